This is an optimization exercise on Yosys and OpenROAD, whose aim is small area, a short achievable clock period and few clock cycles per item, not a production implementation. RTL that was checked went through simulation tests only; none was proved equivalent to the original. The runs stand in the order in which they began. Some may have run side by side, so a run need not build on the results above it, and the first need not be the original design. Some runs may be left out. An edit can pass the tests and still lose a function that they never use. The RTL of runs 3 to 5, 15, 16, 22 and 25 was laid out without a check of its function. Power figures rest on the tool's default switching activity, not on a simulated workload.

## design.v

```verilog
package cwcc_pkg;
  localparam int WINDOW_SIZE = 120;
  localparam int POS_W       = 12;
  localparam int SYM_W       = 3;
  localparam int T_W         = 23;
endpackage
module cwcc_classify (
  input  logic signed [cwcc_pkg::T_W-1:0] t_blue,
  input  logic signed [cwcc_pkg::T_W-1:0] t_green,
  input  logic signed [cwcc_pkg::T_W-1:0] t_red,
  input  logic                            octal_mode,
  output logic [cwcc_pkg::SYM_W-1:0]      symbol
);
  logic signed [cwcc_pkg::T_W+1:0] t_sum;
  logic [2:0] neg, pos;    
  logic [7:0] ok;
  logic [cwcc_pkg::SYM_W-1:0] oct_sym;
  always_comb begin
    t_sum = (cwcc_pkg::T_W+2)'(t_blue) + (cwcc_pkg::T_W+2)'(t_green) +
            (cwcc_pkg::T_W+2)'(t_red);
    neg = {t_blue[cwcc_pkg::T_W-1], t_green[cwcc_pkg::T_W-1], t_red[cwcc_pkg::T_W-1]};
    pos = {!t_blue[cwcc_pkg::T_W-1]  && (t_blue  != '0),
           !t_green[cwcc_pkg::T_W-1] && (t_green != '0),
           !t_red[cwcc_pkg::T_W-1]   && (t_red   != '0)};
    ok[0] = (neg & ~3'b000) == '0 && (pos & 3'b000) == '0;
    ok[1] = (neg & ~3'b111) == '0 && (pos & 3'b111) == '0;
    ok[2] = (neg & ~3'b001) == '0 && (pos & 3'b001) == '0;
    ok[3] = (neg & ~3'b100) == '0 && (pos & 3'b100) == '0;
    ok[4] = (neg & ~3'b010) == '0 && (pos & 3'b010) == '0;
    ok[5] = (neg & ~3'b101) == '0 && (pos & 3'b101) == '0;
    ok[6] = (neg & ~3'b011) == '0 && (pos & 3'b011) == '0;
    ok[7] = (neg & ~3'b110) == '0 && (pos & 3'b110) == '0;
    oct_sym = 3'd7;
    for (int i = 6; i >= 0; i--) begin
      if (ok[i]) oct_sym = 3'(i);
    end
    if (octal_mode) symbol = oct_sym;
    else            symbol = {2'b00, (t_sum > 0)};
  end
endmodule
module center_window_color_classifier (
  input  logic             clk,
  input  logic             rst_n,
  input  logic             cfg_valid,
  output logic             cfg_ready,
  input  logic [1:0]       cfg_index,
  input  logic [cwcc_pkg::POS_W-1:0] cfg_data,
  input  logic             in_valid,
  output logic             in_ready,
  input  logic [7:0]       in_pixel_blue,
  input  logic [7:0]       in_pixel_green,
  input  logic [7:0]       in_pixel_red,
  input  logic             in_frame_start,
  output logic             out_valid,
  input  logic             out_ready,
  output logic [cwcc_pkg::SYM_W-1:0] out_symbol
);
  localparam int PW = cwcc_pkg::POS_W;
  localparam int TW = cwcc_pkg::T_W;
  typedef struct packed {
    logic ix;
    logic le;
    logic iy;
    logic ye;
  } flags_t;
  function automatic logic [1:0] axis(input logic [PW-1:0] p, input logic [PW-1:0] e_reg);
    logic [PW-1:0] e;
    logic [PW:0]   half, p1;
    e    = (e_reg == '0) ? PW'(1) : e_reg;
    half = {2'b00, e[PW-1:1]};
    p1   = {1'b0, p} + (PW+1)'(1);
    axis[1] = ({1'b0, p} + (PW+1)'(60) >= half) && ({1'b0, p} < half + (PW+1)'(60)) &&
              (p1 <= {1'b0, e});
    axis[0] = (p1 >= {1'b0, e});
  endfunction
  function automatic flags_t flags(input logic [PW-1:0] c, input logic [PW-1:0] r,
                                   input logic [PW-1:0] w, input logic [PW-1:0] h);
    logic [1:0] fx, fy;
    fx = axis(c, w);
    fy = axis(r, h);
    flags = {fx[1], fx[0], fy[1], fy[0]};
  endfunction
  logic [PW-1:0] frame_width_r, frame_height_r;
  logic          octal_mode_r, octal_mode_d;
  logic [PW-1:0] column_r, row_r;
  flags_t        flags_r;
  logic          recompute_r;
  logic          fresh_r;
  logic          frame_done_r;
  logic signed [TW-1:0] t_blue_r, t_green_r, t_red_r;
  logic          in_ready_r;
  logic          out_valid_r;
  logic [cwcc_pkg::SYM_W-1:0] out_symbol_r, symbol;
  flags_t        f_zero, f_after_zero, f_cmp, cur;
  logic [PW-1:0] c_cmp, r_cmp;
  logic          accept, clear, in_win, frame_end, can_end, size_write;
  logic signed [TW-1:0] v_blue, v_green, v_red;
  assign cfg_ready = 1'b1;
  always_comb begin
    f_zero = flags('0, '0, frame_width_r, frame_height_r);
    if (f_zero.le && f_zero.ye) f_after_zero = f_zero;
    else if (f_zero.le)         f_after_zero = flags('0, PW'(1), frame_width_r, frame_height_r);
    else                        f_after_zero = flags(PW'(1), '0, frame_width_r, frame_height_r);
    if (recompute_r) begin
      c_cmp = column_r;
      r_cmp = row_r;
    end else if (flags_r.le) begin
      c_cmp = '0;
      r_cmp = row_r + PW'(1);
    end else begin
      c_cmp = column_r + PW'(1);
      r_cmp = row_r;
    end
    f_cmp = flags(c_cmp, r_cmp, frame_width_r, frame_height_r);
    accept    = in_valid && in_ready_r;
    cur       = in_frame_start ? f_zero : flags_r;
    clear     = in_frame_start || fresh_r;
    in_win    = cur.ix && cur.iy;
    frame_end = cur.le && cur.ye;
    can_end   = (flags_r.le && flags_r.ye) || (f_zero.le && f_zero.ye);
    size_write = cfg_valid && !cfg_index[1];
    v_blue  = TW'($signed({in_pixel_blue  ^ 8'h7F, 1'b1}));
    v_green = TW'($signed({in_pixel_green ^ 8'h7F, 1'b1}));
    v_red   = TW'($signed({in_pixel_red   ^ 8'h7F, 1'b1}));
  end
  cwcc_classify u_classify (
    .t_blue     (t_blue_r),
    .t_green    (t_green_r),
    .t_red      (t_red_r),
    .octal_mode (octal_mode_d),
    .symbol     (symbol)
  );
  always_ff @(posedge clk) begin
    octal_mode_d <= octal_mode_r;
    if (!rst_n) begin
      frame_width_r  <= PW'(1280);
      frame_height_r <= PW'(720);
      octal_mode_r   <= 1'b0;
      column_r       <= '0;
      row_r          <= '0;
      recompute_r    <= 1'b1;
      fresh_r        <= 1'b1;
      frame_done_r   <= 1'b0;
      in_ready_r     <= 1'b0;
      out_valid_r    <= 1'b0;
    end else begin
      if (cfg_valid) begin
        case (cfg_index)
          2'd0: frame_width_r  <= cfg_data;
          2'd1: frame_height_r <= cfg_data;
          2'd2: octal_mode_r   <= cfg_data[0];
          default: ;
        endcase
      end
      recompute_r  <= size_write;
      frame_done_r <= accept && frame_end;
      if (accept) begin
        fresh_r <= frame_end;
        if (frame_end) begin
          column_r <= '0;
          row_r    <= '0;
        end else if (cur.le) begin
          column_r <= '0;
          row_r    <= (in_frame_start ? '0 : row_r) + PW'(1);
        end else begin
          column_r <= (in_frame_start ? '0 : column_r) + PW'(1);
          if (in_frame_start) row_r <= '0;
        end
      end
      in_ready_r <= !size_write && !frame_done_r && !(out_valid_r && !out_ready) &&
                    !(accept && frame_end);
      if (frame_done_r) begin
        out_valid_r <= 1'b1;
      end else if (out_ready) begin
        out_valid_r <= 1'b0;
      end
    end
  end
  always_ff @(posedge clk) begin
    if (recompute_r) begin
      flags_r <= f_cmp;
    end else if (accept) begin
      if (frame_end)           flags_r <= f_zero;
      else if (in_frame_start) flags_r <= f_after_zero;
      else                     flags_r <= f_cmp;
    end
    if (accept && (in_win || clear)) begin
      t_blue_r  <= (clear ? '0 : t_blue_r)  + (in_win ? v_blue  : '0);
      t_green_r <= (clear ? '0 : t_green_r) + (in_win ? v_green : '0);
      t_red_r   <= (clear ? '0 : t_red_r)   + (in_win ? v_red   : '0);
    end
    if (frame_done_r) out_symbol_r <= symbol;
  end
  assign in_ready   = in_ready_r;
  assign out_valid  = out_valid_r;
  assign out_symbol = out_symbol_r;
endmodule
```

## constraint.sdc

```tcl
create_clock -name core_clock -period 10.0 [get_ports {clk}]
set_input_delay 2.0000 -clock core_clock [delete_from_list [all_inputs] [get_ports {clk}]]
set_output_delay 2.0000 -clock core_clock [all_outputs]
set_load 0.01 [all_outputs]
```

## run.sh

```bash
#!/bin/bash
# synth_recipe.tcl (not shown) runs the flow's synth.tcl, then flattens the netlist and writes it again
# the make line also repeats each setting of config.mk as NAME=value (left out here)
make -C /OpenROAD-flow-scripts/flow DESIGN_CONFIG=/design/flow/config.mk WORK_HOME=/design/flow/orfs CLKGATE_MAP_FILE= SYNTH_SCRIPT=/design/flow/synth_recipe.tcl finish
```

## config.mk

```make
export PLATFORM = sky130hd
export DESIGN_NAME = center_window_color_classifier
export DESIGN_NICKNAME = center_window_color_classifier
export VERILOG_FILES = /design/flow/design.v
export SDC_FILE = /design/flow/constraint.sdc
export NUM_CORES = 4
export LEC_CHECK = 0
export CAP_MARGIN = 20
export CORE_MARGIN = 2
export CORE_UTILIZATION = 40
export SLEW_MARGIN = 20
```

==> results of run 1 <==
==> area by class of cell <==
class / instances / area, um2 / share of cell area [%]
clock buffer: 22 / 497 / 3.20
clock inverter: 10 / 93.8 / 0.604
inverter: 89 / 334 / 2.15
multi-input combinational: 1445 / 10100 / 64.9
sequential: 131 / 3380 / 21.8
tap: 455 / 569 / 3.66
timing repair buffer: 59 / 583 / 3.75
==> worst max-delay path by stage <==
stage / slack (ps) / startpoint / end / depth (start not counted)
after floorplan: 3000 / in_frame_start / t_blue_r[0]$_DFFE_PP_ / 6
after CTS: 2850 / in_frame_start / t_green_r[19]$_DFFE_PP_ / 21
after detailed placement: 2380 / in_frame_start / t_green_r[19]$_DFFE_PP_ / 21
after global routing: 2400 / in_frame_start / t_red_r[19]$_DFFE_PP_ / 21
after global placement: 2540 / in_frame_start / t_green_r[19]$_DFFE_PP_ / 21
final: 2850 / in_frame_start / t_green_r[19]$_DFFE_PP_ / 21
==> power breakdown <==
| part | switching (mW) | leakage [nW] | internal (mW) |
|---|---|---|---|
| sequential | 0.0323 | 1.17 | 0.591 |
| combinational | 0.167 | 4.71 | 0.125 |
| clock | 0.261 | 0.288 | 0.379 |
| total | 0.460 | 6.18 | 1.10 |
==> through the flow <==
step / instance area, um2 / setup slack, ps
global route: 15500 / 2400
finish: 15500 / 2850
floorplan: 14000 / 3000
global placement: 14900 / 2540
CTS: 15500 / 2850
detailed placement: 14900 / 2380
==> synth_stat cells, types with 5 or more instances <==
library cell	number	area (um2)
nand2_1	176	661
ha_1	149	1860
nor2_1	134	503
a21oi_1	118	591
xnor2_1	105	920
o21ai_0	99	495
inv_1	86	323
edfxtp_1	76	2280
and2_1	60	375
clkbuf_1	57	214
dfxtp_1	55	1100
nand3_1	53	265
nor3_1	53	265
nor2b_1	39	244
a21boi_0	35	263
a21o_1	31	233
nand2b_1	30	188
nor4_1	30	188
fa_1	27	541
nand4_1	25	156
a31oi_1	22	138
xor2_1	20	175
or2_2	16	100
and3_1	15	93.8
o21a_1	15	113
o211ai_1	14	105
or3_1	14	87.6
a211oi_1	13	97.6
o31ai_1	11	82.6
mux2i_1	9	90.1
nand3b_1	9	67.6
o22ai_1	8	50.1
o41ai_1	8	70.1
buf_2	7	35.0
o31a_1	7	61.3
a41oi_1	6	52.6
o21ai_1	6	30.0
nor3b_1	5	37.5
==> per-layer routing <==
layer | vias to the layer above | track usage [%]
met4 | 0 | 7.10
met2 | 262 | 37.7
met1 | 6033 | 27.2
met5 | - | 0
met3 | 51 | 2.70
li1 | 6314 | -
==> flip-flops by register name, summed over array words and instances, names as in the netlist <==
signal and flops:
recompute_r 1, t_red_r 23, fresh_r 1, octal_mode_r 1, t_green_r 23, frame_height_r 12, column_r 12, out_valid_r 1
t_blue_r 23, frame_width_r 12, row_r 12, out_symbol_r 3, octal_mode_d 1, flags_r 4, in_ready_r 1, frame_done_r 1
==> cells by family (layout without fill, tap and decap cells) <==
logic type                 after synthesis  count (layout)  synth area share [%]
AOI/OAI and AO/OA                      449             449                  21.0
xor gates and xnor gates               125             125                  7.80
adders and majority gates              176             176                  17.1
buffers and inverters                  156             180                  4.31
DFF                                    131             131                  24.1
muxes                                   12              12                 0.882
other                                    1               1                0.0267
and+or+nand+nor                        682             682                  24.8
==> impl_metrics.csv, run 1 <==
group,metric,value,unit
cts,cts_buffer_depth,2,
synthesis,synth.lib_cells_used.distinct,90,
pwr,powerDensity,100,mW/mm2
synthesis,synth.avg_cell_area,8.11,um2
cts,h-tree-depth,4,
global_route,antenna_found_initial,0,
sta,setup_viol,0,
detailed_routing,dr_wl_met2,18700,um
detailed_routing,via_per_inst,5.73,
finish,fin_cells,2211,
finish,diodes,0,
finish,final_util,45.0,%
finish,final_cell_mix,"nand2_1 (176), ha_1 (149), nor2_1 (132), a21oi_1 (117), xnor2_1 (105)",
synthesis,synth-main-ff-cell,"edfxtp_1",
cts,cts_root_buf,"clkbuf_16",
finish,nets,1963,
sta,tightest_slew,1110,ps
place,finalWeightedCongestion,0.907,
cts,cts_made_buffers,17,
synthesis,synth_seq_cells,131,
global_route,grt_pass1_wl,63000,um
job,maxCapViolations,0,
sta,drv_slew,0,
sta,fin_crit_sh,71.5,%
sta,clock_skew,11.5,ps
cts,clk_pin_slew_worst_paths,60,ps
detailed_routing,wl,38700,um
cts,cts_tree,"done",
detailed_routing,firstDrtPassIters,5,
sta,fin_crit,7150,ps
min_path,holdPathEnd,"octal_mode_d$_DFF_P_",
setup_path,crit_slowest_cell,"clkdlybuf4s50_1",
floorplanning,fp.coreArea,0.0345,mm2
sta,hold_viol_final,0,
synthesis,synthCells,1732,
sta,setup_tns,0,ps
cts,postCtsSetupBuffers,0,
place,dpl.cell_count,2178,
floorplanning,rows,68,
floorplanning,ios,50,
synthesis,synthArstFlopShare,0,%
setup_path,cp-end-kind,"flip-flop",
floorplanning,die_area,0.0366,mm2
cts,cts_resized,0,
floorplanning,start_util,40.7,%
floorplanning,die_w,191,um
synthesis,synth_sequential_area_ratio,24.1,%
floorplanning,die_height,191,um
setup_path,cp_top_family,"compound AO/OA/AOI/OAI gates",
place,dp_hpwl,30000,um
detailed_routing,drc,0,
pwr,power,1.56,mW
setup_path,crit_chain,"clkdlybuf4s50_1 -> buf_4 -> clkinv_1 -> or3_4 -> nor4_4 -> nor2_2 -> buf_4 -> inv_1 -> nand2b_1 -> inv_1 -> ha_1 -> a211oi_1 -> o21bai_1 -> o311a_1 -> o21a_1 -> o311ai_1 -> a311oi_2 -> or3_1 -> o31a_1 -> o21ai_1 -> nand4_1",
pwr,peakVddDrop,0.126,mV
setup_path,critical_path_peak_fanout,24,
sta,fin_hold_ws,415,ps
synthesis,yosysWarnings,2,
detailed_routing,wl_per_cell,17.5,um
setup_path,cp.required,10170,ps
setup_path,crit_path_start_kind,"input pin",
detailed_routing,ant_nets,0,
finish,drive_gt1_share,5.01,%
cts,cts_hold_buf,0,
pwr,leakagePower,6.18,nW
synthesis,netlist_area,0.0140,mm2
detailed_routing,via_count,12700,
setup_path,ff2ff_setup_slack,4440,ps
global_route,grt_start_max_net_pins,57,
min_path,hold_path_depth,0,
setup_path,rr_worst_depth,21,
finish,fillers,3455,
synthesis,syn_nets,1952,
detailed_routing,met3WireLength,1260,um
global_route,grt_util_all_layers,21.5,%
sta,max_freq,140,MHz
setup_path,max_stage_delay,460,ps
setup_path,timing.critical_path.buf_inv,6,
sta,maxSlewHeadroom,25.2,%
detailed_routing,routed.top_layer,"met4",
global_route,grt_overflow,0,
setup_path,r2r-end,"t_red_r[20]$_DFFE_PP_",
detailed_routing,drt-met1-wl,17900,um
cts,cts_sinks,131,
setup_path,arrival,7330,ps
setup_path,r2r-start,"frame_height_r[3]$_SDFFE_PN0P_",
place,port_buffers,48,
min_path,hp-start,"octal_mode_r$_SDFFE_PN0P_",
finish,area_growth,10.6,%
detailed_routing,drt_iter0_drc,771,
global_route,grt_pass1_vias,12300,
sta,rsz0062_at_grt,"false",
min_path,hp-class,"flip-flop to flip-flop",
cts,clk_latency,440,ps
setup_path,worstSetupPathType,"input pin to flip-flop",
synthesis,synth_enable_flop_cells,76,
status,status,"complete, no violations",
finish,final_common_cell,"nand2_1",
Testbench counts, summed over its fixed seeds: cycles 2,736,652, pixels 2,736,476.
==> run 2: changes to the inputs <==
--- a/config.mk
+++ b/config.mk
@@ -9,3 +9,4 @@
 export CORE_MARGIN = 2
 export CORE_UTILIZATION = 40
+export SETUP_SLACK_MARGIN = 5
 export SLEW_MARGIN = 20
==> impl_metrics.csv, run 2 <==
group,metric,value,unit
synthesis,yosys.area.top_type_share,16.3,%
global_route,grt_pass1_wl,67700,um
detailed_routing,drt_iter0_drc,926,
detailed_routing,via_count,13300,
cts,cts_root_buf,"clkbuf_16",
synthesis,synth_top_area_cell,"edfxtp_1",
finish,fillers,3303,
setup_path,critical_path_peak_fanout,6,
pwr,powerDensity,91.1,mW/mm2
floorplanning,die_area,0.0366,mm2
sta,fin_crit_sh,54.2,%
place,port_buffers,48,
sta,max_freq,185,MHz
synthesis,synth-main-ff-cell,"edfxtp_1",
synthesis,syn_nets,1952,
synthesis,synth.avg_cell_area,8.11,um2
synthesis,synthCells,1732,
detailed_routing,wl_per_cell,18.4,um
cts,h-tree-depth,4,
synthesis,synthArstFlopShare,0,%
floorplanning,die_w,191,um
sta,setup_viol,0,
synthesis,ys_top_cells_by_area,"edfxtp_1 (16%), ha_1 (13%), dfxtp_1 (7.8%)",
detailed_routing,via_per_inst,5.75,
synthesis,synth_sequential_area_ratio,24.1,%
setup_path,rr_worst_depth,23,
cts,cts_sinks,131,
global_route,grt_overflow,0,
global_route,grt_util_all_layers,23.2,%
finish,final_common_cell,"nand2_1",
sta,clock_skew,16.5,ps
global_route,antenna_found_initial,1,
job,maxCapViolations,0,
finish,diodes,0,
sta,drv_slew,0,
sta,fin_crit,5420,ps
pwr,leakagePower,6.85,nW
cts,clk_pin_slew_worst_paths,60,ps
finish,reg.largest.list,"t_blue_r: 23 flops, t_green_r: 23 flops, t_red_r: 23 flops",
setup_path,r2r-end,"t_red_r[20]$_DFFE_PP_",
floorplanning,die_height,191,um
setup_path,cp.required,10160,ps
setup_path,critPathLaunch,"in_frame_start",
synthesis,netlist_area,0.0140,mm2
place,finalWeightedCongestion,0.886,
setup_path,ff2ff_setup_slack,5270,ps
min_path,hp-class,"flip-flop to flip-flop",
detailed_routing,ant_nets,0,
detailed_routing,drc,0,
cts,cts_buffer_depth,2,
sta,tightest_slew,978,ps
cts,cts_made_buffers,17,
sta,rsz0062_at_grt,"true",
setup_path,arrival,5580,ps
setup_path,r2r-start,"frame_height_r[3]$_SDFFE_PN0P_",
pwr,power,1.58,mW
setup_path,endpoint,"t_green_r[17]$_DFFE_PP_",
floorplanning,fp.coreArea,0.0345,mm2
setup_path,cp-end-kind,"flip-flop",
synthesis,synth_enable_flop_cells,76,
place,dp_hpwl,30100,um
detailed_routing,firstDrtPassIters,6,
finish,final_cell_mix,"nand2_1 (175), ha_1 (135), nor2_1 (121), xnor2_1 (105), a21oi_1 (97)",
floorplanning,rows,68,
finish,area_growth,23.5,%
finish,nets,2063,
sta,maxSlewHeadroom,34.5,%
synthesis,yosysWarnings,2,
detailed_routing,wl,42500,um
setup_path,crit_path_start_kind,"input pin",
synthesis,synthTopCellsByCount,"nand2_1 (176), ha_1 (149), nor2_1 (134)",
cts,clk_latency,440,ps
sta,hold_viol_final,0,
floorplanning,ios,50,
sta,setup_tns,0,ps
global_route,grt_start_max_net_pins,74,
global_route,grt_pass1_vias,13100,
setup_path,worstSetupPathType,"input pin to flip-flop",
synthesis,synth_seq_cells,131,
finish,drive_gt1_share,16.6,%
pwr,peakVddDrop,0.124,mV
floorplanning,start_util,40.7,%
cts,cts_tree,"done",
synthesis,synth.lib_cells_used.distinct,90,
status,status,"complete, no violations",
synthesis,synth_most_common_cell,"nand2_1",
-- run 2: cell counts after synthesis --
No cell type changed its count.
-- run 2: cell families after synthesis --
family	count (synthesis)	synth area share (%)
AO/OA/AOI/OAI	449	21.0
XOR/XNOR	125	7.80
adder cells (fa/ha/maj)	176	17.1
buffers and inverters	156	4.31
flip-flops	131	24.1
multiplexers	12	0.882
other	1	0.0267
AND/OR/NAND/NOR	682	24.8
-- run 2: stage by stage --
| stage | hold WS (ps) | utilization, % | area, um2 | cells | setup slack, ps |
|---|---|---|---|---|---|
| final | 423 | 50.2 | 17300 | 2311 | 4580 |
| after global routing | 426 | 50.2 | 17300 | 2311 | 4470 |
| after CTS | 421 | 48.5 | 16700 | 2276 | 4640 |
| after detailed placement | 414 | 43.8 | 15100 | 2174 | 2780 |
| after global placement | 427 | 43.8 | 15100 | 2174 | 2880 |
| after floorplan | 330 | - | 14300 | 1732 | 4190 |
-- run 2: area by class of cell --
cell class                 instances  area (um2)  share of cell area (%)
sequential                       131        3380                    19.5
multi-input combinational       1447       10900                    62.8
inverter                          89         384                    2.21
clock buffer                      21         503                    2.90
tap                              455         569                    3.28
timing repair buffer             157        1520                    8.77
clock inverter                    11        83.8                   0.483
-- run 2: layer usage --
metal,share of wire [%],routed length (um),up-vias,global-route usage [%]
met4,2.5,1050,2,7.57
met3,4.4,1890,67,2.94
met5,0.026,11,-,0
li1,-,-,6526,-
met2,50,21100,361,40.9
met1,43,18500,6329,29.1
-- run 2: where the power goes --
group	internal [mW]	leakage, nW	switching [mW]
Sequential	0.591	1.17	0.0335
Combinational	0.139	5.39	0.179
Clock	0.364	0.286	0.274
-- run 2: worst min path at each step --
stage | from | to | slack [ps] | cells after the start
final | octal_mode_r$_SDFFE_PN0P_ | octal_mode_d$_DFF_P_ | 420 | 0
after CTS | octal_mode_r$_SDFFE_PN0P_ | octal_mode_d$_DFF_P_ | 420 | 0
after floorplan | octal_mode_r$_SDFFE_PN0P_ | octal_mode_d$_DFF_P_ | 330 | 0
after global routing | octal_mode_r$_SDFFE_PN0P_ | octal_mode_d$_DFF_P_ | 430 | 0
after detailed placement | octal_mode_r$_SDFFE_PN0P_ | octal_mode_d$_DFF_P_ | 410 | 0
after global placement | octal_mode_r$_SDFFE_PN0P_ | octal_mode_d$_DFF_P_ | 430 | 0
-- run 2: worst max-delay path, stage by stage --
cell,delay [ps]
buf_8,80
buf_12,120
clkinv_16,40
or3_4,330
nor4_4,230
nor2_4,70
buf_12,160
inv_12,60
nand2b_4,60
inv_4,60
ha_4,190
a211oi_2,160
o21bai_1,120
o311a_1,330
o21a_1,210
o311ai_4,260
a311oi_2,180
buf_4,170
o31a_1,260
and2_1,180
a31oi_1,170
o211ai_1,120
-- run 2: what timing repair did --
action                                  4_1_cts  5_1_grt
endpoints found under the hold margin         0        0
setup buffers                                66       35
gates cloned                                  4        0
hold buffers                                  0        0
resized for setup                           101       69
pin swaps                                    68       58
endpoints found under the setup margin      118       37
==> run 3: changes to the inputs <==
==> design.v (replaced) <==
package cwcc_pkg;
  localparam int WINDOW_SIZE = 120;
  localparam int POS_W       = 12;
  localparam int SYM_W       = 3;
  localparam int T_W         = 23;
  localparam int CHUNK       = 6;
  localparam int N_CHUNK     = (T_W + CHUNK - 1) / CHUNK;
  localparam int FLUSH       = N_CHUNK - 1;
  localparam int SUM_BITS    = T_W + 2;
endpackage
module cwcc_term (
  input  logic       clk,
  input  logic [7:0] pixel,
  input  logic       add,
  input  logic       keep,
  input  logic       shift,
  output logic [cwcc_pkg::T_W-1:0] t
);
  localparam int TW = cwcc_pkg::T_W;
  localparam int CH = cwcc_pkg::CHUNK;
  logic [8:0]    v;
  logic [TW-1:0] a, b, s;
  logic [TW:0]   c;
  logic [cwcc_pkg::N_CHUNK-1:0] carry_r;
  always_comb begin
    v = {pixel ^ 8'h7F, 1'b1};
    for (int i = 0; i < TW; i++) begin
      a[i] = t[i] & keep;
      b[i] = (add & v[(i < 8) ? i : 8]) | (shift & t[(i < TW - 1) ? i + 1 : TW - 1]);
    end
    c[0] = 1'b0;
    for (int i = 0; i < TW; i++) begin
      logic ci;
      if (i % CH == 0 && i != 0) ci = carry_r[i / CH - 1] & keep;
      else ci = c[i];
      s[i]   = a[i] ^ b[i] ^ ci;
      c[i+1] = (a[i] & b[i]) | (ci & (a[i] ^ b[i]));
    end
  end
  always_ff @(posedge clk) begin
    t <= s;
    for (int j = 0; j < cwcc_pkg::N_CHUNK - 1; j++) carry_r[j] <= c[(j + 1) * CH];
  end
endmodule
module cwcc_classify (
  input  logic [2:0] neg,        
  input  logic [2:0] nonzero,    
  input  logic       sum_neg,
  input  logic       sum_nonzero,
  input  logic       octal_mode,
  output logic [cwcc_pkg::SYM_W-1:0] symbol
);
  logic [2:0] pos;
  logic [7:0] ok;
  logic [cwcc_pkg::SYM_W-1:0] oct_sym;
  always_comb begin
    pos = nonzero & ~neg;
    ok[0] = (neg & ~3'b000) == '0 && (pos & 3'b000) == '0;
    ok[1] = (neg & ~3'b111) == '0 && (pos & 3'b111) == '0;
    ok[2] = (neg & ~3'b001) == '0 && (pos & 3'b001) == '0;
    ok[3] = (neg & ~3'b100) == '0 && (pos & 3'b100) == '0;
    ok[4] = (neg & ~3'b010) == '0 && (pos & 3'b010) == '0;
    ok[5] = (neg & ~3'b101) == '0 && (pos & 3'b101) == '0;
    ok[6] = (neg & ~3'b011) == '0 && (pos & 3'b011) == '0;
    ok[7] = (neg & ~3'b110) == '0 && (pos & 3'b110) == '0;
    oct_sym = 3'd7;
    for (int i = 6; i >= 0; i--) begin
      if (ok[i]) oct_sym = 3'(i);
    end
    if (octal_mode) symbol = oct_sym;
    else            symbol = {2'b00, !sum_neg && sum_nonzero};
  end
endmodule
module center_window_color_classifier (
  input  logic             clk,
  input  logic             rst_n,
  input  logic             cfg_valid,
  output logic             cfg_ready,
  input  logic [1:0]       cfg_index,
  input  logic [cwcc_pkg::POS_W-1:0] cfg_data,
  input  logic             in_valid,
  output logic             in_ready,
  input  logic [7:0]       in_pixel_blue,
  input  logic [7:0]       in_pixel_green,
  input  logic [7:0]       in_pixel_red,
  input  logic             in_frame_start,
  output logic             out_valid,
  input  logic             out_ready,
  output logic [cwcc_pkg::SYM_W-1:0] out_symbol
);
  localparam int PW        = cwcc_pkg::POS_W;
  localparam int FLUSH_END = cwcc_pkg::FLUSH;                      
  localparam int SHIFT_END = cwcc_pkg::FLUSH + cwcc_pkg::SUM_BITS;  
  localparam int CNT_W     = $clog2(SHIFT_END + 3);
  function automatic logic [1:0] axis(input logic [PW-1:0] p, input logic [PW-1:0] e_reg);
    logic [PW-1:0] e;
    logic [PW:0]   d, m;
    e = {e_reg[PW-1:1], e_reg[0] | (e_reg == '0)};
    d = {1'b0, p} - {2'b00, e[PW-1:1]};
    m = {1'b0, p} - {1'b0, e};
    axis[1] = (d[PW] ? (d[PW-1:6] == '1 && d[5:0] >= 6'd4)
                     : (d[PW-1:6] == '0 && d[5:0] <= 6'd59)) && m[PW];
    axis[0] = !m[PW] || (m == '1);
  endfunction
  logic [PW-1:0] frame_width_r, frame_height_r;
  logic          octal_mode_r, mode_f;
  logic [PW-1:0] column_r, row_r;
  logic          in_ready_r;
  logic          out_valid_r;
  logic [cwcc_pkg::SYM_W-1:0] out_symbol_r, symbol;
  logic [7:0]    pix_blue_r, pix_green_r, pix_red_r;
  logic          add_r, keep_r, shift_r;
  logic          busy_r;
  logic [CNT_W-1:0] count_r;
  logic [1:0]    sum_carry_r;
  logic          sum_bit_r, sum_nz_r;
  logic [2:0]    term_nz_r, term_neg_r;
  logic [1:0]    fx, fy;
  logic          ix, le, iy, ye;
  logic          accept, in_win, frame_end, finishing;
  logic [cwcc_pkg::T_W-1:0] t_blue, t_green, t_red;
  logic [2:0]    lsb;
  logic [2:0]    sum_now;
  assign cfg_ready = 1'b1;
  always_comb begin
    fx = axis(column_r, frame_width_r);
    fy = axis(row_r, frame_height_r);
    if (in_frame_start) begin
      ix = (frame_width_r  <= PW'(121));
      le = (frame_width_r  <= PW'(1));
      iy = (frame_height_r <= PW'(121));
      ye = (frame_height_r <= PW'(1));
    end else begin
      {ix, le} = fx;
      {iy, ye} = fy;
    end
    accept    = in_valid && in_ready_r;
    in_win    = ix && iy;
    frame_end = le && ye;
    finishing = busy_r && (count_r > CNT_W'(SHIFT_END + 1)) && (!out_valid_r || out_ready);
    lsb     = {t_blue[0], t_green[0], t_red[0]};
    sum_now = 3'(lsb[2]) + 3'(lsb[1]) + 3'(lsb[0]) + 3'(sum_carry_r);
  end
  cwcc_term u_term_blue  (.clk(clk), .pixel(pix_blue_r),  .add(add_r), .keep(keep_r),
                          .shift(shift_r), .t(t_blue));
  cwcc_term u_term_green (.clk(clk), .pixel(pix_green_r), .add(add_r), .keep(keep_r),
                          .shift(shift_r), .t(t_green));
  cwcc_term u_term_red   (.clk(clk), .pixel(pix_red_r),   .add(add_r), .keep(keep_r),
                          .shift(shift_r), .t(t_red));
  cwcc_classify u_classify (
    .neg         (term_neg_r),
    .nonzero     (term_nz_r),
    .sum_neg     (sum_bit_r),
    .sum_nonzero (sum_nz_r),
    .octal_mode  (mode_f),
    .symbol      (symbol)
  );
  always_ff @(posedge clk) begin
    if (!rst_n) begin
      frame_width_r  <= PW'(1280);
      frame_height_r <= PW'(720);
      octal_mode_r   <= 1'b0;
      column_r       <= '0;
      row_r          <= '0;
      in_ready_r     <= 1'b0;
      out_valid_r    <= 1'b0;
      add_r          <= 1'b0;
      keep_r         <= 1'b0;
      shift_r        <= 1'b0;
      busy_r         <= 1'b0;
    end else begin
      if (cfg_valid) begin
        case (cfg_index)
          2'd0: frame_width_r  <= cfg_data;
          2'd1: frame_height_r <= cfg_data;
          2'd2: octal_mode_r   <= cfg_data[0];
          default: ;
        endcase
      end
      add_r <= accept && in_win;
      keep_r  <= !(accept && in_frame_start) &&
                 !(busy_r && count_r >= CNT_W'(FLUSH_END) && count_r <= CNT_W'(SHIFT_END));
      shift_r <= busy_r && count_r >= CNT_W'(FLUSH_END) && count_r < CNT_W'(SHIFT_END);
      if (accept) begin
        if (le) column_r <= '0;
        else column_r <= (in_frame_start ? '0 : column_r) + PW'(1);
        if (frame_end) row_r <= '0;
        else if (le) row_r <= (in_frame_start ? '0 : row_r) + PW'(1);
        else if (in_frame_start) row_r <= '0;
      end
      if (accept && frame_end) busy_r <= 1'b1;
      else if (finishing)      busy_r <= 1'b0;
      in_ready_r <= !(accept && frame_end) && (!busy_r || finishing);
      if (finishing) begin
        out_valid_r <= 1'b1;
      end else if (out_ready) begin
        out_valid_r <= 1'b0;
      end
    end
  end
  always_ff @(posedge clk) begin
    pix_blue_r  <= in_pixel_blue;
    pix_green_r <= in_pixel_green;
    pix_red_r   <= in_pixel_red;
    if (accept && frame_end) mode_f <= octal_mode_r;
    if (!busy_r) count_r <= '0;
    else if (count_r <= CNT_W'(SHIFT_END + 1)) count_r <= count_r + CNT_W'(1);
    if (!busy_r) begin
      sum_carry_r <= '0;
      sum_bit_r   <= 1'b0;
      sum_nz_r    <= 1'b0;
      term_nz_r   <= '0;
    end else if (shift_r) begin
      sum_carry_r <= sum_now[2:1];
      sum_bit_r   <= sum_now[0];
      sum_nz_r    <= sum_nz_r || sum_now[0];
      term_nz_r   <= term_nz_r | lsb;
      term_neg_r  <= {t_blue[cwcc_pkg::T_W-1], t_green[cwcc_pkg::T_W-1], t_red[cwcc_pkg::T_W-1]};
    end
    if (finishing) out_symbol_r <= symbol;
  end
  assign in_ready   = in_ready_r;
  assign out_valid  = out_valid_r;
  assign out_symbol = out_symbol_r;
endmodule
--- a/config.mk
+++ b/config.mk
@@ -9,4 +9,3 @@
 export CORE_MARGIN = 2
 export CORE_UTILIZATION = 40
-export SETUP_SLACK_MARGIN = 5
 export SLEW_MARGIN = 20
==> impl_metrics.csv, run 3 <==
group,metric,value,unit
setup_path,crit_path_start_kind,"input pin",
synthesis,synthArstFlopShare,0,%
detailed_routing,via_count,7843,
setup_path,cp-end-kind,"flip-flop",
cts,cts_hold_buf,0,
synthesis,synth_comb_area_leader,"adder cells",
cts,clk_pin_slew_worst_paths,70,ps
sta,setup_tns,0,ps
setup_path,cp.required,10350,ps
setup_path,arrival,4870,ps
synthesis,post_synth_fa_ha_maj_area_fraction,20.1,%
global_route,grtUsageMet2,29.3,%
synthesis,ys_top_cells_by_area,"dfxtp_1 (33%), fa_1 (13%), ha_1 (6.7%)",
finish,reg.largest.list,"u_term_blue.t: 23 flops, u_term_green.t: 23 flops, u_term_red.t: 23 flops",
job,maxCapViolations,0,
finish,drive_gt1_share,4.76,%
global_route,grt_pass1_vias,7684,
pwr,peakVddDrop,0.106,mV
synthesis,synth_compound_area_share,17.3,%
place,place_ws,5090,ps
synthesis,synth_seq_cells,176,
sta,maxSlewHeadroom,35.8,%
setup_path,crit_top_cell,"or4_1",
setup_path,critical_path_peak_fanout,17,
finish,nets,1331,
detailed_routing,via_per_inst,5.21,
global_route,grt_pass1_wl,36800,um
sta,fin_crit_sh,45.2,%
cts,postCtsSetupBuffers,0,
sta,setup_slack,5480,ps
setup_path,cp_top_family,"simple AND/OR/NAND/NOR gates",
synthesis,synthSimpleGateAreaFrac,17.9,%
global_route,grt_overflow,0,
detailed_routing,wl,21600,um
synthesis,synth_top_area_cell,"dfxtp_1",
place,finalWeightedCongestion,0.851,
setup_path,timing.critical_path.buf_inv,1,
cts,cts_tree,"done",
cts,cts_made_buffers,17,
pwr,powerDensity,130,mW/mm2
synthesis,synthTopCellsByCount,"dfxtp_1 (169), nand2_1 (152), inv_1 (113)",
place,dp_hpwl,15600,um
synthesis,synthCells,1133,
synthesis,synth.avg_cell_area,9.08,um2
sta,setup_viol,0,
detailed_routing,drc,0,
cts,h-tree-depth,4,
synthesis,synth.lib_cells_used.distinct,83,
place,dpl.cell_count,1474,
cts,cts_resized,0,
synthesis,synth-main-ff-cell,"dfxtp_1",
sta,rsz0062_at_grt,"false",
synthesis,synth_sequential_area_ratio,34.9,%
global_route,grt_util_all_layers,16.9,%
finish,final_cell_mix,"dfxtp_1 (167), nand2_1 (152), inv_1 (113), a21oi_1 (95), fa_1 (69)",
detailed_routing,firstDrtPassIters,5,
finish,diodes,0,
sta,drv_slew,0,
synthesis,synth_most_common_cell,"dfxtp_1",
sta,clock_skew,16.5,ps
global_route,grt_start_max_net_pins,79,
min_path,hp-class,"flip-flop to flip-flop",
global_route,antenna_found_initial,0,
synthesis,netlist_area,0.0103,mm2
synthesis,syn_nets,1301,
finish,area_growth,13.1,%
finish,fin_cells,1506,
cts,cts_sinks,176,
synthesis,yosys.area.top_type_share,32.9,%
finish,final_common_cell,"dfxtp_1",
floorplanning,start_util,40.8,%
setup_path,crit_slowest_cell,"clkdlybuf4s50_1",
synthesis,synth_enable_flop_cells,7,
synthesis,synth-xor-area-share,3.31,%
pwr,leakagePower,4.75,nW
sta,fin_crit,4520,ps
detailed_routing,drt_iter0_drc,414,
status,status,"complete, no violations",
place,port_buffers,48,
sta,tightest_slew,957,ps
setup_path,max_stage_delay,780,ps
synthesis,synthMuxAreaShare,0.487,%
global_route,grt_use_met1,21.7,%
floorplanning,rows,58,
detailed_routing,ant_nets,0,
cts,clk_latency,430,ps
cts,cts_buffer_depth,2,
floorplanning,fp.coreArea,0.0252,mm2
floorplanning,ios,50,
sta,hold_viol_final,0,
global_route,met3_usage,2.88,%
floorplanning,die_w,164,um
synthesis,yosysWarnings,3,
cts,cts_root_buf,"clkbuf_16",
global_route,top_usage_layer,"met2",
floorplanning,die_height,164,um
detailed_routing,wl_per_cell,14.4,um
setup_path,worstSetupPathType,"input pin to flip-flop",
floorplanning,die_area,0.0270,mm2
setup_path,crit_chain,"clkdlybuf4s50_1 -> or4_1 -> o311ai_0 -> a21oi_1 -> and2_1 -> or4_1 -> o21ai_0",
sta,max_freq,221,MHz
==> run 3: cell types whose count changed after synthesis, sizes merged, moves of 26 or more <==
cell	before	now
dfxtp	55	169
nand3	53	22
edfxtp	76	7
ha	149	55
o21ai	108	43
nor3	55	8
fa	27	69
a21boi	35	6
xnor2	105	27
nor2	134	48
inv	87	113
==> run 3: final cells by class <==
type	instances	area (um2)
clock inverter	11	115
clock buffer	21	462
sequential	176	3600
timing repair buffer	54	526
tap	330	413
fill	2436	13600
inverter	114	428
multi-input combinational	800	6090
==> run 3: through the flow <==
step	hold WS (ps)	total power, mW	cell area, um2	utilization, %
after CTS	462	1.53	11600	46.2
after floorplan	408	0.820	10300	-
after global placement	443	0.863	11100	43.9
after detailed placement	447	0.863	11100	43.9
final	464	1.51	11600	46.2
after global routing	471	1.57	11600	46.2
==> run 3: cells by family after synthesis <==
family,count (synthesis)
AO/OA/AOI/OAI,263
multiplexers,5
buffers and inverters,157
other,1
adder cells (fa/ha/maj),124
AND/OR/NAND/NOR,369
XOR/XNOR,38
flip-flops,176
==> run 3: final timing paths <==
path                            depth (start not counted)                             to  slack (ps)                          start
worst min register to register                          2  frame_width_r[0]$_SDFFE_PN0P_         460  frame_width_r[0]$_SDFFE_PN0P_
worst min-delay path                                    2  frame_width_r[0]$_SDFFE_PN0P_         460  frame_width_r[0]$_SDFFE_PN0P_
worst max register to register                         13          row_r[5]$_SDFFE_PN0P_        5670  frame_width_r[3]$_SDFFE_PN0P_
worst max-delay path                                    7          row_r[8]$_SDFFE_PN0P_        5480                 in_frame_start
==> run 3: metal layers <==
metal | part of all wire (%) | wire (um) | up-vias
met2 | 49 | 10600 | 127
met5 | 0 | 0 | -
met3 | 3.4 | 736 | 29
met1 | 46 | 10000 | 3768
li1 | - | - | 3919
met4 | 1.5 | 321 | 0
==> run 3: power by group <==
part           switching (mW)  internal [mW]  leakage (nW)  total [mW]
combinational          0.0705         0.0554          3.04       0.126
clock                   0.298          0.365         0.282       0.663
sequential            0.00708          0.715          1.43       0.722
total                   0.375           1.14          4.75        1.51
==> run 3: worst min-delay path, stage by stage, from the launching register on <==
cell and delay, ps:
dfxtp_1 310, nand2_1 50, a21oi_1 50
==> run 4: changes to the inputs <==
--- a/design.v
+++ b/design.v
@@ -93,17 +93,25 @@
   localparam int SHIFT_END = cwcc_pkg::FLUSH + cwcc_pkg::SUM_BITS;  
   localparam int CNT_W     = $clog2(SHIFT_END + 3);
-  function automatic logic [1:0] axis(input logic [PW-1:0] p, input logic [PW-1:0] e_reg);
-    logic [PW-1:0] e;
-    logic [PW:0]   d, m;
-    e = {e_reg[PW-1:1], e_reg[0] | (e_reg == '0)};
-    d = {1'b0, p} - {2'b00, e[PW-1:1]};
-    m = {1'b0, p} - {1'b0, e};
-    axis[1] = (d[PW] ? (d[PW-1:6] == '1 && d[5:0] >= 6'd4)
-                     : (d[PW-1:6] == '0 && d[5:0] <= 6'd59)) && m[PW];
-    axis[0] = !m[PW] || (m == '1);
+  function automatic logic lt(input logic [PW:0] a, input logic [PW:0] b);
+    logic br;
+    br = 1'b0;
+    for (int i = 0; i <= PW; i++) br = (~a[i] & b[i]) | (~a[i] & br) | (b[i] & br);
+    lt = br;
+  endfunction
+  typedef struct packed {
+    logic in_win;    
+    logic at_end;    
+  } axis_t;
+  function automatic axis_t axis_0(input logic [PW-1:0] ext);
+    axis_0 = {ext <= PW'(121), ext <= PW'(1)};
+  endfunction
+  function automatic axis_t axis_1(input logic [PW-1:0] ext);
+    axis_1 = {(ext <= PW'(123)) && (ext >= PW'(2)), ext <= PW'(2)};
   endfunction
   logic [PW-1:0] frame_width_r, frame_height_r;
   logic          octal_mode_r, mode_f;
   logic [PW-1:0] column_r, row_r;
+  axis_t         fx_r, fy_r;         
+  logic          recompute_x_r, recompute_y_r;
   logic          in_ready_r;
   logic          out_valid_r;
@@ -116,7 +124,12 @@
   logic          sum_bit_r, sum_nz_r;
   logic [2:0]    term_nz_r, term_neg_r;
-  logic [1:0]    fx, fy;
+  logic          unit_y, unit_inc;
+  logic [PW-1:0] unit_pos, unit_ext_reg, unit_ext, unit_half, unit_em1;
+  logic [PW:0]   unit_p, unit_lo, unit_hi;
+  axis_t         unit_f;
+  axis_t         x0, x1, y0, y1;
+  axis_t         fx_nf, fy_nf, fx_f, fy_f;    
   logic          ix, le, iy, ye;
-  logic          accept, in_win, frame_end, finishing;
+  logic          accept, in_win, frame_end, finishing, size_write;
   logic [cwcc_pkg::T_W-1:0] t_blue, t_green, t_red;
   logic [2:0]    lsb;
@@ -124,19 +137,47 @@
   assign cfg_ready = 1'b1;
   always_comb begin
-    fx = axis(column_r, frame_width_r);
-    fy = axis(row_r, frame_height_r);
+    unit_y       = recompute_y_r || (!recompute_x_r && fx_r.at_end);
+    unit_inc     = !recompute_x_r && !recompute_y_r;
+    unit_pos     = unit_y ? row_r : column_r;
+    unit_ext_reg = unit_y ? frame_height_r : frame_width_r;
+    unit_p       = {1'b0, unit_pos} + (PW+1)'(unit_inc);
+    unit_ext     = {unit_ext_reg[PW-1:1], unit_ext_reg[0] | (unit_ext_reg == '0)};
+    unit_half    = {1'b0, unit_ext_reg[PW-1:1]};
+    unit_em1     = unit_ext - PW'(1);
+    unit_lo      = {1'b0, unit_half} - (PW+1)'(60);
+    unit_hi      = {1'b0, unit_half} + (PW+1)'(60);
+    unit_f = {(unit_half <= PW'(60) || !lt(unit_p, unit_lo)) && lt(unit_p, unit_hi) &&
+              lt(unit_p, {1'b0, unit_ext}),
+              !lt(unit_p, {1'b0, unit_em1})};
+    x0 = axis_0(frame_width_r);
+    x1 = axis_1(frame_width_r);
+    y0 = axis_0(frame_height_r);
+    y1 = axis_1(frame_height_r);
+    if (fx_r.at_end) begin
+      fx_nf = x0;
+      fy_nf = unit_f;
+    end else begin
+      fx_nf = unit_f;
+      fy_nf = fy_r;
+    end
+    if (x0.at_end) begin
+      fx_f = x0;
+      fy_f = y1;
+    end else begin
+      fx_f = x1;
+      fy_f = y0;
+    end
+    accept = in_valid && in_ready_r;
     if (in_frame_start) begin
-      ix = (frame_width_r  <= PW'(121));
-      le = (frame_width_r  <= PW'(1));
-      iy = (frame_height_r <= PW'(121));
-      ye = (frame_height_r <= PW'(1));
-    end else begin
-      {ix, le} = fx;
-      {iy, ye} = fy;
-    end
-    accept    = in_valid && in_ready_r;
-    in_win    = ix && iy;
-    frame_end = le && ye;
-    finishing = busy_r && (count_r > CNT_W'(SHIFT_END + 1)) && (!out_valid_r || out_ready);
+      {ix, le} = x0;
+      {iy, ye} = y0;
+    end else begin
+      {ix, le} = fx_r;
+      {iy, ye} = fy_r;
+    end
+    in_win     = ix && iy;
+    frame_end  = le && ye;
+    size_write = cfg_valid && !cfg_index[1];
+    finishing  = busy_r && (count_r > CNT_W'(SHIFT_END + 1)) && (!out_valid_r || out_ready);
     lsb     = {t_blue[0], t_green[0], t_red[0]};
     sum_now = 3'(lsb[2]) + 3'(lsb[1]) + 3'(lsb[0]) + 3'(sum_carry_r);
@@ -163,4 +204,6 @@
       column_r       <= '0;
       row_r          <= '0;
+      recompute_x_r  <= 1'b1;
+      recompute_y_r  <= 1'b0;
       in_ready_r     <= 1'b0;
       out_valid_r    <= 1'b0;
@@ -178,4 +221,6 @@
         endcase
       end
+      recompute_x_r <= size_write;
+      recompute_y_r <= recompute_x_r && !size_write;
       add_r <= accept && in_win;
       keep_r  <= !(accept && in_frame_start) &&
@@ -183,13 +228,21 @@
       shift_r <= busy_r && count_r >= CNT_W'(FLUSH_END) && count_r < CNT_W'(SHIFT_END);
       if (accept) begin
-        if (le) column_r <= '0;
-        else column_r <= (in_frame_start ? '0 : column_r) + PW'(1);
-        if (frame_end) row_r <= '0;
-        else if (le) row_r <= (in_frame_start ? '0 : row_r) + PW'(1);
-        else if (in_frame_start) row_r <= '0;
+        if (in_frame_start) begin
+          column_r <= x0.at_end ? '0 : PW'(1);
+          row_r    <= (x0.at_end && !y0.at_end) ? PW'(1) : '0;
+        end else if (frame_end) begin
+          column_r <= '0;
+          row_r    <= '0;
+        end else if (fx_r.at_end) begin
+          column_r <= '0;
+          row_r    <= unit_p[PW-1:0];
+        end else begin
+          column_r <= unit_p[PW-1:0];
+        end
       end
       if (accept && frame_end) busy_r <= 1'b1;
       else if (finishing)      busy_r <= 1'b0;
-      in_ready_r <= !(accept && frame_end) && (!busy_r || finishing);
+      in_ready_r <= !size_write && !recompute_x_r && !(accept && frame_end) &&
+                    (!busy_r || finishing);
       if (finishing) begin
         out_valid_r <= 1'b1;
@@ -200,4 +253,20 @@
   end
   always_ff @(posedge clk) begin
+    if (recompute_x_r) begin
+      fx_r <= unit_f;
+    end else if (recompute_y_r) begin
+      fy_r <= unit_f;
+    end else if (accept) begin
+      if (frame_end) begin
+        fx_r <= x0;
+        fy_r <= y0;
+      end else if (in_frame_start) begin
+        fx_r <= fx_f;
+        fy_r <= fy_f;
+      end else begin
+        fx_r <= fx_nf;
+        fy_r <= fy_nf;
+      end
+    end
     pix_blue_r  <= in_pixel_blue;
     pix_green_r <= in_pixel_green;
==> flow/run.sh (new file) <==
#!/bin/bash
# Standard layout, with the timing repair steps asked to leave setup slack
# beyond the clock period (SETUP_SLACK_MARGIN), so that the achieved period
# drops below the set one. Everything else is the standard flow.
set -euo pipefail
bash standard.sh SETUP_SLACK_MARGIN=7 finish > standard_flow.log 2>&1
==> standard.sh (new file) <==
#!/bin/bash
# synth_recipe.tcl (not shown) runs the flow's synth.tcl, then flattens the netlist and writes it again
# the make line also repeats each setting of config.mk as NAME=value (left out here)
make -C /OpenROAD-flow-scripts/flow DESIGN_CONFIG=/design/flow/config.mk WORK_HOME=/design/flow/orfs CLKGATE_MAP_FILE= SYNTH_SCRIPT=/design/flow/synth_recipe.tcl "${@:-finish}"
removed: run.sh
==> impl_metrics.csv, run 4 <==
group,metric,value,unit
status,status,"complete, no violations",
pwr,internal-power,1.18,mW
setup_path,r2r-start,"fx_r[0]$_DFFE_PP_",
synthesis,yosys.area.top_type_share,32.8,%
synthesis,synth_seq_cells,182,
pwr,swShare,29.3,%
detailed_routing,firstDrtPassIters,7,
finish,area_growth,27.5,%
synthesis,ys_top_cells_by_area,"dfxtp_1 (33%), fa_1 (12%), nand2_1 (6.1%)",
sta,clock_skew,14.8,ps
synthesis,synth-main-ff-cell,"dfxtp_1",
sta,maxSlewHeadroom,34.1,%
setup_path,endpoint,"fy_r[0]$_DFFE_PP_",
sta,setup_tns,0,ps
synthesis,synth.lib_cells_used.distinct,87,
sta,drv_slew,0,
sta,fin_crit_sh,37.0,%
cts,clk_latency,450,ps
synthesis,syn_nets,1280,
place,finalWeightedCongestion,0.941,
cts,cts_made_buffers,17,
sta,fin_crit,3700,ps
setup_path,ff2ff_setup_slack,6300,ps
finish,final_common_cell,"dfxtp_1",
cts,clk_pin_slew_worst_paths,80,ps
synthesis,synthTopCellsByCount,"dfxtp_1 (171), nand2_1 (171), inv_1 (81)",
floorplanning,die_area,0.0274,mm2
synthesis,synth.avg_cell_area,9.00,um2
sta,rsz0062_at_grt,"true",
detailed_routing,drt_iter0_drc,717,
detailed_routing,drc,0,
detailed_routing,via_per_inst,5.60,
setup_path,rr_worst_depth,17,
global_route,grt_start_max_net_pins,56,
pwr,p_comb_share,13.7,%
synthesis,synth_sequential_area_ratio,35.9,%
finish,reg.largest.list,"u_term_blue.t: 23 flops, u_term_green.t: 23 flops, u_term_red.t: 23 flops",
cts,cts_root_buf,"clkbuf_16",
pwr,p_seq_share,45.1,%
floorplanning,die_w,166,um
place,port_buffers,48,
floorplanning,die_height,166,um
detailed_routing,ant_nets,0,
finish,final_cell_mix,"dfxtp_1 (166), nand2_1 (163), inv_1 (76), a21oi_1 (70), buf_4 (53)",
setup_path,critical_path_peak_fanout,7,
sta,fin_hold_ws,461,ps
synthesis,synthCells,1160,
job,maxCapViolations,0,
setup_path,r2r-end,"fy_r[0]$_DFFE_PP_",
detailed_routing,wl_per_cell,18.4,um
setup_path,cp.required,10290,ps
global_route,grt_overflow,0,
setup_path,worstSetupPathType,"flip-flop to flip-flop",
finish,drive_gt1_share,21.8,%
global_route,grt_pass1_vias,8855,
detailed_routing,wl,29300,um
cts,h-tree-depth,4,
min_path,hold_path_depth,0,
pwr,powerDensity,126,mW/mm2
synthesis,yosysWarnings,3,
min_path,hp-class,"flip-flop to flip-flop",
pwr,power,1.67,mW
cts,cts_tree,"done",
global_route,grt_util_all_layers,21.8,%
sta,max_freq,270,MHz
min_path,hp-start,"octal_mode_r$_SDFFE_PN0P_",
global_route,antenna_found_initial,0,
finish,fillers,2343,
setup_path,cp-end-kind,"flip-flop",
pwr,pwr-share-clk,41.2,%
pwr,peakVddDrop,0.0908,mV
synthesis,synthArstFlopShare,0,%
finish,nets,1365,
setup_path,crit_path_start_kind,"flip-flop",
place,dp_hpwl,17300,um
finish,diodes,0,
sta,setup_viol,0,
floorplanning,fp.coreArea,0.0258,mm2
floorplanning,rows,59,
sta,hold_viol_final,0,
setup_path,critPathLaunch,"fx_r[0]$_DFFE_PP_",
pwr,p_sw,489,uW
pwr,leakagePower,5.13,nW
synthesis,synth_enable_flop_cells,11,
floorplanning,ios,50,
synthesis,synth_top_area_cell,"dfxtp_1",
cts,cts_buffer_depth,2,
synthesis,netlist_area,0.0104,mm2
global_route,grt_pass1_wl,46800,um
cts,cts_hold_buf,0,
detailed_routing,via_count,8915,
cts,cts_sinks,182,
floorplanning,start_util,40.4,%
sta,tightest_slew,982,ps
setup_path,arrival,3990,ps
==> run 4: cell families (layout without fill, tap and decap cells) <==
group	after synthesis	in the layout	synth area share [%]
compound gates	272	272	18.3
flops	182	182	35.9
fa+ha+maj	81	81	14.3
buf+inv	150	246	6.07
mux	29	29	2.87
xor+xnor	45	45	3.85
other cells	1	1	0.0359
simple gates	400	402	18.7
==> run 4: area by class of cell <==
class / count / area, um2 / share of cell area (%)
Clock buffer: 17 / 425 / 3.19
Clock inverter: 15 / 178 / 1.33
Inverter: 83 / 328 / 2.46
Multi-Input combinational cell: 830 / 6790 / 51.0
Sequential cell: 182 / 3770 / 28.3
Tap cell: 335 / 419 / 3.15
Timing Repair Buffer: 130 / 1400 / 10.5
Timing Repair inverter: 1 / 7.51 / 0.0564
==> run 4: worst min path at each step <==
stage,to,slack [ps]
after CTS,mode_f$_DFFE_PP_,470
after global placement,mode_f$_DFFE_PP_,440
after floorplan,mode_f$_DFFE_PP_,410
after global routing,mode_f$_DFFE_PP_,460
final,mode_f$_DFFE_PP_,460
after detailed placement,mode_f$_DFFE_PP_,450
==> run 4: power groups by stage <==
stage / clock (mW) / combinational [mW] / sequential (mW)
floorplan: 0 / 0.131 / 0.766
global placement: 0 / 0.172 / 0.771
detailed placement: 0 / 0.172 / 0.771
CTS: 0.703 / 0.210 / 0.754
global route: 0.732 / 0.244 / 0.756
finish: 0.689 / 0.229 / 0.755
==> run 4: metrics by stage <==
step                cells  setup slack [ps]  area, um2  utilization, %
floorplan            1160              6390      10700               -
global placement     1483              5230      11200            43.5
detailed placement   1483              5090      11200            43.5
CTS                  1576              6460      12900            50.0
global route         1593              6190      13300            51.6
finish               1593              6300      13300            51.6
==> run 4: critical path, stage by stage (launching register included) <==
cell	delay, ps
edfxtp_1	430
buf_6	150
nand2b_4	100
nand2_8	100
nand2_4	80
nand2_4	50
ha_4	190
ha_4	200
buf_6	130
xnor2_4	160
o32a_1	390
and3b_1	220
o221ai_2	210
a31oi_1	120
a211o_1	370
a311oi_4	410
nand2_1	100
a31oi_1	140
==> run 4: what timing repair did <==
item | 4_1_cts | 5_1_grt
setup buffers | 50 | 17
gates cloned | 11 | 0
pin swaps | 30 | 35
resized for setup | 128 | 62
endpoints found under the setup margin | 90 | 51
==> run 4: routing by layer <==
| metal | global-route usage (%) | up-vias | part of all wire [%] |
|---|---|---|---|
| met4 | 9.05 | 0 | 3.2 |
| met1 | 26.8 | 4390 | 43 |
| li1 | - | 4158 | - |
| met5 | 0 | - | 0 |
| met3 | 4.05 | 82 | 5.0 |
| met2 | 37.6 | 285 | 49 |
==> run 5: changes to the inputs <==
==> run.sh (new file) <==
#!/bin/bash
# synth_recipe.tcl (not shown) runs the flow's synth.tcl, then flattens the netlist and writes it again
# the make line also repeats each setting of config.mk as NAME=value (left out here)
make -C /OpenROAD-flow-scripts/flow DESIGN_CONFIG=/design/flow/config.mk WORK_HOME=/design/flow/orfs CLKGATE_MAP_FILE= SYNTH_SCRIPT=/design/flow/synth_recipe.tcl finish
removed: flow/run.sh
removed: standard.sh
==> impl_metrics.csv, run 5 <==
group,metric,value,unit
setup_path,r2r-start,"recompute_y_r$_SDFF_PN0_",
detailed_routing,firstDrtPassIters,5,
finish,multiInputGateArea,0.00607,mm2
setup_path,rr_worst_depth,15,
sta,max_freq,179,MHz
synthesis,ys_top_cells_by_area,"dfxtp_1 (33%), fa_1 (12%), nand2_1 (6.1%)",
setup_path,arrival,5910,ps
cts,cts_resized,0,
floorplanning,fp.coreArea,0.0258,mm2
finish,final_util,45.3,%
setup_path,critPathLaunch,"recompute_y_r$_SDFF_PN0_",
synthesis,synthTopCellsByCount,"dfxtp_1 (171), nand2_1 (171), inv_1 (81)",
sta,fin_crit_sh,56.0,%
floorplanning,rows,59,
synthesis,synth_sequential_area_ratio,35.9,%
finish,reg.largest.list,"u_term_blue.t: 23 flops, u_term_green.t: 23 flops, u_term_red.t: 23 flops",
sta,drv_slew,0,
cts,cts_tree,"done",
detailed_routing,drc,0,
cts,cts_sinks,182,
sta,setup_tns,0,ps
finish,diodes,0,
global_route,grt_start_max_net_pins,79,
cts,clk_pin_slew_worst_paths,70,ps
sta,maxSlewHeadroom,33.9,%
cts,cts_hold_buf,0,
setup_path,cp-end-kind,"flip-flop",
synthesis,synth-main-ff-cell,"dfxtp_1",
detailed_routing,drt_iter0_drc,617,
floorplanning,die_height,166,um
pwr,peakVddDrop,0.112,mV
detailed_routing,wl_per_cell,16.0,um
cts,cts_root_buf,"clkbuf_16",
setup_path,critical_path_peak_fanout,41,
status,status,"complete, no violations",
cts,h-tree-depth,4,
synthesis,synth.lib_cells_used.distinct,87,
detailed_routing,via_count,8184,
pwr,leakagePower,4.47,nW
setup_path,cp.required,10310,ps
sta,hold_viol_final,0,
sta,tightest_slew,964,ps
global_route,grt_overflow,0,
floorplanning,die_area,0.0274,mm2
synthesis,synth_top_area_cell,"dfxtp_1",
pwr,powerDensity,139,mW/mm2
cts,postCtsSetupBuffers,0,
min_path,hp-class,"flip-flop to flip-flop",
cts,clk_latency,450,ps
finish,area_growth,12.0,%
place,port_buffers,48,
synthesis,syn_nets,1280,
floorplanning,die_w,166,um
setup_path,r2r-end,"fx_r[1]$_DFFE_PP_",
finish,final_common_cell,"nand2_1",
finish,seqCellArea,0.00376,mm2
global_route,grt_util_all_layers,18.6,%
detailed_routing,via_per_inst,5.41,
synthesis,synth.avg_cell_area,9.00,um2
setup_path,crit_path_start_kind,"flip-flop",
global_route,antenna_found_initial,0,
floorplanning,start_util,40.4,%
setup_path,worstSetupPathType,"flip-flop to flip-flop",
synthesis,netlist_area,0.0104,mm2
floorplanning,ios,50,
sta,rsz0062_at_grt,"false",
synthesis,yosysWarnings,3,
sta,setup_viol,0,
job,maxCapViolations,0,
setup_path,endpoint,"fx_r[1]$_DFFE_PP_",
synthesis,synthArstFlopShare,0,%
setup_path,ff2ff_setup_slack,4400,ps
detailed_routing,wl,24300,um
finish,fillers,2510,
sta,fin_hold_ws,462,ps
place,dp_hpwl,16900,um
global_route,grt_pass1_vias,7910,
synthesis,synthCells,1160,
synthesis,synth_enable_flop_cells,11,
cts,cts_buffer_depth,2,
finish,final_cell_mix,"nand2_1 (171), dfxtp_1 (169), inv_1 (81), a21oi_1 (73), fa_1 (65)",
sta,clock_skew,15.2,ps
cts,cts_made_buffers,17,
sta,fin_crit,5600,ps
finish,nets,1286,
finish,drive_gt1_share,6.45,%
synthesis,synth_seq_cells,182,
synthesis,yosys.area.top_type_share,32.8,%
detailed_routing,ant_nets,0,
place,finalWeightedCongestion,0.929,
global_route,grt_pass1_wl,40300,um
## run 5: cell count changes in the layout (fill, tap and decap cells not counted), moves of 7 or more
cell / before / now
fa_1: 30 / 65
fa_2: 35 / 0
mux2i_1: 14 / 21
and2_4: 7 / 0
buf_12: 8 / 0
buf_6: 11 / 0
buf_2: 7 / 0
buf_4: 53 / 5
nand2_1: 163 / 171
clkdlybuf4s50_1: 41 / 48
and2_1: 32 / 39
## run 5: cells by family after synthesis
family	after synthesis	synth area share, %
simple gates	400	18.7
compound gates	272	18.3
flops	182	35.9
buf+inv	150	6.07
fa+ha+maj	81	14.3
xor+xnor	45	3.85
mux	29	2.87
other cells	1	0.0359
## run 5: worst min path at each step
stage,from,to,slack [ps],cells after the start
3_3_place_gp,u_term_blue.t[22]$_DFF_P_,term_neg_r[2]$_DFFE_PP_,450,0
3_5_place_dp,u_term_blue.t[22]$_DFF_P_,term_neg_r[2]$_DFFE_PP_,450,0
2_1_floorplan,octal_mode_r$_SDFFE_PN0P_,mode_f$_DFFE_PP_,410,0
4_1_cts,u_term_blue.t[22]$_DFF_P_,term_neg_r[2]$_DFFE_PP_,470,0
6_report,octal_mode_r$_SDFFE_PN0P_,mode_f$_DFFE_PP_,460,0
5_1_grt,octal_mode_r$_SDFFE_PN0P_,mode_f$_DFFE_PP_,470,0
## run 5: layout make-up
| type | instances | share of cell area [%] |
|---|---|---|
| clock buffer | 17 | 3.64 |
| clock inverter | 15 | 1.67 |
| inverter | 83 | 2.66 |
| multi-input combinational | 828 | 51.9 |
| sequential | 182 | 32.1 |
| tap | 335 | 3.58 |
| timing repair buffer | 54 | 4.49 |
## run 5: metrics by stage
step | setup slack [ps] | cells | power, mW | instance area, um2
after floorplan | 6070 | 1160 | 0.888 | 10400
after global placement | 4700 | 1481 | 0.937 | 11100
after detailed placement | 4570 | 1481 | 0.936 | 11100
after CTS | 4490 | 1513 | 1.64 | 11700
after global routing | 3930 | 1514 | 1.69 | 11700
final | 4400 | 1514 | 1.63 | 11700
## run 5: power by group
| part | total (mW) | switching (mW) | internal (mW) |
|---|---|---|---|
| Sequential | 0.757 | 0.0142 | 0.743 |
| Combinational | 0.165 | 0.0963 | 0.0691 |
| Clock | 0.703 | 0.357 | 0.346 |
## run 5: critical path, cell delays in order, from the launching register on
cell       delay [ps]
dfxtp_1           960
inv_2             450
nand2_4           580
nand2_1           100
nand2_1            90
ha_1              370
ha_1              460
nand2_1            90
a2111oi_0         340
a41oi_1           170
xnor2_1           450
o21a_1            200
nor2_1             40
or4_1             480
a2111oi_2         440
a31o_1            220
## run 5: metal layers
metal	global-route usage, %	wire length [um]	up-vias
met5	0	0	-
met4	5.88	486	0
met3	3.02	1080	42
met2	31.8	11800	202
met1	24.0	10900	3954
li1	-	-	3986
==> run 6: changes to the inputs <==
--- a/design.v
+++ b/design.v
@@ -111,5 +111,5 @@
   logic [PW-1:0] frame_width_r, frame_height_r;
   logic          octal_mode_r, mode_f;
-  logic [PW-1:0] column_r, row_r;
+  logic [PW-1:0] column_r, row_r;    
   axis_t         fx_r, fy_r;         
   logic          recompute_x_r, recompute_y_r;
@@ -123,13 +123,14 @@
   logic [1:0]    sum_carry_r;
   logic          sum_bit_r, sum_nz_r;
-  logic [2:0]    term_nz_r, term_neg_r;
+  logic [2:0]    term_nz_r;
   logic          unit_y, unit_inc;
-  logic [PW-1:0] unit_pos, unit_ext_reg, unit_ext, unit_half, unit_em1;
+  logic [PW-1:0] unit_pos, unit_ext_reg, unit_ext, unit_half;
   logic [PW:0]   unit_p, unit_lo, unit_hi;
   axis_t         unit_f;
+  logic          unit_lt_e;
   axis_t         x0, x1, y0, y1;
   axis_t         fx_nf, fy_nf, fx_f, fy_f;    
   logic          ix, le, iy, ye;
-  logic          accept, in_win, frame_end, finishing, size_write;
+  logic          accept, in_win, frame_end, go, finishing, size_write;
   logic [cwcc_pkg::T_W-1:0] t_blue, t_green, t_red;
   logic [2:0]    lsb;
@@ -144,10 +145,10 @@
     unit_ext     = {unit_ext_reg[PW-1:1], unit_ext_reg[0] | (unit_ext_reg == '0)};
     unit_half    = {1'b0, unit_ext_reg[PW-1:1]};
-    unit_em1     = unit_ext - PW'(1);
-    unit_lo      = {1'b0, unit_half} - (PW+1)'(60);
-    unit_hi      = {1'b0, unit_half} + (PW+1)'(60);
+    unit_lo      = {1'b0, unit_half} - (PW+1)'(59);
+    unit_hi      = {1'b0, unit_half} + (PW+1)'(61);
+    unit_lt_e    = lt(unit_p, {1'b0, unit_ext});
     unit_f = {(unit_half <= PW'(60) || !lt(unit_p, unit_lo)) && lt(unit_p, unit_hi) &&
-              lt(unit_p, {1'b0, unit_ext}),
-              !lt(unit_p, {1'b0, unit_em1})};
+              (unit_lt_e || unit_p == {1'b0, unit_ext}),
+              !unit_lt_e};
     x0 = axis_0(frame_width_r);
     x1 = axis_1(frame_width_r);
@@ -179,5 +180,6 @@
     frame_end  = le && ye;
     size_write = cfg_valid && !cfg_index[1];
-    finishing  = busy_r && (count_r > CNT_W'(SHIFT_END + 1)) && (!out_valid_r || out_ready);
+    go         = busy_r && count_r == CNT_W'(FLUSH_END) && (!out_valid_r || out_ready);
+    finishing  = busy_r && count_r == CNT_W'(SHIFT_END + 1);
     lsb     = {t_blue[0], t_green[0], t_red[0]};
     sum_now = 3'(lsb[2]) + 3'(lsb[1]) + 3'(lsb[0]) + 3'(sum_carry_r);
@@ -190,5 +192,5 @@
                           .shift(shift_r), .t(t_red));
   cwcc_classify u_classify (
-    .neg         (term_neg_r),
+    .neg         ({t_blue[cwcc_pkg::T_W-1], t_green[cwcc_pkg::T_W-1], t_red[cwcc_pkg::T_W-1]}),
     .nonzero     (term_nz_r),
     .sum_neg     (sum_bit_r),
@@ -202,6 +204,6 @@
       frame_height_r <= PW'(720);
       octal_mode_r   <= 1'b0;
-      column_r       <= '0;
-      row_r          <= '0;
+      column_r       <= PW'(1);
+      row_r          <= PW'(1);
       recompute_x_r  <= 1'b1;
       recompute_y_r  <= 1'b0;
@@ -224,16 +226,16 @@
       recompute_y_r <= recompute_x_r && !size_write;
       add_r <= accept && in_win;
-      keep_r  <= !(accept && in_frame_start) &&
-                 !(busy_r && count_r >= CNT_W'(FLUSH_END) && count_r <= CNT_W'(SHIFT_END));
-      shift_r <= busy_r && count_r >= CNT_W'(FLUSH_END) && count_r < CNT_W'(SHIFT_END);
+      keep_r  <= !(accept && in_frame_start) && !go &&
+                 !(busy_r && count_r > CNT_W'(FLUSH_END) && count_r <= CNT_W'(SHIFT_END));
+      shift_r <= go || (busy_r && count_r > CNT_W'(FLUSH_END) && count_r < CNT_W'(SHIFT_END));
       if (accept) begin
         if (in_frame_start) begin
-          column_r <= x0.at_end ? '0 : PW'(1);
-          row_r    <= (x0.at_end && !y0.at_end) ? PW'(1) : '0;
+          column_r <= x0.at_end ? PW'(1) : PW'(2);
+          row_r    <= (x0.at_end && !y0.at_end) ? PW'(2) : PW'(1);
         end else if (frame_end) begin
-          column_r <= '0;
-          row_r    <= '0;
+          column_r <= PW'(1);
+          row_r    <= PW'(1);
         end else if (fx_r.at_end) begin
-          column_r <= '0;
+          column_r <= PW'(1);
           row_r    <= unit_p[PW-1:0];
         end else begin
@@ -274,5 +276,5 @@
     if (accept && frame_end) mode_f <= octal_mode_r;
     if (!busy_r) count_r <= '0;
-    else if (count_r <= CNT_W'(SHIFT_END + 1)) count_r <= count_r + CNT_W'(1);
+    else if (count_r != CNT_W'(FLUSH_END) || go) count_r <= count_r + CNT_W'(1);
     if (!busy_r) begin
       sum_carry_r <= '0;
@@ -285,5 +287,4 @@
       sum_nz_r    <= sum_nz_r || sum_now[0];
       term_nz_r   <= term_nz_r | lsb;
-      term_neg_r  <= {t_blue[cwcc_pkg::T_W-1], t_green[cwcc_pkg::T_W-1], t_red[cwcc_pkg::T_W-1]};
     end
     if (finishing) out_symbol_r <= symbol;
==> flow/run.sh (new file) <==
#!/bin/bash
# Standard layout, with the timing repair steps asked to leave setup slack
# beyond the clock period (SETUP_SLACK_MARGIN), so that the achieved period
# drops below the set one. Everything else is the standard flow.
set -euo pipefail
bash standard.sh SETUP_SLACK_MARGIN=7 finish > standard_flow.log 2>&1
==> standard.sh (new file) <==
#!/bin/bash
# synth_recipe.tcl (not shown) runs the flow's synth.tcl, then flattens the netlist and writes it again
# the make line also repeats each setting of config.mk as NAME=value (left out here)
make -C /OpenROAD-flow-scripts/flow DESIGN_CONFIG=/design/flow/config.mk WORK_HOME=/design/flow/orfs CLKGATE_MAP_FILE= SYNTH_SCRIPT=/design/flow/synth_recipe.tcl "${@:-finish}"
removed: run.sh
==> impl_metrics.csv, run 6 <==
group,metric,value,unit
sta,maxSlewHeadroom,47.0,%
synthesis,synth_seq_cells,179,
synthesis,synth_most_common_cell,"dfxtp_1",
finish,drive_gt1_share,23.0,%
setup_path,cp-end-kind,"flip-flop",
setup_path,crit_chain,"buf_6 -> nand2b_4 -> nand2_8 -> nand2_4 -> nand2_4 -> ha_4 -> ha_4 -> buf_6 -> nand2b_4 -> a211oi_2 -> or2_4 -> inv_4 -> maj3_2 -> maj3_2 -> maj3_2 -> maj3_2 -> o211ai_1 -> a221o_1 -> o22ai_1",
finish,fin_cells,1572,
sta,clock_skew,17.9,ps
synthesis,synth-main-ff-cell,"dfxtp_1",
finish,nets,1361,
place,place_area,0.0110,mm2
cts,cts_root_buf,"clkbuf_16",
sta,setup_viol,0,
detailed_routing,ant_nets,0,
detailed_routing,drc,0,
setup_path,crit_top_cell,"maj3_2",
place,port_buffers,48,
synthesis,synth_sequential_area_ratio,35.5,%
synthesis,synth_top_area_cell,"dfxtp_1",
detailed_routing,via_count,8425,
sta,rsz0062_at_grt,"true",
global_route,grt_util_all_layers,20.6,%
finish,area_growth,25.3,%
cts,h-tree-depth,4,
job,maxCapViolations,0,
pwr,powerDensity,130,mW/mm2
synthesis,syn_nets,1275,
sta,setup_slack,6260,ps
min_path,hp-class,"flip-flop to flip-flop",
synthesis,synthTopCellsByCount,"dfxtp_1 (171), nand2_1 (162), inv_1 (100)",
synthesis,synth.lib_cells_used.distinct,97,
setup_path,timing.critical_path.buf_inv,3,
finish,postLayoutCellArea,0.0129,mm2
finish,final_cell_mix,"dfxtp_1 (165), nand2_1 (151), inv_1 (92), buf_4 (56), a21oi_1 (54)",
sta,max_freq,268,MHz
setup_path,max_stage_delay,430,ps
place,dpl.cell_count,1466,
setup_path,critical_path_peak_fanout,5,
place,finalWeightedCongestion,0.913,
synthesis,ys_top_cells_by_area,"dfxtp_1 (33%), fa_1 (13%), nand2_1 (5.9%)",
setup_path,worstSetupPathType,"flip-flop to flip-flop",
detailed_routing,wl,26800,um
cts,cts_buffer_depth,2,
cts,cts_hold_buf,0,
cts,cts_made_buffers,17,
floorplanning,die_height,165,um
floorplanning,die_w,165,um
sta,fin_crit_sh,37.4,%
synthesis,synth_enable_flop_cells,8,
floorplanning,ios,50,
global_route,grt_pass1_vias,8494,
setup_path,arrival,3930,ps
place,place_ws,5340,ps
cts,clk_pin_slew_worst_paths,90,ps
synthesis,netlist_area,0.0103,mm2
global_route,grt_overflow,0,
synthesis,synthCells,1143,
detailed_routing,firstDrtPassIters,5,
synthesis,synth.avg_cell_area,9.02,um2
synthesis,yosys.area.top_type_share,33.2,%
global_route,grt_pass1_wl,43900,um
pwr,peakVddDrop,0.0938,mV
floorplanning,fp.coreArea,0.0253,mm2
sta,setup_tns,0,ps
synthesis,synthArstFlopShare,0,%
synthesis,yosysWarnings,3,
setup_path,cp_top_family,"adder cells",
finish,reg.largest.list,"u_term_blue.t: 23 flops, u_term_green.t: 23 flops, u_term_red.t: 23 flops",
finish,final_common_cell,"dfxtp_1",
detailed_routing,via_per_inst,5.36,
setup_path,crit_slowest_cell,"edfxtp_1",
status,status,"complete, no violations",
cts,cts_sinks,179,
sta,fin_crit,3740,ps
floorplanning,die_area,0.0271,mm2
pwr,leakagePower,5.05,nW
finish,diodes,0,
global_route,antenna_found_initial,0,
sta,drv_slew,0,
floorplanning,start_util,40.8,%
floorplanning,rows,58,
place,dp_hpwl,16400,um
cts,clk_latency,450,ps
detailed_routing,wl_per_cell,17.1,um
sta,tightest_slew,788,ps
cts,cts_tree,"done",
detailed_routing,drt_iter0_drc,682,
sta,hold_viol_final,0,
global_route,grt_start_max_net_pins,40,
setup_path,cp.required,10190,ps
setup_path,crit_path_start_kind,"flip-flop",
==> run 6: cell count changes in the layout (fill, tap and decap cells not counted), sizes merged, moves of 7 or more <==
| cell | before | now |
|---|---|---|
| clkdlybuf4s50 | 48 | 40 |
| inv | 92 | 109 |
| xor2 | 20 | 9 |
| buf | 5 | 76 |
| a21oi | 73 | 57 |
| nand2 | 172 | 165 |
| ha | 11 | 23 |
| or3 | 1 | 9 |
==> run 6: logic make-up (layout without fill, tap and decap cells) <==
| logic type | after synthesis | in the layout | synth area share [%] |
|---|---|---|---|
| compound gates | 245 | 245 | 16.5 |
| xor+xnor | 35 | 35 | 2.97 |
| fa+ha+maj | 93 | 93 | 16.0 |
| buf+inv | 164 | 260 | 7.12 |
| flops | 179 | 179 | 35.5 |
| mux | 19 | 19 | 2.08 |
| other cells | 1 | 1 | 0.0364 |
| simple gates | 407 | 410 | 19.8 |
==> run 6: worst paths after layout <==
check	start	to	slack, ps	cells after the start
hold / removal	octal_mode_r$_SDFFE_PN0P_	mode_f$_DFFE_PP_	470	0
setup reg to reg	fx_r[0]$_DFFE_PP_	fx_r[1]$_DFFE_PP_	6260	19
setup / recovery	fx_r[0]$_DFFE_PP_	fx_r[1]$_DFFE_PP_	6260	19
hold reg to reg	octal_mode_r$_SDFFE_PN0P_	mode_f$_DFFE_PP_	470	0
==> run 6: report_power, final <==
group	switching (mW)	total [mW]	internal, mW	leakage [nW]
sequential	0.0123	0.741	0.729	1.47
combinational	0.110	0.205	0.0950	3.28
clock	0.377	0.730	0.353	0.306
==> run 6: metrics by stage <==
step           util, %  power, mW  hold WS (ps)
2_1_floorplan        -      0.874           408
3_3_place_gp      43.6      0.919           453
3_5_place_dp      43.6      0.917           455
4_1_cts           49.8       1.68           476
5_1_grt           51.1       1.74           500
6_report          51.1       1.68           474
==> run 6: layout make-up <==
cell class / instances / area (um2)
timing repair inverter: 1 / 7.51
inverter: 103 / 408
timing repair buffer: 124 / 1240
multi-input combinational: 803 / 6520
clock inverter: 15 / 224
clock buffer: 17 / 425
tap: 330 / 413
sequential: 179 / 3680
fill: 2365 / 12300
==> run 6: what timing repair did <==
| item | 4_1_cts | 5_1_grt |
|---|---|---|
| pin swaps | 30 | 15 |
| setup buffers | 52 | 13 |
| cloned | 9 | 0 |
| endpoints found under the hold margin | 0 | 0 |
| gates resized for setup | 128 | 62 |
| endpoints found under the setup margin | 102 | 57 |
==> run 6: layer usage <==
layer / GRT usage (%) / up-vias / share of wire (%)
li1: - / 4077 / -
met1: 28.5 / 4026 / 47
met2: 33.3 / 281 / 46
met3: 3.39 / 41 / 5.4
met4: 6.01 / 0 / 1.8
met5: 0 / - / 0
Testbench counts for the RTL of run 6, summed over its fixed seeds: cycles 2,738,436, pixels 2,736,476.
==> run 7: changes to the inputs <==
--- a/design.v
+++ b/design.v
@@ -103,15 +103,22 @@
     logic at_end;    
   } axis_t;
+  function automatic axis_t axis(input logic [PW-1:0] q, input logic [PW-1:0] ext_reg);
+    logic [PW-1:0] e, half;
+    logic [PW:0]   lo, hi;
+    logic          lt_e;
+    e    = {ext_reg[PW-1:1], ext_reg[0] | (ext_reg == '0)};
+    half = {1'b0, ext_reg[PW-1:1]};
+    lo   = {1'b0, half} - (PW+1)'(59);
+    hi   = {1'b0, half} + (PW+1)'(61);
+    lt_e = lt({1'b0, q}, {1'b0, e});
+    axis = {(half <= PW'(60) || !lt({1'b0, q}, lo)) && lt({1'b0, q}, hi) && (lt_e || q == e),
+            !lt_e};
+  endfunction
   function automatic axis_t axis_0(input logic [PW-1:0] ext);
     axis_0 = {ext <= PW'(121), ext <= PW'(1)};
-  endfunction
-  function automatic axis_t axis_1(input logic [PW-1:0] ext);
-    axis_1 = {(ext <= PW'(123)) && (ext >= PW'(2)), ext <= PW'(2)};
   endfunction
   logic [PW-1:0] frame_width_r, frame_height_r;
   logic          octal_mode_r, mode_f;
   logic [PW-1:0] column_r, row_r;    
-  axis_t         fx_r, fy_r;         
-  logic          recompute_x_r, recompute_y_r;
   logic          in_ready_r;
   logic          out_valid_r;
@@ -124,13 +131,8 @@
   logic          sum_bit_r, sum_nz_r;
   logic [2:0]    term_nz_r;
-  logic          unit_y, unit_inc;
-  logic [PW-1:0] unit_pos, unit_ext_reg, unit_ext, unit_half;
-  logic [PW:0]   unit_p, unit_lo, unit_hi;
-  axis_t         unit_f;
-  logic          unit_lt_e;
-  axis_t         x0, x1, y0, y1;
-  axis_t         fx_nf, fy_nf, fx_f, fy_f;    
+  axis_t         fx, fy, x0, y0;
+  logic [PW-1:0] column_inc, row_inc;
   logic          ix, le, iy, ye;
-  logic          accept, in_win, frame_end, go, finishing, size_write;
+  logic          accept, in_win, frame_end, go, finishing;
   logic [cwcc_pkg::T_W-1:0] t_blue, t_green, t_red;
   logic [2:0]    lsb;
@@ -138,35 +140,10 @@
   assign cfg_ready = 1'b1;
   always_comb begin
-    unit_y       = recompute_y_r || (!recompute_x_r && fx_r.at_end);
-    unit_inc     = !recompute_x_r && !recompute_y_r;
-    unit_pos     = unit_y ? row_r : column_r;
-    unit_ext_reg = unit_y ? frame_height_r : frame_width_r;
-    unit_p       = {1'b0, unit_pos} + (PW+1)'(unit_inc);
-    unit_ext     = {unit_ext_reg[PW-1:1], unit_ext_reg[0] | (unit_ext_reg == '0)};
-    unit_half    = {1'b0, unit_ext_reg[PW-1:1]};
-    unit_lo      = {1'b0, unit_half} - (PW+1)'(59);
-    unit_hi      = {1'b0, unit_half} + (PW+1)'(61);
-    unit_lt_e    = lt(unit_p, {1'b0, unit_ext});
-    unit_f = {(unit_half <= PW'(60) || !lt(unit_p, unit_lo)) && lt(unit_p, unit_hi) &&
-              (unit_lt_e || unit_p == {1'b0, unit_ext}),
-              !unit_lt_e};
+    fx = axis(column_r, frame_width_r);
+    fy = axis(row_r, frame_height_r);
     x0 = axis_0(frame_width_r);
-    x1 = axis_1(frame_width_r);
     y0 = axis_0(frame_height_r);
-    y1 = axis_1(frame_height_r);
-    if (fx_r.at_end) begin
-      fx_nf = x0;
-      fy_nf = unit_f;
-    end else begin
-      fx_nf = unit_f;
-      fy_nf = fy_r;
-    end
-    if (x0.at_end) begin
-      fx_f = x0;
-      fy_f = y1;
-    end else begin
-      fx_f = x1;
-      fy_f = y0;
-    end
+    column_inc = column_r + PW'(1);
+    row_inc    = row_r + PW'(1);
     accept = in_valid && in_ready_r;
     if (in_frame_start) begin
@@ -174,10 +151,9 @@
       {iy, ye} = y0;
     end else begin
-      {ix, le} = fx_r;
-      {iy, ye} = fy_r;
+      {ix, le} = fx;
+      {iy, ye} = fy;
     end
     in_win     = ix && iy;
     frame_end  = le && ye;
-    size_write = cfg_valid && !cfg_index[1];
     go         = busy_r && count_r == CNT_W'(FLUSH_END) && (!out_valid_r || out_ready);
     finishing  = busy_r && count_r == CNT_W'(SHIFT_END + 1);
@@ -206,6 +182,4 @@
       column_r       <= PW'(1);
       row_r          <= PW'(1);
-      recompute_x_r  <= 1'b1;
-      recompute_y_r  <= 1'b0;
       in_ready_r     <= 1'b0;
       out_valid_r    <= 1'b0;
@@ -223,6 +197,4 @@
         endcase
       end
-      recompute_x_r <= size_write;
-      recompute_y_r <= recompute_x_r && !size_write;
       add_r <= accept && in_win;
       keep_r  <= !(accept && in_frame_start) && !go &&
@@ -230,20 +202,13 @@
       shift_r <= go || (busy_r && count_r > CNT_W'(FLUSH_END) && count_r < CNT_W'(SHIFT_END));
       if (accept) begin
-        if (in_frame_start) begin
-          column_r <= x0.at_end ? PW'(1) : PW'(2);
-          row_r    <= (x0.at_end && !y0.at_end) ? PW'(2) : PW'(1);
-        end else if (frame_end) begin
-          column_r <= PW'(1);
-          row_r    <= PW'(1);
-        end else if (fx_r.at_end) begin
-          column_r <= PW'(1);
-          row_r    <= unit_p[PW-1:0];
-        end else begin
-          column_r <= unit_p[PW-1:0];
-        end
+        if (le) column_r <= PW'(1);
+        else column_r <= in_frame_start ? PW'(2) : column_inc;
+        if (frame_end) row_r <= PW'(1);
+        else if (le) row_r <= in_frame_start ? PW'(2) : row_inc;
+        else if (in_frame_start) row_r <= PW'(1);
       end
       if (accept && frame_end) busy_r <= 1'b1;
       else if (finishing)      busy_r <= 1'b0;
-      in_ready_r <= !size_write && !recompute_x_r && !(accept && frame_end) &&
+      in_ready_r <= !(accept && frame_end) &&
                     (!busy_r || finishing);
       if (finishing) begin
@@ -255,20 +220,4 @@
   end
   always_ff @(posedge clk) begin
-    if (recompute_x_r) begin
-      fx_r <= unit_f;
-    end else if (recompute_y_r) begin
-      fy_r <= unit_f;
-    end else if (accept) begin
-      if (frame_end) begin
-        fx_r <= x0;
-        fy_r <= y0;
-      end else if (in_frame_start) begin
-        fx_r <= fx_f;
-        fy_r <= fy_f;
-      end else begin
-        fx_r <= fx_nf;
-        fy_r <= fy_nf;
-      end
-    end
     pix_blue_r  <= in_pixel_blue;
     pix_green_r <= in_pixel_green;
==> impl_metrics.csv, run 7 <==
group,metric,value,unit
place,finalWeightedCongestion,0.941,
sta,setup_tns,0,ps
floorplanning,start_util,40.3,%
place,dp_hpwl,16700,um
floorplanning,ios,50,
detailed_routing,via_per_inst,5.40,
cts,clk_latency,450,ps
cts,h-tree-depth,4,
setup_path,crit_chain,"buf_4 -> and2_4 -> nand3_4 -> nor4_4 -> a211o_1 -> a211oi_1 -> a311oi_1 -> o311a_1",
place,place_area,0.0108,mm2
setup_path,crit_path_start_kind,"input pin",
setup_path,timing.critical_path.buf_inv,1,
synthesis,ys_top_cells_by_area,"dfxtp_1 (34%), fa_1 (13%), nand2_1 (5.7%)",
synthesis,synth_sequential_area_ratio,34.8,%
status,status,"complete, no violations",
global_route,grt_overflow,0,
synthesis,yosys.area.top_type_share,33.6,%
sta,fin_crit,3100,ps
finish,final_util,49.0,%
sta,fin_crit_sh,31.0,%
place,place_ws,5410,ps
sta,tightest_slew,834,ps
setup_path,cp-end-kind,"flip-flop",
finish,fillers,2379,
sta,clock_skew,13.4,ps
synthesis,synth_most_common_cell,"dfxtp_1",
detailed_routing,firstDrtPassIters,5,
detailed_routing,wl_per_cell,16.6,um
finish,reg.largest.list,"u_term_blue.t: 23 flops, u_term_green.t: 23 flops, u_term_red.t: 23 flops",
synthesis,synth.avg_cell_area,8.56,um2
pwr,powerDensity,122,mW/mm2
synthesis,synth_enable_flop_cells,4,
synthesis,synthCells,1175,
synthesis,synth.lib_cells_used.distinct,78,
sta,setup_viol,0,
cts,cts_tree,"done",
detailed_routing,drc,0,
synthesis,synth_top_area_cell,"dfxtp_1",
floorplanning,die_height,163,um
setup_path,r2r-start,"frame_height_r[5]$_SDFFE_PN0P_",
floorplanning,fp.coreArea,0.0250,mm2
setup_path,critical_path_peak_fanout,5,
synthesis,syn_nets,1321,
setup_path,critPathLaunch,"in_valid",
global_route,grt_util_all_layers,20.4,%
finish,postLayoutCellArea,0.0122,mm2
synthesis,synthTopCellsByCount,"dfxtp_1 (169), nand2_1 (154), inv_1 (104)",
min_path,hp-start,"term_nz_r[0]$_SDFFE_PN0P_",
synthesis,netlist_area,0.0101,mm2
job,maxCapViolations,0,
floorplanning,rows,58,
sta,setup_slack,6900,ps
finish,nets,1365,
sta,rsz0062_at_grt,"true",
place,port_buffers,48,
finish,drive_gt1_share,17.0,%
global_route,antenna_found_initial,0,
detailed_routing,drt_iter0_drc,578,
cts,cts_buffer_depth,2,
cts,cts_sinks,173,
detailed_routing,via_count,8447,
sta,hold_viol_final,0,
pwr,peakVddDrop,0.115,mV
pwr,leakagePower,4.78,nW
global_route,grt_start_max_net_pins,46,
cts,clk_pin_slew_worst_paths,70,ps
setup_path,cp_top_family,"compound AO/OA/AOI/OAI gates",
setup_path,cp.required,10380,ps
finish,final_common_cell,"nand2_1",
floorplanning,die_area,0.0264,mm2
finish,final_cell_mix,"nand2_1 (151), dfxtp_1 (145), inv_1 (100), a21oi_1 (95), nor2_1 (79)",
detailed_routing,ant_nets,0,
synthesis,synth-main-ff-cell,"dfxtp_1",
cts,cts_hold_buf,0,
synthesis,synthArstFlopShare,0,%
global_route,grt_pass1_vias,8469,
floorplanning,die_w,163,um
sta,max_freq,323,MHz
cts,cts_root_buf,"clkbuf_16",
cts,cts_made_buffers,17,
setup_path,crit_slowest_cell,"nor4_4",
global_route,grt_pass1_wl,42900,um
detailed_routing,wl,26000,um
sta,drv_slew,0,
synthesis,yosysWarnings,3,
setup_path,max_stage_delay,410,ps
min_path,hp-class,"flip-flop to flip-flop",
finish,area_growth,21.5,%
sta,maxSlewHeadroom,43.0,%
finish,seqCellArea,0.00356,mm2
setup_path,worstSetupPathType,"input pin to flip-flop",
setup_path,arrival,3470,ps
synthesis,synth_seq_cells,173,
finish,multiInputGateArea,0.00622,mm2
run 7: path summary, 6_finish.rpt:
path	endpoint	slack, ps	cells after the start
setup / recovery	add_r$_SDFF_PN0_	6900	8
hold / removal	term_nz_r[0]$_SDFFE_PN0P_	470	2
setup reg to reg	row_r[0]$_SDFFE_PN1P_	6990	12
hold reg to reg	term_nz_r[0]$_SDFFE_PN0P_	470	2
run 7: cell type report:
class | count | share of cell area [%]
antenna | 1 | 0.0205
clock buffer | 17 | 3.48
clock inverter | 15 | 1.42
inverter | 106 | 3.39
multi-input combinational | 823 | 50.9
sequential | 173 | 29.1
tap | 330 | 3.38
timing repair buffer | 97 | 8.25
timing repair inverter | 1 | 0.0614
run 7: logic make-up (layout without fill, tap and decap cells):
logic type / Yosys count / count (layout) / synth area share [%]
and+or+nand+nor: 409 / 410 / 19.4
AOI/OAI and AO/OA: 261 / 261 / 16.7
DFF: 173 / 173 / 34.8
buffers and inverters: 180 / 236 / 6.97
adders and majority gates: 106 / 106 / 17.9
other: 1 / 2 / 0.0373
xor gates and xnor gates: 34 / 34 / 2.96
muxes: 11 / 11 / 1.14
run 7: timing repair:
| item | CTS | global route |
|---|---|---|
| setup buffers | 30 | 10 |
| setup endpoints to repair | 98 | 51 |
| pin swaps | 18 | 29 |
| gates cloned | 6 | 1 |
| gates resized for setup | 117 | 52 |
| hold endpoints to repair | 0 | 0 |
run 7: per-stage QoR:
stage	std cells	total power, mW	hold WS, ps
3_3_place_gp	1483	0.822	442
5_1_grt	1562	1.55	510
2_1_floorplan	1175	0.786	408
6_report	1563	1.50	471
4_1_cts	1551	1.50	475
3_5_place_dp	1483	0.823	457
run 7: per-layer routing:
| layer | track usage, % | part of all wire (%) | vias up | routed length [um] |
|---|---|---|---|---|
| met4 | 6.64 | 2.2 | 0 | 568 |
| li1 | - | - | 4080 | - |
| met3 | 3.82 | 4.4 | 43 | 1150 |
| met1 | 26.0 | 44 | 4121 | 11500 |
| met2 | 35.0 | 49 | 203 | 12700 |
| met5 | 0 | 0 | - | 0 |
run 7: where the power goes:
part	internal, mW	switching (mW)
clock	0.337	0.332
combinational	0.0530	0.0572
sequential	0.700	0.0162
total	1.09	0.406
run 7: worst register-to-register path: cells and delay by family, from the launching register on:
kind	cells	cell delay, ps
AND/OR/NAND/NOR	5	1540
flip-flops	1	320
AO/OA/AOI/OAI	4	610
adder cells (fa/ha/maj)	1	180
buffers and inverters	2	270
Testbench counts for the RTL of run 7, summed over its fixed seeds: cycles 2,738,428, pixels 2,736,476.
==> run 8: changes to the inputs <==
==> flow/run.sh (replaced) <==
#!/bin/bash
# Standard layout, with the timing repair steps asked to leave setup slack
# beyond the clock period (SETUP_SLACK_MARGIN), so that the achieved period
# drops below the set one, and with plain buffers on the ports.
set -euo pipefail
bash standard.sh SETUP_SLACK_MARGIN=7 'BUFFER_PORTS_ARGS=-buffer_cell sky130_fd_sc_hd__buf_1' finish > standard_flow.log 2>&1
==> impl_metrics.csv, run 8 <==
group,metric,value,unit
status,status,"complete, no violations",
sta,drv_slew,0,
synthesis,synth.avg_cell_area,8.56,um2
setup_path,crit_chain,"buf_4 -> nor4_4 -> nand3_1 -> a211oi_2 -> a41oi_2 -> a311oi_2 -> o311a_1",
detailed_routing,firstDrtPassIters,5,
detailed_routing,wl_per_cell,16.7,um
setup_path,cp_top_family,"compound AO/OA/AOI/OAI gates",
place,port_buffers,48,
synthesis,synth_enable_flop_cells,4,
floorplanning,fp.coreArea,0.0250,mm2
setup_path,rr_worst_depth,12,
synthesis,synth-xor-area-share,2.96,%
sta,setup_tns,0,ps
synthesis,synth.lib_cells_used.distinct,78,
floorplanning,start_util,40.3,%
finish,final_common_cell,"nand2_1",
global_route,grt_pass1_vias,8462,
floorplanning,die_w,163,um
sta,fin_crit_sh,30.4,%
cts,cts_made_buffers,17,
finish,diodes,0,
place,place_area,0.0104,mm2
floorplanning,die_area,0.0264,mm2
sta,fin_hold_ws,467,ps
finish,seqCellArea,0.00356,mm2
finish,drive_gt1_share,17.8,%
cts,cts_buffer_depth,2,
global_route,antenna_found_initial,0,
synthesis,yosysWarnings,3,
pwr,internal-power,1.09,mW
synthesis,synth_most_common_cell,"dfxtp_1",
cts,cts_root_buf,"clkbuf_16",
synthesis,synthMuxAreaShare,1.14,%
synthesis,synth_top_area_cell,"dfxtp_1",
sta,setup_slack,6960,ps
job,maxCapViolations,0,
cts,cts_tree,"done",
setup_path,r2r-end,"row_r[0]$_SDFFE_PN1P_",
place,finalWeightedCongestion,0.934,
synthesis,synth_sequential_area_ratio,34.8,%
synthesis,synth_comb_area_leader,"simple AND/OR/NAND/NOR gates",
synthesis,synth_seq_cells,173,
global_route,grt_start_max_net_pins,46,
setup_path,ff2ff_setup_slack,6970,ps
finish,reg.largest.list,"u_term_blue.t: 23 flops, u_term_green.t: 23 flops, u_term_red.t: 23 flops",
finish,postLayoutCellArea,0.0121,mm2
finish,multiInputGateArea,0.00620,mm2
pwr,leakagePower,4.69,nW
synthesis,netlist_area,0.0101,mm2
floorplanning,ios,50,
detailed_routing,ant_nets,0,
sta,setup_viol,0,
global_route,grt_overflow,0,
detailed_routing,drc,0,
pwr,peakVddDrop,0.121,mV
synthesis,synth_compound_area_share,16.7,%
finish,nets,1373,
setup_path,arrival,3410,ps
pwr,p_sw,414,uW
cts,cts_sinks,173,
setup_path,cp-end-kind,"flip-flop",
detailed_routing,via_count,8537,
setup_path,timing.critical_path.buf_inv,1,
cts,h-tree-depth,4,
synthesis,synthTopCellsByCount,"dfxtp_1 (169), nand2_1 (154), inv_1 (104)",
cts,clk_latency,430,ps
detailed_routing,wl,26200,um
synthesis,ys_top_cells_by_area,"dfxtp_1 (34%), fa_1 (13%), nand2_1 (5.7%)",
setup_path,critical_path_peak_fanout,8,
pwr,p_comb_share,7.2,%
sta,maxSlewHeadroom,43.8,%
sta,max_freq,329,MHz
synthesis,post_synth_fa_ha_maj_area_fraction,17.9,%
min_path,hold_path_depth,2,
sta,rsz0062_at_grt,"true",
global_route,grt_util_all_layers,20.0,%
min_path,holdPathEnd,"term_nz_r[0]$_SDFFE_PN0P_",
synthesis,synthArstFlopShare,0,%
pwr,pwr-share-clk,45.2,%
sta,clock_skew,11.5,ps
place,place_ws,5790,ps
setup_path,crit_path_start_kind,"input pin",
setup_path,worstSetupPathType,"input pin to flip-flop",
sta,hold_viol_final,0,
synthesis,synth-main-ff-cell,"dfxtp_1",
cts,clk_pin_slew_worst_paths,80,ps
pwr,swShare,27.6,%
sta,fin_crit,3040,ps
place,dp_hpwl,16600,um
detailed_routing,drt_iter0_drc,620,
floorplanning,rows,58,
synthesis,yosys.area.top_type_share,33.6,%
min_path,hp-start,"term_nz_r[0]$_SDFFE_PN0P_",
setup_path,crit_slowest_cell,"a211oi_2",
finish,area_growth,20.1,%
detailed_routing,via_per_inst,5.44,
setup_path,cp.required,10370,ps
pwr,p_seq_share,47.7,%
setup_path,max_stage_delay,280,ps
synthesis,synthSimpleGateAreaFrac,19.4,%
synthesis,syn_nets,1321,
finish,final_cell_mix,"nand2_1 (151), dfxtp_1 (142), inv_1 (100), a21oi_1 (96), nor2_1 (79)",
sta,tightest_slew,822,ps
global_route,grt_pass1_wl,42100,um
pwr,powerDensity,124,mW/mm2
setup_path,r2r-start,"frame_height_r[10]$_SDFFE_PN0P_",
finish,fillers,2385,
synthesis,synthCells,1175,
floorplanning,die_height,163,um
min_path,hp-class,"flip-flop to flip-flop",
==> run 8: cell types whose count changed in the layout (fill, tap and decap cells not counted), sizes merged <==
cell | previous run | this run
buf | 53 | 96
clkdlybuf4s50 | 39 | 0
clkbuf | 17 | 21
clkinv | 8 | 9
diode | 1 | 0
dlymetal6s2s | 1 | 0
inv | 112 | 113
or2 | 5 | 4
==> run 8: timing repair <==
action,in CTS,in global routing
pin swaps,17,23
gates resized for setup,78,71
hold buffers,0,0
endpoints found under the setup margin,65,40
setup buffers,26,22
cloned,6,3
==> run 8: kinds of logic after synthesis <==
| logic type | Yosys count |
|---|---|
| adders and majority gates | 106 |
| buffers and inverters | 180 |
| AOI/OAI and AO/OA | 261 |
| other | 1 |
| xor gates and xnor gates | 34 |
| muxes | 11 |
| DFF | 173 |
| and+or+nand+nor | 409 |
==> run 8: worst min-delay path: stages, from the launching register on <==
cell     delay (ps)
dfxtp_1         330
a21oi_1          40
nor2_1           70
==> run 8: worst max path at each step <==
stage / from / slack, ps / cells past startpoint / to
global route: frame_height_r[10]$_SDFFE_PN0P_ / 6860 / 12 / row_r[0]$_SDFFE_PN1P_
global placement: rst_n / 5880 / 8 / add_r$_SDFF_PN0_
finish: in_frame_start / 6960 / 7 / add_r$_SDFF_PN0_
floorplan: in_valid / 6820 / 8 / add_r$_SDFF_PN0_
CTS: keep_r$_SDFF_PN0_ / 6930 / 10 / u_term_red.t[11]$_DFF_P_
detailed placement: rst_n / 5790 / 8 / add_r$_SDFF_PN0_
==> run 8: power groups by stage <==
stage	sequential (mW)	combinational, mW	clock (mW)
after floorplan	0.723	0.0632	0
after global placement	0.733	0.0777	0
after detailed placement	0.733	0.0783	0
after CTS	0.718	0.0926	0.695
after global routing	0.718	0.118	0.721
final	0.716	0.108	0.679
==> run 8: layout make-up <==
cell class | instances | share of cell area (%)
multi-input cells | 822 | 51.3
flip-flops and latches | 173 | 29.5
repair buffers | 104 | 6.97
inverters | 106 | 3.54
clock buffers | 17 | 3.52
well taps | 330 | 3.42
clock inverters | 15 | 1.54
repair inverters | 3 | 0.248
==> run 8: metal layers <==
layer	vias up	global-route usage, %	wire, um
met5	-	0	0
met4	0	6.56	511
met3	37	2.75	1040
met2	220	34.4	12800
met1	4180	25.9	11800
li1	4100	-	-
==> run 8: through the flow <==
step / instances / total power [mW] / utilization, %
global placement: 1481 / 0.811 / 41.8
detailed placement: 1481 / 0.812 / 41.8
finish: 1570 / 1.50 / 48.4
global route: 1570 / 1.56 / 48.4
floorplan: 1175 / 0.786 / -
CTS: 1545 / 1.51 / 46.6
==> run 9: changes to the inputs <==
==> flow/run.sh (replaced) <==
#!/bin/bash
set -euo pipefail
bash standard.sh SETUP_SLACK_MARGIN=7 'BUFFER_PORTS_ARGS=-buffer_cell sky130_fd_sc_hd__buf_1' 'CTS_BUF_LIST=sky130_fd_sc_hd__clkbuf_4 sky130_fd_sc_hd__clkbuf_8' finish > standard_flow.log 2>&1
==> impl_metrics.csv, run 9 <==
group,metric,value,unit
status,status,"complete, no violations",
cts,cts_buffer_depth,2,
cts,clk_latency,490,ps
setup_path,rr_worst_depth,10,
synthesis,netlist_area,0.0101,mm2
setup_path,r2r-start,"add_r$_SDFF_PN0_",
pwr,leakagePower,4.58,nW
pwr,peakVddDrop,0.0710,mV
cts,cts_tree,"done",
cts,cts_root_buf,"clkbuf_8",
global_route,grt_util_all_layers,19.6,%
cts,h-tree-depth,4,
synthesis,syn_nets,1321,
synthesis,synthCells,1175,
floorplanning,die_height,163,um
global_route,antenna_found_initial,0,
synthesis,synth_enable_flop_cells,4,
global_route,grt_start_max_net_pins,46,
sta,clock_skew,18.9,ps
finish,final_common_cell,"nand2_1",
setup_path,cp_top_family,"flip-flops",
place,dpl.cell_count,1481,
detailed_routing,wl,25400,um
setup_path,critical_path_peak_fanout,1,
global_route,grtUsageMet2,33.2,%
global_route,grt_use_met1,25.7,%
synthesis,synth_seq_cells,173,
finish,fin_cells,1568,
sta,rsz0062_at_grt,"true",
sta,tightest_slew,834,ps
place,finalWeightedCongestion,0.934,
synthesis,synth-main-ff-cell,"dfxtp_1",
setup_path,max_stage_delay,410,ps
sta,hold_viol_final,0,
floorplanning,die_w,163,um
synthesis,synth_sequential_area_ratio,34.8,%
setup_path,worstSetupPathType,"flip-flop to output port",
global_route,grt_overflow,0,
global_route,grt_pass1_vias,8441,
setup_path,r2r-end,"u_term_red.t[11]$_DFF_P_",
sta,fin_crit,3030,ps
cts,cts_hold_buf,0,
synthesis,synth_most_common_cell,"dfxtp_1",
finish,fillers,2436,
setup_path,crit_path_start_kind,"flip-flop",
synthesis,synthTopCellsByCount,"dfxtp_1 (169), nand2_1 (154), inv_1 (104)",
setup_path,cp.required,8000,ps
floorplanning,die_area,0.0264,mm2
floorplanning,fp.coreArea,0.0250,mm2
setup_path,arrival,1030,ps
synthesis,yosysWarnings,3,
setup_path,timing.critical_path.buf_inv,1,
job,maxCapViolations,0,
min_path,holdPathEnd,"term_nz_r[0]$_SDFFE_PN0P_",
setup_path,cp-end-kind,"output port",
finish,area_growth,17.3,%
finish,drive_gt1_share,17.5,%
min_path,hold_path_depth,2,
global_route,grt_pass1_wl,41600,um
detailed_routing,firstDrtPassIters,6,
global_route,top_usage_layer,"met2",
synthesis,ys_top_cells_by_area,"dfxtp_1 (34%), fa_1 (13%), nand2_1 (5.7%)",
setup_path,path_depth,1,
cts,clk_pin_slew_worst_paths,110,ps
sta,max_freq,330,MHz
finish,nets,1371,
place,dp_hpwl,16600,um
finish,final_cell_mix,"nand2_1 (151), dfxtp_1 (140), inv_1 (101), a21oi_1 (96), nor2_1 (79)",
detailed_routing,via_per_inst,5.42,
synthesis,synthArstFlopShare,0,%
global_route,met3_usage,3.36,%
detailed_routing,drt_iter0_drc,646,
synthesis,synth.avg_cell_area,8.56,um2
floorplanning,start_util,40.3,%
sta,drv_slew,0,
finish,diodes,0,
detailed_routing,via_count,8505,
finish,reg.largest.list,"u_term_blue.t: 23 flops, u_term_green.t: 23 flops, u_term_red.t: 23 flops",
synthesis,synth_top_area_cell,"dfxtp_1",
synthesis,yosys.area.top_type_share,33.6,%
place,port_buffers,48,
synthesis,synth.lib_cells_used.distinct,78,
sta,setup_tns,0,ps
min_path,hp-class,"flip-flop to flip-flop",
detailed_routing,ant_nets,0,
pwr,powerDensity,113,mW/mm2
detailed_routing,drc,0,
floorplanning,rows,58,
detailed_routing,wl_per_cell,16.2,um
cts,cts_made_buffers,17,
setup_path,crit_chain,"clkbuf_2",
sta,setup_viol,0,
setup_path,crit_slowest_cell,"edfxtp_1",
floorplanning,ios,50,
setup_path,ff2ff_setup_slack,7010,ps
min_path,hp-start,"term_nz_r[0]$_SDFFE_PN0P_",
sta,fin_crit_sh,30.3,%
sta,maxSlewHeadroom,43.0,%
finish,final_util,47.3,%
cts,cts_sinks,173,
[run 9: cell counts after synthesis]
Identical to the previous run, type by type.
[run 9: power breakdown]
| group | switching, mW | internal (mW) |
|---|---|---|
| logic | 0.0582 | 0.0433 |
| clock network | 0.319 | 0.194 |
| registers | 0.0155 | 0.699 |
[run 9: repair_timing]
action / in CTS / in global routing
cloned: 5 / 0
setup endpoints to repair: 70 / 43
pin swaps: 12 / 19
setup buffers: 26 / 24
gates resized for setup: 80 / 73
[run 9: worst max-delay path by stage]
stage                                        from                  endpoint  slack (ps)
floorplan                                in_valid          add_r$_SDFF_PN0_        6820
global placement                            rst_n          add_r$_SDFF_PN0_        5880
detailed placement                          rst_n          add_r$_SDFF_PN0_        5790
CTS                 out_symbol_r[2]$_SDFFCE_PP0P_             out_symbol[2]        6930
global route                     add_r$_SDFF_PN0_  u_term_red.t[11]$_DFF_P_        6900
finish              out_symbol_r[2]$_SDFFCE_PP0P_             out_symbol[2]        6970
[run 9: cells by family (layout without fill, tap and decap cells)]
family | count (synthesis) | after routing | synth area share [%]
and+or+nand+nor | 409 | 409 | 19.4
AOI/OAI and AO/OA | 261 | 261 | 16.7
buffers and inverters | 180 | 243 | 6.97
DFF | 173 | 173 | 34.8
adders and majority gates | 106 | 106 | 17.9
xor gates and xnor gates | 34 | 34 | 2.96
muxes | 11 | 11 | 1.14
other | 1 | 1 | 0.0373
[run 9: layout make-up]
class | count | area (um2) | share of cell area (%)
clock buffer | 17 | 234 | 1.98
clock inverter | 15 | 186 | 1.58
inverter | 106 | 418 | 3.54
multi-input combinational | 822 | 6190 | 52.4
sequential | 173 | 3580 | 30.3
tap | 330 | 413 | 3.50
timing repair buffer | 104 | 785 | 6.64
timing repair inverter | 1 | 7.51 | 0.0636
[run 9: layer usage]
layer | vias up | part of all wire, %
li1 | 4097 | -
met1 | 4130 | 45
met2 | 231 | 49
met3 | 47 | 4.2
met4 | 0 | 2.1
met5 | - | 0
[run 9: stage by stage]
step	hold WS, ps	total power [mW]	worst slack (ps)	cell area [um2]
after floorplan	408	0.786	6820	10200
after global placement	446	0.811	5880	10400
after detailed placement	452	0.812	5790	10400
after CTS	478	1.33	6930	11400
after global routing	511	1.38	6900	11800
final	473	1.33	6970	11800
==> run 10: changes to the inputs <==
==> flow/run.sh (replaced) <==
#!/bin/bash
set -euo pipefail
bash standard.sh SETUP_SLACK_MARGIN=7 'BUFFER_PORTS_ARGS=-buffer_cell sky130_fd_sc_hd__buf_1' 'CTS_BUF_LIST=sky130_fd_sc_hd__clkbuf_8' finish > standard_flow.log 2>&1
==> impl_metrics.csv, run 10 <==
group,metric,value,unit
finish,final_common_cell,"nand2_1",
detailed_routing,via_per_inst,5.42,
finish,diodes,0,
cts,clk_pin_slew_worst_paths,110,ps
global_route,grt_overflow,0,
pwr,peakVddDrop,0.0710,mV
setup_path,crit_chain,"clkbuf_2",
floorplanning,ios,50,
sta,hold_viol_final,0,
pwr,p_comb_share,7.6,%
cts,clk_latency,490,ps
synthesis,yosys.area.top_type_share,33.6,%
synthesis,synth.lib_cells_used.distinct,78,
synthesis,synth_top_area_cell,"dfxtp_1",
detailed_routing,firstDrtPassIters,6,
floorplanning,die_area,0.0264,mm2
pwr,swShare,29.5,%
setup_path,max_stage_delay,410,ps
finish,drive_gt1_share,17.5,%
synthesis,netlist_area,0.0101,mm2
synthesis,synthArstFlopShare,0,%
setup_path,critical_path_peak_fanout,1,
sta,max_freq,330,MHz
sta,fin_crit_sh,30.3,%
finish,fillers,2436,
setup_path,cp-end-kind,"output port",
job,maxCapViolations,0,
detailed_routing,drc,0,
pwr,powerDensity,113,mW/mm2
finish,final_cell_mix,"nand2_1 (151), dfxtp_1 (140), inv_1 (101), a21oi_1 (96), nor2_1 (79)",
detailed_routing,wl,25400,um
sta,rsz0062_at_grt,"true",
floorplanning,start_util,40.3,%
cts,cts_hold_buf,0,
setup_path,crit_path_start_kind,"flip-flop",
detailed_routing,ant_nets,0,
cts,cts_root_buf,"clkbuf_8",
finish,reg.largest.list,"u_term_blue.t: 23 flops, u_term_green.t: 23 flops, u_term_red.t: 23 flops",
synthesis,synth-main-ff-cell,"dfxtp_1",
sta,clock_skew,18.9,ps
detailed_routing,wl_per_cell,16.2,um
sta,fin_crit,3030,ps
synthesis,synth_seq_cells,173,
synthesis,ys_top_cells_by_area,"dfxtp_1 (34%), fa_1 (13%), nand2_1 (5.7%)",
sta,setup_tns,0,ps
pwr,p_sw,393,uW
finish,nets,1371,
sta,setup_viol,0,
floorplanning,die_height,163,um
synthesis,synth_sequential_area_ratio,34.8,%
finish,area_growth,17.3,%
synthesis,synth_enable_flop_cells,4,
place,place_area,0.0104,mm2
floorplanning,die_w,163,um
min_path,hp-class,"flip-flop to flip-flop",
global_route,grt_util_all_layers,19.6,%
place,finalWeightedCongestion,0.934,
place,dp_hpwl,16600,um
synthesis,yosysWarnings,3,
cts,h-tree-depth,4,
synthesis,synth_most_common_cell,"dfxtp_1",
status,status,"complete, no violations",
global_route,antenna_found_initial,0,
global_route,grt_pass1_vias,8441,
finish,postLayoutCellArea,0.0118,mm2
global_route,grt_start_max_net_pins,46,
setup_path,cp.required,8000,ps
synthesis,syn_nets,1321,
synthesis,synthCells,1175,
setup_path,worstSetupPathType,"flip-flop to output port",
setup_path,crit_slowest_cell,"edfxtp_1",
setup_path,cp_top_family,"flip-flops",
setup_path,timing.critical_path.buf_inv,1,
detailed_routing,drt_iter0_drc,646,
floorplanning,fp.coreArea,0.0250,mm2
sta,tightest_slew,834,ps
sta,maxSlewHeadroom,43.0,%
pwr,leakagePower,4.58,nW
sta,drv_slew,0,
cts,cts_tree,"done",
detailed_routing,via_count,8505,
floorplanning,rows,58,
pwr,internal-power,937,uW
cts,cts_buffer_depth,2,
cts,cts_sinks,173,
global_route,grt_pass1_wl,41600,um
pwr,pwr-share-clk,38.6,%
cts,cts_made_buffers,17,
synthesis,synthTopCellsByCount,"dfxtp_1 (169), nand2_1 (154), inv_1 (104)",
place,port_buffers,48,
pwr,p_seq_share,53.8,%
synthesis,synth.avg_cell_area,8.56,um2
setup_path,arrival,1030,ps
## run 10: cell counts in the layout (fill, tap and decap cells not counted)
Identical to the previous run, type by type.
## run 10: what timing repair did
action                     in CTS  in global routing
resized for setup              80                 73
setup endpoints to repair      70                 43
pin swaps                      12                 19
gates cloned                    5                  0
setup buffers                  26                 24
## run 10: area by class of cell
class / instances / area, um2 / share of cell area (%)
multi-input combinational: 822 / 6190 / 52.4
sequential: 173 / 3580 / 30.3
timing repair buffer: 104 / 785 / 6.64
inverter: 106 / 418 / 3.54
tap: 330 / 413 / 3.50
clock buffer: 17 / 234 / 1.98
clock inverter: 15 / 186 / 1.58
timing repair inverter: 1 / 7.51 / 0.0636
## run 10: cells by family after synthesis
group / after synthesis / share of synthesized area (%)
buf+inv: 180 / 6.97
flops: 173 / 34.8
mux: 11 / 1.14
other cells: 1 / 0.0373
compound gates: 261 / 16.7
xor+xnor: 34 / 2.96
fa+ha+maj: 106 / 17.9
simple gates: 409 / 19.4
## run 10: routing by layer
layer	wire [um]	track usage [%]	part of all wire [%]	vias up
met5	0	0	0	-
met1	11400	25.7	45	4130
met4	538	6.19	2.1	0
li1	-	-	-	4097
met3	1080	3.36	4.2	47
met2	12300	33.2	49	231
## run 10: path summary, 6_finish.rpt
check,startpoint,end,slack [ps],depth (start not counted)
worst max register to register,add_r$_SDFF_PN0_,u_term_red.t[11]$_DFF_P_,7010,10
worst max-delay path,out_symbol_r[2]$_SDFFCE_PP0P_,out_symbol[2],6970,1
worst min register to register,term_nz_r[0]$_SDFFE_PN0P_,term_nz_r[0]$_SDFFE_PN0P_,470,2
worst min-delay path,term_nz_r[0]$_SDFFE_PN0P_,term_nz_r[0]$_SDFFE_PN0P_,470,2
## run 10: worst register-to-register path, cell delays in order, from the launching register on
cell	delay, ps
dfxtp_4	420
clkinvlp_4	190
o21ai_2	190
fa_2	200
inv_1	50
fa_2	340
fa_2	350
fa_2	350
fa_2	330
inv_1	70
fa_1	400
## run 10: power groups by stage
stage / clock [mW] / combinational [mW] / sequential, mW
after floorplan: 0 / 0.0632 / 0.723
after global placement: 0 / 0.0777 / 0.733
after detailed placement: 0 / 0.0783 / 0.733
after CTS: 0.527 / 0.0903 / 0.718
after global routing: 0.553 / 0.112 / 0.716
final: 0.513 / 0.101 / 0.715
## run 10: through the flow
step	power (mW)	util [%]	hold slack [ps]	setup slack (ps)	std cells
CTS	1.33	45.7	478	6930	1544
finish	1.33	47.3	473	6970	1568
global route	1.38	47.3	511	6900	1568
detailed placement	0.812	41.8	452	5790	1481
floorplan	0.786	-	408	6820	1175
global placement	0.811	41.8	446	5880	1481
==> run 11: changes to the inputs <==
==> flow/run.sh (replaced) <==
#!/bin/bash
set -euo pipefail
bash standard.sh SETUP_SLACK_MARGIN=7 'BUFFER_PORTS_ARGS=-buffer_cell sky130_fd_sc_hd__buf_1' 'CTS_BUF_LIST=sky130_fd_sc_hd__clkbuf_4 sky130_fd_sc_hd__clkbuf_8' CORE_UTILIZATION=60 PLACE_DENSITY=0.75 finish > standard_flow.log 2>&1
==> impl_metrics.csv, run 11 <==
group,metric,value,unit
status,status,"complete, no violations",
cts,cts_hold_buf,0,
detailed_routing,firstDrtPassIters,6,
cts,cts_sinks,173,
detailed_routing,met3WireLength,1200,um
place,dp_hpwl,15900,um
sta,setup_tns,0,ps
cts,clk_pin_slew_worst_paths,100,ps
sta,fin_crit_sh,30.4,%
job,maxCapViolations,0,
sta,fin_hold_ws,469,ps
detailed_routing,drt-met1-wl,10400,um
min_path,hp-start,"frame_width_r[0]$_SDFFE_PN0P_",
cts,cts_made_buffers,17,
synthesis,synth-main-ff-cell,"dfxtp_1",
sta,fin_crit,3040,ps
setup_path,timing.critical_path.buf_inv,4,
setup_path,r2r-start,"add_r$_SDFF_PN0_",
detailed_routing,drc,0,
setup_path,crit_slowest_cell,"dfxtp_4",
finish,nets,1370,
setup_path,cp_top_family,"adder cells",
synthesis,synthTopCellsByCount,"dfxtp_1 (169), nand2_1 (154), inv_1 (104)",
global_route,grt_start_max_net_pins,46,
synthesis,syn_nets,1321,
global_route,grt_pass1_vias,8294,
cts,cts_tree,"done",
floorplanning,die_area,0.0178,mm2
sta,maxSlewHeadroom,33.0,%
detailed_routing,dr_wl_met2,12700,um
synthesis,synth.avg_cell_area,8.56,um2
cts,clk_latency,470,ps
setup_path,crit_chain,"clkinvlp_4 -> buf_6 -> o21ai_4 -> fa_2 -> inv_1 -> fa_2 -> fa_2 -> fa_2 -> fa_1 -> inv_1 -> fa_1",
pwr,p_comb_share,8.2,%
setup_path,cp-end-kind,"flip-flop",
detailed_routing,drt_iter0_drc,578,
setup_path,arrival,3400,ps
pwr,powerDensity,112,mW/mm2
pwr,p_sw,345,uW
synthesis,synth_most_common_cell,"dfxtp_1",
finish,reg.largest.list,"u_term_blue.t: 23 flops, u_term_green.t: 23 flops, u_term_red.t: 23 flops",
synthesis,yosys.area.top_type_share,33.6,%
setup_path,crit_top_cell,"fa_2",
synthesis,yosysWarnings,3,
setup_path,max_stage_delay,420,ps
floorplanning,rows,47,
synthesis,synth_seq_cells,173,
detailed_routing,ant_nets,0,
sta,max_freq,329,MHz
min_path,hp-class,"flip-flop to flip-flop",
finish,diodes,0,
sta,setup_viol,0,
floorplanning,start_util,61.1,%
global_route,antenna_found_initial,0,
sta,drv_slew,0,
floorplanning,die_height,134,um
detailed_routing,wl_per_cell,17.3,um
detailed_routing,routed.top_layer,"met4",
floorplanning,ios,50,
detailed_routing,wl,25200,um
synthesis,synthArstFlopShare,0,%
global_route,grt_overflow,0,
finish,drive_gt1_share,17.2,%
pwr,leakagePower,4.57,nW
pwr,p_seq_share,54.4,%
pwr,internal-power,966,uW
place,port_buffers,48,
synthesis,synth_enable_flop_cells,4,
floorplanning,die_w,134,um
detailed_routing,via_per_inst,5.87,
finish,final_common_cell,"nand2_1",
setup_path,cp.required,10360,ps
finish,area_growth,16.1,%
pwr,pwr-share-clk,37.4,%
pwr,power,1.31,mW
global_route,grt_util_all_layers,28.9,%
synthesis,synth.lib_cells_used.distinct,78,
place,finalWeightedCongestion,0.952,
cts,cts_root_buf,"clkbuf_8",
synthesis,ys_top_cells_by_area,"dfxtp_1 (34%), fa_1 (13%), nand2_1 (5.7%)",
cts,h-tree-depth,4,
synthesis,synth_top_area_cell,"dfxtp_1",
cts,cts_buffer_depth,2,
pwr,peakVddDrop,0.156,mV
sta,hold_viol_final,0,
sta,tightest_slew,980,ps
setup_path,critical_path_peak_fanout,6,
setup_path,crit_path_start_kind,"flip-flop",
global_route,grt_pass1_wl,40800,um
setup_path,critPathLaunch,"add_r$_SDFF_PN0_",
synthesis,synth_sequential_area_ratio,34.8,%
sta,clock_skew,15.0,ps
pwr,swShare,26.3,%
floorplanning,fp.coreArea,0.0165,mm2
synthesis,netlist_area,0.0101,mm2
setup_path,worstSetupPathType,"flip-flop to flip-flop",
sta,rsz0062_at_grt,"true",
synthesis,synthCells,1175,
detailed_routing,via_count,8553,
finish,final_cell_mix,"nand2_1 (151), dfxtp_1 (144), inv_1 (98), a21oi_1 (96), nor2_1 (79)",
==> run 11: cell type report <==
cell class              instances  area, um2
clock inverters                11        128
repair inverters                1       7.51
flip-flops and latches        173       3570
multi-input cells             823       6220
clock buffers                  21        270
inverters                     106        418
repair buffers                102        795
fillers                      1266       4780
well taps                     220        275
==> run 11: final timing paths <==
path / end / slack (ps) / depth (start not counted)
worst max-delay path: u_term_blue.t[11]$_DFF_P_ / 6960 / 11
worst min-delay path: frame_width_r[0]$_SDFFE_PN0P_ / 470 / 2
worst max register to register: u_term_blue.t[11]$_DFF_P_ / 6960 / 11
worst min register to register: frame_width_r[0]$_SDFFE_PN0P_ / 470 / 2
==> run 11: tightest hold or removal path, delay by kind of cell, from the launching register on <==
family / cells / cell delay (ps)
compound gates: 1 / 50
flops: 1 / 320
simple gates: 1 / 50
==> run 11: through the flow <==
stage	utilization, %	instance area [um2]	setup WS (ps)	std cells
global route	71.0	11700	6880	1457
finish	71.0	11700	6960	1457
global placement	62.6	10300	5860	1371
detailed placement	62.6	10300	5800	1371
CTS	68.5	11300	6930	1432
floorplan	-	10200	6820	1175
==> run 11: cell families (layout without fill, tap and decap cells) <==
family / after synthesis / after routing / share of synthesized area, %
AOI/OAI and AO/OA: 261 / 261 / 16.7
other: 1 / 1 / 0.0373
DFF: 173 / 173 / 34.8
buffers and inverters: 180 / 241 / 6.97
adders and majority gates: 106 / 106 / 17.9
muxes: 11 / 11 / 1.14
xor gates and xnor gates: 34 / 34 / 2.96
and+or+nand+nor: 409 / 410 / 19.4
==> run 11: per-layer routing <==
layer	vias to the layer above	GRT usage, %
met1	4103	35.9
met5	-	0
met2	292	49.8
met4	0	11.2
li1	4093	-
met3	65	5.52
==> run 11: power by group through the flow <==
stage               combinational (mW)  sequential (mW)  clock, mW
floorplan                       0.0632            0.723          0
global placement                0.0768            0.732          0
detailed placement              0.0774            0.732          0
CTS                             0.0915            0.717      0.501
global route                     0.118            0.715      0.531
finish                           0.108            0.713      0.490
==> run 11: repair_timing <==
item	CTS	global route
setup buffers	23	24
cloned	6	1
pin swaps	13	22
hold endpoints to repair	0	0
endpoints found under the setup margin	62	41
resized for setup	84	67
==> run 12: changes to the inputs <==
==> flow/run.sh (replaced) <==
#!/bin/bash
# The standard layout (standard.sh), with these settings changed:
#  - the timing repair steps aim for setup slack beyond the clock period
#    (SETUP_SLACK_MARGIN), so the achieved period drops below the set one;
#  - the ports get plain buf_1 buffers (sized up by repair where needed);
#  - the clock tree is built from clkbuf_4 and clkbuf_8;
#  - a denser core (CORE_UTILIZATION, PLACE_DENSITY) for shorter wires.
# The clock period, SDC, synthesis, power grid and tap cells are the
# standard ones. make's full output goes to standard_flow.log; each step's
# own log is under orfs/logs/.
set -euo pipefail
bash standard.sh SETUP_SLACK_MARGIN=7 \
  'BUFFER_PORTS_ARGS=-buffer_cell sky130_fd_sc_hd__buf_1' \
  'CTS_BUF_LIST=sky130_fd_sc_hd__clkbuf_4 sky130_fd_sc_hd__clkbuf_8' \
  CORE_UTILIZATION=60 PLACE_DENSITY=0.75 \
  finish > standard_flow.log 2>&1
==> impl_metrics.csv, run 12 <==
group,metric,value,unit
synthesis,synthArstFlopShare,0,%
status,status,"complete, no violations",
setup_path,ff2ff_setup_slack,6960,ps
sta,fin_crit,3040,ps
finish,reg.largest.list,"u_term_blue.t: 23 flops, u_term_green.t: 23 flops, u_term_red.t: 23 flops",
sta,max_freq,329,MHz
setup_path,crit_chain,"clkinvlp_4 -> buf_6 -> o21ai_4 -> fa_2 -> inv_1 -> fa_2 -> fa_2 -> fa_2 -> fa_1 -> inv_1 -> fa_1",
detailed_routing,firstDrtPassIters,6,
global_route,grt_pass1_wl,40800,um
cts,cts_made_buffers,17,
synthesis,synth.lib_cells_used.distinct,78,
pwr,leakagePower,4.57,nW
synthesis,yosysWarnings,3,
detailed_routing,via_per_inst,5.87,
detailed_routing,ant_nets,0,
setup_path,endpoint,"u_term_blue.t[11]$_DFF_P_",
finish,area_growth,16.1,%
detailed_routing,drc,0,
synthesis,yosys.area.top_type_share,33.6,%
setup_path,crit_path_start_kind,"flip-flop",
floorplanning,die_height,134,um
setup_path,crit_slowest_cell,"dfxtp_4",
synthesis,synth_seq_cells,173,
sta,setup_tns,0,ps
cts,clk_latency,470,ps
finish,multiInputGateArea,0.00622,mm2
sta,tightest_slew,980,ps
cts,cts_tree,"done",
synthesis,synthTopCellsByCount,"dfxtp_1 (169), nand2_1 (154), inv_1 (104)",
setup_path,arrival,3400,ps
global_route,grt_pass1_vias,8294,
place,port_buffers,48,
sta,fin_crit_sh,30.4,%
setup_path,cp-end-kind,"flip-flop",
synthesis,ys_top_cells_by_area,"dfxtp_1 (34%), fa_1 (13%), nand2_1 (5.7%)",
setup_path,cp.required,10360,ps
finish,final_common_cell,"nand2_1",
detailed_routing,wl,25200,um
floorplanning,die_w,134,um
synthesis,synth_most_common_cell,"dfxtp_1",
job,maxCapViolations,0,
synthesis,syn_nets,1321,
sta,hold_viol_final,0,
pwr,peakVddDrop,0.156,mV
global_route,antenna_found_initial,0,
synthesis,synth_enable_flop_cells,4,
finish,postLayoutCellArea,0.0117,mm2
setup_path,critPathLaunch,"add_r$_SDFF_PN0_",
floorplanning,rows,47,
finish,nets,1370,
finish,final_cell_mix,"nand2_1 (151), dfxtp_1 (144), inv_1 (98), a21oi_1 (96), nor2_1 (79)",
synthesis,synthCells,1175,
finish,seqCellArea,0.00357,mm2
synthesis,synth-main-ff-cell,"dfxtp_1",
floorplanning,fp.coreArea,0.0165,mm2
floorplanning,ios,50,
synthesis,synth_top_area_cell,"dfxtp_1",
detailed_routing,drt_iter0_drc,578,
pwr,power,1.31,mW
sta,setup_viol,0,
min_path,hp-class,"flip-flop to flip-flop",
place,place_area,0.0103,mm2
sta,maxSlewHeadroom,33.0,%
global_route,grt_overflow,0,
setup_path,r2r-end,"u_term_blue.t[11]$_DFF_P_",
global_route,grt_start_max_net_pins,46,
cts,h-tree-depth,4,
setup_path,max_stage_delay,420,ps
setup_path,rr_worst_depth,11,
setup_path,critical_path_peak_fanout,6,
detailed_routing,via_count,8553,
sta,drv_slew,0,
sta,rsz0062_at_grt,"true",
synthesis,synth_sequential_area_ratio,34.8,%
cts,clk_pin_slew_worst_paths,100,ps
setup_path,r2r-start,"add_r$_SDFF_PN0_",
detailed_routing,wl_per_cell,17.3,um
place,finalWeightedCongestion,0.952,
place,dp_hpwl,15900,um
global_route,grt_util_all_layers,28.9,%
synthesis,synth.avg_cell_area,8.56,um2
cts,cts_sinks,173,
cts,cts_buffer_depth,2,
synthesis,netlist_area,0.0101,mm2
setup_path,crit_top_cell,"fa_2",
setup_path,worstSetupPathType,"flip-flop to flip-flop",
finish,fillers,1266,
cts,cts_hold_buf,0,
floorplanning,start_util,61.1,%
finish,diodes,0,
pwr,powerDensity,112,mW/mm2
floorplanning,die_area,0.0178,mm2
finish,drive_gt1_share,17.2,%
sta,clock_skew,15.0,ps
cts,cts_root_buf,"clkbuf_8",
-- run 12: cell counts in the layout (fill, tap and decap cells not counted) --
No cell type changed its count.
-- run 12: worst max-delay path: cells and delay by family, from the launching register on --
kind | cells | cell delay, ps
buf+inv | 4 | 360
fa+ha+maj | 6 | 2010
compound gates | 1 | 130
flops | 1 | 420
-- run 12: metal layers --
metal	GRT usage [%]	share of wire [%]
met1	35.9	41
met2	49.8	50
met3	5.52	4.8
met4	11.2	3.5
met5	0	0
-- run 12: power by group --
group / switching (mW) / leakage (nW) / internal (mW)
clock: 0.270 / 0.198 / 0.220
sequential: 0.0142 / 1.41 / 0.699
combinational: 0.0606 / 2.96 / 0.0472
total: 0.345 / 4.57 / 0.966
-- run 12: worst min-delay path by stage --
| stage | startpoint | end | slack [ps] | depth (start not counted) |
|---|---|---|---|---|
| after CTS | frame_width_r[0]$_SDFFE_PN0P_ | frame_width_r[0]$_SDFFE_PN0P_ | 460 | 2 |
| after floorplan | octal_mode_r$_SDFFE_PN0P_ | mode_f$_DFFE_PP_ | 410 | 0 |
| after global placement | term_nz_r[0]$_SDFFE_PN0P_ | term_nz_r[0]$_SDFFE_PN0P_ | 450 | 2 |
| after global routing | frame_width_r[0]$_SDFFE_PN0P_ | frame_width_r[0]$_SDFFE_PN0P_ | 490 | 2 |
| final | frame_width_r[0]$_SDFFE_PN0P_ | frame_width_r[0]$_SDFFE_PN0P_ | 470 | 2 |
| after detailed placement | frame_width_r[0]$_SDFFE_PN0P_ | frame_width_r[0]$_SDFFE_PN0P_ | 450 | 2 |
-- run 12: per-stage QoR --
stage	util [%]	std cells	setup slack (ps)	hold slack [ps]
final	71.0	1457	6960	469
after global routing	71.0	1457	6880	487
after CTS	68.5	1432	6930	464
after detailed placement	62.6	1371	5800	452
after global placement	62.6	1371	5860	446
after floorplan	-	1175	6820	408
-- run 12: cell families (layout without fill, tap and decap cells) --
logic type               after synthesis  after routing  synth area share (%)
multiplexers                          11             11                  1.14
AO/OA/AOI/OAI                        261            261                  16.7
XOR/XNOR                              34             34                  2.96
flip-flops                           173            173                  34.8
other                                  1              1                0.0373
buffers and inverters                180            241                  6.97
adder cells (fa/ha/maj)              106            106                  17.9
AND/OR/NAND/NOR                      409            410                  19.4
-- run 12: cell type report --
| type | count | area share [%] |
|---|---|---|
| flip-flops and latches | 173 | 30.6 |
| repair inverters | 1 | 0.0643 |
| well taps | 220 | 2.36 |
| clock inverters | 11 | 1.09 |
| multi-input cells | 823 | 53.2 |
| clock buffers | 21 | 2.31 |
| inverters | 106 | 3.58 |
| repair buffers | 102 | 6.80 |
-- run 12: repair_timing --
action | CTS | global route
resized for setup | 84 | 67
gates cloned | 6 | 1
setup buffers | 23 | 24
pin swaps | 13 | 22
setup endpoints to repair | 62 | 41
==> run 13: changes to the inputs <==
--- a/flow/run.sh
+++ b/flow/run.sh
@@ -10,5 +10,5 @@
 # own log is under orfs/logs/.
 set -euo pipefail
-bash standard.sh SETUP_SLACK_MARGIN=7 \
+bash standard.sh SETUP_SLACK_MARGIN=7.6 \
   'BUFFER_PORTS_ARGS=-buffer_cell sky130_fd_sc_hd__buf_1' \
   'CTS_BUF_LIST=sky130_fd_sc_hd__clkbuf_4 sky130_fd_sc_hd__clkbuf_8' \
==> impl_metrics.csv, run 13 <==
group,metric,value,unit
synthesis,synthTopCellsByCount,"dfxtp_1 (169), nand2_1 (154), inv_1 (104)",
sta,tightest_slew,995,ps
global_route,grt_pass1_vias,9227,
sta,maxSlewHeadroom,32.0,%
finish,area_growth,28.1,%
cts,cts_hold_buf,0,
sta,hold_viol_final,0,
synthesis,synth_most_common_cell,"dfxtp_1",
place,finalWeightedCongestion,0.972,
detailed_routing,ant_nets,0,
pwr,swShare,29.5,%
synthesis,synth_sequential_area_ratio,34.8,%
synthesis,synthArstFlopShare,0,%
detailed_routing,drt_iter0_drc,1081,
setup_path,worstSetupPathType,"input pin to flip-flop",
floorplanning,die_area,0.0178,mm2
synthesis,synth_enable_flop_cells,4,
floorplanning,die_w,134,um
synthesis,yosys.area.top_type_share,33.6,%
cts,cts_tree,"done",
sta,setup_tns,0,ps
detailed_routing,via_per_inst,6.22,
synthesis,netlist_area,0.0101,mm2
detailed_routing,drc,0,
min_path,hp-class,"flip-flop to flip-flop",
finish,final_common_cell,"dfxtp_1",
synthesis,ys_top_cells_by_area,"dfxtp_1 (34%), fa_1 (13%), nand2_1 (5.7%)",
sta,rsz0062_at_grt,"true",
status,status,"complete, no violations",
sta,clock_skew,19.5,ps
setup_path,crit_path_start_kind,"input pin",
sta,fin_crit,3100,ps
global_route,grt_util_all_layers,33.0,%
finish,postLayoutCellArea,0.0129,mm2
cts,h-tree-depth,4,
synthesis,synthCells,1175,
detailed_routing,via_count,9449,
floorplanning,rows,47,
finish,drive_gt1_share,32.4,%
cts,cts_made_buffers,17,
setup_path,arrival,3510,ps
cts,clk_latency,480,ps
setup_path,cp.required,10410,ps
cts,cts_buffer_depth,2,
sta,drv_slew,0,
cts,clk_pin_slew_worst_paths,90,ps
floorplanning,fp.coreArea,0.0165,mm2
detailed_routing,wl_per_cell,20.3,um
detailed_routing,firstDrtPassIters,6,
pwr,p_comb_share,10.3,%
global_route,grt_pass1_wl,46100,um
sta,fin_hold_ws,494,ps
synthesis,synth-main-ff-cell,"dfxtp_1",
finish,reg.largest.list,"u_term_blue.t: 23 flops, u_term_green.t: 23 flops, u_term_red.t: 23 flops",
cts,cts_root_buf,"clkbuf_8",
sta,max_freq,322,MHz
global_route,grt_start_max_net_pins,46,
synthesis,synth.avg_cell_area,8.56,um2
finish,final_cell_mix,"dfxtp_1 (138), nand2_1 (132), a21oi_1 (86), buf_4 (83), inv_1 (78)",
place,place_area,0.0105,mm2
detailed_routing,wl,30800,um
setup_path,cp-end-kind,"flip-flop",
floorplanning,start_util,61.1,%
finish,nets,1433,
job,maxCapViolations,0,
synthesis,synth_seq_cells,173,
sta,setup_slack,6900,ps
pwr,internal-power,954,uW
pwr,pwr-share-clk,37.1,%
setup_path,ff2ff_setup_slack,6960,ps
sta,setup_viol,0,
global_route,grt_overflow,0,
floorplanning,ios,50,
global_route,antenna_found_initial,0,
finish,diodes,0,
pwr,peakVddDrop,0.114,mV
place,port_buffers,48,
setup_path,critical_path_peak_fanout,45,
pwr,powerDensity,105,mW/mm2
pwr,p_seq_share,52.6,%
synthesis,synth_top_area_cell,"dfxtp_1",
pwr,leakagePower,5.03,nW
place,dp_hpwl,16200,um
synthesis,syn_nets,1321,
synthesis,yosysWarnings,3,
pwr,p_sw,398,uW
place,place_ws,5840,ps
cts,cts_sinks,173,
synthesis,synth.lib_cells_used.distinct,78,
sta,fin_crit_sh,31.0,%
floorplanning,die_height,134,um
run 13: final timing paths:
path / from / end / cells past startpoint
worst max-delay path: rst_n / add_r$_SDFF_PN0_ / 8
worst min-delay path: frame_height_r[0]$_SDFFE_PN0P_ / frame_height_r[0]$_SDFFE_PN0P_ / 2
worst max register to register: frame_width_r[5]$_SDFFE_PN0P_ / add_r$_SDFF_PN0_ / 10
worst min register to register: frame_height_r[0]$_SDFFE_PN0P_ / frame_height_r[0]$_SDFFE_PN0P_ / 2
run 13: power groups by stage:
stage | clock network, mW | logic (mW) | registers [mW]
final | 0.501 | 0.140 | 0.711
after global routing | 0.530 | 0.149 | 0.712
after CTS | 0.495 | 0.118 | 0.712
after detailed placement | 0 | 0.0794 | 0.733
after global placement | 0 | 0.0784 | 0.732
after floorplan | 0 | 0.0683 | 0.723
run 13: per-stage QoR:
step / utilization, % / power, mW / std cells
after floorplan: - / 0.792 / 1175
after global placement: 63.5 / 0.811 / 1371
after detailed placement: 63.5 / 0.812 / 1371
after CTS: 74.4 / 1.32 / 1479
after global routing: 78.3 / 1.39 / 1520
final: 78.3 / 1.35 / 1520
run 13: final cells by class:
| cell class | instances | area (um2) |
|---|---|---|
| multi-input combinational | 824 | 6740 |
| sequential | 173 | 3590 |
| fill | 1060 | 3570 |
| timing repair buffer | 164 | 1460 |
| inverter | 106 | 430 |
| tap | 220 | 275 |
| clock buffer | 18 | 248 |
| clock inverter | 14 | 145 |
| timing repair inverter | 1 | 8.76 |
run 13: worst max-delay path, stage by stage:
cell      delay (ps)
buf_12           130
inv_16            90
nor4_2           280
nand3_1          120
a211oi_2         220
a41oi_1          200
a311oi_2         240
o311a_1          210
run 13: per-layer routing:
| layer | share of wire [%] | GRT usage (%) | up-vias |
|---|---|---|---|
| li1 | - | - | 4223 |
| met1 | 37 | 39.3 | 4532 |
| met2 | 50 | 56.0 | 542 |
| met3 | 7.0 | 5.67 | 152 |
| met4 | 5.2 | 19.7 | 0 |
| met5 | 0 | 0 | - |
run 13: cell families (layout without fill, tap and decap cells):
logic type | after synthesis | count (layout) | synth area share, %
flip-flops | 173 | 173 | 34.8
other | 1 | 1 | 0.0373
adder cells (fa/ha/maj) | 106 | 106 | 17.9
AO/OA/AOI/OAI | 261 | 261 | 16.7
AND/OR/NAND/NOR | 409 | 411 | 19.4
buffers and inverters | 180 | 303 | 6.97
XOR/XNOR | 34 | 34 | 2.96
multiplexers | 11 | 11 | 1.14
run 13: what timing repair did:
action                     4_1_cts  5_1_grt
gates resized for setup        211       91
gates cloned                    10        1
hold endpoints to repair         0        0
setup buffers                   66       40
setup endpoints to repair      112       86
pin swaps                       54       64
==> run 14: changes to the inputs <==
--- a/flow/run.sh
+++ b/flow/run.sh
@@ -10,5 +10,5 @@
 # own log is under orfs/logs/.
 set -euo pipefail
-bash standard.sh SETUP_SLACK_MARGIN=7.6 \
+bash standard.sh SETUP_SLACK_MARGIN=6.5 \
   'BUFFER_PORTS_ARGS=-buffer_cell sky130_fd_sc_hd__buf_1' \
   'CTS_BUF_LIST=sky130_fd_sc_hd__clkbuf_4 sky130_fd_sc_hd__clkbuf_8' \
==> impl_metrics.csv, run 14 <==
group,metric,value,unit
status,status,"complete, no violations",
floorplanning,fp.coreArea,0.0165,mm2
pwr,p_seq_share,55.5,%
cts,h-tree-depth,4,
detailed_routing,wl,22500,um
finish,final_common_cell,"dfxtp_1",
sta,fin_crit,3360,ps
finish,reg.largest.list,"u_term_blue.t: 23 flops, u_term_green.t: 23 flops, u_term_red.t: 23 flops",
global_route,antenna_found_initial,0,
detailed_routing,via_per_inst,5.79,
synthesis,synth.avg_cell_area,8.56,um2
cts,cts_hold_buf,0,
global_route,grt_pass1_vias,7833,
setup_path,critical_path_peak_fanout,5,
floorplanning,start_util,61.1,%
pwr,swShare,27.1,%
synthesis,synth_sequential_area_ratio,34.8,%
detailed_routing,drt_iter0_drc,643,
global_route,grt_pass1_wl,37700,um
synthesis,synth.lib_cells_used.distinct,78,
finish,drive_gt1_share,7.71,%
cts,cts_tree,"done",
job,maxCapViolations,0,
synthesis,synth-main-ff-cell,"dfxtp_1",
floorplanning,die_height,134,um
synthesis,yosysWarnings,3,
cts,cts_buffer_depth,2,
setup_path,cp_top_family,"adder cells",
finish,fillers,1373,
finish,multiInputGateArea,0.00593,mm2
finish,nets,1326,
floorplanning,die_w,134,um
synthesis,synthArstFlopShare,0,%
pwr,pwr-share-clk,38.2,%
pwr,powerDensity,119,mW/mm2
place,finalWeightedCongestion,0.950,
pwr,p_sw,350,uW
place,dpl.cell_count,1374,
synthesis,ys_top_cells_by_area,"dfxtp_1 (34%), fa_1 (13%), nand2_1 (5.7%)",
place,dp_hpwl,15700,um
sta,fin_crit_sh,33.6,%
place,port_buffers,48,
finish,area_growth,7.83,%
global_route,grt_util_all_layers,26.2,%
floorplanning,ios,50,
finish,fin_cells,1413,
finish,seqCellArea,0.00352,mm2
detailed_routing,drc,0,
cts,cts_root_buf,"clkbuf_8",
cts,clk_pin_slew_worst_paths,100,ps
sta,drv_slew,0,
setup_path,worstSetupPathType,"flip-flop to flip-flop",
setup_path,cp.required,10350,ps
detailed_routing,via_count,8187,
min_path,hp-class,"flip-flop to flip-flop",
sta,setup_viol,0,
setup_path,crit_top_cell,"fa_1",
setup_path,cp-end-kind,"flip-flop",
synthesis,synth_enable_flop_cells,4,
synthesis,syn_nets,1321,
pwr,p_comb_share,6.2,%
global_route,grt_start_max_net_pins,79,
synthesis,synth_seq_cells,173,
sta,rsz0062_at_grt,"false",
synthesis,synth_top_area_cell,"dfxtp_1",
setup_path,timing.critical_path.buf_inv,3,
sta,hold_viol_final,0,
global_route,grt_overflow,0,
finish,diodes,0,
sta,clock_skew,16.2,ps
setup_path,crit_path_start_kind,"flip-flop",
sta,maxSlewHeadroom,59.2,%
pwr,internal-power,943,uW
cts,cts_sinks,173,
detailed_routing,firstDrtPassIters,5,
detailed_routing,ant_nets,0,
setup_path,crit_slowest_cell,"dfxtp_2",
sta,setup_tns,0,ps
synthesis,synth_most_common_cell,"dfxtp_1",
pwr,leakagePower,4.21,nW
sta,tightest_slew,596,ps
floorplanning,rows,47,
floorplanning,die_area,0.0178,mm2
synthesis,netlist_area,0.0101,mm2
finish,final_cell_mix,"dfxtp_1 (157), nand2_1 (152), inv_1 (103), a21oi_1 (97), nor2_1 (79)",
synthesis,synthCells,1175,
synthesis,yosys.area.top_type_share,33.6,%
setup_path,crit_chain,"clkinvlp_4 -> o21ai_0 -> fa_1 -> inv_1 -> fa_1 -> fa_1 -> fa_1 -> fa_1 -> inv_1 -> fa_1",
setup_path,max_stage_delay,470,ps
finish,final_util,65.9,%
sta,max_freq,297,MHz
cts,cts_made_buffers,17,
cts,clk_latency,470,ps
pwr,peakVddDrop,0.120,mV
synthesis,synthTopCellsByCount,"dfxtp_1 (169), nand2_1 (154), inv_1 (104)",
setup_path,arrival,3710,ps
detailed_routing,wl_per_cell,15.9,um
-- run 14: timing repair --
action / CTS / global route
gates cloned: 1 / 1
resized for setup: 18 / 23
setup endpoints to repair: 33 / 32
setup buffers: 2 / 3
-- run 14: power by group through the flow --
stage	sequential, mW	clock (mW)	combinational (mW)
floorplan	0.723	0	0.0616
global placement	0.732	0	0.0762
detailed placement	0.732	0	0.0770
CTS	0.717	0.503	0.0785
global route	0.720	0.532	0.0905
finish	0.718	0.495	0.0807
-- run 14: area by class of cell --
type / count / area share [%]
inverter: 106 / 3.75
tap: 220 / 2.54
multi-input combinational: 822 / 54.7
sequential: 173 / 32.4
timing repair buffer: 59 / 2.85
clock buffer: 17 / 2.16
timing repair inverter: 1 / 0.0461
clock inverter: 15 / 1.53
-- run 14: final timing paths --
| path | to | slack, ps | startpoint | cells past startpoint |
|---|---|---|---|---|
| max | u_term_red.t[11]$_DFF_P_ | 6640 | add_r$_SDFF_PN0_ | 10 |
| min | frame_width_r[0]$_SDFFE_PN0P_ | 470 | frame_width_r[0]$_SDFFE_PN0P_ | 2 |
| max reg2reg | u_term_red.t[11]$_DFF_P_ | 6640 | add_r$_SDFF_PN0_ | 10 |
| min reg2reg | frame_width_r[0]$_SDFFE_PN0P_ | 470 | frame_width_r[0]$_SDFFE_PN0P_ | 2 |
-- run 14: cell families (layout without fill, tap and decap cells) --
logic type	count (synthesis)	in the layout	synth area share, %
fa+ha+maj	106	106	17.9
mux	11	11	1.14
buf+inv	180	198	6.97
xor+xnor	34	34	2.96
simple gates	409	409	19.4
compound gates	261	261	16.7
other cells	1	1	0.0373
flops	173	173	34.8
-- run 14: per-stage QoR --
stage | worst slack [ps] | instance area (um2) | total power, mW | hold slack [ps]
after floorplan | 6570 | 10100 | 0.785 | 408
after global placement | 5610 | 10300 | 0.808 | 450
after detailed placement | 5640 | 10300 | 0.809 | 453
after CTS | 6510 | 10700 | 1.30 | 467
after global routing | 6470 | 10900 | 1.34 | 495
final | 6640 | 10900 | 1.29 | 466
-- run 14: routing by layer --
| layer | global-route usage [%] | share of wire (%) | up-vias |
|---|---|---|---|
| met3 | 4.34 | 6.0 | 32 |
| met4 | 7.03 | 1.8 | 0 |
| met1 | 36.9 | 46 | 3914 |
| met5 | 0 | 0 | - |
| met2 | 42.2 | 46 | 251 |
| li1 | - | - | 3990 |
-- run 14: worst register-to-register path: stages, from the launching register on --
cell and delay (ps):
dfxtp_2 470, clkinvlp_4 190, o21ai_0 260, fa_1 220
inv_1 60, fa_1 390, fa_1 400, fa_1 410
fa_1 370, inv_1 80, fa_1 400
==> run 15: changes to the inputs <==
--- a/design.v
+++ b/design.v
@@ -92,5 +92,8 @@
   localparam int FLUSH_END = cwcc_pkg::FLUSH;                      
   localparam int SHIFT_END = cwcc_pkg::FLUSH + cwcc_pkg::SUM_BITS;  
-  localparam int CNT_W     = $clog2(SHIFT_END + 3);
+  localparam int SEQ_W     = $clog2(SHIFT_END + 3);
+  localparam logic [SEQ_W-1:0] AT_FLUSH_END = SEQ_W'(FLUSH_END + 1);
+  localparam logic [SEQ_W-1:0] AT_SHIFT_END = SEQ_W'(SHIFT_END + 1);
+  localparam logic [SEQ_W-1:0] AT_FINISH    = SEQ_W'(SHIFT_END + 2);
   function automatic logic lt(input logic [PW:0] a, input logic [PW:0] b);
     logic br;
@@ -127,5 +130,5 @@
   logic          add_r, keep_r, shift_r;
   logic          busy_r;
-  logic [CNT_W-1:0] count_r;
+  logic [SEQ_W-1:0] seq;
   logic [1:0]    sum_carry_r;
   logic          sum_bit_r, sum_nz_r;
@@ -156,6 +159,7 @@
     in_win     = ix && iy;
     frame_end  = le && ye;
-    go         = busy_r && count_r == CNT_W'(FLUSH_END) && (!out_valid_r || out_ready);
-    finishing  = busy_r && count_r == CNT_W'(SHIFT_END + 1);
+    seq        = column_r[SEQ_W-1:0];
+    go         = busy_r && seq == AT_FLUSH_END && (!out_valid_r || out_ready);
+    finishing  = busy_r && seq == AT_FINISH;
     lsb     = {t_blue[0], t_green[0], t_red[0]};
     sum_now = 3'(lsb[2]) + 3'(lsb[1]) + 3'(lsb[0]) + 3'(sum_carry_r);
@@ -199,6 +203,6 @@
       add_r <= accept && in_win;
       keep_r  <= !(accept && in_frame_start) && !go &&
-                 !(busy_r && count_r > CNT_W'(FLUSH_END) && count_r <= CNT_W'(SHIFT_END));
-      shift_r <= go || (busy_r && count_r > CNT_W'(FLUSH_END) && count_r < CNT_W'(SHIFT_END));
+                 !(busy_r && seq > AT_FLUSH_END && seq <= AT_SHIFT_END);
+      shift_r <= go || (busy_r && seq > AT_FLUSH_END && seq < AT_SHIFT_END);
       if (accept) begin
         if (le) column_r <= PW'(1);
@@ -207,4 +211,7 @@
         else if (le) row_r <= in_frame_start ? PW'(2) : row_inc;
         else if (in_frame_start) row_r <= PW'(1);
+      end else if (busy_r) begin
+        if (finishing) column_r <= PW'(1);
+        else if (seq != AT_FLUSH_END || go) column_r <= column_inc;
       end
       if (accept && frame_end) busy_r <= 1'b1;
@@ -224,6 +231,4 @@
     pix_red_r   <= in_pixel_red;
     if (accept && frame_end) mode_f <= octal_mode_r;
-    if (!busy_r) count_r <= '0;
-    else if (count_r != CNT_W'(FLUSH_END) || go) count_r <= count_r + CNT_W'(1);
     if (!busy_r) begin
       sum_carry_r <= '0;
--- a/flow/run.sh
+++ b/flow/run.sh
@@ -10,5 +10,5 @@
 # own log is under orfs/logs/.
 set -euo pipefail
-bash standard.sh SETUP_SLACK_MARGIN=6.5 \
+bash standard.sh SETUP_SLACK_MARGIN=7 \
   'BUFFER_PORTS_ARGS=-buffer_cell sky130_fd_sc_hd__buf_1' \
   'CTS_BUF_LIST=sky130_fd_sc_hd__clkbuf_4 sky130_fd_sc_hd__clkbuf_8' \
==> impl_metrics.csv, run 15 <==
group,metric,value,unit
floorplanning,start_util,60.9,%
min_path,holdPathEnd,"frame_height_r[0]$_SDFFE_PN0P_",
sta,setup_tns,0,ps
synthesis,synth.avg_cell_area,8.67,um2
synthesis,synthCells,1153,
detailed_routing,via_per_inst,5.96,
finish,final_util,71.4,%
finish,fillers,1213,
sta,maxSlewHeadroom,27.9,%
min_path,hold_path_depth,2,
synthesis,syn_nets,1299,
sta,hold_viol_final,0,
detailed_routing,wl,24400,um
cts,cts_buffer_depth,2,
sta,fin_crit,3160,ps
sta,clock_skew,14.7,ps
detailed_routing,ant_nets,0,
setup_path,path_depth,9,
place,finalWeightedCongestion,0.906,
floorplanning,die_area,0.0177,mm2
setup_path,crit_chain,"buf_4 -> a21oi_4 -> or3_1 -> o21ai_0 -> buf_4 -> nor3_4 -> clkbuf_16 -> nand3_2 -> a21oi_2",
finish,diodes,0,
pwr,leakagePower,4.55,nW
synthesis,synth_top_area_cell,"dfxtp_1",
setup_path,crit_top_cell,"buf_4",
setup_path,ff2ff_setup_slack,6960,ps
synthesis,synth_sequential_area_ratio,34.1,%
setup_path,cp.required,10390,ps
finish,area_growth,17.2,%
finish,postLayoutCellArea,0.0117,mm2
setup_path,worstSetupPathType,"input pin to flip-flop",
setup_path,arrival,3550,ps
setup_path,cp-end-kind,"flip-flop",
global_route,grt_util_all_layers,27.6,%
cts,cts_hold_buf,0,
job,maxCapViolations,0,
status,status,"complete, no violations",
place,dp_hpwl,15200,um
setup_path,critical_path_peak_fanout,12,
cts,clk_pin_slew_worst_paths,90,ps
setup_path,crit_path_start_kind,"input pin",
setup_path,timing.critical_path.buf_inv,3,
synthesis,synth-main-ff-cell,"dfxtp_1",
finish,reg.largest.list,"u_term_blue.t: 23 flops, u_term_green.t: 23 flops, u_term_red.t: 23 flops",
setup_path,cp_top_family,"buffers and inverters",
sta,rsz0062_at_grt,"true",
sta,setup_viol,0,
global_route,antenna_found_initial,0,
synthesis,yosys.area.top_type_share,32.9,%
cts,cts_sinks,168,
synthesis,synthArstFlopShare,0,%
detailed_routing,wl_per_cell,16.9,um
sta,max_freq,317,MHz
cts,cts_tree,"done",
synthesis,synth_most_common_cell,"dfxtp_1",
finish,drive_gt1_share,16.6,%
cts,cts_made_buffers,17,
min_path,hp-class,"flip-flop to flip-flop",
floorplanning,rows,47,
sta,tightest_slew,1080,ps
pwr,power,1.32,mW
sta,drv_slew,0,
floorplanning,die_w,133,um
synthesis,ys_top_cells_by_area,"dfxtp_1 (33%), fa_1 (13%), nand2_1 (5.4%)",
synthesis,synth.lib_cells_used.distinct,75,
global_route,grt_pass1_vias,8222,
cts,cts_root_buf,"clkbuf_8",
synthesis,netlist_area,0.00999,mm2
detailed_routing,drt_iter0_drc,619,
floorplanning,die_height,133,um
min_path,hp-start,"frame_height_r[0]$_SDFFE_PN0P_",
finish,final_cell_mix,"dfxtp_1 (143), nand2_1 (142), inv_1 (111), a21oi_1 (89), o21ai_0 (50)",
detailed_routing,drc,0,
detailed_routing,firstDrtPassIters,7,
setup_path,max_stage_delay,280,ps
finish,final_common_cell,"dfxtp_1",
place,port_buffers,48,
setup_path,rr_worst_depth,15,
synthesis,yosysWarnings,3,
synthesis,synthTopCellsByCount,"dfxtp_1 (164), nand2_1 (145), inv_1 (112)",
global_route,grt_pass1_wl,39800,um
detailed_routing,via_count,8608,
floorplanning,fp.coreArea,0.0164,mm2
synthesis,synth_enable_flop_cells,4,
cts,h-tree-depth,4,
global_route,grt_start_max_net_pins,38,
floorplanning,ios,50,
finish,nets,1357,
place,place_area,0.0102,mm2
setup_path,r2r-start,"frame_width_r[5]$_SDFFE_PN0P_",
pwr,peakVddDrop,0.149,mV
pwr,powerDensity,112,mW/mm2
setup_path,r2r-end,"column_r[9]$_SDFFE_PN0P_",
sta,fin_crit_sh,31.6,%
synthesis,synth_seq_cells,168,
setup_path,crit_slowest_cell,"nor3_4",
sta,fin_hold_ws,495,ps
global_route,grt_overflow,0,
cts,clk_latency,460,ps
-- run 15: cell types whose count changed in the layout (fill, tap and decap cells not counted), sizes merged, moves of 7 or more --
cell,change
o21ai,+11
nor2,-31
o32a,+7
xnor2,+7
inv,+7
nand2,-9
buf,+42
nor3,+12
a22oi,-9
-- run 15: report_power, final --
part / total [mW] / switching [mW] / internal, mW
Combinational: 0.114 / 0.0647 / 0.0489
Clock: 0.511 / 0.271 / 0.241
Sequential: 0.691 / 0.0126 / 0.679
Total: 1.32 / 0.348 / 0.968
-- run 15: timing repair --
item / 4_1_cts / 5_1_grt
resized for setup: 80 / 57
setup endpoints to repair: 61 / 40
pin swaps: 17 / 32
cloned: 5 / 2
setup buffers: 27 / 21
-- run 15: per-stage QoR --
| stage | setup WS, ps | instances |
|---|---|---|
| final | 6840 | 1444 |
| after CTS | 7000 | 1421 |
| after global placement | 5960 | 1357 |
| after global routing | 6770 | 1444 |
| after detailed placement | 5890 | 1357 |
| after floorplan | 6830 | 1153 |
-- run 15: cells by family (layout without fill, tap and decap cells) --
family	after synthesis	count (layout)	share of synthesized area, %
AND/OR/NAND/NOR	369	369	17.8
AO/OA/AOI/OAI	287	288	19.0
buffers and inverters	184	254	7.64
flip-flops	168	168	34.1
adder cells (fa/ha/maj)	106	106	18.1
XOR/XNOR	36	36	3.16
multiplexers	2	2	0.200
other	1	1	0.0375
-- run 15: layout make-up --
type	instances	area (um2)	share of cell area (%)
multi-input combinational	802	6240	53.2
sequential	168	3470	29.6
timing repair buffer	108	877	7.49
inverter	114	445	3.80
tap	220	275	2.35
clock buffer	19	255	2.18
clock inverter	13	156	1.34
-- run 15: tightest hold or removal path: cells and delay by family, from the launching register on --
| kind | cells | cell delay [ps] |
|---|---|---|
| compound gates | 1 | 60 |
| flops | 1 | 330 |
| simple gates | 1 | 60 |
-- run 15: routing by layer --
metal / track usage (%) / wire [um]
met1: 35.8 / 10600
met2: 47.2 / 12100
met3: 4.94 / 1160
met4: 8.06 / 507
met5: 0 / 0
-- run 15: worst max-delay path by stage --
stage | startpoint | to
after floorplan | in_valid | add_r$_SDFF_PN0_
after global placement | in_valid | column_r[5]$_SDFFE_PN0P_
after detailed placement | in_valid | column_r[11]$_SDFFE_PN0P_
after CTS | out_symbol_r[0]$_DFFE_PP_ | out_symbol[0]
after global routing | frame_width_r[5]$_SDFFE_PN0P_ | column_r[9]$_SDFFE_PN0P_
final | in_valid | column_r[9]$_SDFFE_PN0P_
==> run 16: changes to the inputs <==
--- a/flow/run.sh
+++ b/flow/run.sh
@@ -10,5 +10,5 @@
 # own log is under orfs/logs/.
 set -euo pipefail
-bash standard.sh SETUP_SLACK_MARGIN=7 \
+bash standard.sh SETUP_SLACK_MARGIN=7 TNS_END_PERCENT=10 \
   'BUFFER_PORTS_ARGS=-buffer_cell sky130_fd_sc_hd__buf_1' \
   'CTS_BUF_LIST=sky130_fd_sc_hd__clkbuf_4 sky130_fd_sc_hd__clkbuf_8' \
==> impl_metrics.csv, run 16 <==
group,metric,value,unit
sta,fin_crit_sh,31.1,%
synthesis,synth_top_area_cell,"dfxtp_1",
detailed_routing,drc,0,
sta,max_freq,321,MHz
setup_path,cp.required,10390,ps
synthesis,synth_enable_flop_cells,4,
global_route,grt_pass1_wl,39900,um
cts,cts_buffer_depth,2,
finish,diodes,0,
global_route,grt_util_all_layers,27.8,%
synthesis,netlist_area,0.00999,mm2
synthesis,synthCells,1153,
pwr,leakagePower,4.40,nW
synthesis,ys_top_cells_by_area,"dfxtp_1 (33%), fa_1 (13%), nand2_1 (5.4%)",
floorplanning,die_area,0.0177,mm2
sta,fin_crit,3110,ps
setup_path,cp-end-kind,"flip-flop",
setup_path,critical_path_peak_fanout,8,
finish,final_cell_mix,"nand2_1 (143), dfxtp_1 (143), inv_1 (111), a21oi_1 (94), fa_1 (53)",
sta,setup_tns,0,ps
floorplanning,fp.coreArea,0.0164,mm2
detailed_routing,ant_nets,0,
synthesis,synth-main-ff-cell,"dfxtp_1",
global_route,grt_start_max_net_pins,38,
sta,rsz0062_at_grt,"true",
sta,clock_skew,15.0,ps
cts,cts_tree,"done",
sta,maxSlewHeadroom,59.4,%
cts,h-tree-depth,4,
setup_path,arrival,3500,ps
place,dp_hpwl,15400,um
synthesis,synth_sequential_area_ratio,34.1,%
floorplanning,die_height,133,um
cts,clk_latency,470,ps
synthesis,synth_seq_cells,168,
cts,cts_hold_buf,0,
floorplanning,rows,47,
floorplanning,start_util,60.9,%
sta,tightest_slew,604,ps
detailed_routing,wl,23600,um
setup_path,crit_path_start_kind,"input pin",
floorplanning,ios,50,
floorplanning,die_w,133,um
detailed_routing,via_per_inst,5.89,
synthesis,yosysWarnings,3,
detailed_routing,via_count,8421,
detailed_routing,wl_per_cell,16.5,um
pwr,powerDensity,115,mW/mm2
setup_path,worstSetupPathType,"input pin to flip-flop",
finish,fillers,1295,
sta,hold_viol_final,0,
pwr,power,1.31,mW
global_route,grt_overflow,0,
job,maxCapViolations,0,
place,finalWeightedCongestion,0.899,
finish,multiInputGateArea,0.00606,mm2
synthesis,yosys.area.top_type_share,32.9,%
finish,reg.largest.list,"u_term_blue.t: 23 flops, u_term_green.t: 23 flops, u_term_red.t: 23 flops",
detailed_routing,firstDrtPassIters,6,
synthesis,synth.lib_cells_used.distinct,75,
min_path,hp-class,"flip-flop to flip-flop",
synthesis,syn_nets,1299,
pwr,peakVddDrop,0.143,mV
detailed_routing,drt_iter0_drc,601,
global_route,antenna_found_initial,0,
cts,cts_made_buffers,17,
synthesis,synth.avg_cell_area,8.67,um2
cts,cts_sinks,168,
cts,cts_root_buf,"clkbuf_8",
finish,seqCellArea,0.00345,mm2
synthesis,synth_most_common_cell,"dfxtp_1",
global_route,grt_pass1_vias,8300,
finish,nets,1342,
sta,setup_viol,0,
synthesis,synthArstFlopShare,0,%
finish,area_growth,13.3,%
status,status,"complete, no violations",
sta,drv_slew,0,
synthesis,synthTopCellsByCount,"dfxtp_1 (164), nand2_1 (145), inv_1 (112)",
finish,drive_gt1_share,13.2,%
place,port_buffers,48,
cts,clk_pin_slew_worst_paths,100,ps
==> run 16: cell counts after synthesis <==
No cell type changed its count.
==> run 16: area by class of cell <==
type                    count  area share, %
repair buffers             94           6.02
multi-input cells         801           53.5
flip-flops and latches    168           30.5
clock inverters            14           1.61
well taps                 220           2.43
inverters                 114           3.82
clock buffers              18           2.19
==> run 16: path summary, 6_finish.rpt <==
| kind | startpoint | end | slack, ps | cells after the start |
|---|---|---|---|---|
| min | sum_carry_r[1]$_SDFFE_PN0P_ | sum_carry_r[1]$_SDFFE_PN0P_ | 490 | 1 |
| min reg2reg | sum_carry_r[1]$_SDFFE_PN0P_ | sum_carry_r[1]$_SDFFE_PN0P_ | 490 | 1 |
| max reg2reg | add_r$_SDFF_PN0_ | u_term_blue.t[11]$_DFF_P_ | 6890 | 11 |
| max | in_valid | add_r$_SDFF_PN0_ | 6890 | 9 |
==> run 16: cell families (layout without fill, tap and decap cells) <==
family / count (synthesis) / count (layout) / share of synthesized area (%)
xor gates and xnor gates: 36 / 36 / 3.16
and+or+nand+nor: 369 / 369 / 17.8
other: 1 / 1 / 0.0375
DFF: 168 / 168 / 34.1
adders and majority gates: 106 / 106 / 18.1
buffers and inverters: 184 / 240 / 7.64
muxes: 2 / 2 / 0.200
AOI/OAI and AO/OA: 287 / 287 / 19.0
==> run 16: routing by layer <==
layer / vias up / track usage [%] / routed length, um
li1: 4041 / - / -
met1: 4036 / 35.6 / 9910
met2: 303 / 48.0 / 11800
met3: 41 / 5.06 / 1420
met4: 0 / 8.48 / 501
met5: - / 0 / 0
==> run 16: timing repair <==
item	CTS	global route
gates cloned	3	0
endpoints found under the hold margin	0	0
setup buffers	22	13
resized for setup	56	32
pin swaps	7	10
endpoints found under the setup margin	67	42
==> run 16: critical path, cell delays in order <==
cell and delay (ps):
buf_2 170, nand2_8 90, nor2_4 170, and3_1 180, o311ai_1 110, a211o_1 290
a2111oi_4 200, nand4_1 120, a32oi_1 170
==> run 16: where the power goes <==
group	total, mW	internal [mW]	switching (mW)
sequential	0.694	0.680	0.0142
combinational	0.0984	0.0416	0.0568
clock	0.514	0.220	0.294
total	1.31	0.942	0.365
==> run 16: metrics by stage <==
stage                     cell area, um2  std cells  setup slack (ps)  util (%)  hold WS, ps
after floorplan                    10100       1153              6830         -          408
after global placement             10200       1359              6040      62.3          460
after detailed placement           10200       1359              6030      62.3          471
after CTS                          11100       1416              6890      67.7          492
after global routing               11300       1429              6790      69.0          503
final                              11300       1429              6890      69.0          493
==> run 17: changes to the inputs <==
--- a/design.v
+++ b/design.v
@@ -92,8 +92,5 @@
   localparam int FLUSH_END = cwcc_pkg::FLUSH;                      
   localparam int SHIFT_END = cwcc_pkg::FLUSH + cwcc_pkg::SUM_BITS;  
-  localparam int SEQ_W     = $clog2(SHIFT_END + 3);
-  localparam logic [SEQ_W-1:0] AT_FLUSH_END = SEQ_W'(FLUSH_END + 1);
-  localparam logic [SEQ_W-1:0] AT_SHIFT_END = SEQ_W'(SHIFT_END + 1);
-  localparam logic [SEQ_W-1:0] AT_FINISH    = SEQ_W'(SHIFT_END + 2);
+  localparam int CNT_W     = $clog2(SHIFT_END + 3);
   function automatic logic lt(input logic [PW:0] a, input logic [PW:0] b);
     logic br;
@@ -130,5 +127,5 @@
   logic          add_r, keep_r, shift_r;
   logic          busy_r;
-  logic [SEQ_W-1:0] seq;
+  logic [CNT_W-1:0] count_r;
   logic [1:0]    sum_carry_r;
   logic          sum_bit_r, sum_nz_r;
@@ -159,7 +156,6 @@
     in_win     = ix && iy;
     frame_end  = le && ye;
-    seq        = column_r[SEQ_W-1:0];
-    go         = busy_r && seq == AT_FLUSH_END && (!out_valid_r || out_ready);
-    finishing  = busy_r && seq == AT_FINISH;
+    go         = busy_r && count_r == CNT_W'(FLUSH_END) && (!out_valid_r || out_ready);
+    finishing  = busy_r && count_r == CNT_W'(SHIFT_END + 1);
     lsb     = {t_blue[0], t_green[0], t_red[0]};
     sum_now = 3'(lsb[2]) + 3'(lsb[1]) + 3'(lsb[0]) + 3'(sum_carry_r);
@@ -203,6 +199,6 @@
       add_r <= accept && in_win;
       keep_r  <= !(accept && in_frame_start) && !go &&
-                 !(busy_r && seq > AT_FLUSH_END && seq <= AT_SHIFT_END);
-      shift_r <= go || (busy_r && seq > AT_FLUSH_END && seq < AT_SHIFT_END);
+                 !(busy_r && count_r > CNT_W'(FLUSH_END) && count_r <= CNT_W'(SHIFT_END));
+      shift_r <= go || (busy_r && count_r > CNT_W'(FLUSH_END) && count_r < CNT_W'(SHIFT_END));
       if (accept) begin
         if (le) column_r <= PW'(1);
@@ -211,7 +207,4 @@
         else if (le) row_r <= in_frame_start ? PW'(2) : row_inc;
         else if (in_frame_start) row_r <= PW'(1);
-      end else if (busy_r) begin
-        if (finishing) column_r <= PW'(1);
-        else if (seq != AT_FLUSH_END || go) column_r <= column_inc;
       end
       if (accept && frame_end) busy_r <= 1'b1;
@@ -231,4 +224,6 @@
     pix_red_r   <= in_pixel_red;
     if (accept && frame_end) mode_f <= octal_mode_r;
+    if (!busy_r) count_r <= '0;
+    else if (count_r != CNT_W'(FLUSH_END) || go) count_r <= count_r + CNT_W'(1);
     if (!busy_r) begin
       sum_carry_r <= '0;
==> impl_metrics.csv, run 17 <==
group,metric,value,unit
sta,rsz0062_at_grt,"true",
synthesis,synth_sequential_area_ratio,34.8,%
pwr,leakagePower,4.51,nW
finish,drive_gt1_share,13.5,%
floorplanning,ios,50,
place,port_buffers,48,
pwr,peakVddDrop,0.113,mV
cts,h-tree-depth,4,
synthesis,synth.avg_cell_area,8.56,um2
setup_path,r2r-start,"add_r$_SDFF_PN0_",
cts,cts_made_buffers,17,
min_path,hold_path_depth,2,
pwr,power,1.30,mW
setup_path,crit_path_start_kind,"flip-flop",
global_route,grt_start_max_net_pins,46,
cts,cts_root_buf,"clkbuf_8",
cts,cts_sinks,173,
synthesis,netlist_area,0.0101,mm2
sta,tightest_slew,883,ps
detailed_routing,wl_per_cell,17.1,um
finish,diodes,0,
setup_path,crit_slowest_cell,"dfxtp_4",
global_route,grt_pass1_vias,8343,
place,dp_hpwl,15700,um
global_route,antenna_found_initial,0,
global_route,grt_util_all_layers,28.1,%
global_route,grt_overflow,0,
cts,clk_pin_slew_worst_paths,100,ps
synthesis,synth_seq_cells,173,
job,maxCapViolations,0,
finish,fin_cells,1454,
setup_path,critical_path_peak_fanout,8,
setup_path,cp.required,10350,ps
detailed_routing,via_count,8484,
setup_path,crit_chain,"clkinvlp_4 -> buf_6 -> o21ai_2 -> fa_2 -> inv_1 -> fa_2 -> fa_2 -> fa_2 -> fa_1 -> inv_1 -> fa_1",
detailed_routing,firstDrtPassIters,5,
sta,clock_skew,16.4,ps
setup_path,cp_top_family,"adder cells",
cts,cts_tree,"done",
setup_path,max_stage_delay,410,ps
cts,cts_buffer_depth,2,
synthesis,synth.lib_cells_used.distinct,78,
place,dpl.cell_count,1372,
synthesis,synthCells,1175,
min_path,holdPathEnd,"frame_width_r[0]$_SDFFE_PN0P_",
sta,fin_crit,3110,ps
global_route,grt_pass1_wl,40100,um
floorplanning,die_area,0.0178,mm2
finish,reg.largest.list,"u_term_blue.t: 23 flops, u_term_green.t: 23 flops, u_term_red.t: 23 flops",
floorplanning,fp.coreArea,0.0165,mm2
cts,clk_latency,460,ps
sta,maxSlewHeadroom,39.6,%
floorplanning,die_w,134,um
detailed_routing,via_per_inst,5.83,
detailed_routing,wl,24800,um
pwr,powerDensity,113,mW/mm2
floorplanning,rows,47,
synthesis,ys_top_cells_by_area,"dfxtp_1 (34%), fa_1 (13%), nand2_1 (5.7%)",
setup_path,ff2ff_setup_slack,6890,ps
sta,hold_viol_final,0,
detailed_routing,drt_iter0_drc,712,
sta,drv_slew,0,
synthesis,synthArstFlopShare,0,%
detailed_routing,drc,0,
setup_path,timing.critical_path.buf_inv,4,
synthesis,synth_top_area_cell,"dfxtp_1",
place,finalWeightedCongestion,0.959,
setup_path,cp-end-kind,"flip-flop",
setup_path,arrival,3460,ps
synthesis,synth_enable_flop_cells,4,
floorplanning,die_height,134,um
synthesis,yosys.area.top_type_share,33.6,%
finish,nets,1367,
floorplanning,start_util,61.1,%
sta,setup_tns,0,ps
status,status,"complete, no violations",
setup_path,rr_worst_depth,11,
finish,area_growth,14.1,%
setup_path,worstSetupPathType,"flip-flop to flip-flop",
finish,final_cell_mix,"nand2_1 (151), dfxtp_1 (148), inv_1 (103), a21oi_1 (97), nor2_1 (79)",
detailed_routing,ant_nets,0,
sta,max_freq,321,MHz
synthesis,synth-main-ff-cell,"dfxtp_1",
setup_path,r2r-end,"u_term_blue.t[11]$_DFF_P_",
synthesis,synth_most_common_cell,"dfxtp_1",
sta,fin_crit_sh,31.1,%
synthesis,synthTopCellsByCount,"dfxtp_1 (169), nand2_1 (154), inv_1 (104)",
sta,setup_viol,0,
sta,fin_hold_ws,468,ps
finish,final_common_cell,"nand2_1",
synthesis,syn_nets,1321,
setup_path,crit_top_cell,"fa_2",
min_path,hp-start,"frame_width_r[0]$_SDFFE_PN0P_",
synthesis,yosysWarnings,3,
min_path,hp-class,"flip-flop to flip-flop",
==> run 17: cell count changes in the layout (fill, tap and decap cells not counted), sizes merged, moves of 6 or more <==
cell,delta
o21ai,-11
a22oi,+9
clkinv,-6
or3,+6
nor3,-12
xnor2,-7
nand2,+9
o32a,-7
nor2,+31
==> run 17: cell families after synthesis <==
family,after synthesis,share of synthesized area [%]
AND/OR/NAND/NOR,409,19.4
AO/OA/AOI/OAI,261,16.7
buffers and inverters,180,6.97
flip-flops,173,34.8
adder cells (fa/ha/maj),106,17.9
XOR/XNOR,34,2.96
multiplexers,11,1.14
other,1,0.0373
==> run 17: metrics by stage <==
stage / setup WS, ps / util (%) / instance area, um2
2_1_floorplan: 6820 / - / 10200
3_3_place_gp: 5780 / 62.5 / 10300
3_5_place_dp: 5740 / 62.5 / 10300
4_1_cts: 6890 / 67.5 / 11100
5_1_grt: 6770 / 69.7 / 11500
6_report: 6890 / 69.7 / 11500
==> run 17: per-layer routing <==
layer	track usage [%]	wire [um]	up-vias
met1	34.5	10300	4060
met4	12.1	905	0
met2	49.1	12300	284
met3	4.72	1300	63
met5	0	0	-
li1	-	-	4077
==> run 17: worst max path at each step <==
stage | from | endpoint | slack, ps | cells after the start
after floorplan | in_valid | add_r$_SDFF_PN0_ | 6820 | 8
after global placement | rst_n | add_r$_SDFF_PN0_ | 5780 | 8
after detailed placement | rst_n | add_r$_SDFF_PN0_ | 5740 | 8
after CTS | add_r$_SDFF_PN0_ | u_term_green.t[11]$_DFF_P_ | 6890 | 11
after global routing | add_r$_SDFF_PN0_ | u_term_blue.t[11]$_DFF_P_ | 6770 | 11
final | add_r$_SDFF_PN0_ | u_term_blue.t[11]$_DFF_P_ | 6890 | 11
==> run 17: timing repair <==
item,in CTS,in global routing
hold buffers,0,0
cloned,5,2
resized for setup,55,47
hold endpoints to repair,0,0
setup buffers,20,23
pin swaps,8,11
setup endpoints to repair,60,39
==> run 17: report_power, final <==
group / switching (mW) / leakage (nW) / internal, mW
Sequential: 0.0148 / 1.41 / 0.700
Clock: 0.283 / 0.201 / 0.198
Combinational: 0.0593 / 2.90 / 0.0433
Total: 0.358 / 4.51 / 0.941
==> run 17: worst min-delay path, cell delays in order, from the launching register on <==
cell and delay (ps):
dfxtp_1 320, nand2_1 50, a21oi_1 60
==> run 17: layout make-up <==
class / count / area [um2]
sequential: 173 / 3550
tap: 220 / 275
multi-input combinational: 822 / 6090
fill: 1270 / 4980
timing repair buffer: 98 / 719
inverter: 106 / 428
clock inverter: 12 / 120
timing repair inverter: 3 / 27.5
clock buffer: 20 / 263
Testbench counts for the RTL of run 17, summed over its fixed seeds: cycles 2,738,428, pixels 2,736,476.
==> run 18: changes to the inputs <==
--- a/flow/run.sh
+++ b/flow/run.sh
@@ -10,5 +10,5 @@
 # own log is under orfs/logs/.
 set -euo pipefail
-bash standard.sh SETUP_SLACK_MARGIN=7 TNS_END_PERCENT=10 \
+bash standard.sh SETUP_SLACK_MARGIN=7.3 TNS_END_PERCENT=5 \
   'BUFFER_PORTS_ARGS=-buffer_cell sky130_fd_sc_hd__buf_1' \
   'CTS_BUF_LIST=sky130_fd_sc_hd__clkbuf_4 sky130_fd_sc_hd__clkbuf_8' \
==> impl_metrics.csv, run 18 <==
group,metric,value,unit
status,status,"complete, no violations",
synthesis,yosysWarnings,3,
synthesis,synth.avg_cell_area,8.56,um2
finish,final_cell_mix,"nand2_1 (151), dfxtp_1 (140), inv_1 (102), a21oi_1 (97), nor2_1 (79)",
sta,fin_crit,3060,ps
sta,setup_tns,0,ps
setup_path,worstSetupPathType,"input pin to flip-flop",
place,finalWeightedCongestion,0.970,
pwr,p_seq_share,55.6,%
detailed_routing,ant_nets,0,
detailed_routing,drt_iter0_drc,723,
pwr,p_comb_share,7.7,%
synthesis,netlist_area,0.0101,mm2
cts,cts_made_buffers,17,
finish,diodes,0,
sta,clock_skew,19.7,ps
pwr,pwr-share-clk,36.7,%
synthesis,yosys.area.top_type_share,33.6,%
setup_path,crit_chain,"buf_6 -> inv_12 -> nor4_2 -> nand3_1 -> a211oi_1 -> a41oi_1 -> a311oi_1 -> o311a_1",
setup_path,arrival,3450,ps
cts,cts_root_buf,"clkbuf_8",
setup_path,cp.required,10390,ps
detailed_routing,drc,0,
synthesis,synth.lib_cells_used.distinct,78,
sta,setup_viol,0,
floorplanning,die_height,134,um
synthesis,synth_top_area_cell,"dfxtp_1",
global_route,grt_start_max_net_pins,46,
synthesis,synth_enable_flop_cells,4,
setup_path,max_stage_delay,280,ps
sta,rsz0062_at_grt,"true",
cts,clk_latency,470,ps
floorplanning,ios,50,
min_path,hp-class,"flip-flop to flip-flop",
pwr,p_sw,357,uW
detailed_routing,via_per_inst,5.91,
sta,drv_slew,0,
floorplanning,die_area,0.0178,mm2
pwr,leakagePower,4.49,nW
global_route,antenna_found_initial,0,
pwr,peakVddDrop,0.109,mV
cts,cts_sinks,173,
synthesis,syn_nets,1321,
synthesis,synth_seq_cells,173,
place,dp_hpwl,15600,um
floorplanning,start_util,61.1,%
synthesis,synth_sequential_area_ratio,34.8,%
sta,fin_hold_ws,459,ps
sta,max_freq,327,MHz
synthesis,synthCells,1175,
finish,final_util,69.3,%
finish,drive_gt1_share,13.5,%
synthesis,synthArstFlopShare,0,%
setup_path,critical_path_peak_fanout,45,
floorplanning,fp.coreArea,0.0165,mm2
global_route,grt_pass1_wl,41000,um
detailed_routing,firstDrtPassIters,6,
cts,cts_buffer_depth,2,
cts,cts_hold_buf,0,
place,port_buffers,48,
finish,nets,1355,
synthesis,synth-main-ff-cell,"dfxtp_1",
finish,area_growth,13.3,%
pwr,swShare,27.8,%
job,maxCapViolations,0,
synthesis,synthTopCellsByCount,"dfxtp_1 (169), nand2_1 (154), inv_1 (104)",
detailed_routing,wl_per_cell,16.9,um
pwr,internal-power,926,uW
detailed_routing,wl,24400,um
global_route,grt_util_all_layers,28.6,%
pwr,power,1.28,mW
pwr,powerDensity,112,mW/mm2
cts,h-tree-depth,4,
finish,final_common_cell,"nand2_1",
setup_path,crit_path_start_kind,"input pin",
finish,fillers,1299,
floorplanning,die_w,134,um
cts,cts_tree,"done",
cts,clk_pin_slew_worst_paths,90,ps
finish,reg.largest.list,"u_term_blue.t: 23 flops, u_term_green.t: 23 flops, u_term_red.t: 23 flops",
global_route,grt_pass1_vias,8339,
detailed_routing,via_count,8521,
sta,tightest_slew,734,ps
floorplanning,rows,47,
setup_path,crit_slowest_cell,"nor4_2",
global_route,grt_overflow,0,
setup_path,cp-end-kind,"flip-flop",
synthesis,ys_top_cells_by_area,"dfxtp_1 (34%), fa_1 (13%), nand2_1 (5.7%)",
sta,maxSlewHeadroom,49.8,%
sta,fin_crit_sh,30.6,%
synthesis,synth_most_common_cell,"dfxtp_1",
sta,hold_viol_final,0,
==> run 18: cell counts after synthesis <==
No cell type changed its count.
==> run 18: cell families (layout without fill, tap and decap cells) <==
kind of cell | count (synthesis) | count (layout) | synth area share (%)
other | 1 | 1 | 0.0373
XOR/XNOR | 34 | 34 | 2.96
AND/OR/NAND/NOR | 409 | 409 | 19.4
adder cells (fa/ha/maj) | 106 | 106 | 17.9
multiplexers | 11 | 11 | 1.14
AO/OA/AOI/OAI | 261 | 261 | 16.7
flip-flops | 173 | 173 | 34.8
buffers and inverters | 180 | 227 | 6.97
==> run 18: worst paths after layout <==
check | startpoint | to | slack (ps) | cells after the start
hold reg to reg | frame_width_r[0]$_SDFFE_PN0P_ | frame_width_r[0]$_SDFFE_PN0P_ | 460 | 2
hold / removal | frame_width_r[0]$_SDFFE_PN0P_ | frame_width_r[0]$_SDFFE_PN0P_ | 460 | 2
setup / recovery | rst_n | add_r$_SDFF_PN0_ | 6940 | 8
setup reg to reg | keep_r$_SDFF_PN0_ | u_term_green.t[11]$_DFF_P_ | 6950 | 10
==> run 18: through the flow <==
stage                     area (um2)  cells  setup WS [ps]
after CTS                      11300   1438           6960
after global routing           11400   1442           6860
final                          11400   1442           6940
after floorplan                10200   1175           6820
after detailed placement       10300   1373           5750
after global placement         10300   1373           5880
==> run 18: timing repair <==
action,in CTS,in global routing
endpoints found under the setup margin,95,71
gates resized for setup,77,24
pin swaps,13,4
cloned,6,0
setup buffers,27,4
==> run 18: routing by layer <==
metal / up-vias / GRT usage, % / share of wire [%]
met5: - / 0 / 0
met1: 4120 / 36.7 / 43
met4: 0 / 10.3 / 3.1
met2: 284 / 48.7 / 49
li1: 4057 / - / -
met3: 60 / 4.98 / 5.0
==> run 18: area by class of cell <==
class	instances	area [um2]	share of cell area, %
tap	220	275	2.41
clock inverter	15	140	1.23
multi-input combinational	822	6090	53.4
clock buffer	17	234	2.05
sequential	173	3570	31.3
inverter	106	410	3.60
timing repair buffer	89	686	6.01
==> run 18: critical path, delay by kind of cell <==
family,cells,cell delay [ps]
compound gates,4,810
buf+inv,2,250
simple gates,2,370
==> run 18: power by group through the flow <==
stage | sequential, mW | combinational [mW] | clock [mW]
finish | 0.714 | 0.0984 | 0.471
global route | 0.715 | 0.108 | 0.507
CTS | 0.714 | 0.0958 | 0.481
detailed placement | 0.733 | 0.0767 | 0
global placement | 0.733 | 0.0760 | 0
floorplan | 0.723 | 0.0628 | 0
==> run 19: changes to the inputs <==
--- a/flow/run.sh
+++ b/flow/run.sh
@@ -2,5 +2,7 @@
 # The standard layout (standard.sh), with these settings changed:
 #  - the timing repair steps aim for setup slack beyond the clock period
-#    (SETUP_SLACK_MARGIN), so the achieved period drops below the set one;
+#    (SETUP_SLACK_MARGIN), so the achieved period drops below the set one,
+#    and repair only the worst few percent of endpoints (TNS_END_PERCENT),
+#    which leaves the rest at their smaller sizes;
 #  - the ports get plain buf_1 buffers (sized up by repair where needed);
 #  - the clock tree is built from clkbuf_4 and clkbuf_8;
==> impl_metrics.csv, run 19 <==
group,metric,value,unit
floorplanning,ios,50,
cts,h-tree-depth,4,
setup_path,worstSetupPathType,"input pin to flip-flop",
min_path,hp-class,"flip-flop to flip-flop",
cts,cts_made_buffers,17,
setup_path,arrival,3450,ps
pwr,leakagePower,4.49,nW
sta,rsz0062_at_grt,"true",
detailed_routing,via_count,8521,
finish,nets,1355,
detailed_routing,wl_per_cell,16.9,um
global_route,antenna_found_initial,0,
synthesis,ys_top_cells_by_area,"dfxtp_1 (34%), fa_1 (13%), nand2_1 (5.7%)",
global_route,grt_overflow,0,
cts,cts_tree,"done",
detailed_routing,drc,0,
synthesis,synthSimpleGateAreaFrac,19.4,%
floorplanning,die_area,0.0178,mm2
finish,postLayoutCellArea,0.0114,mm2
finish,final_common_cell,"nand2_1",
sta,setup_tns,0,ps
finish,area_growth,13.3,%
place,finalWeightedCongestion,0.970,
synthesis,synth_sequential_area_ratio,34.8,%
min_path,hp-start,"frame_width_r[0]$_SDFFE_PN0P_",
synthesis,synthArstFlopShare,0,%
synthesis,synthMuxAreaShare,1.14,%
global_route,grt_pass1_vias,8339,
global_route,grt_use_met1,36.7,%
place,place_ws,5750,ps
synthesis,synthCells,1175,
synthesis,synth_compound_area_share,16.7,%
detailed_routing,wl,24400,um
sta,setup_slack,6940,ps
floorplanning,die_height,134,um
finish,diodes,0,
setup_path,crit_chain,"buf_6 -> inv_12 -> nor4_2 -> nand3_1 -> a211oi_1 -> a41oi_1 -> a311oi_1 -> o311a_1",
synthesis,synth_enable_flop_cells,4,
floorplanning,fp.coreArea,0.0165,mm2
global_route,met3_usage,4.98,%
setup_path,crit_path_start_kind,"input pin",
place,dpl.cell_count,1373,
place,port_buffers,48,
sta,maxSlewHeadroom,49.8,%
finish,drive_gt1_share,13.5,%
sta,drv_slew,0,
global_route,grt_util_all_layers,28.6,%
synthesis,syn_nets,1321,
synthesis,synth.lib_cells_used.distinct,78,
min_path,holdPathEnd,"frame_width_r[0]$_SDFFE_PN0P_",
detailed_routing,drt_iter0_drc,723,
pwr,powerDensity,112,mW/mm2
setup_path,crit_slowest_cell,"nor4_2",
detailed_routing,firstDrtPassIters,6,
pwr,power,1.28,mW
synthesis,yosys.area.top_type_share,33.6,%
sta,fin_crit,3060,ps
synthesis,synth-main-ff-cell,"dfxtp_1",
place,dp_hpwl,15600,um
setup_path,rr_worst_depth,10,
finish,final_util,69.3,%
place,place_area,0.0103,mm2
setup_path,cp-end-kind,"flip-flop",
setup_path,cp.required,10390,ps
status,status,"complete, no violations",
setup_path,max_stage_delay,280,ps
finish,fin_cells,1442,
finish,fillers,1299,
setup_path,r2r-start,"keep_r$_SDFF_PN0_",
synthesis,post_synth_fa_ha_maj_area_fraction,17.9,%
floorplanning,rows,47,
min_path,hold_path_depth,2,
finish,final_cell_mix,"nand2_1 (151), dfxtp_1 (140), inv_1 (102), a21oi_1 (97), nor2_1 (79)",
synthesis,yosysWarnings,3,
synthesis,netlist_area,0.0101,mm2
cts,cts_buffer_depth,2,
cts,cts_root_buf,"clkbuf_8",
global_route,grtUsageMet2,48.7,%
detailed_routing,ant_nets,0,
sta,fin_crit_sh,30.6,%
pwr,peakVddDrop,0.109,mV
cts,cts_sinks,173,
global_route,top_usage_layer,"met2",
sta,tightest_slew,734,ps
synthesis,synth_most_common_cell,"dfxtp_1",
sta,fin_hold_ws,459,ps
cts,clk_pin_slew_worst_paths,90,ps
sta,max_freq,327,MHz
setup_path,ff2ff_setup_slack,6950,ps
floorplanning,start_util,61.1,%
synthesis,synth_top_area_cell,"dfxtp_1",
synthesis,synth_seq_cells,173,
floorplanning,die_w,134,um
cts,cts_hold_buf,0,
sta,clock_skew,19.7,ps
setup_path,r2r-end,"u_term_green.t[11]$_DFF_P_",
sta,setup_viol,0,
job,maxCapViolations,0,
cts,clk_latency,470,ps
setup_path,critical_path_peak_fanout,45,
synthesis,synthTopCellsByCount,"dfxtp_1 (169), nand2_1 (154), inv_1 (104)",
global_route,grt_start_max_net_pins,46,
global_route,grt_pass1_wl,41000,um
finish,reg.largest.list,"u_term_blue.t: 23 flops, u_term_green.t: 23 flops, u_term_red.t: 23 flops",
detailed_routing,via_per_inst,5.91,
synthesis,synth-xor-area-share,2.96,%
synthesis,synth_comb_area_leader,"simple AND/OR/NAND/NOR gates",
synthesis,synth.avg_cell_area,8.56,um2
sta,hold_viol_final,0,
==> run 19: repair_timing <==
action	in CTS	in global routing
setup buffers	27	4
resized for setup	77	24
hold endpoints to repair	0	0
pin swaps	13	4
gates cloned	6	0
endpoints found under the setup margin	95	71
==> run 19: power by group <==
group          total [mW]  leakage (nW)  switching (mW)  internal (mW)
Combinational      0.0984          2.88          0.0564         0.0419
Sequential          0.714          1.41          0.0149          0.699
Clock               0.471         0.198           0.286          0.185
Total                1.28          4.49           0.357          0.926
==> run 19: worst max-delay path by stage <==
stage,depth (start not counted),slack (ps),to,from
after detailed placement,8,5750,add_r$_SDFF_PN0_,rst_n
after global routing,10,6860,u_term_green.t[11]$_DFF_P_,keep_r$_SDFF_PN0_
final,8,6940,add_r$_SDFF_PN0_,rst_n
after floorplan,8,6820,add_r$_SDFF_PN0_,in_valid
after CTS,10,6960,u_term_red.t[17]$_DFF_P_,shift_r$_SDFF_PN0_
after global placement,8,5880,add_r$_SDFF_PN0_,rst_n
==> run 19: routing by layer <==
metal / vias up / wire length, um / part of all wire, %
met5: - / 0 / 0
met3: 60 / 1210 / 5.0
met2: 284 / 11900 / 49
met4: 0 / 745 / 3.1
li1: 4057 / - / -
met1: 4120 / 10500 / 43
==> run 19: critical path, delay by kind of cell <==
family | cells | cell delay, ps
AOI/OAI and AO/OA | 4 | 810
and+or+nand+nor | 2 | 370
buffers and inverters | 2 | 250
==> run 19: kinds of logic (layout without fill, tap and decap cells) <==
group                    after synthesis  count (layout)
AND/OR/NAND/NOR                      409             409
AO/OA/AOI/OAI                        261             261
buffers and inverters                180             227
flip-flops                           173             173
adder cells (fa/ha/maj)              106             106
XOR/XNOR                              34              34
multiplexers                          11              11
other                                  1               1
==> run 19: layout make-up <==
cell class	count	area, um2	share of cell area [%]
Clock buffer	17	234	2.05
Inverter	106	410	3.60
Multi-Input combinational cell	822	6090	53.4
Tap cell	220	275	2.41
Timing Repair Buffer	89	686	6.01
Sequential cell	173	3570	31.3
Clock inverter	15	140	1.23
==> run 20: changes to the inputs <==
--- a/flow/run.sh
+++ b/flow/run.sh
@@ -15,4 +15,4 @@
   'BUFFER_PORTS_ARGS=-buffer_cell sky130_fd_sc_hd__buf_1' \
   'CTS_BUF_LIST=sky130_fd_sc_hd__clkbuf_4 sky130_fd_sc_hd__clkbuf_8' \
-  CORE_UTILIZATION=60 PLACE_DENSITY=0.75 \
+  CORE_UTILIZATION=70 PLACE_DENSITY=0.85 \
   finish > standard_flow.log 2>&1
==> impl_metrics.csv, run 20 <==
group,metric,value,unit
cts,cts_buffer_depth,2,
global_route,grtUsageMet2,61.9,%
finish,reg.largest.list,"u_term_blue.t: 23 flops, u_term_green.t: 23 flops, u_term_red.t: 23 flops",
pwr,leakagePower,4.59,nW
finish,drive_gt1_share,16.3,%
sta,setup_viol,0,
synthesis,synth_sequential_area_ratio,34.8,%
synthesis,synth.lib_cells_used.distinct,78,
cts,cts_tree,"done",
cts,clk_latency,480,ps
cts,cts_hold_buf,0,
place,place_ws,5740,ps
floorplanning,die_area,0.0154,mm2
floorplanning,rows,43,
finish,final_common_cell,"nand2_1",
status,status,"complete, no violations",
setup_path,rr_worst_depth,9,
synthesis,ys_top_cells_by_area,"dfxtp_1 (34%), fa_1 (13%), nand2_1 (5.7%)",
sta,clock_skew,21.3,ps
setup_path,cp.required,10370,ps
place,place_area,0.0102,mm2
global_route,grt_overflow,0,
cts,clk_pin_slew_worst_paths,90,ps
sta,tightest_slew,1210,ps
cts,cts_root_buf,"clkbuf_8",
synthesis,netlist_area,0.0101,mm2
floorplanning,fp.coreArea,0.0140,mm2
sta,drv_slew,0,
floorplanning,start_util,71.9,%
setup_path,worstSetupPathType,"flip-flop to flip-flop",
job,maxCapViolations,0,
floorplanning,ios,50,
synthesis,synth.avg_cell_area,8.56,um2
floorplanning,die_height,124,um
synthesis,synth_most_common_cell,"dfxtp_1",
synthesis,synthTopCellsByCount,"dfxtp_1 (169), nand2_1 (154), inv_1 (104)",
detailed_routing,wl,27200,um
place,port_buffers,48,
detailed_routing,via_count,9103,
place,dp_hpwl,15500,um
detailed_routing,drc,0,
detailed_routing,via_per_inst,6.39,
synthesis,yosys.area.top_type_share,33.6,%
sta,setup_slack,6910,ps
detailed_routing,ant_nets,0,
synthesis,synth_enable_flop_cells,4,
cts,h-tree-depth,4,
synthesis,synthCells,1175,
pwr,p_comb_share,8.4,%
finish,area_growth,15.7,%
detailed_routing,wl_per_cell,19.1,um
setup_path,critical_path_peak_fanout,9,
min_path,hold_path_depth,2,
setup_path,crit_path_start_kind,"flip-flop",
sta,max_freq,324,MHz
finish,diodes,0,
setup_path,cp-end-kind,"flip-flop",
global_route,antenna_found_initial,0,
synthesis,yosysWarnings,3,
global_route,grt_util_all_layers,36.2,%
synthesis,synth_seq_cells,173,
pwr,powerDensity,112,mW/mm2
cts,cts_sinks,173,
cts,cts_made_buffers,17,
finish,postLayoutCellArea,0.0116,mm2
pwr,p_seq_share,54.6,%
global_route,grt_pass1_vias,8971,
sta,fin_crit_sh,30.9,%
synthesis,synth-main-ff-cell,"dfxtp_1",
synthesis,synth_top_area_cell,"dfxtp_1",
global_route,grt_use_met1,43.2,%
pwr,swShare,26.5,%
sta,maxSlewHeadroom,17.3,%
detailed_routing,firstDrtPassIters,9,
global_route,met3_usage,7.60,%
pwr,peakVddDrop,0.120,mV
sta,setup_tns,0,ps
synthesis,syn_nets,1321,
detailed_routing,drt_iter0_drc,933,
sta,hold_viol_final,0,
global_route,top_usage_layer,"met2",
finish,nets,1379,
min_path,hp-class,"flip-flop to flip-flop",
floorplanning,die_w,124,um
sta,fin_hold_ws,483,ps
synthesis,synthArstFlopShare,0,%
finish,final_cell_mix,"nand2_1 (150), dfxtp_1 (147), inv_1 (102), a21oi_1 (93), nor2_1 (78)",
pwr,p_sw,346,uW
pwr,internal-power,960,uW
sta,fin_crit,3090,ps
pwr,pwr-share-clk,37.1,%
setup_path,arrival,3460,ps
sta,rsz0062_at_grt,"true",
global_route,grt_pass1_wl,42700,um
place,finalWeightedCongestion,0.986,
global_route,grt_start_max_net_pins,40,
## run 20: final cells by class
type / instances / area, um2
multi-input cells: 822 / 6200
flip-flops and latches: 173 / 3570
fillers: 813 / 2340
repair buffers: 111 / 838
inverters: 106 / 418
clock buffers: 21 / 270
well taps: 180 / 225
clock inverters: 10 / 105
repair inverters: 2 / 16.3
## run 20: power groups by stage
| stage | clock network (mW) | registers, mW | logic [mW] |
|---|---|---|---|
| floorplan | 0 | 0.723 | 0.0628 |
| global placement | 0 | 0.732 | 0.0739 |
| detailed placement | 0 | 0.733 | 0.0750 |
| CTS | 0.482 | 0.714 | 0.0965 |
| global route | 0.512 | 0.714 | 0.119 |
| finish | 0.484 | 0.713 | 0.109 |
## run 20: cells by family (layout without fill, tap and decap cells)
family                     Yosys count  after routing  synth area share (%)
xor gates and xnor gates            34             34                  2.96
adders and majority gates          106            106                  17.9
muxes                               11             11                  1.14
and+or+nand+nor                    409            409                  19.4
other                                1              1                0.0373
AOI/OAI and AO/OA                  261            261                  16.7
buffers and inverters              180            250                  6.97
DFF                                173            173                  34.8
## run 20: stage by stage
| step | cells | utilization, % | total power [mW] |
|---|---|---|---|
| floorplan | 1175 | - | 0.786 |
| CTS | 1405 | 81.3 | 1.29 |
| global route | 1425 | 83.3 | 1.34 |
| detailed placement | 1331 | 73.2 | 0.808 |
| global placement | 1331 | 73.2 | 0.806 |
| finish | 1425 | 83.3 | 1.31 |
## run 20: path summary, 6_finish.rpt
path / endpoint / start / slack (ps)
worst min register to register: sum_nz_r$_SDFFE_PN0P_ / sum_nz_r$_SDFFE_PN0P_ / 480
worst max-delay path: in_ready_r$_SDFF_PN0_ / row_r[7]$_SDFFE_PN0P_ / 6910
worst min-delay path: sum_nz_r$_SDFFE_PN0P_ / sum_nz_r$_SDFFE_PN0P_ / 480
worst max register to register: in_ready_r$_SDFF_PN0_ / row_r[7]$_SDFFE_PN0P_ / 6910
## run 20: worst max-delay path, stage by stage, from the launching register on
cell and delay (ps):
dfxtp_1 600, inv_1 230, ha_1 250, or3_1 410, or3_1 340, a41oi_1 490, o211ai_1 230, a21oi_2 240
a21oi_2 50, and2_1 160
## run 20: repair_timing
action                     CTS  global route
resized for setup           99            36
setup endpoints to repair   88            75
gates cloned                 7             0
hold endpoints to repair     0             0
setup buffers               36            20
pin swaps                   26            13
## run 20: metal layers
layer	wire length (um)	vias up
met2	13400	493
met3	2080	146
li1	-	4101
met4	1390	0
met1	10400	4363
met5	0	-
==> run 21: changes to the inputs <==
--- a/flow/run.sh
+++ b/flow/run.sh
@@ -12,7 +12,7 @@
 # own log is under orfs/logs/.
 set -euo pipefail
-bash standard.sh SETUP_SLACK_MARGIN=7.3 TNS_END_PERCENT=5 \
+bash standard.sh SETUP_SLACK_MARGIN=7.6 TNS_END_PERCENT=3 \
   'BUFFER_PORTS_ARGS=-buffer_cell sky130_fd_sc_hd__buf_1' \
   'CTS_BUF_LIST=sky130_fd_sc_hd__clkbuf_4 sky130_fd_sc_hd__clkbuf_8' \
-  CORE_UTILIZATION=70 PLACE_DENSITY=0.85 \
+  CORE_UTILIZATION=60 PLACE_DENSITY=0.75 \
   finish > standard_flow.log 2>&1
==> impl_metrics.csv, run 21 <==
group,metric,value,unit
sta,fin_crit_sh,31.2,%
min_path,hp-class,"flip-flop to flip-flop",
cts,clk_latency,480,ps
global_route,grt_util_all_layers,29.7,%
finish,drive_gt1_share,14.6,%
setup_path,crit_slowest_cell,"fa_1",
pwr,powerDensity,115,mW/mm2
global_route,top_usage_layer,"met2",
cts,h-tree-depth,4,
global_route,grt_start_max_net_pins,46,
global_route,grt_overflow,0,
synthesis,ys_top_cells_by_area,"dfxtp_1 (34%), fa_1 (13%), nand2_1 (5.7%)",
place,port_buffers,48,
setup_path,crit_chain,"clkinvlp_4 -> buf_12 -> o21ai_4 -> fa_2 -> inv_1 -> fa_2 -> fa_2 -> fa_2 -> fa_2 -> inv_2 -> fa_1",
synthesis,synth_most_common_cell,"dfxtp_1",
floorplanning,die_w,134,um
synthesis,synth_enable_flop_cells,4,
synthesis,synthArstFlopShare,0,%
finish,fillers,1274,
synthesis,synth-main-ff-cell,"dfxtp_1",
setup_path,crit_top_cell,"fa_2",
finish,reg.largest.list,"u_term_blue.t: 23 flops, u_term_green.t: 23 flops, u_term_red.t: 23 flops",
setup_path,cp-end-kind,"flip-flop",
finish,final_common_cell,"nand2_1",
floorplanning,fp.coreArea,0.0165,mm2
setup_path,cp.required,10360,ps
detailed_routing,ant_nets,0,
cts,cts_made_buffers,17,
detailed_routing,drc,0,
sta,maxSlewHeadroom,49.2,%
synthesis,yosysWarnings,3,
setup_path,worstSetupPathType,"flip-flop to flip-flop",
floorplanning,ios,50,
sta,setup_tns,0,ps
synthesis,synthTopCellsByCount,"dfxtp_1 (169), nand2_1 (154), inv_1 (104)",
synthesis,synth_sequential_area_ratio,34.8,%
finish,multiInputGateArea,0.00616,mm2
synthesis,syn_nets,1321,
synthesis,yosys.area.top_type_share,33.6,%
global_route,grt_pass1_wl,42000,um
cts,cts_tree,"done",
setup_path,max_stage_delay,420,ps
global_route,grt_use_met1,36.9,%
synthesis,synth_top_area_cell,"dfxtp_1",
sta,tightest_slew,742,ps
cts,cts_buffer_depth,2,
detailed_routing,drt_iter0_drc,656,
finish,fin_cells,1449,
setup_path,critical_path_peak_fanout,6,
detailed_routing,via_per_inst,5.90,
detailed_routing,via_count,8550,
pwr,peakVddDrop,0.0998,mV
place,dpl.cell_count,1373,
finish,diodes,0,
cts,cts_sinks,173,
detailed_routing,wl_per_cell,17.6,um
global_route,met3_usage,5.25,%
global_route,grt_pass1_vias,8545,
synthesis,netlist_area,0.0101,mm2
finish,seqCellArea,0.00356,mm2
sta,hold_viol_final,0,
finish,nets,1362,
synthesis,synth.lib_cells_used.distinct,78,
finish,final_cell_mix,"nand2_1 (151), dfxtp_1 (148), inv_1 (102), a21oi_1 (96), nor2_1 (79)",
detailed_routing,wl,25500,um
floorplanning,die_height,134,um
pwr,leakagePower,4.53,nW
sta,setup_viol,0,
status,status,"complete, no violations",
cts,clk_pin_slew_worst_paths,100,ps
sta,clock_skew,18.3,ps
synthesis,synth.avg_cell_area,8.56,um2
floorplanning,start_util,61.1,%
sta,fin_crit,3120,ps
setup_path,crit_path_start_kind,"flip-flop",
setup_path,arrival,3470,ps
sta,drv_slew,0,
finish,area_growth,14.8,%
global_route,grtUsageMet2,51.1,%
detailed_routing,firstDrtPassIters,7,
job,maxCapViolations,0,
synthesis,synthCells,1175,
floorplanning,die_area,0.0178,mm2
sta,max_freq,321,MHz
sta,rsz0062_at_grt,"true",
place,finalWeightedCongestion,0.951,
global_route,antenna_found_initial,0,
place,dp_hpwl,15800,um
floorplanning,rows,47,
synthesis,synth_seq_cells,173,
cts,cts_root_buf,"clkbuf_8",
-- run 21: stage by stage --
stage               instance area [um2]  total power, mW  util [%]  setup WS, ps  hold WS [ps]
detailed placement                10300            0.810      62.6          5800           452
CTS                               11300             1.33      68.9          6960           464
finish                            11600             1.33      70.2          6880           464
floorplan                         10200            0.786         -          6820           408
global route                      11600             1.38      70.2          6830           488
global placement                  10300            0.809      62.6          5890           451
-- run 21: logic make-up after synthesis --
kind of cell    after synthesis  share of synthesized area (%)
mux                          11                           1.14
compound gates              261                           16.7
simple gates                409                           19.4
xor+xnor                     34                           2.96
other cells                   1                         0.0373
buf+inv                     180                           6.97
flops                       173                           34.8
fa+ha+maj                   106                           17.9
-- run 21: final cells by class --
type / count / area share [%]
Multi-Input combinational cell: 822 / 53.3
Inverter: 106 / 3.70
Tap cell: 220 / 2.38
Sequential cell: 173 / 30.8
Timing Repair Buffer: 94 / 6.07
Timing Repair inverter: 2 / 0.195
Clock inverter: 12 / 1.27
Clock buffer: 20 / 2.27
-- run 21: final timing paths --
kind	startpoint	endpoint	slack, ps	cells after the start
setup / recovery	add_r$_SDFF_PN0_	u_term_blue.t[11]$_DFF_P_	6880	11
setup reg to reg	add_r$_SDFF_PN0_	u_term_blue.t[11]$_DFF_P_	6880	11
hold / removal	frame_width_r[0]$_SDFFE_PN0P_	frame_width_r[0]$_SDFFE_PN0P_	460	2
hold reg to reg	frame_width_r[0]$_SDFFE_PN0P_	frame_width_r[0]$_SDFFE_PN0P_	460	2
-- run 21: power by group --
| group | internal [mW] | switching, mW |
|---|---|---|
| registers | 0.700 | 0.0151 |
| clock network | 0.241 | 0.274 |
| logic | 0.0428 | 0.0598 |
-- run 21: what timing repair did --
| action | 4_1_cts | 5_1_grt |
|---|---|---|
| setup buffers | 33 | 5 |
| gates cloned | 4 | 2 |
| gates resized for setup | 89 | 38 |
| pin swaps | 16 | 13 |
| endpoints found under the setup margin | 117 | 105 |
| hold buffers | 0 | 0 |
-- run 21: layer usage --
metal	wire, um	part of all wire [%]
met2	12800	50
met1	10600	41
met3	1330	5.2
met5	0	0
met4	800	3.1
-- run 21: critical path, delay by kind of cell (launching register included) --
family / cells / cell delay [ps]
buffers and inverters: 4 / 400
adders and majority gates: 6 / 2060
DFF: 1 / 400
AOI/OAI and AO/OA: 1 / 130
==> run 22: changes to the inputs <==
--- a/design.v
+++ b/design.v
@@ -4,5 +4,5 @@
   localparam int SYM_W       = 3;
   localparam int T_W         = 23;
-  localparam int CHUNK       = 6;
+  localparam int CHUNK       = 5;
   localparam int N_CHUNK     = (T_W + CHUNK - 1) / CHUNK;
   localparam int FLUSH       = N_CHUNK - 1;
--- a/flow/run.sh
+++ b/flow/run.sh
@@ -12,5 +12,5 @@
 # own log is under orfs/logs/.
 set -euo pipefail
-bash standard.sh SETUP_SLACK_MARGIN=7.6 TNS_END_PERCENT=3 \
+bash standard.sh SETUP_SLACK_MARGIN=7.3 TNS_END_PERCENT=5 \
   'BUFFER_PORTS_ARGS=-buffer_cell sky130_fd_sc_hd__buf_1' \
   'CTS_BUF_LIST=sky130_fd_sc_hd__clkbuf_4 sky130_fd_sc_hd__clkbuf_8' \
==> impl_metrics.csv, run 22 <==
group,metric,value,unit
detailed_routing,drt_iter0_drc,497,
sta,hold_viol_final,0,
synthesis,synth_sequential_area_ratio,35.5,%
finish,final_cell_mix,"dfxtp_1 (159), nand2_1 (150), inv_1 (104), fa_1 (65), nor2_1 (57)",
place,dpl.cell_count,1343,
cts,cts_tree,"done",
status,status,"complete, no violations",
pwr,powerDensity,117,mW/mm2
finish,final_common_cell,"dfxtp_1",
sta,rsz0062_at_grt,"true",
global_route,grt_pass1_vias,7671,
synthesis,synth-main-ff-cell,"dfxtp_1",
cts,h-tree-depth,4,
sta,setup_viol,0,
setup_path,crit_path_start_kind,"flip-flop",
global_route,grt_overflow,0,
detailed_routing,firstDrtPassIters,5,
cts,clk_pin_slew_worst_paths,100,ps
detailed_routing,wl,21200,um
detailed_routing,via_per_inst,5.57,
cts,cts_root_buf,"clkbuf_8",
job,maxCapViolations,0,
synthesis,synth_top_area_cell,"dfxtp_1",
synthesis,yosysWarnings,3,
cts,cts_sinks,176,
sta,tightest_slew,585,ps
cts,clk_latency,470,ps
finish,drive_gt1_share,8.39,%
sta,fin_crit,3260,ps
setup_path,worstSetupPathType,"flip-flop to flip-flop",
synthesis,synth.avg_cell_area,8.85,um2
detailed_routing,via_count,7736,
synthesis,synthTopCellsByCount,"dfxtp_1 (172), nand2_1 (152), inv_1 (106)",
synthesis,synth_most_common_cell,"dfxtp_1",
synthesis,yosys.area.top_type_share,34.3,%
finish,reg.largest.list,"u_term_blue.t: 23 flops, u_term_green.t: 23 flops, u_term_red.t: 23 flops",
place,finalWeightedCongestion,0.908,
synthesis,syn_nets,1282,
detailed_routing,wl_per_cell,15.3,um
synthesis,ys_top_cells_by_area,"dfxtp_1 (34%), fa_1 (13%), nand2_1 (5.7%)",
synthesis,synthArstFlopShare,0,%
floorplanning,die_area,0.0178,mm2
cts,cts_buffer_depth,2,
pwr,leakagePower,4.34,nW
place,dp_hpwl,14900,um
setup_path,cp-end-kind,"flip-flop",
finish,diodes,0,
min_path,hp-class,"flip-flop to flip-flop",
sta,drv_slew,0,
finish,nets,1303,
setup_path,arrival,3650,ps
cts,cts_hold_buf,0,
sta,clock_skew,15.4,ps
detailed_routing,drc,0,
cts,cts_made_buffers,17,
synthesis,synth_enable_flop_cells,4,
synthesis,netlist_area,0.0100,mm2
setup_path,cp.required,10390,ps
pwr,peakVddDrop,0.0866,mV
place,port_buffers,48,
floorplanning,rows,47,
setup_path,critical_path_peak_fanout,7,
detailed_routing,ant_nets,0,
global_route,grt_pass1_wl,36400,um
floorplanning,die_height,133,um
sta,maxSlewHeadroom,60.7,%
sta,setup_tns,0,ps
global_route,grt_util_all_layers,25.3,%
floorplanning,fp.coreArea,0.0165,mm2
floorplanning,ios,50,
synthesis,synthCells,1135,
synthesis,synth.lib_cells_used.distinct,79,
synthesis,synth_seq_cells,176,
global_route,antenna_found_initial,0,
finish,fillers,1402,
finish,fin_cells,1388,
sta,fin_hold_ws,494,ps
global_route,grt_start_max_net_pins,82,
finish,area_growth,8.30,%
sta,max_freq,307,MHz
floorplanning,die_w,133,um
floorplanning,start_util,61.0,%
finish,final_util,66.1,%
sta,fin_crit_sh,32.6,%
==> run 22: report_power, final <==
part / total [mW] / switching [mW] / internal (mW)
registers: 0.726 / 0.0139 / 0.712
clock network: 0.467 / 0.273 / 0.194
logic: 0.0835 / 0.0483 / 0.0353
total: 1.28 / 0.335 / 0.942
==> run 22: per-stage QoR <==
stage / setup slack (ps) / cell area [um2] / total power, mW
after floorplan: 6630 / 10100 / 0.798
after global placement: 6150 / 10300 / 0.819
final: 6740 / 10900 / 1.28
after CTS: 6840 / 10800 / 1.29
after global routing: 6610 / 10900 / 1.33
after detailed placement: 6010 / 10300 / 0.819
==> run 22: worst max-delay path: stages (launching register included) <==
cell       delay, ps
dfxtp_4          360
or4_4            560
nor4_4           260
or2_4            180
ha_4             120
a2111oi_2         50
o41a_1           330
o21ai_2          140
a211oi_2         100
or2_1            240
or3_4            370
buf_6            140
nor2_2            90
o21ai_1           70
a21boi_1         200
==> run 22: layout make-up <==
type                            count  area [um2]  share of cell area (%)
Clock buffer                       20         269                    2.47
Clock inverter                     11        93.8                   0.862
Timing Repair Buffer               65         362                    3.32
Inverter                          109         413                    3.79
Timing Repair inverter              1        5.00                  0.0460
Tap cell                          220         275                    2.53
Multi-Input combinational cell    786        5870                    53.9
Sequential cell                   176        3590                    33.0
==> run 22: logic make-up after synthesis <==
group	after synthesis	synth area share [%]
AO/OA/AOI/OAI	230	15.3
adder cells (fa/ha/maj)	115	18.9
XOR/XNOR	49	4.27
flip-flops	176	35.5
buffers and inverters	173	7.03
AND/OR/NAND/NOR	388	18.7
other	1	0.0373
multiplexers	3	0.299
==> run 22: path summary, 6_finish.rpt <==
kind	from	endpoint	slack, ps	cells after the start
worst min-delay path	sum_carry_r[1]$_SDFFE_PN0P_	sum_carry_r[1]$_SDFFE_PN0P_	490	1
worst min register to register	sum_carry_r[1]$_SDFFE_PN0P_	sum_carry_r[1]$_SDFFE_PN0P_	490	1
worst max register to register	frame_height_r[3]$_SDFFE_PN0P_	row_r[7]$_SDFFE_PN0P_	6740	14
worst max-delay path	frame_height_r[3]$_SDFFE_PN0P_	row_r[7]$_SDFFE_PN0P_	6740	14
==> run 22: repair_timing <==
action | in CTS | in global routing
setup buffers | 10 | 2
pin swaps | 14 | 10
setup endpoints to repair | 66 | 62
gates resized for setup | 40 | 8
gates cloned | 2 | 0
==> run 22: per-layer routing <==
layer,up-vias,track usage (%),wire [um]
li1,3833,-,-
met1,3706,33.9,9600
met2,164,42.8,10400
met3,33,4.03,852
met4,0,6.86,325
met5,-,0,0
==> run 23: changes to the inputs <==
--- a/design.v
+++ b/design.v
@@ -104,13 +104,13 @@
   } axis_t;
   function automatic axis_t axis(input logic [PW-1:0] q, input logic [PW-1:0] ext_reg);
-    logic [PW-1:0] e, half;
+    logic [PW-1:0] half;
     logic [PW:0]   lo, hi;
-    logic          lt_e;
-    e    = {ext_reg[PW-1:1], ext_reg[0] | (ext_reg == '0)};
+    logic          lt_e, eq_e;
     half = {1'b0, ext_reg[PW-1:1]};
     lo   = {1'b0, half} - (PW+1)'(59);
     hi   = {1'b0, half} + (PW+1)'(61);
-    lt_e = lt({1'b0, q}, {1'b0, e});
-    axis = {(half <= PW'(60) || !lt({1'b0, q}, lo)) && lt({1'b0, q}, hi) && (lt_e || q == e),
+    lt_e = lt({1'b0, q}, {1'b0, ext_reg});
+    eq_e = (q == ext_reg) || (ext_reg == '0 && q == PW'(1));
+    axis = {(half <= PW'(60) || !lt({1'b0, q}, lo)) && lt({1'b0, q}, hi) && (lt_e || eq_e),
             !lt_e};
   endfunction
--- a/flow/run.sh
+++ b/flow/run.sh
@@ -12,5 +12,5 @@
 # own log is under orfs/logs/.
 set -euo pipefail
-bash standard.sh SETUP_SLACK_MARGIN=7.3 TNS_END_PERCENT=5 \
+bash standard.sh SETUP_SLACK_MARGIN=7 TNS_END_PERCENT=10 \
   'BUFFER_PORTS_ARGS=-buffer_cell sky130_fd_sc_hd__buf_1' \
   'CTS_BUF_LIST=sky130_fd_sc_hd__clkbuf_4 sky130_fd_sc_hd__clkbuf_8' \
==> impl_metrics.csv, run 23 <==
group,metric,value,unit
status,status,"complete, no violations",
min_path,hp-class,"flip-flop to flip-flop",
detailed_routing,firstDrtPassIters,5,
finish,final_cell_mix,"dfxtp_1 (162), nand2_1 (145), inv_1 (106), fa_1 (65), nor2_1 (62)",
detailed_routing,ant_nets,0,
job,maxCapViolations,0,
global_route,grt_overflow,0,
setup_path,critical_path_peak_fanout,3,
cts,cts_tree,"done",
sta,tightest_slew,617,ps
synthesis,synth_seq_cells,176,
cts,cts_hold_buf,0,
detailed_routing,via_count,8019,
min_path,hold_path_depth,1,
detailed_routing,via_per_inst,5.70,
detailed_routing,drt_iter0_drc,513,
floorplanning,die_w,135,um
pwr,internal-power,1.01,mW
setup_path,worstSetupPathType,"flip-flop to output port",
sta,rsz0062_at_grt,"true",
global_route,grt_pass1_wl,36800,um
finish,final_util,66.4,%
setup_path,arrival,1030,ps
synthesis,synth.avg_cell_area,8.78,um2
place,finalWeightedCongestion,0.919,
place,place_ws,6330,ps
synthesis,synth-main-ff-cell,"dfxtp_1",
pwr,p_seq_share,53.7,%
synthesis,yosys.area.top_type_share,33.6,%
sta,max_freq,330,MHz
sta,setup_tns,0,ps
finish,fin_cells,1408,
synthesis,ys_top_cells_by_area,"dfxtp_1 (34%), fa_1 (13%), nand2_1 (5.4%)",
detailed_routing,drc,0,
floorplanning,die_height,135,um
finish,reg.largest.list,"u_term_blue.t: 23 flops, u_term_green.t: 23 flops, u_term_red.t: 23 flops",
setup_path,timing.critical_path.buf_inv,1,
synthesis,yosysWarnings,3,
place,port_buffers,48,
synthesis,syn_nets,1315,
sta,fin_crit,3030,ps
synthesis,synth_top_area_cell,"dfxtp_1",
cts,clk_latency,470,ps
setup_path,crit_slowest_cell,"dfxtp_1",
floorplanning,die_area,0.0181,mm2
cts,cts_root_buf,"clkbuf_8",
setup_path,max_stage_delay,400,ps
setup_path,path_depth,1,
cts,cts_made_buffers,17,
finish,diodes,0,
global_route,grt_start_max_net_pins,76,
pwr,swShare,25.3,%
floorplanning,start_util,61.5,%
sta,setup_slack,6970,ps
floorplanning,rows,47,
pwr,p_sw,344,uW
setup_path,crit_chain,"buf_1",
finish,nets,1324,
global_route,grt_util_all_layers,25.1,%
setup_path,crit_path_start_kind,"flip-flop",
setup_path,cp_top_family,"flip-flops",
synthesis,synth_sequential_area_ratio,34.8,%
setup_path,cp-end-kind,"output port",
cts,cts_buffer_depth,2,
sta,hold_viol_final,0,
floorplanning,fp.coreArea,0.0166,mm2
sta,setup_viol,0,
sta,clock_skew,16.7,ps
pwr,p_comb_share,5.6,%
place,dp_hpwl,15200,um
synthesis,synth.lib_cells_used.distinct,77,
pwr,powerDensity,123,mW/mm2
detailed_routing,wl_per_cell,15.5,um
finish,final_common_cell,"dfxtp_1",
finish,area_growth,7.95,%
pwr,peakVddDrop,0.0938,mV
global_route,antenna_found_initial,0,
synthesis,synthTopCellsByCount,"dfxtp_1 (172), nand2_1 (147), inv_1 (107)",
detailed_routing,wl,21800,um
setup_path,rr_worst_depth,11,
sta,drv_slew,0,
global_route,grt_pass1_vias,7734,
finish,drive_gt1_share,6.90,%
sta,fin_crit_sh,30.3,%
floorplanning,ios,50,
place,dpl.cell_count,1367,
synthesis,netlist_area,0.0102,mm2
sta,fin_hold_ws,498,ps
synthesis,synth_enable_flop_cells,4,
pwr,leakagePower,4.47,nW
cts,cts_sinks,176,
setup_path,cp.required,8000,ps
synthesis,synth_most_common_cell,"dfxtp_1",
pwr,pwr-share-clk,40.7,%
synthesis,synthArstFlopShare,0,%
cts,h-tree-depth,4,
sta,maxSlewHeadroom,58.8,%
synthesis,synthCells,1166,
cts,clk_pin_slew_worst_paths,100,ps
## run 23: changes by cell type in the layout (fill, tap and decap cells not counted), sizes merged, moves of 5 or more
cell    change
nor4        +5
o311a       +5
nand2       -5
o211ai      +6
or3         -6
maj3        -6
o31ai       +5
## run 23: metrics by stage
stage	instance area, um2	power [mW]
3_5_place_dp	10500	0.819
2_1_floorplan	10300	0.797
3_3_place_gp	10500	0.818
5_1_grt	11100	1.41
6_report	11100	1.36
4_1_cts	11000	1.37
## run 23: logic make-up (layout without fill, tap and decap cells)
kind of cell | count (synthesis) | count (layout) | synth area share, %
AOI/OAI and AO/OA | 247 | 247 | 16.4
xor gates and xnor gates | 50 | 50 | 4.28
adders and majority gates | 111 | 111 | 18.2
buffers and inverters | 181 | 203 | 6.80
DFF | 176 | 176 | 34.8
muxes | 4 | 4 | 0.403
other | 1 | 1 | 0.0366
and+or+nand+nor | 396 | 396 | 19.1
## run 23: timing repair
item,4_1_cts,5_1_grt
gates resized for setup,12,17
cloned,1,0
setup buffers,4,4
endpoints found under the setup margin,40,38
## run 23: cell type report
cell class                      instances  area, um2
Clock buffer                           19        255
Sequential cell                       176       3580
Multi-Input combinational cell        809       6030
Tap cell                              220        275
Timing Repair inverter                  1       5.00
Fill cell                            1386       5590
Clock inverter                         13        191
Inverter                              110        420
Timing Repair Buffer                   60        295
## run 23: worst paths after layout
check | slack [ps] | endpoint | startpoint
worst max-delay path | 6970 | in_ready | in_ready_r$_SDFF_PN0_
worst max register to register | 7020 | add_r$_SDFF_PN0_ | frame_width_r[1]$_SDFFE_PN0P_
worst min-delay path | 500 | sum_carry_r[1]$_SDFFE_PN0P_ | sum_carry_r[1]$_SDFFE_PN0P_
worst min register to register | 500 | sum_carry_r[1]$_SDFFE_PN0P_ | sum_carry_r[1]$_SDFFE_PN0P_
## run 23: power by group through the flow
stage	Combinational, mW	Sequential (mW)	Clock [mW]
final	0.0762	0.730	0.552
after detailed placement	0.0727	0.746	0
after floorplan	0.0630	0.734	0
after global routing	0.0850	0.732	0.594
after CTS	0.0741	0.730	0.567
after global placement	0.0718	0.746	0
## run 23: per-layer routing
metal / GRT usage (%) / vias to the layer above / part of all wire, % / wire, um
met3: 5.11 / 38 / 4.7 / 1020
met5: 0 / - / 0 / 0
met1: 33.2 / 3836 / 45 / 9900
li1: - / 3950 / - / -
met4: 8.25 / 0 / 1.7 / 373
met2: 41.3 / 195 / 48 / 10500
Testbench counts for the RTL of run 23, summed over its fixed seeds: cycles 2,738,492, pixels 2,736,476.
==> run 24: changes to the inputs <==
--- a/flow/run.sh
+++ b/flow/run.sh
@@ -12,5 +12,5 @@
 # own log is under orfs/logs/.
 set -euo pipefail
-bash standard.sh SETUP_SLACK_MARGIN=7 TNS_END_PERCENT=10 \
+bash standard.sh SETUP_SLACK_MARGIN=7.3 TNS_END_PERCENT=5 \
   'BUFFER_PORTS_ARGS=-buffer_cell sky130_fd_sc_hd__buf_1' \
   'CTS_BUF_LIST=sky130_fd_sc_hd__clkbuf_4 sky130_fd_sc_hd__clkbuf_8' \
==> impl_metrics.csv, run 24 <==
group,metric,value,unit
cts,cts_sinks,176,
finish,postLayoutCellArea,0.0112,mm2
sta,drv_slew,0,
floorplanning,die_area,0.0181,mm2
floorplanning,ios,50,
synthesis,synthCells,1166,
setup_path,crit_chain,"clkbuf_2",
cts,clk_latency,470,ps
pwr,pwr-share-clk,36.4,%
detailed_routing,ant_nets,0,
pwr,p_sw,342,uW
global_route,grt_pass1_vias,8149,
sta,rsz0062_at_grt,"true",
place,place_area,0.0105,mm2
cts,cts_made_buffers,17,
detailed_routing,drt_iter0_drc,514,
floorplanning,die_w,135,um
synthesis,synth_seq_cells,176,
pwr,peakVddDrop,0.0903,mV
global_route,grt_use_met1,34.1,%
synthesis,synth.avg_cell_area,8.78,um2
job,maxCapViolations,0,
global_route,top_usage_layer,"met2",
min_path,hp-class,"flip-flop to flip-flop",
sta,setup_viol,0,
finish,final_cell_mix,"dfxtp_1 (159), nand2_1 (144), inv_1 (106), fa_1 (64), nor2_1 (62)",
pwr,powerDensity,115,mW/mm2
pwr,power,1.28,mW
sta,tightest_slew,647,ps
finish,fin_cells,1417,
setup_path,cp-end-kind,"output port",
synthesis,synth_compound_area_share,16.4,%
cts,clk_pin_slew_worst_paths,100,ps
global_route,grt_start_max_net_pins,49,
global_route,antenna_found_initial,0,
finish,reg.largest.list,"u_term_blue.t: 23 flops, u_term_green.t: 23 flops, u_term_red.t: 23 flops",
min_path,hold_path_depth,2,
setup_path,cp_top_family,"flip-flops",
synthesis,synth_comb_area_leader,"simple AND/OR/NAND/NOR gates",
finish,drive_gt1_share,8.27,%
setup_path,max_stage_delay,400,ps
synthesis,syn_nets,1315,
place,port_buffers,48,
finish,nets,1333,
place,finalWeightedCongestion,0.940,
cts,h-tree-depth,4,
detailed_routing,drc,0,
synthesis,post_synth_fa_ha_maj_area_fraction,18.2,%
floorplanning,die_height,135,um
sta,max_freq,331,MHz
setup_path,path_depth,1,
floorplanning,fp.coreArea,0.0166,mm2
setup_path,rr_worst_depth,10,
setup_path,timing.critical_path.buf_inv,1,
pwr,leakagePower,4.54,nW
cts,cts_hold_buf,0,
floorplanning,start_util,61.5,%
synthesis,netlist_area,0.0102,mm2
synthesis,synth.lib_cells_used.distinct,77,
pwr,internal-power,937,uW
sta,fin_crit_sh,30.2,%
finish,diodes,0,
floorplanning,rows,47,
global_route,grtUsageMet2,45.9,%
finish,final_common_cell,"dfxtp_1",
sta,hold_viol_final,0,
global_route,grt_overflow,0,
detailed_routing,firstDrtPassIters,5,
synthesis,synthArstFlopShare,0,%
synthesis,synth_top_area_cell,"dfxtp_1",
pwr,p_seq_share,57.0,%
pwr,p_comb_share,6.6,%
global_route,met3_usage,4.39,%
sta,fin_crit,3020,ps
synthesis,synthSimpleGateAreaFrac,19.1,%
finish,final_util,67.1,%
synthesis,yosysWarnings,3,
synthesis,synthMuxAreaShare,0.403,%
setup_path,crit_slowest_cell,"edfxtp_1",
setup_path,cp.required,8000,ps
setup_path,critical_path_peak_fanout,1,
cts,cts_buffer_depth,2,
synthesis,synth_sequential_area_ratio,34.8,%
sta,clock_skew,18.6,ps
setup_path,crit_path_start_kind,"flip-flop",
detailed_routing,wl_per_cell,16.3,um
place,dpl.cell_count,1367,
synthesis,yosys.area.top_type_share,33.6,%
synthesis,synth_most_common_cell,"dfxtp_1",
finish,area_growth,8.98,%
synthesis,synthTopCellsByCount,"dfxtp_1 (172), nand2_1 (147), inv_1 (107)",
place,dp_hpwl,15200,um
synthesis,synth_enable_flop_cells,4,
synthesis,ys_top_cells_by_area,"dfxtp_1 (34%), fa_1 (13%), nand2_1 (5.4%)",
pwr,swShare,26.7,%
detailed_routing,via_count,8208,
synthesis,synth-xor-area-share,4.28,%
global_route,grt_util_all_layers,26.6,%
cts,cts_tree,"done",
setup_path,arrival,1020,ps
status,status,"complete, no violations",
detailed_routing,via_per_inst,5.79,
detailed_routing,wl,23100,um
sta,setup_tns,0,ps
global_route,grt_pass1_wl,38800,um
cts,cts_root_buf,"clkbuf_8",
setup_path,worstSetupPathType,"flip-flop to output port",
synthesis,synth-main-ff-cell,"dfxtp_1",
sta,maxSlewHeadroom,56.8,%
## run 24: changes by cell type in the layout (fill, tap and decap cells not counted), sizes merged
| cell | before | now |
|---|---|---|
| clkinvlp | 3 | 2 |
| bufbuf | 0 | 4 |
| clkinv | 3 | 6 |
| buf | 60 | 63 |
| bufinv | 3 | 0 |
| clkbuf | 19 | 22 |
## run 24: cells by family after synthesis
group,Yosys count
multiplexers,4
AND/OR/NAND/NOR,396
XOR/XNOR,50
buffers and inverters,181
AO/OA/AOI/OAI,247
other,1
adder cells (fa/ha/maj),111
flip-flops,176
## run 24: path summary, 6_finish.rpt
check	from	endpoint	slack, ps
setup / recovery	out_symbol_r[0]$_DFFE_PP_	out_symbol[0]	6980
hold / removal	term_nz_r[0]$_SDFFE_PN0P_	term_nz_r[0]$_SDFFE_PN0P_	490
setup reg to reg	frame_height_r[2]$_SDFFE_PN0P_	add_r$_SDFF_PN0_	7040
hold reg to reg	term_nz_r[0]$_SDFFE_PN0P_	term_nz_r[0]$_SDFFE_PN0P_	490
## run 24: area by class of cell
class / count / area [um2]
clock buffers: 20 / 256
clock inverters: 12 / 98.8
fillers: 1366 / 5480
inverters: 110 / 417
multi-input cells: 809 / 6040
flip-flops and latches: 176 / 3590
well taps: 220 / 275
repair buffers: 69 / 478
repair inverters: 1 / 5.00
## run 24: through the flow
step | setup WS (ps) | hold WS, ps
2_1_floorplan | 6890 | 408
5_1_grt | 6930 | 522
6_report | 6980 | 492
3_3_place_gp | 6380 | 460
3_5_place_dp | 6310 | 473
4_1_cts | 7000 | 497
## run 24: per-layer routing
metal  vias to the layer above  share of wire, %
met5                         -                 0
met4                         0               2.0
met3                        40               5.2
met2                       232                49
met1                      3951                44
li1                       3985                 -
## run 24: timing repair
action                                  CTS  global route
endpoints found under the setup margin   60            48
pin swaps                                 2             0
setup buffers                            10             3
gates resized for setup                  28            17
cloned                                    5             0
## run 24: power by group through the flow
stage / sequential (mW) / clock [mW] / combinational, mW
floorplan: 0.734 / 0 / 0.0631
global route: 0.730 / 0.499 / 0.0939
finish: 0.728 / 0.466 / 0.0844
detailed placement: 0.746 / 0 / 0.0727
global placement: 0.746 / 0 / 0.0721
CTS: 0.728 / 0.473 / 0.0820
## run 24: worst reg2reg max path: stages, from the launching register on
cell and delay (ps):
dfxtp_2 450, inv_1 90, ha_1 290, maj3_1 380, maj3_1 440, maj3_1 350
a21o_1 210, nand3_1 120, a2111oi_0 120, a22o_1 220, o31ai_2 210
==> run 25: changes to the inputs <==
--- a/design.v
+++ b/design.v
@@ -92,5 +92,8 @@
   localparam int FLUSH_END = cwcc_pkg::FLUSH;                      
   localparam int SHIFT_END = cwcc_pkg::FLUSH + cwcc_pkg::SUM_BITS;  
-  localparam int CNT_W     = $clog2(SHIFT_END + 3);
+  localparam int SEQ_W     = $clog2(SHIFT_END + 3);
+  localparam logic [SEQ_W-1:0] AT_FLUSH_END = SEQ_W'(FLUSH_END + 1);
+  localparam logic [SEQ_W-1:0] AT_SHIFT_END = SEQ_W'(SHIFT_END + 1);
+  localparam logic [SEQ_W-1:0] AT_FINISH    = SEQ_W'(SHIFT_END + 2);
   function automatic logic lt(input logic [PW:0] a, input logic [PW:0] b);
     logic br;
@@ -127,5 +130,5 @@
   logic          add_r, keep_r, shift_r;
   logic          busy_r;
-  logic [CNT_W-1:0] count_r;
+  logic [SEQ_W-1:0] seq;
   logic [1:0]    sum_carry_r;
   logic          sum_bit_r, sum_nz_r;
@@ -156,6 +159,7 @@
     in_win     = ix && iy;
     frame_end  = le && ye;
-    go         = busy_r && count_r == CNT_W'(FLUSH_END) && (!out_valid_r || out_ready);
-    finishing  = busy_r && count_r == CNT_W'(SHIFT_END + 1);
+    seq        = column_r[SEQ_W-1:0];
+    go         = busy_r && seq == AT_FLUSH_END && (!out_valid_r || out_ready);
+    finishing  = busy_r && seq == AT_FINISH;
     lsb     = {t_blue[0], t_green[0], t_red[0]};
     sum_now = 3'(lsb[2]) + 3'(lsb[1]) + 3'(lsb[0]) + 3'(sum_carry_r);
@@ -199,6 +203,6 @@
       add_r <= accept && in_win;
       keep_r  <= !(accept && in_frame_start) && !go &&
-                 !(busy_r && count_r > CNT_W'(FLUSH_END) && count_r <= CNT_W'(SHIFT_END));
-      shift_r <= go || (busy_r && count_r > CNT_W'(FLUSH_END) && count_r < CNT_W'(SHIFT_END));
+                 !(busy_r && seq > AT_FLUSH_END && seq <= AT_SHIFT_END);
+      shift_r <= go || (busy_r && seq > AT_FLUSH_END && seq < AT_SHIFT_END);
       if (accept) begin
         if (le) column_r <= PW'(1);
@@ -207,4 +211,7 @@
         else if (le) row_r <= in_frame_start ? PW'(2) : row_inc;
         else if (in_frame_start) row_r <= PW'(1);
+      end else if (busy_r) begin
+        if (finishing) column_r <= PW'(1);
+        else if (seq != AT_FLUSH_END || go) column_r <= column_inc;
       end
       if (accept && frame_end) busy_r <= 1'b1;
@@ -224,6 +231,4 @@
     pix_red_r   <= in_pixel_red;
     if (accept && frame_end) mode_f <= octal_mode_r;
-    if (!busy_r) count_r <= '0;
-    else if (count_r != CNT_W'(FLUSH_END) || go) count_r <= count_r + CNT_W'(1);
     if (!busy_r) begin
       sum_carry_r <= '0;
==> impl_metrics.csv, run 25 <==
group,metric,value,unit
synthesis,synth_most_common_cell,"dfxtp_1",
synthesis,synth.lib_cells_used.distinct,76,
sta,drv_slew,0,
finish,final_common_cell,"nand2_1",
sta,fin_crit,3060,ps
synthesis,syn_nets,1282,
global_route,grt_pass1_vias,7545,
detailed_routing,via_count,7923,
synthesis,synth-main-ff-cell,"dfxtp_1",
sta,tightest_slew,799,ps
setup_path,max_stage_delay,440,ps
synthesis,yosysWarnings,3,
synthesis,yosys.area.top_type_share,33.8,%
detailed_routing,wl,22500,um
synthesis,synth_seq_cells,171,
global_route,grt_util_all_layers,25.3,%
finish,reg.largest.list,"u_term_blue.t: 23 flops, u_term_green.t: 23 flops, u_term_red.t: 23 flops",
setup_path,crit_chain,"buf_1",
synthesis,synth_sequential_area_ratio,35.0,%
finish,fin_cells,1378,
setup_path,cp-end-kind,"output port",
cts,cts_root_buf,"clkbuf_8",
pwr,leakagePower,4.52,nW
finish,nets,1296,
floorplanning,ios,50,
sta,rsz0062_at_grt,"true",
setup_path,timing.critical_path.buf_inv,1,
sta,hold_viol_final,0,
detailed_routing,via_per_inst,5.75,
synthesis,synth_top_area_cell,"dfxtp_1",
detailed_routing,wl_per_cell,16.3,um
setup_path,crit_path_start_kind,"flip-flop",
finish,diodes,0,
sta,clock_skew,15.3,ps
place,dp_hpwl,14600,um
sta,max_freq,327,MHz
synthesis,synthArstFlopShare,0,%
pwr,powerDensity,118,mW/mm2
setup_path,worstSetupPathType,"flip-flop to output port",
setup_path,cp.required,8000,ps
min_path,hold_path_depth,2,
synthesis,synthTopCellsByCount,"dfxtp_1 (167), nand2_1 (162), inv_1 (101)",
cts,h-tree-depth,4,
finish,final_cell_mix,"nand2_1 (159), dfxtp_1 (145), inv_1 (100), a21oi_1 (76), fa_1 (64)",
min_path,hp-class,"flip-flop to flip-flop",
global_route,grt_overflow,0,
sta,fin_hold_ws,493,ps
setup_path,critical_path_peak_fanout,1,
floorplanning,die_area,0.0175,mm2
floorplanning,die_w,132,um
place,finalWeightedCongestion,0.924,
synthesis,synth.avg_cell_area,8.72,um2
detailed_routing,ant_nets,0,
cts,clk_latency,480,ps
sta,setup_viol,0,
setup_path,crit_slowest_cell,"edfxtp_1",
setup_path,rr_worst_depth,10,
global_route,grt_pass1_wl,36000,um
sta,fin_crit_sh,30.6,%
floorplanning,rows,46,
cts,cts_made_buffers,17,
global_route,antenna_found_initial,0,
floorplanning,start_util,61.8,%
sta,setup_tns,0,ps
synthesis,ys_top_cells_by_area,"dfxtp_1 (34%), fa_1 (13%), nand2_1 (6.1%)",
cts,cts_buffer_depth,2,
synthesis,synth_enable_flop_cells,4,
sta,maxSlewHeadroom,46.3,%
finish,final_util,68.8,%
setup_path,arrival,1060,ps
detailed_routing,firstDrtPassIters,5,
setup_path,path_depth,1,
cts,clk_pin_slew_worst_paths,100,ps
cts,cts_tree,"done",
status,status,"complete, no violations",
floorplanning,fp.coreArea,0.0160,mm2
synthesis,synthCells,1135,
finish,drive_gt1_share,11.6,%
job,maxCapViolations,0,
detailed_routing,drt_iter0_drc,572,
finish,area_growth,11.2,%
place,dpl.cell_count,1331,
floorplanning,die_height,132,um
detailed_routing,drc,0,
global_route,grt_start_max_net_pins,82,
synthesis,netlist_area,0.00989,mm2
setup_path,cp_top_family,"flip-flops",
place,port_buffers,48,
pwr,peakVddDrop,0.116,mV
cts,cts_sinks,171,
run 25: logic make-up (layout without fill, tap and decap cells):
kind of cell	count (synthesis)	in the layout	synth area share [%]
muxes	2	2	0.202
other	1	1	0.0379
DFF	171	171	35.0
and+or+nand+nor	395	395	19.5
adders and majority gates	110	110	18.7
AOI/OAI and AO/OA	243	243	16.1
xor gates and xnor gates	40	40	3.62
buffers and inverters	173	200	6.84
run 25: what timing repair did:
| action | 4_1_cts | 5_1_grt |
|---|---|---|
| resized for setup | 50 | 48 |
| gates cloned | 2 | 4 |
| setup buffers | 3 | 6 |
| endpoints found under the setup margin | 86 | 67 |
| endpoints found under the hold margin | 0 | 0 |
| pin swaps | 2 | 12 |
| hold buffers | 0 | 0 |
run 25: final cells by class:
| type | instances | area [um2] |
|---|---|---|
| sequential | 171 | 3510 |
| clock buffer | 17 | 234 |
| tap | 216 | 270 |
| fill | 1324 | 4990 |
| multi-input combinational | 791 | 5980 |
| clock inverter | 15 | 176 |
| timing repair inverter | 2 | 13.8 |
| inverter | 103 | 403 |
| timing repair buffer | 63 | 422 |
run 25: path summary, 6_finish.rpt:
check,to,start,slack (ps)
hold reg to reg,frame_width_r[0]$_SDFFE_PN0P_,frame_width_r[0]$_SDFFE_PN0P_,490
hold / removal,frame_width_r[0]$_SDFFE_PN0P_,frame_width_r[0]$_SDFFE_PN0P_,490
setup / recovery,out_symbol[0],out_symbol_r[0]$_DFFE_PP_,6940
setup reg to reg,add_r$_SDFF_PN0_,frame_height_r[5]$_SDFFE_PN0P_,7030
run 25: tightest hold or removal path: stages, from the launching register on:
cell and delay (ps):
dfxtp_1 340, nand2_1 60, a21oi_1 50
run 25: where the power goes:
group / leakage [nW] / total, mW / switching (mW) / internal (mW)
clock network: 0.202 / 0.493 / 0.303 / 0.190
logic: 2.90 / 0.0924 / 0.0526 / 0.0398
registers: 1.41 / 0.709 / 0.0174 / 0.692
run 25: per-layer routing:
metal | global-route usage [%] | wire [um] | vias to the layer above
li1 | - | - | 3845
met1 | 33.3 | 9910 | 3791
met2 | 41.7 | 10900 | 236
met3 | 5.52 | 1190 | 51
met4 | 8.42 | 508 | 0
met5 | 0 | 0 | -
run 25: metrics by stage:
stage                     total power [mW]  area (um2)  setup slack (ps)
after global routing                  1.34       11000              6910
after detailed placement             0.802       10100              4870
after floorplan                      0.780        9940              6600
final                                 1.29       11000              6940
after global placement               0.801       10100              5030
after CTS                             1.29       10700              6920
==> run 26: changes to the inputs <==
--- a/design.v
+++ b/design.v
@@ -92,8 +92,5 @@
   localparam int FLUSH_END = cwcc_pkg::FLUSH;                      
   localparam int SHIFT_END = cwcc_pkg::FLUSH + cwcc_pkg::SUM_BITS;  
-  localparam int SEQ_W     = $clog2(SHIFT_END + 3);
-  localparam logic [SEQ_W-1:0] AT_FLUSH_END = SEQ_W'(FLUSH_END + 1);
-  localparam logic [SEQ_W-1:0] AT_SHIFT_END = SEQ_W'(SHIFT_END + 1);
-  localparam logic [SEQ_W-1:0] AT_FINISH    = SEQ_W'(SHIFT_END + 2);
+  localparam int CNT_W     = $clog2(SHIFT_END + 3);
   function automatic logic lt(input logic [PW:0] a, input logic [PW:0] b);
     logic br;
@@ -130,5 +127,5 @@
   logic          add_r, keep_r, shift_r;
   logic          busy_r;
-  logic [SEQ_W-1:0] seq;
+  logic [CNT_W-1:0] count_r;
   logic [1:0]    sum_carry_r;
   logic          sum_bit_r, sum_nz_r;
@@ -159,7 +156,6 @@
     in_win     = ix && iy;
     frame_end  = le && ye;
-    seq        = column_r[SEQ_W-1:0];
-    go         = busy_r && seq == AT_FLUSH_END && (!out_valid_r || out_ready);
-    finishing  = busy_r && seq == AT_FINISH;
+    go         = busy_r && count_r == CNT_W'(FLUSH_END) && (!out_valid_r || out_ready);
+    finishing  = busy_r && count_r == CNT_W'(SHIFT_END + 1);
     lsb     = {t_blue[0], t_green[0], t_red[0]};
     sum_now = 3'(lsb[2]) + 3'(lsb[1]) + 3'(lsb[0]) + 3'(sum_carry_r);
@@ -203,6 +199,6 @@
       add_r <= accept && in_win;
       keep_r  <= !(accept && in_frame_start) && !go &&
-                 !(busy_r && seq > AT_FLUSH_END && seq <= AT_SHIFT_END);
-      shift_r <= go || (busy_r && seq > AT_FLUSH_END && seq < AT_SHIFT_END);
+                 !(busy_r && count_r > CNT_W'(FLUSH_END) && count_r <= CNT_W'(SHIFT_END));
+      shift_r <= go || (busy_r && count_r > CNT_W'(FLUSH_END) && count_r < CNT_W'(SHIFT_END));
       if (accept) begin
         if (le) column_r <= PW'(1);
@@ -211,7 +207,4 @@
         else if (le) row_r <= in_frame_start ? PW'(2) : row_inc;
         else if (in_frame_start) row_r <= PW'(1);
-      end else if (busy_r) begin
-        if (finishing) column_r <= PW'(1);
-        else if (seq != AT_FLUSH_END || go) column_r <= column_inc;
       end
       if (accept && frame_end) busy_r <= 1'b1;
@@ -231,4 +224,6 @@
     pix_red_r   <= in_pixel_red;
     if (accept && frame_end) mode_f <= octal_mode_r;
+    if (!busy_r) count_r <= '0;
+    else if (count_r != CNT_W'(FLUSH_END) || go) count_r <= count_r + CNT_W'(1);
     if (!busy_r) begin
       sum_carry_r <= '0;
--- a/flow/run.sh
+++ b/flow/run.sh
@@ -15,4 +15,4 @@
   'BUFFER_PORTS_ARGS=-buffer_cell sky130_fd_sc_hd__buf_1' \
   'CTS_BUF_LIST=sky130_fd_sc_hd__clkbuf_4 sky130_fd_sc_hd__clkbuf_8' \
-  CORE_UTILIZATION=60 PLACE_DENSITY=0.75 \
+  CORE_UTILIZATION=60 PLACE_DENSITY=0.75 CTS_CLUSTER_SIZE=50 CTS_CLUSTER_DIAMETER=100 \
   finish > standard_flow.log 2>&1
==> impl_metrics.csv, run 26 <==
group,metric,value,unit
finish,fin_cells,1417,
place,port_buffers,48,
global_route,grt_pass1_wl,38800,um
sta,fin_crit,3020,ps
sta,rsz0062_at_grt,"true",
floorplanning,ios,50,
sta,clock_skew,18.6,ps
synthesis,synthTopCellsByCount,"dfxtp_1 (172), nand2_1 (147), inv_1 (107)",
finish,nets,1333,
synthesis,ys_top_cells_by_area,"dfxtp_1 (34%), fa_1 (13%), nand2_1 (5.4%)",
synthesis,post_synth_fa_ha_maj_area_fraction,18.2,%
sta,tightest_slew,647,ps
cts,cts_buffer_depth,2,
finish,final_common_cell,"dfxtp_1",
job,maxCapViolations,0,
synthesis,synth.avg_cell_area,8.78,um2
setup_path,worstSetupPathType,"flip-flop to output port",
pwr,peakVddDrop,0.0903,mV
detailed_routing,drt_iter0_drc,514,
detailed_routing,wl_per_cell,16.3,um
synthesis,synth-main-ff-cell,"dfxtp_1",
cts,h-tree-depth,4,
floorplanning,die_w,135,um
synthesis,netlist_area,0.0102,mm2
place,finalWeightedCongestion,0.940,
synthesis,synth_most_common_cell,"dfxtp_1",
pwr,swShare,26.7,%
setup_path,cp.required,8000,ps
sta,setup_viol,0,
detailed_routing,ant_nets,0,
setup_path,cp-end-kind,"output port",
synthesis,synth_comb_area_leader,"simple AND/OR/NAND/NOR gates",
cts,clk_pin_slew_worst_paths,100,ps
place,place_ws,6310,ps
setup_path,timing.critical_path.buf_inv,1,
global_route,grt_start_max_net_pins,49,
detailed_routing,drc,0,
sta,drv_slew,0,
cts,cts_sinks,176,
synthesis,syn_nets,1315,
pwr,powerDensity,115,mW/mm2
pwr,internal-power,937,uW
synthesis,synth_enable_flop_cells,4,
floorplanning,die_height,135,um
setup_path,arrival,1020,ps
sta,maxSlewHeadroom,56.8,%
sta,setup_tns,0,ps
finish,area_growth,8.98,%
finish,postLayoutCellArea,0.0112,mm2
pwr,power,1.28,mW
finish,reg.largest.list,"u_term_blue.t: 23 flops, u_term_green.t: 23 flops, u_term_red.t: 23 flops",
floorplanning,die_area,0.0181,mm2
cts,clk_latency,470,ps
global_route,antenna_found_initial,0,
synthesis,synth_seq_cells,176,
synthesis,synth_compound_area_share,16.4,%
detailed_routing,wl,23100,um
synthesis,synth_top_area_cell,"dfxtp_1",
pwr,p_sw,342,uW
sta,fin_crit_sh,30.2,%
sta,hold_viol_final,0,
setup_path,crit_slowest_cell,"edfxtp_1",
setup_path,cp_top_family,"flip-flops",
detailed_routing,via_count,8208,
finish,final_cell_mix,"dfxtp_1 (159), nand2_1 (144), inv_1 (106), fa_1 (64), nor2_1 (62)",
setup_path,critical_path_peak_fanout,1,
place,dp_hpwl,15200,um
pwr,pwr-share-clk,36.4,%
floorplanning,start_util,61.5,%
finish,drive_gt1_share,8.27,%
global_route,grt_overflow,0,
setup_path,crit_path_start_kind,"flip-flop",
synthesis,yosys.area.top_type_share,33.6,%
pwr,p_seq_share,57.0,%
status,status,"complete, no violations",
cts,cts_made_buffers,17,
synthesis,synthArstFlopShare,0,%
global_route,grt_pass1_vias,8149,
global_route,grt_util_all_layers,26.6,%
detailed_routing,firstDrtPassIters,5,
floorplanning,fp.coreArea,0.0166,mm2
synthesis,synth-xor-area-share,4.28,%
detailed_routing,via_per_inst,5.79,
synthesis,synth_sequential_area_ratio,34.8,%
floorplanning,rows,47,
synthesis,yosysWarnings,3,
place,place_area,0.0105,mm2
pwr,p_comb_share,6.6,%
cts,cts_root_buf,"clkbuf_8",
synthesis,synthSimpleGateAreaFrac,19.1,%
cts,cts_tree,"done",
min_path,hp-class,"flip-flop to flip-flop",
setup_path,crit_chain,"clkbuf_2",
finish,diodes,0,
sta,setup_slack,6980,ps
place,dpl.cell_count,1367,
sta,max_freq,331,MHz
cts,cts_hold_buf,0,
setup_path,max_stage_delay,400,ps
synthesis,synthMuxAreaShare,0.403,%
synthesis,synth.lib_cells_used.distinct,77,
synthesis,synthCells,1166,
pwr,leakagePower,4.54,nW
run 26: cell types whose count changed in the layout (fill, tap and decap cells not counted), moves of 7 or more:
cell	before	now
xnor2_1	26	35
a21boi_0	2	23
nand2_1	159	144
dfxtp_1	145	159
a21oi_1	76	57
nor2_1	55	62
clkinv_8	7	0
dfxtp_2	14	7
run 26: path summary, 6_finish.rpt:
kind	startpoint	endpoint	slack, ps	cells after the start
hold reg to reg	term_nz_r[0]$_SDFFE_PN0P_	term_nz_r[0]$_SDFFE_PN0P_	490	2
setup reg to reg	frame_height_r[2]$_SDFFE_PN0P_	add_r$_SDFF_PN0_	7040	10
setup / recovery	out_symbol_r[0]$_DFFE_PP_	out_symbol[0]	6980	1
hold / removal	term_nz_r[0]$_SDFFE_PN0P_	term_nz_r[0]$_SDFFE_PN0P_	490	2
run 26: logic make-up (layout without fill, tap and decap cells):
kind of cell,Yosys count,after routing
flip-flops,176,176
multiplexers,4,4
AO/OA/AOI/OAI,247,247
adder cells (fa/ha/maj),111,111
buffers and inverters,181,212
other,1,1
AND/OR/NAND/NOR,396,396
XOR/XNOR,50,50
run 26: what timing repair did:
item                       CTS  global route
pin swaps                    2             0
setup buffers               10             3
resized for setup           28            17
setup endpoints to repair   60            48
gates cloned                 5             0
run 26: metrics by stage:
stage / hold WS, ps / utilization, %
2_1_floorplan: 408 / -
3_3_place_gp: 460 / 62.9
3_5_place_dp: 473 / 62.9
4_1_cts: 497 / 66.7
5_1_grt: 522 / 67.1
6_report: 492 / 67.1
run 26: metal layers:
metal,part of all wire (%),GRT usage (%),vias to the layer above
met2,49,45.9,232
li1,-,-,3985
met3,5.2,4.39,40
met5,0,0,-
met1,44,34.1,3951
met4,2.0,8.95,0
run 26: final cells by class:
class	instances	area, um2
multi-input cells	809	6040
fillers	1366	5480
flip-flops and latches	176	3590
repair buffers	69	478
inverters	110	417
well taps	220	275
clock buffers	20	256
clock inverters	12	98.8
repair inverters	1	5.00
run 26: worst reg2reg max path, delay by kind of cell, from the launching register on:
family          cells  cell delay [ps]
flops               1              450
buf+inv             1               90
simple gates        1              120
compound gates      4              760
fa+ha+maj           4             1460
run 26: power groups by stage:
stage / Sequential (mW) / Clock [mW] / Combinational [mW]
final: 0.728 / 0.466 / 0.0844
after global routing: 0.730 / 0.499 / 0.0939
after CTS: 0.728 / 0.473 / 0.0820
after detailed placement: 0.746 / 0 / 0.0727
after global placement: 0.746 / 0 / 0.0721
after floorplan: 0.734 / 0 / 0.0631
Testbench counts for the RTL of run 26, summed over its fixed seeds: cycles 2,738,492, pixels 2,736,476.
==> run 27: changes to the inputs <==
--- a/flow/run.sh
+++ b/flow/run.sh
@@ -12,7 +12,7 @@
 # own log is under orfs/logs/.
 set -euo pipefail
-bash standard.sh SETUP_SLACK_MARGIN=7.3 TNS_END_PERCENT=5 \
+bash standard.sh SETUP_SLACK_MARGIN=7.15 TNS_END_PERCENT=5 \
   'BUFFER_PORTS_ARGS=-buffer_cell sky130_fd_sc_hd__buf_1' \
   'CTS_BUF_LIST=sky130_fd_sc_hd__clkbuf_4 sky130_fd_sc_hd__clkbuf_8' \
-  CORE_UTILIZATION=60 PLACE_DENSITY=0.75 CTS_CLUSTER_SIZE=50 CTS_CLUSTER_DIAMETER=100 \
+  CORE_UTILIZATION=60 PLACE_DENSITY=0.75 \
   finish > standard_flow.log 2>&1
==> impl_metrics.csv, run 27 <==
group,metric,value,unit
status,status,"complete, no violations",
sta,drv_slew,0,
synthesis,syn_nets,1315,
cts,cts_made_buffers,17,
detailed_routing,wl_per_cell,15.9,um
place,finalWeightedCongestion,0.929,
setup_path,crit_slowest_cell,"edfxtp_1",
synthesis,synth.avg_cell_area,8.78,um2
global_route,grt_overflow,0,
pwr,peakVddDrop,0.100,mV
finish,drive_gt1_share,7.65,%
global_route,grt_util_all_layers,25.8,%
sta,fin_hold_ws,492,ps
setup_path,crit_chain,"buf_6",
sta,clock_skew,14.8,ps
cts,h-tree-depth,4,
job,maxCapViolations,0,
cts,clk_pin_slew_worst_paths,90,ps
global_route,grt_pass1_wl,37700,um
detailed_routing,wl,22400,um
finish,diodes,0,
place,port_buffers,48,
floorplanning,die_area,0.0181,mm2
detailed_routing,via_per_inst,5.76,
floorplanning,rows,47,
global_route,grt_start_max_net_pins,82,
synthesis,synth_sequential_area_ratio,34.8,%
global_route,top_usage_layer,"met2",
cts,cts_root_buf,"clkbuf_8",
setup_path,cp_top_family,"flip-flops",
synthesis,synth.lib_cells_used.distinct,77,
floorplanning,die_height,135,um
place,dp_hpwl,15500,um
floorplanning,ios,50,
sta,tightest_slew,603,ps
cts,cts_sinks,176,
finish,fillers,1410,
detailed_routing,drt_iter0_drc,526,
sta,fin_crit_sh,30.0,%
synthesis,synth_most_common_cell,"dfxtp_1",
synthesis,synthTopCellsByCount,"dfxtp_1 (172), nand2_1 (147), inv_1 (107)",
finish,final_cell_mix,"dfxtp_1 (159), nand2_1 (144), inv_1 (106), fa_1 (65), nor2_1 (62)",
detailed_routing,ant_nets,0,
global_route,antenna_found_initial,1,
synthesis,synth_top_area_cell,"dfxtp_1",
sta,maxSlewHeadroom,59.7,%
cts,cts_buffer_depth,2,
synthesis,synth-main-ff-cell,"dfxtp_1",
global_route,grt_pass1_vias,8004,
detailed_routing,firstDrtPassIters,5,
finish,multiInputGateArea,0.00605,mm2
finish,seqCellArea,0.00359,mm2
cts,cts_tree,"done",
finish,area_growth,8.09,%
finish,final_util,66.5,%
finish,nets,1325,
global_route,grtUsageMet2,42.6,%
synthesis,ys_top_cells_by_area,"dfxtp_1 (34%), fa_1 (13%), nand2_1 (5.4%)",
synthesis,synthArstFlopShare,0,%
detailed_routing,via_count,8121,
sta,rsz0062_at_grt,"true",
sta,setup_tns,0,ps
detailed_routing,drc,0,
pwr,leakagePower,4.47,nW
synthesis,synth_enable_flop_cells,4,
sta,hold_viol_final,0,
floorplanning,start_util,61.5,%
setup_path,worstSetupPathType,"flip-flop to output port",
setup_path,cp.required,8000,ps
setup_path,cp-end-kind,"output port",
setup_path,arrival,1000,ps
sta,setup_viol,0,
setup_path,critical_path_peak_fanout,1,
floorplanning,fp.coreArea,0.0166,mm2
setup_path,crit_path_start_kind,"flip-flop",
sta,fin_crit,3000,ps
synthesis,yosys.area.top_type_share,33.6,%
floorplanning,die_w,135,um
finish,reg.largest.list,"u_term_blue.t: 23 flops, u_term_green.t: 23 flops, u_term_red.t: 23 flops",
synthesis,synth_seq_cells,176,
synthesis,synthCells,1166,
synthesis,yosysWarnings,3,
min_path,hp-class,"flip-flop to flip-flop",
setup_path,max_stage_delay,410,ps
setup_path,timing.critical_path.buf_inv,1,
cts,clk_latency,460,ps
sta,max_freq,333,MHz
pwr,powerDensity,120,mW/mm2
finish,final_common_cell,"dfxtp_1",
global_route,grt_use_met1,33.5,%
global_route,met3_usage,4.20,%
synthesis,netlist_area,0.0102,mm2
==> run 27: routing by layer <==
layer / up-vias / routed length [um]
li1: 3950 / -
met1: 3892 / 9770
met2: 225 / 10900
met3: 52 / 1110
met4: 2 / 649
met5: - / 8
==> run 27: final cells by class <==
type / instances / share of cell area (%)
sequential: 176 / 32.4
multi-input combinational: 809 / 54.6
clock inverter: 14 / 1.49
timing repair inverter: 1 / 0.0452
tap: 220 / 2.49
clock buffer: 18 / 2.24
inverter: 110 / 3.77
timing repair buffer: 61 / 2.88
==> run 27: logic make-up after synthesis <==
kind of cell / after synthesis / share of synthesized area (%)
simple gates: 396 / 19.1
compound gates: 247 / 16.4
buf+inv: 181 / 6.80
flops: 176 / 34.8
fa+ha+maj: 111 / 18.2
xor+xnor: 50 / 4.28
mux: 4 / 0.403
other cells: 1 / 0.0366
==> run 27: final timing paths <==
check	start	to	slack, ps	cells after the start
worst min-delay path	sum_carry_r[1]$_SDFFE_PN0P_	sum_carry_r[1]$_SDFFE_PN0P_	490	1
worst max-delay path	out_symbol_r[2]$_SDFFCE_PP0P_	out_symbol[2]	7000	1
worst min register to register	sum_carry_r[1]$_SDFFE_PN0P_	sum_carry_r[1]$_SDFFE_PN0P_	490	1
worst max register to register	frame_width_r[2]$_SDFFE_PN0P_	add_r$_SDFF_PN0_	7020	11
==> run 27: timing repair <==
item                                    4_1_cts  5_1_grt
hold buffers                                  0        0
setup buffers                                 7        2
gates cloned                                  1        0
resized for setup                            19       32
pin swaps                                     1        0
endpoints found under the setup margin       50       51
==> run 27: through the flow <==
step                      power (mW)  cell area [um2]  cells  setup WS [ps]
after floorplan                0.797            10300   1166           6890
after global placement         0.818            10500   1367           6380
after detailed placement       0.819            10500   1367           6330
after CTS                       1.34            11000   1407           6950
after global routing            1.38            11100   1409           6940
final                           1.33            11100   1409           7000
==> run 27: where the power goes <==
group	leakage (nW)	internal [mW]	switching, mW
clock	0.217	0.239	0.285
combinational	2.82	0.0341	0.0454
sequential	1.44	0.712	0.0161

==> port drivers added, routing unchanged <==
The results above use ideal ports. As a check the final layouts listed here were re-extracted and re-timed, cells and wires unchanged.
Step 1, drivers: a clkbuf_16 drives clk and a buf_2 each remaining input, both assumed.
Step 2 adds t to the input delays and takes it off the output delays; t is the mean of the earliest and latest rising clock arrival at the registers after step 1. Input paths then give back, and output paths get back, about the clock's delay inside the block.
Three values: ideal, step 1, step 2; two values: the first two.
| run | t, ns | setup WS [ns] | latest minus earliest clock arrival (ns) | pins driven straight from the clock port |
|---|---|---|---|---|
| run 1 | 0.484 | 2.846 / 2.878 / 2.393 | 0.011 / 0.011 | 1 |
| run 2 | 0.478 | 4.580 / 4.582 / 4.103 | 0.017 / 0.017 | 1 |
| run 3 | 0.473 | 5.485 / 5.511 / 5.038 | 0.017 / 0.017 | 1 |
| run 4 | 0.487 | 6.299 / 6.299 / 6.153 | 0.015 / 0.016 | 1 |
| run 5 | 0.484 | 4.404 / 4.404 / 4.404 | 0.020 / 0.019 | 1 |
| run 6 | 0.488 | 6.263 / 6.263 / 6.263 | 0.019 / 0.019 | 1 |
| run 7 | 0.486 | 6.904 / 6.912 / 6.426 | 0.016 / 0.015 | 1 |
| run 8 | 0.479 | 6.957 / 6.889 / 6.410 | 0.012 / 0.013 | 1 |
| run 9 | 0.521 | 6.968 / 6.923 / 6.521 | 0.022 / 0.022 | 1 |
| run 10 | 0.521 | 6.968 / 6.923 / 6.521 | 0.022 / 0.022 | 1 |
| run 11 | 0.504 | 6.964 / 6.964 / 6.526 | 0.020 / 0.019 | 1 |
| run 12 | 0.504 | 6.964 / 6.964 / 6.526 | 0.020 / 0.019 | 1 |
| run 13 | 0.511 | 6.897 / 6.876 / 6.365 | 0.024 / 0.024 | 1 |
| run 14 | 0.504 | 6.638 / 6.638 / 6.237 | 0.018 / 0.017 | 1 |
| run 15 | 0.496 | 6.842 / 6.842 / 6.345 | 0.015 / 0.015 | 1 |
| run 16 | 0.507 | 6.886 / 6.879 / 6.372 | 0.015 / 0.016 | 1 |
| run 17 | 0.498 | 6.888 / 6.888 / 6.461 | 0.017 / 0.016 | 1 |
| run 18 | 0.501 | 6.944 / 6.951 / 6.450 | 0.020 / 0.020 | 1 |
| run 19 | 0.501 | 6.944 / 6.951 / 6.450 | 0.020 / 0.020 | 1 |
| run 20 | 0.508 | 6.911 / 6.911 / 6.450 | 0.021 / 0.021 | 1 |
| run 21 | 0.512 | 6.885 / 6.885 / 6.467 | 0.019 / 0.019 | 1 |
| run 22 | 0.499 | 6.740 / 6.740 / 6.325 | 0.017 / 0.017 | 1 |
| run 23 | 0.500 | 6.969 / 6.928 / 6.513 | 0.018 / 0.019 | 1 |
| run 24 | 0.506 | 6.983 / 6.942 / 6.633 | 0.019 / 0.019 | 1 |
| run 25 | 0.514 | 6.939 / 6.898 / 6.519 | 0.019 / 0.020 | 1 |
| run 26 | 0.506 | 6.983 / 6.942 / 6.633 | 0.019 / 0.019 | 1 |
| run 27 | 0.496 | 6.995 / 6.955 / 6.643 | 0.017 / 0.017 | 1 |
After both steps every run listed still meets setup and hold. For run 8, which loses most, drivers alone change the setup slack by -0.068 ns; drivers and shift together by -0.547 ns.
